Context: an optimization exercise on an open-source flow, tuned for small area, a short achievable clock period and few clock cycles. The choices shown serve that exercise and are no tape-out recipe. RTL that was checked went through simulation tests only; none was proved equivalent to the original. The runs stand in the order in which they began. Some may have run side by side, so a run need not build on the results above it, and the first need not be the original design. The series may have gaps, and a smaller design here may also do less where the tests do not look. Function not checked in runs 3 and 8: the RTL went through the layout flow alone. No driver is modelled on the clock port, so clocking that relies on it looks cheaper here than on a real chip. No activity file was given, so power comes from the tool's default toggle rates.

File: flow/run.sh
#!/bin/bash
# synth_recipe.tcl (not shown) runs the flow's synth.tcl, then flattens the netlist and writes it again
# the make line also repeats each setting of config.mk as NAME=value (left out here)
make -C /OpenROAD-flow-scripts/flow DESIGN_CONFIG=/design/flow/config.mk WORK_HOME=/design/flow/orfs CLKGATE_MAP_FILE= SYNTH_SCRIPT=/design/flow/synth_recipe.tcl finish
File: flow/config.mk
export PLATFORM = sky130hd
export DESIGN_NAME = source_tokenizer_unit
export DESIGN_NICKNAME = source_tokenizer_unit
export VERILOG_FILES = /design/flow/design.v
export SDC_FILE = /design/flow/constraint.sdc
export NUM_CORES = 4
export LEC_CHECK = 0
export CAP_MARGIN = 20
export CORE_MARGIN = 2
export CORE_UTILIZATION = 40
export SLEW_MARGIN = 20
File: flow/constraint.sdc
create_clock -name core_clock -period 12.0 [get_ports {i_clk}]
set_input_delay 2.4000 -clock core_clock [delete_from_list [all_inputs] [get_ports {i_clk}]]
set_output_delay 2.4000 -clock core_clock [all_outputs]
set_load 0.01 [all_outputs]
File: flow/design.v
`timescale 1ns / 1ps
package stok_pkg;
    localparam int DefLineWidth   = 20;
    localparam int DefColumnWidth = 16;
    localparam int OutLineW       = 20;
    localparam int OutColW        = 16;
    localparam int QueueDepth     = 4;
    localparam int QueuePtrW      = $clog2(QueueDepth);
    localparam int NumKeywords    = 25;
    typedef enum logic [4:0] {
        M_IDLE, M_PEND, M_SHIFT, M_LCOMM, M_BCOMM, M_BSTAR, M_IDENT, M_ZERO,
        M_DEC, M_DOT, M_HEX, M_BIN, M_FRAC, M_EXPS, M_EXPD, M_STR, M_SESC,
        M_SHEX, M_COPEN, M_CESC, M_CHEX, M_CCLOSE, M_PRAGMA
    } t_lex_mode;
    localparam logic RK_TOKEN = 1'b0;
    localparam logic RK_TEXT  = 1'b1;
    localparam logic [6:0] TK_END     = 7'd0;
    localparam logic [6:0] TK_IDENT   = 7'd1;
    localparam logic [6:0] TK_INT     = 7'd2;
    localparam logic [6:0] TK_FLOAT   = 7'd3;
    localparam logic [6:0] TK_STR     = 7'd4;
    localparam logic [6:0] TK_CHAR    = 7'd5;
    localparam logic [6:0] TK_PRAGMA  = 7'd6;
    localparam logic [6:0] TK_ERROR   = 7'd7;
    localparam logic [6:0] TK_KW      = 7'd8;
    localparam logic [6:0] TK_LPAREN  = 7'd33;
    localparam logic [6:0] TK_RPAREN  = 7'd34;
    localparam logic [6:0] TK_LBRACE  = 7'd35;
    localparam logic [6:0] TK_RBRACE  = 7'd36;
    localparam logic [6:0] TK_LBRACK  = 7'd37;
    localparam logic [6:0] TK_RBRACK  = 7'd38;
    localparam logic [6:0] TK_COMMA   = 7'd39;
    localparam logic [6:0] TK_SEMI    = 7'd40;
    localparam logic [6:0] TK_COLON   = 7'd41;
    localparam logic [6:0] TK_DOT     = 7'd42;
    localparam logic [6:0] TK_QUEST   = 7'd43;
    localparam logic [6:0] TK_PLUS    = 7'd44;
    localparam logic [6:0] TK_INC     = 7'd45;
    localparam logic [6:0] TK_ADD_EQ  = 7'd46;
    localparam logic [6:0] TK_MINUS   = 7'd47;
    localparam logic [6:0] TK_ARROW   = 7'd48;
    localparam logic [6:0] TK_DECR    = 7'd49;
    localparam logic [6:0] TK_SUB_EQ  = 7'd50;
    localparam logic [6:0] TK_STAR    = 7'd51;
    localparam logic [6:0] TK_MUL_EQ  = 7'd52;
    localparam logic [6:0] TK_SLASH   = 7'd53;
    localparam logic [6:0] TK_DIV_EQ  = 7'd54;
    localparam logic [6:0] TK_PERCENT = 7'd55;
    localparam logic [6:0] TK_MOD_EQ  = 7'd56;
    localparam logic [6:0] TK_AMP     = 7'd57;
    localparam logic [6:0] TK_LAND    = 7'd58;
    localparam logic [6:0] TK_AND_EQ  = 7'd59;
    localparam logic [6:0] TK_PIPE    = 7'd60;
    localparam logic [6:0] TK_LOR     = 7'd61;
    localparam logic [6:0] TK_OR_EQ   = 7'd62;
    localparam logic [6:0] TK_CARET   = 7'd63;
    localparam logic [6:0] TK_XOR_EQ  = 7'd64;
    localparam logic [6:0] TK_TILDE   = 7'd65;
    localparam logic [6:0] TK_BANG    = 7'd66;
    localparam logic [6:0] TK_NE      = 7'd67;
    localparam logic [6:0] TK_LT      = 7'd68;
    localparam logic [6:0] TK_SHL     = 7'd69;
    localparam logic [6:0] TK_SHL_EQ  = 7'd70;
    localparam logic [6:0] TK_LE      = 7'd71;
    localparam logic [6:0] TK_GT      = 7'd72;
    localparam logic [6:0] TK_SHR     = 7'd73;
    localparam logic [6:0] TK_SHR_EQ  = 7'd74;
    localparam logic [6:0] TK_GE      = 7'd75;
    localparam logic [6:0] TK_ASSIGN  = 7'd76;
    localparam logic [6:0] TK_EQ      = 7'd77;
    function automatic logic is_alpha(input logic [7:0] c);
        is_alpha = (c >= "a" && c <= "z") || (c >= "A" && c <= "Z");
    endfunction
    function automatic logic is_digit(input logic [7:0] c);
        is_digit = c >= "0" && c <= "9";
    endfunction
    function automatic logic is_hex(input logic [7:0] c);
        is_hex = is_digit(c) || (c >= "a" && c <= "f") || (c >= "A" && c <= "F");
    endfunction
    function automatic logic [3:0] hex_val(input logic [7:0] c);
        logic [7:0] r;
        if (is_digit(c)) begin
            r = c - "0";
        end else if (c >= "a" && c <= "f") begin
            r = c - "a" + 8'd10;
        end else begin
            r = c - "A" + 8'd10;
        end
        hex_val = r[3:0];
    endfunction
    function automatic logic is_blank(input logic [7:0] c);
        is_blank = c == " " || c == 8'h09 || c == 8'h0D || c == 8'h0A;
    endfunction
    function automatic logic [6:0] op_now(input logic [7:0] c);
        logic [6:0] r;
        case (c)
            "(":     r = TK_LPAREN;
            ")":     r = TK_RPAREN;
            "{":     r = TK_LBRACE;
            "}":     r = TK_RBRACE;
            "[":     r = TK_LBRACK;
            "]":     r = TK_RBRACK;
            ",":     r = TK_COMMA;
            ";":     r = TK_SEMI;
            ":":     r = TK_COLON;
            ".":     r = TK_DOT;
            "?":     r = TK_QUEST;
            "~":     r = TK_TILDE;
            default: r = TK_END;
        endcase
        op_now = r;
    endfunction
    function automatic logic [6:0] op_alone(input logic [7:0] f);
        logic [6:0] r;
        case (f)
            "+":     r = TK_PLUS;
            "-":     r = TK_MINUS;
            "*":     r = TK_STAR;
            "/":     r = TK_SLASH;
            "%":     r = TK_PERCENT;
            "&":     r = TK_AMP;
            "|":     r = TK_PIPE;
            "^":     r = TK_CARET;
            "!":     r = TK_BANG;
            "<":     r = TK_LT;
            ">":     r = TK_GT;
            "=":     r = TK_ASSIGN;
            default: r = TK_END;
        endcase
        op_alone = r;
    endfunction
    function automatic logic [6:0] op_pair(input logic [7:0] f, input logic [7:0] b);
        logic [6:0] r;
        case (f)
            "+":     r = b == "+" ? TK_INC : b == "=" ? TK_ADD_EQ : TK_END;
            "-":     r = b == ">" ? TK_ARROW : b == "-" ? TK_DECR
                       : b == "=" ? TK_SUB_EQ : TK_END;
            "*":     r = b == "=" ? TK_MUL_EQ : TK_END;
            "/":     r = b == "=" ? TK_DIV_EQ : TK_END;
            "%":     r = b == "=" ? TK_MOD_EQ : TK_END;
            "&":     r = b == "&" ? TK_LAND : b == "=" ? TK_AND_EQ : TK_END;
            "|":     r = b == "|" ? TK_LOR : b == "=" ? TK_OR_EQ : TK_END;
            "^":     r = b == "=" ? TK_XOR_EQ : TK_END;
            "!":     r = b == "=" ? TK_NE : TK_END;
            "<":     r = b == "=" ? TK_LE : TK_END;
            ">":     r = b == "=" ? TK_GE : TK_END;
            "=":     r = b == "=" ? TK_EQ : TK_END;
            default: r = TK_END;
        endcase
        op_pair = r;
    endfunction
    function automatic logic [7:0] esc_code(input logic [7:0] e);
        logic [7:0] r;
        case (e)
            "n":     r = 8'h0A;
            "t":     r = 8'h09;
            "r":     r = 8'h0D;
            "0":     r = 8'h00;
            default: r = e;
        endcase
        esc_code = r;
    endfunction
endpackage
`timescale 1ns / 1ps
module stok_lex_pass #(
    parameter int PASS = 1
) (
    input  logic         i_again,
    input  logic [168:0] i_st,
    input  logic [331:0] i_bun,
    input  logic [7:0]   i_b,
    input  logic [19:0]  i_line,
    input  logic [15:0]  i_col,
    input  logic [24:0]  i_kw_first,
    input  logic [24:0]  i_kw_next,
    input  logic [6:0]   i_kind_now,
    output logic         o_again,
    output logic [168:0] o_st,
    output logic [331:0] o_bun
);
    function automatic logic [109:0] mk(input logic rk, input logic [6:0] tk,
                                        input logic [63:0] v, input logic [19:0] ln,
                                        input logic [15:0] cl, input logic u);
        mk = {rk, tk, v, ln, cl, u, 1'b0};
    endfunction
    function automatic logic [331:0] put(input logic [331:0] bd, input logic [109:0] x);
        logic [331:0] r;
        r = bd;
        case (bd[1:0])
            2'd0: r[111:2]   = x;
            2'd1: r[221:112] = x;
            2'd2: r[331:222] = x;
            default: ;
        endcase
        if (bd[1:0] != 2'd3) r[1:0] = bd[1:0] + 2'd1;
        put = r;
    endfunction
    logic [4:0]   s_mode;
    logic [19:0]  s_tl;
    logic [15:0]  s_tc, s_hc;
    logic [63:0]  s_acc;
    logic         s_sat;
    logic [24:0]  s_kw;
    logic [3:0]   s_wl;
    logic [7:0]   s_esc;
    logic [1:0]   s_escd;
    logic [7:0]   s_pop;
    logic         again;
    logic [7:0]   f, e;
    logic [6:0]   k;
    logic [67:0]  m;
    logic [1:0]   ed;
    logic [109:0] e1, e2;
    logic         v1, v2;
    logic [331:0] bun;
    always_comb begin
        {s_mode, s_tl, s_tc, s_hc, s_acc, s_sat, s_kw, s_wl, s_esc, s_escd, s_pop} = i_st;
        bun   = i_bun;
        again = 1'b0;
        f     = s_pop;
        k     = stok_pkg::TK_END;
        m     = 68'd0;
        e     = 8'd0;
        ed    = 2'd0;
        e1    = '0;
        e2    = '0;
        v1    = 1'b0;
        v2    = 1'b0;
        if (i_again) begin
            case (s_mode)
                stok_pkg::M_IDLE: begin
                    s_tl = i_line;
                    s_tc = i_col;
                    k = stok_pkg::op_now(i_b);
                    if (stok_pkg::is_blank(i_b)) begin
                        s_mode = stok_pkg::M_IDLE;
                    end else if (stok_pkg::is_alpha(i_b) || i_b == "_") begin
                        s_mode = stok_pkg::M_IDENT;
                        s_kw = i_kw_first;
                        s_wl = 4'd1;
                        begin e1 = mk(stok_pkg::RK_TEXT, stok_pkg::TK_END, {56'd0, i_b}, s_tl, s_tc, 1'b0); v1 = 1'b1; end
                    end else if (stok_pkg::is_digit(i_b)) begin
                        s_acc = {60'd0, stok_pkg::hex_val(i_b)};
                        s_sat = 1'b0;
                        s_mode = (i_b == "0") ? stok_pkg::M_ZERO : stok_pkg::M_DEC;
                        begin e1 = mk(stok_pkg::RK_TEXT, stok_pkg::TK_END, {56'd0, i_b}, s_tl, s_tc, 1'b0); v1 = 1'b1; end
                    end else if (i_b == "\"") begin
                        s_mode = stok_pkg::M_STR;
                    end else if (i_b == "'") begin
                        s_acc = 64'd0;
                        s_mode = stok_pkg::M_COPEN;
                    end else if (i_b == "#") begin
                        s_mode = stok_pkg::M_PRAGMA;
                    end else if (k != stok_pkg::TK_END) begin
                        begin e1 = mk(stok_pkg::RK_TOKEN, k, 64'd0, s_tl, s_tc, 1'b0); v1 = 1'b1; end
                    end else if (stok_pkg::op_alone(i_b) != stok_pkg::TK_END) begin
                        s_pop = i_b;
                        s_mode = stok_pkg::M_PEND;
                    end else begin
                        begin e1 = mk(stok_pkg::RK_TOKEN, stok_pkg::TK_ERROR, {56'd0, i_b}, s_tl, s_tc, 1'b1); v1 = 1'b1; end
                    end
                end
                stok_pkg::M_PEND: if (PASS == 1) begin
                    k = stok_pkg::op_pair(f, i_b);
                    if (f == "/" && i_b == "/") begin
                        s_mode = stok_pkg::M_LCOMM;
                    end else if (f == "/" && i_b == "*") begin
                        s_mode = stok_pkg::M_BCOMM;
                    end else if ((f == "<" || f == ">") && i_b == f) begin
                        s_mode = stok_pkg::M_SHIFT;
                    end else begin
                        s_mode = stok_pkg::M_IDLE;
                        if (k != stok_pkg::TK_END) begin
                            begin e1 = mk(stok_pkg::RK_TOKEN, k, 64'd0, s_tl, s_tc, 1'b0); v1 = 1'b1; end
                        end else begin
                            begin e1 = mk(stok_pkg::RK_TOKEN, stok_pkg::op_alone(f), 64'd0, s_tl, s_tc, 1'b0); v1 = 1'b1; end
                            again = 1'b1;
                        end
                    end
                end
                stok_pkg::M_SHIFT: if (PASS == 1) begin
                    s_mode = stok_pkg::M_IDLE;
                    if (i_b == "=") begin
                        begin e1 = mk(stok_pkg::RK_TOKEN, (f == "<") ? stok_pkg::TK_SHL_EQ : stok_pkg::TK_SHR_EQ,
                                          64'd0, s_tl, s_tc, 1'b0); v1 = 1'b1; end
                    end else begin
                        begin e1 = mk(stok_pkg::RK_TOKEN, (f == "<") ? stok_pkg::TK_SHL : stok_pkg::TK_SHR,
                                          64'd0, s_tl, s_tc, 1'b0); v1 = 1'b1; end
                        again = 1'b1;
                    end
                end
                stok_pkg::M_LCOMM: if (PASS == 1) begin
                    if (i_b == 8'h0A) s_mode = stok_pkg::M_IDLE;
                end
                stok_pkg::M_BCOMM: if (PASS == 1) begin
                    if (i_b == "*") s_mode = stok_pkg::M_BSTAR;
                end
                stok_pkg::M_BSTAR: if (PASS == 1) begin
                    if (i_b == "/") begin
                        s_mode = stok_pkg::M_IDLE;
                    end else if (i_b != "*") begin
                        s_mode = stok_pkg::M_BCOMM;
                    end
                end
                stok_pkg::M_IDENT: if (PASS == 1) begin
                    if (stok_pkg::is_alpha(i_b) || stok_pkg::is_digit(i_b) || i_b == "_") begin
                        s_kw = i_kw_next;
                        s_wl = (s_wl != 4'd15) ? s_wl + 4'd1 : s_wl;
                        begin e1 = mk(stok_pkg::RK_TEXT, stok_pkg::TK_END, {56'd0, i_b}, s_tl, s_tc, 1'b0); v1 = 1'b1; end
                    end else begin
                        begin e1 = mk(stok_pkg::RK_TOKEN, i_kind_now, 64'd0, s_tl, s_tc, 1'b0); v1 = 1'b1; end
                        s_mode = stok_pkg::M_IDLE;
                        again = 1'b1;
                    end
                end
                stok_pkg::M_ZERO, stok_pkg::M_DEC: if (PASS == 1) begin
                    if (s_mode == stok_pkg::M_ZERO && (i_b == "x" || i_b == "X")) begin
                        s_mode = stok_pkg::M_HEX;
                        begin e1 = mk(stok_pkg::RK_TEXT, stok_pkg::TK_END, {56'd0, i_b}, s_tl, s_tc, 1'b0); v1 = 1'b1; end
                    end else if (s_mode == stok_pkg::M_ZERO && (i_b == "b" || i_b == "B")) begin
                        s_mode = stok_pkg::M_BIN;
                        begin e1 = mk(stok_pkg::RK_TEXT, stok_pkg::TK_END, {56'd0, i_b}, s_tl, s_tc, 1'b0); v1 = 1'b1; end
                    end else if (stok_pkg::is_digit(i_b)) begin
                        s_mode = stok_pkg::M_DEC;
                        m = ({4'd0, s_acc} << 3) + ({4'd0, s_acc} << 1)
                            + {64'd0, stok_pkg::hex_val(i_b)};
                        if (s_sat || m[67:64] != 4'd0) begin
                            s_acc = '1;
                            s_sat = 1'b1;
                        end else begin
                            s_acc = m[63:0];
                        end
                        begin e1 = mk(stok_pkg::RK_TEXT, stok_pkg::TK_END, {56'd0, i_b}, s_tl, s_tc, 1'b0); v1 = 1'b1; end
                    end else if (i_b == ".") begin
                        s_hc = i_col;
                        s_mode = stok_pkg::M_DOT;
                    end else if (i_b == "e" || i_b == "E") begin
                        s_mode = stok_pkg::M_EXPS;
                        begin e1 = mk(stok_pkg::RK_TEXT, stok_pkg::TK_END, {56'd0, i_b}, s_tl, s_tc, 1'b0); v1 = 1'b1; end
                    end else begin
                        begin e1 = mk(stok_pkg::RK_TOKEN, stok_pkg::TK_INT, s_acc, s_tl, s_tc, 1'b0); v1 = 1'b1; end
                        s_mode = stok_pkg::M_IDLE;
                        again = 1'b1;
                    end
                end
                stok_pkg::M_DOT: if (PASS == 1) begin
                    if (stok_pkg::is_digit(i_b)) begin
                        begin e1 = mk(stok_pkg::RK_TEXT, stok_pkg::TK_END, {56'd0, 8'h2E}, s_tl, s_tc, 1'b0); v1 = 1'b1; end
                        begin e2 = mk(stok_pkg::RK_TEXT, stok_pkg::TK_END, {56'd0, i_b}, s_tl, s_tc, 1'b0); v2 = 1'b1; end
                        s_mode = stok_pkg::M_FRAC;
                    end else begin
                        begin e1 = mk(stok_pkg::RK_TOKEN, stok_pkg::TK_INT, s_acc, s_tl, s_tc, 1'b0); v1 = 1'b1; end
                        begin e2 = mk(stok_pkg::RK_TOKEN, stok_pkg::TK_DOT, 64'd0, i_line, s_hc, 1'b0); v2 = 1'b1; end
                        s_mode = stok_pkg::M_IDLE;
                        again = 1'b1;
                    end
                end
                stok_pkg::M_HEX: if (PASS == 1) begin
                    if (stok_pkg::is_hex(i_b)) begin
                        if (s_sat || s_acc[63:60] != 4'd0) begin
                            s_acc = '1;
                            s_sat = 1'b1;
                        end else begin
                            s_acc = {s_acc[59:0], stok_pkg::hex_val(i_b)};
                        end
                        begin e1 = mk(stok_pkg::RK_TEXT, stok_pkg::TK_END, {56'd0, i_b}, s_tl, s_tc, 1'b0); v1 = 1'b1; end
                    end else begin
                        begin e1 = mk(stok_pkg::RK_TOKEN, stok_pkg::TK_INT, s_acc, s_tl, s_tc, 1'b0); v1 = 1'b1; end
                        s_mode = stok_pkg::M_IDLE;
                        again = 1'b1;
                    end
                end
                stok_pkg::M_BIN: if (PASS == 1) begin
                    if (i_b == "0" || i_b == "1") begin
                        if (s_sat || s_acc[63]) begin
                            s_acc = '1;
                            s_sat = 1'b1;
                        end else begin
                            s_acc = {s_acc[62:0], i_b[0]};
                        end
                        begin e1 = mk(stok_pkg::RK_TEXT, stok_pkg::TK_END, {56'd0, i_b}, s_tl, s_tc, 1'b0); v1 = 1'b1; end
                    end else begin
                        begin e1 = mk(stok_pkg::RK_TOKEN, stok_pkg::TK_INT, s_acc, s_tl, s_tc, 1'b0); v1 = 1'b1; end
                        s_mode = stok_pkg::M_IDLE;
                        again = 1'b1;
                    end
                end
                stok_pkg::M_FRAC, stok_pkg::M_EXPS, stok_pkg::M_EXPD: if (PASS == 1) begin
                    if (stok_pkg::is_digit(i_b)) begin
                        if (s_mode == stok_pkg::M_EXPS) s_mode = stok_pkg::M_EXPD;
                        begin e1 = mk(stok_pkg::RK_TEXT, stok_pkg::TK_END, {56'd0, i_b}, s_tl, s_tc, 1'b0); v1 = 1'b1; end
                    end else if (s_mode == stok_pkg::M_FRAC && (i_b == "e" || i_b == "E")) begin
                        s_mode = stok_pkg::M_EXPS;
                        begin e1 = mk(stok_pkg::RK_TEXT, stok_pkg::TK_END, {56'd0, i_b}, s_tl, s_tc, 1'b0); v1 = 1'b1; end
                    end else if (s_mode == stok_pkg::M_EXPS && (i_b == "+" || i_b == "-")) begin
                        s_mode = stok_pkg::M_EXPD;
                        begin e1 = mk(stok_pkg::RK_TEXT, stok_pkg::TK_END, {56'd0, i_b}, s_tl, s_tc, 1'b0); v1 = 1'b1; end
                    end else begin
                        begin e1 = mk(stok_pkg::RK_TOKEN, stok_pkg::TK_FLOAT, 64'd0, s_tl, s_tc, 1'b0); v1 = 1'b1; end
                        s_mode = stok_pkg::M_IDLE;
                        again = 1'b1;
                    end
                end
                stok_pkg::M_STR: if (PASS <= 2) begin
                    if (i_b == "\"") begin
                        begin e1 = mk(stok_pkg::RK_TOKEN, stok_pkg::TK_STR, 64'd0, s_tl, s_tc, 1'b0); v1 = 1'b1; end
                        s_mode = stok_pkg::M_IDLE;
                    end else if (i_b == "\\") begin
                        s_mode = stok_pkg::M_SESC;
                    end else begin
                        begin e1 = mk(stok_pkg::RK_TEXT, stok_pkg::TK_END, {56'd0, i_b}, s_tl, s_tc, 1'b0); v1 = 1'b1; end
                    end
                end
                stok_pkg::M_SESC: if (PASS == 1) begin
                    if (i_b == "x") begin
                        s_esc = 8'd0;
                        s_escd = 2'd0;
                        s_mode = stok_pkg::M_SHEX;
                    end else begin
                        begin e1 = mk(stok_pkg::RK_TEXT, stok_pkg::TK_END, {56'd0, stok_pkg::esc_code(i_b)},
                                          s_tl, s_tc, 1'b0); v1 = 1'b1; end
                        s_mode = stok_pkg::M_STR;
                    end
                end
                stok_pkg::M_SHEX: if (PASS == 1) begin
                    if (stok_pkg::is_hex(i_b)) begin
                        e = {s_esc[3:0], stok_pkg::hex_val(i_b)};
                        ed = s_escd + 2'd1;
                        s_esc = e;
                        s_escd = ed;
                        if (ed[1]) begin
                            begin e1 = mk(stok_pkg::RK_TEXT, stok_pkg::TK_END, {56'd0, e}, s_tl, s_tc, 1'b0); v1 = 1'b1; end
                            s_mode = stok_pkg::M_STR;
                        end
                    end else begin
                        begin e1 = mk(stok_pkg::RK_TEXT, stok_pkg::TK_END, {56'd0, s_esc}, s_tl, s_tc, 1'b0); v1 = 1'b1; end
                        s_mode = stok_pkg::M_STR;
                        again = 1'b1;
                    end
                end
                stok_pkg::M_COPEN: if (PASS == 1) begin
                    if (i_b == "\\") begin
                        s_mode = stok_pkg::M_CESC;
                    end else begin
                        s_acc = {56'd0, i_b};
                        s_mode = stok_pkg::M_CCLOSE;
                    end
                end
                stok_pkg::M_CESC: if (PASS == 1) begin
                    if (i_b == "x") begin
                        s_esc = 8'd0;
                        s_escd = 2'd0;
                        s_acc = 64'd0;
                        s_mode = stok_pkg::M_CHEX;
                    end else begin
                        s_acc = {56'd0, stok_pkg::esc_code(i_b)};
                        s_mode = stok_pkg::M_CCLOSE;
                    end
                end
                stok_pkg::M_CHEX: if (PASS == 1) begin
                    if (stok_pkg::is_hex(i_b)) begin
                        e = {s_esc[3:0], stok_pkg::hex_val(i_b)};
                        ed = s_escd + 2'd1;
                        s_esc = e;
                        s_escd = ed;
                        s_acc = {56'd0, e};
                        if (ed[1]) s_mode = stok_pkg::M_CCLOSE;
                    end else begin
                        s_acc = {56'd0, s_esc};
                        s_mode = stok_pkg::M_CCLOSE;
                        again = 1'b1;
                    end
                end
                stok_pkg::M_CCLOSE: if (PASS <= 2) begin
                    s_mode = stok_pkg::M_IDLE;
                    if (i_b == "'") begin
                        begin e1 = mk(stok_pkg::RK_TOKEN, stok_pkg::TK_CHAR, s_acc, s_tl, s_tc, 1'b0); v1 = 1'b1; end
                    end else begin
                        begin e1 = mk(stok_pkg::RK_TOKEN, stok_pkg::TK_CHAR, s_acc, s_tl, s_tc, 1'b1); v1 = 1'b1; end
                        again = 1'b1;
                    end
                end
                stok_pkg::M_PRAGMA: if (PASS == 1) begin
                    if (i_b == 8'h0A) begin
                        begin e1 = mk(stok_pkg::RK_TOKEN, stok_pkg::TK_PRAGMA, 64'd0, s_tl, s_tc, 1'b0); v1 = 1'b1; end
                        s_mode = stok_pkg::M_IDLE;
                    end else begin
                        begin e1 = mk(stok_pkg::RK_TEXT, stok_pkg::TK_END, {56'd0, i_b}, s_tl, s_tc, 1'b0); v1 = 1'b1; end
                    end
                end
                default: if (PASS == 1) begin
                    s_mode = stok_pkg::M_IDLE;
                    again = 1'b1;
                end
            endcase
            if (v1) bun = put(bun, e1);
            if (v2) bun = put(bun, e2);
        end
        o_again = again;
        o_st    = {s_mode, s_tl, s_tc, s_hc, s_acc, s_sat, s_kw, s_wl, s_esc, s_escd, s_pop};
        o_bun   = bun;
    end
endmodule
`timescale 1ns / 1ps
module stok_front (
    input  logic         i_clk,
    input  logic         i_rst_n,
    input  logic         i_in_valid,
    input  logic [7:0]   i_src_byte,
    input  logic         i_end_of_input,
    output logic         o_in_stall,
    input  logic         i_q_full,
    output logic         o_push,
    output logic [331:0] o_bundle
);
    typedef logic [stok_pkg::DefLineWidth-1:0]   t_line;
    typedef logic [stok_pkg::DefColumnWidth-1:0] t_col;
    localparam t_line LineOne = 1;
    localparam t_col  ColOne  = 1;
    function automatic logic [109:0] mk(input logic rk, input logic [6:0] tk,
                                        input logic [63:0] v, input t_line ln,
                                        input t_col cl, input logic u);
        logic [stok_pkg::OutLineW-1:0] l;
        logic [stok_pkg::OutColW-1:0]  c;
        l = ln;
        c = cl;
        mk = {rk, tk, v, l, c, u, 1'b0};
    endfunction
    function automatic logic [331:0] put(input logic [331:0] bd, input logic [109:0] x);
        logic [331:0] r;
        r = bd;
        case (bd[1:0])
            2'd0: r[111:2]   = x;
            2'd1: r[221:112] = x;
            2'd2: r[331:222] = x;
            default: ;
        endcase
        if (bd[1:0] != 2'd3) r[1:0] = bd[1:0] + 2'd1;
        put = r;
    endfunction
    logic [4:0]  r_mode, s_mode;
    t_line       r_tl, s_tl;
    t_col        r_tc, s_tc, r_hc, s_hc;
    logic [63:0] r_acc, s_acc;
    logic        r_sat, s_sat;
    logic [24:0] r_kw, s_kw;
    logic [3:0]  r_wl, s_wl;
    logic [7:0]  r_esc, s_esc;
    logic [1:0]  r_escd, s_escd;
    logic [7:0]  r_pop, s_pop;
    t_line       r_line, n_line;
    t_col        r_col, n_col;
    logic [331:0] bun;
    logic         again;
    logic         accept;
    logic [7:0]   b, f, e;
    logic [6:0]   k;
    logic [67:0]  m;
    logic [1:0]   ed;
    logic [109:0] e1, e2;
    logic         v1, v2;
    logic [24:0]  kw_first, kw_next;
    logic [6:0]   kind_now;
    always_comb begin
        kw_first[0] = (b == "f");
        kw_first[1] = (b == "r");
        kw_first[2] = (b == "i");
        kw_first[3] = (b == "e");
        kw_first[4] = (b == "w");
        kw_first[5] = (b == "d");
        kw_first[6] = (b == "f");
        kw_first[7] = (b == "b");
        kw_first[8] = (b == "c");
        kw_first[9] = (b == "s");
        kw_first[10] = (b == "p");
        kw_first[11] = (b == "i");
        kw_first[12] = (b == "c");
        kw_first[13] = (b == "s");
        kw_first[14] = (b == "e");
        kw_first[15] = (b == "c");
        kw_first[16] = (b == "n");
        kw_first[17] = (b == "d");
        kw_first[18] = (b == "n");
        kw_first[19] = (b == "t");
        kw_first[20] = (b == "f");
        kw_first[21] = (b == "e");
        kw_first[22] = (b == "v");
        kw_first[23] = (b == "s");
        kw_first[24] = (b == "w");
        case (r_wl)
            4'd0: kw_next[0] = r_kw[0] && (b == "f");
            4'd1: kw_next[0] = r_kw[0] && (b == "n");
            default: kw_next[0] = 1'b0;
        endcase
        case (r_wl)
            4'd0: kw_next[1] = r_kw[1] && (b == "r");
            4'd1: kw_next[1] = r_kw[1] && (b == "e");
            4'd2: kw_next[1] = r_kw[1] && (b == "t");
            4'd3: kw_next[1] = r_kw[1] && (b == "u");
            4'd4: kw_next[1] = r_kw[1] && (b == "r");
            4'd5: kw_next[1] = r_kw[1] && (b == "n");
            default: kw_next[1] = 1'b0;
        endcase
        case (r_wl)
            4'd0: kw_next[2] = r_kw[2] && (b == "i");
            4'd1: kw_next[2] = r_kw[2] && (b == "f");
            default: kw_next[2] = 1'b0;
        endcase
        case (r_wl)
            4'd0: kw_next[3] = r_kw[3] && (b == "e");
            4'd1: kw_next[3] = r_kw[3] && (b == "l");
            4'd2: kw_next[3] = r_kw[3] && (b == "s");
            4'd3: kw_next[3] = r_kw[3] && (b == "e");
            default: kw_next[3] = 1'b0;
        endcase
        case (r_wl)
            4'd0: kw_next[4] = r_kw[4] && (b == "w");
            4'd1: kw_next[4] = r_kw[4] && (b == "h");
            4'd2: kw_next[4] = r_kw[4] && (b == "i");
            4'd3: kw_next[4] = r_kw[4] && (b == "l");
            4'd4: kw_next[4] = r_kw[4] && (b == "e");
            default: kw_next[4] = 1'b0;
        endcase
        case (r_wl)
            4'd0: kw_next[5] = r_kw[5] && (b == "d");
            4'd1: kw_next[5] = r_kw[5] && (b == "o");
            default: kw_next[5] = 1'b0;
        endcase
        case (r_wl)
            4'd0: kw_next[6] = r_kw[6] && (b == "f");
            4'd1: kw_next[6] = r_kw[6] && (b == "o");
            4'd2: kw_next[6] = r_kw[6] && (b == "r");
            default: kw_next[6] = 1'b0;
        endcase
        case (r_wl)
            4'd0: kw_next[7] = r_kw[7] && (b == "b");
            4'd1: kw_next[7] = r_kw[7] && (b == "r");
            4'd2: kw_next[7] = r_kw[7] && (b == "e");
            4'd3: kw_next[7] = r_kw[7] && (b == "a");
            4'd4: kw_next[7] = r_kw[7] && (b == "k");
            default: kw_next[7] = 1'b0;
        endcase
        case (r_wl)
            4'd0: kw_next[8] = r_kw[8] && (b == "c");
            4'd1: kw_next[8] = r_kw[8] && (b == "o");
            4'd2: kw_next[8] = r_kw[8] && (b == "n");
            4'd3: kw_next[8] = r_kw[8] && (b == "t");
            4'd4: kw_next[8] = r_kw[8] && (b == "i");
            4'd5: kw_next[8] = r_kw[8] && (b == "n");
            4'd6: kw_next[8] = r_kw[8] && (b == "u");
            4'd7: kw_next[8] = r_kw[8] && (b == "e");
            default: kw_next[8] = 1'b0;
        endcase
        case (r_wl)
            4'd0: kw_next[9] = r_kw[9] && (b == "s");
            4'd1: kw_next[9] = r_kw[9] && (b == "t");
            4'd2: kw_next[9] = r_kw[9] && (b == "r");
            4'd3: kw_next[9] = r_kw[9] && (b == "u");
            4'd4: kw_next[9] = r_kw[9] && (b == "c");
            4'd5: kw_next[9] = r_kw[9] && (b == "t");
            default: kw_next[9] = 1'b0;
        endcase
        case (r_wl)
            4'd0: kw_next[10] = r_kw[10] && (b == "p");
            4'd1: kw_next[10] = r_kw[10] && (b == "r");
            4'd2: kw_next[10] = r_kw[10] && (b == "o");
            4'd3: kw_next[10] = r_kw[10] && (b == "t");
            4'd4: kw_next[10] = r_kw[10] && (b == "o");
            4'd5: kw_next[10] = r_kw[10] && (b == "c");
            4'd6: kw_next[10] = r_kw[10] && (b == "o");
            4'd7: kw_next[10] = r_kw[10] && (b == "l");
            default: kw_next[10] = 1'b0;
        endcase
        case (r_wl)
            4'd0: kw_next[11] = r_kw[11] && (b == "i");
            4'd1: kw_next[11] = r_kw[11] && (b == "m");
            4'd2: kw_next[11] = r_kw[11] && (b == "p");
            4'd3: kw_next[11] = r_kw[11] && (b == "l");
            default: kw_next[11] = 1'b0;
        endcase
        case (r_wl)
            4'd0: kw_next[12] = r_kw[12] && (b == "c");
            4'd1: kw_next[12] = r_kw[12] && (b == "o");
            4'd2: kw_next[12] = r_kw[12] && (b == "m");
            4'd3: kw_next[12] = r_kw[12] && (b == "p");
            4'd4: kw_next[12] = r_kw[12] && (b == "o");
            4'd5: kw_next[12] = r_kw[12] && (b == "n");
            4'd6: kw_next[12] = r_kw[12] && (b == "e");
            4'd7: kw_next[12] = r_kw[12] && (b == "n");
            4'd8: kw_next[12] = r_kw[12] && (b == "t");
            default: kw_next[12] = 1'b0;
        endcase
        case (r_wl)
            4'd0: kw_next[13] = r_kw[13] && (b == "s");
            4'd1: kw_next[13] = r_kw[13] && (b == "y");
            4'd2: kw_next[13] = r_kw[13] && (b == "s");
            4'd3: kw_next[13] = r_kw[13] && (b == "t");
            4'd4: kw_next[13] = r_kw[13] && (b == "e");
            4'd5: kw_next[13] = r_kw[13] && (b == "m");
            default: kw_next[13] = 1'b0;
        endcase
        case (r_wl)
            4'd0: kw_next[14] = r_kw[14] && (b == "e");
            4'd1: kw_next[14] = r_kw[14] && (b == "x");
            4'd2: kw_next[14] = r_kw[14] && (b == "t");
            4'd3: kw_next[14] = r_kw[14] && (b == "e");
            4'd4: kw_next[14] = r_kw[14] && (b == "r");
            4'd5: kw_next[14] = r_kw[14] && (b == "n");
            default: kw_next[14] = 1'b0;
        endcase
        case (r_wl)
            4'd0: kw_next[15] = r_kw[15] && (b == "c");
            4'd1: kw_next[15] = r_kw[15] && (b == "o");
            4'd2: kw_next[15] = r_kw[15] && (b == "n");
            4'd3: kw_next[15] = r_kw[15] && (b == "s");
            4'd4: kw_next[15] = r_kw[15] && (b == "t");
            default: kw_next[15] = 1'b0;
        endcase
        case (r_wl)
            4'd0: kw_next[16] = r_kw[16] && (b == "n");
            4'd1: kw_next[16] = r_kw[16] && (b == "e");
            4'd2: kw_next[16] = r_kw[16] && (b == "w");
            default: kw_next[16] = 1'b0;
        endcase
        case (r_wl)
            4'd0: kw_next[17] = r_kw[17] && (b == "d");
            4'd1: kw_next[17] = r_kw[17] && (b == "e");
            4'd2: kw_next[17] = r_kw[17] && (b == "l");
            4'd3: kw_next[17] = r_kw[17] && (b == "e");
            4'd4: kw_next[17] = r_kw[17] && (b == "t");
            4'd5: kw_next[17] = r_kw[17] && (b == "e");
            default: kw_next[17] = 1'b0;
        endcase
        case (r_wl)
            4'd0: kw_next[18] = r_kw[18] && (b == "n");
            4'd1: kw_next[18] = r_kw[18] && (b == "u");
            4'd2: kw_next[18] = r_kw[18] && (b == "l");
            4'd3: kw_next[18] = r_kw[18] && (b == "l");
            default: kw_next[18] = 1'b0;
        endcase
        case (r_wl)
            4'd0: kw_next[19] = r_kw[19] && (b == "t");
            4'd1: kw_next[19] = r_kw[19] && (b == "r");
            4'd2: kw_next[19] = r_kw[19] && (b == "u");
            4'd3: kw_next[19] = r_kw[19] && (b == "e");
            default: kw_next[19] = 1'b0;
        endcase
        case (r_wl)
            4'd0: kw_next[20] = r_kw[20] && (b == "f");
            4'd1: kw_next[20] = r_kw[20] && (b == "a");
            4'd2: kw_next[20] = r_kw[20] && (b == "l");
            4'd3: kw_next[20] = r_kw[20] && (b == "s");
            4'd4: kw_next[20] = r_kw[20] && (b == "e");
            default: kw_next[20] = 1'b0;
        endcase
        case (r_wl)
            4'd0: kw_next[21] = r_kw[21] && (b == "e");
            4'd1: kw_next[21] = r_kw[21] && (b == "n");
            4'd2: kw_next[21] = r_kw[21] && (b == "t");
            default: kw_next[21] = 1'b0;
        endcase
        case (r_wl)
            4'd0: kw_next[22] = r_kw[22] && (b == "v");
            4'd1: kw_next[22] = r_kw[22] && (b == "o");
            4'd2: kw_next[22] = r_kw[22] && (b == "i");
            4'd3: kw_next[22] = r_kw[22] && (b == "d");
            default: kw_next[22] = 1'b0;
        endcase
        case (r_wl)
            4'd0: kw_next[23] = r_kw[23] && (b == "s");
            4'd1: kw_next[23] = r_kw[23] && (b == "i");
            4'd2: kw_next[23] = r_kw[23] && (b == "z");
            4'd3: kw_next[23] = r_kw[23] && (b == "e");
            4'd4: kw_next[23] = r_kw[23] && (b == "o");
            4'd5: kw_next[23] = r_kw[23] && (b == "f");
            default: kw_next[23] = 1'b0;
        endcase
        case (r_wl)
            4'd0: kw_next[24] = r_kw[24] && (b == "w");
            4'd1: kw_next[24] = r_kw[24] && (b == "o");
            4'd2: kw_next[24] = r_kw[24] && (b == "r");
            4'd3: kw_next[24] = r_kw[24] && (b == "l");
            4'd4: kw_next[24] = r_kw[24] && (b == "d");
            default: kw_next[24] = 1'b0;
        endcase
        kind_now = stok_pkg::TK_IDENT;
        if (r_kw[24] && r_wl == 4'd5) kind_now = stok_pkg::TK_KW + 7'd24;
        if (r_kw[23] && r_wl == 4'd6) kind_now = stok_pkg::TK_KW + 7'd23;
        if (r_kw[22] && r_wl == 4'd4) kind_now = stok_pkg::TK_KW + 7'd22;
        if (r_kw[21] && r_wl == 4'd3) kind_now = stok_pkg::TK_KW + 7'd21;
        if (r_kw[20] && r_wl == 4'd5) kind_now = stok_pkg::TK_KW + 7'd20;
        if (r_kw[19] && r_wl == 4'd4) kind_now = stok_pkg::TK_KW + 7'd19;
        if (r_kw[18] && r_wl == 4'd4) kind_now = stok_pkg::TK_KW + 7'd18;
        if (r_kw[17] && r_wl == 4'd6) kind_now = stok_pkg::TK_KW + 7'd17;
        if (r_kw[16] && r_wl == 4'd3) kind_now = stok_pkg::TK_KW + 7'd16;
        if (r_kw[15] && r_wl == 4'd5) kind_now = stok_pkg::TK_KW + 7'd15;
        if (r_kw[14] && r_wl == 4'd6) kind_now = stok_pkg::TK_KW + 7'd14;
        if (r_kw[13] && r_wl == 4'd6) kind_now = stok_pkg::TK_KW + 7'd13;
        if (r_kw[12] && r_wl == 4'd9) kind_now = stok_pkg::TK_KW + 7'd12;
        if (r_kw[11] && r_wl == 4'd4) kind_now = stok_pkg::TK_KW + 7'd11;
        if (r_kw[10] && r_wl == 4'd8) kind_now = stok_pkg::TK_KW + 7'd10;
        if (r_kw[9] && r_wl == 4'd6) kind_now = stok_pkg::TK_KW + 7'd9;
        if (r_kw[8] && r_wl == 4'd8) kind_now = stok_pkg::TK_KW + 7'd8;
        if (r_kw[7] && r_wl == 4'd5) kind_now = stok_pkg::TK_KW + 7'd7;
        if (r_kw[6] && r_wl == 4'd3) kind_now = stok_pkg::TK_KW + 7'd6;
        if (r_kw[5] && r_wl == 4'd2) kind_now = stok_pkg::TK_KW + 7'd5;
        if (r_kw[4] && r_wl == 4'd5) kind_now = stok_pkg::TK_KW + 7'd4;
        if (r_kw[3] && r_wl == 4'd4) kind_now = stok_pkg::TK_KW + 7'd3;
        if (r_kw[2] && r_wl == 4'd2) kind_now = stok_pkg::TK_KW + 7'd2;
        if (r_kw[1] && r_wl == 4'd6) kind_now = stok_pkg::TK_KW + 7'd1;
        if (r_kw[0] && r_wl == 4'd2) kind_now = stok_pkg::TK_KW + 7'd0;
    end
    assign o_in_stall = i_q_full;
    assign accept     = i_in_valid && !i_q_full;
    assign b          = i_src_byte;
    logic [168:0] p0_st, p1_st, p2_st, p3_st;
    logic [331:0] p1_bun, p2_bun, p3_bun;
    logic         p1_again, p2_again, p3_again;
    assign p0_st = {r_mode, r_tl, r_tc, r_hc, r_acc, r_sat, r_kw, r_wl, r_esc, r_escd, r_pop};
    stok_lex_pass u_pass1 (
        .i_again(1'b1), .i_st(p0_st), .i_bun(332'd0), .i_b(b), .i_line(r_line), .i_col(r_col),
        .i_kw_first(kw_first), .i_kw_next(kw_next), .i_kind_now(kind_now),
        .o_again(p1_again), .o_st(p1_st), .o_bun(p1_bun)
    );
    stok_lex_pass #(.PASS(2)) u_pass2 (
        .i_again(p1_again), .i_st(p1_st), .i_bun(p1_bun), .i_b(b), .i_line(r_line), .i_col(r_col),
        .i_kw_first(kw_first), .i_kw_next(kw_next), .i_kind_now(kind_now),
        .o_again(p2_again), .o_st(p2_st), .o_bun(p2_bun)
    );
    stok_lex_pass #(.PASS(3)) u_pass3 (
        .i_again(p2_again), .i_st(p2_st), .i_bun(p2_bun), .i_b(b), .i_line(r_line), .i_col(r_col),
        .i_kw_first(kw_first), .i_kw_next(kw_next), .i_kind_now(kind_now),
        .o_again(p3_again), .o_st(p3_st), .o_bun(p3_bun)
    );
    always_comb begin
        s_mode = r_mode; s_tl = r_tl; s_tc = r_tc; s_hc = r_hc; s_acc = r_acc;
        s_sat = r_sat; s_kw = r_kw; s_wl = r_wl; s_esc = r_esc; s_escd = r_escd;
        s_pop = r_pop;
        bun   = '0;
        again = 1'b1;
        f     = r_pop;
        k     = stok_pkg::TK_END;
        m     = 68'd0;
        e     = 8'd0;
        ed    = 2'd0;
        e1    = '0;
        e2    = '0;
        v1    = 1'b0;
        v2    = 1'b0;
        if (i_end_of_input) begin
            case (r_mode)
                stok_pkg::M_PEND:
                    begin e1 = mk(stok_pkg::RK_TOKEN, stok_pkg::op_alone(f), 64'd0, r_tl, r_tc, 1'b0); v1 = 1'b1; end
                stok_pkg::M_SHIFT:
                    begin e1 = mk(stok_pkg::RK_TOKEN, (f == "<") ? stok_pkg::TK_SHL : stok_pkg::TK_SHR,
                                      64'd0, r_tl, r_tc, 1'b0); v1 = 1'b1; end
                stok_pkg::M_IDENT: begin
                    begin e1 = mk(stok_pkg::RK_TOKEN, kind_now, 64'd0, r_tl, r_tc, 1'b0); v1 = 1'b1; end
                end
                stok_pkg::M_ZERO, stok_pkg::M_DEC, stok_pkg::M_HEX, stok_pkg::M_BIN:
                    begin e1 = mk(stok_pkg::RK_TOKEN, stok_pkg::TK_INT, r_acc, r_tl, r_tc, 1'b0); v1 = 1'b1; end
                stok_pkg::M_DOT: begin
                    begin e1 = mk(stok_pkg::RK_TOKEN, stok_pkg::TK_INT, r_acc, r_tl, r_tc, 1'b0); v1 = 1'b1; end
                    begin e2 = mk(stok_pkg::RK_TOKEN, stok_pkg::TK_DOT, 64'd0, r_line, r_hc, 1'b0); v2 = 1'b1; end
                end
                stok_pkg::M_FRAC, stok_pkg::M_EXPS, stok_pkg::M_EXPD:
                    begin e1 = mk(stok_pkg::RK_TOKEN, stok_pkg::TK_FLOAT, 64'd0, r_tl, r_tc, 1'b0); v1 = 1'b1; end
                stok_pkg::M_STR, stok_pkg::M_SESC:
                    begin e1 = mk(stok_pkg::RK_TOKEN, stok_pkg::TK_STR, 64'd0, r_tl, r_tc, 1'b1); v1 = 1'b1; end
                stok_pkg::M_SHEX: begin
                    begin e1 = mk(stok_pkg::RK_TEXT, stok_pkg::TK_END, {56'd0, r_esc}, r_tl, r_tc, 1'b0); v1 = 1'b1; end
                    begin e2 = mk(stok_pkg::RK_TOKEN, stok_pkg::TK_STR, 64'd0, r_tl, r_tc, 1'b1); v2 = 1'b1; end
                end
                stok_pkg::M_COPEN, stok_pkg::M_CESC:
                    begin e1 = mk(stok_pkg::RK_TOKEN, stok_pkg::TK_CHAR, 64'd0, r_tl, r_tc, 1'b1); v1 = 1'b1; end
                stok_pkg::M_CHEX:
                    begin e1 = mk(stok_pkg::RK_TOKEN, stok_pkg::TK_CHAR, {56'd0, r_esc}, r_tl, r_tc, 1'b1); v1 = 1'b1; end
                stok_pkg::M_CCLOSE:
                    begin e1 = mk(stok_pkg::RK_TOKEN, stok_pkg::TK_CHAR, r_acc, r_tl, r_tc, 1'b1); v1 = 1'b1; end
                stok_pkg::M_PRAGMA:
                    begin e1 = mk(stok_pkg::RK_TOKEN, stok_pkg::TK_PRAGMA, 64'd0, r_tl, r_tc, 1'b0); v1 = 1'b1; end
                default: ;
            endcase
            if (v1) bun = put(bun, e1);
            if (v2) bun = put(bun, e2);
            bun = put(bun, mk(stok_pkg::RK_TOKEN, stok_pkg::TK_END, 64'd0, r_line, r_col, 1'b0));
            s_mode = stok_pkg::M_IDLE; s_tl = LineOne; s_tc = ColOne; s_hc = ColOne;
            s_acc = 64'd0; s_sat = 1'b0; s_kw = '1; s_wl = 4'd0; s_esc = 8'd0;
            s_escd = 2'd0; s_pop = 8'd0;
        end else begin
            bun    = p3_bun;
            s_mode = p3_st[168:164]; s_tl = p3_st[163:144]; s_tc = p3_st[143:128];
            s_hc = p3_st[127:112]; s_acc = p3_st[111:48]; s_sat = p3_st[47];
            s_kw = p3_st[46:22]; s_wl = p3_st[21:18]; s_esc = p3_st[17:10];
            s_escd = p3_st[9:8]; s_pop = p3_st[7:0];
        end
        case (bun[1:0])
            2'd1: bun[2]   = 1'b1;
            2'd2: bun[112] = 1'b1;
            2'd3: bun[222] = 1'b1;
            default: ;
        endcase
    end
    always_comb begin
        n_line = r_line;
        n_col  = r_col;
        if (i_end_of_input) begin
            n_line = LineOne;
            n_col  = ColOne;
        end else if (i_src_byte == 8'h0A) begin
            n_line = (r_line != '1) ? r_line + LineOne : r_line;
            n_col  = ColOne;
        end else begin
            n_col = (r_col != '1) ? r_col + ColOne : r_col;
        end
    end
    assign o_push   = accept && (bun[1:0] != 2'd0);
    assign o_bundle = bun;
    always_ff @(posedge i_clk) begin
        if (!i_rst_n) begin
            r_mode <= stok_pkg::M_IDLE;
            r_tl   <= LineOne;
            r_tc   <= ColOne;
            r_hc   <= ColOne;
            r_acc  <= 64'd0;
            r_sat  <= 1'b0;
            r_kw   <= '1;
            r_wl   <= 4'd0;
            r_esc  <= 8'd0;
            r_escd <= 2'd0;
            r_pop  <= 8'd0;
            r_line <= LineOne;
            r_col  <= ColOne;
        end else if (accept) begin
            r_mode <= s_mode;
            r_tl   <= s_tl;
            r_tc   <= s_tc;
            r_hc   <= s_hc;
            r_acc  <= s_acc;
            r_sat  <= s_sat;
            r_kw   <= s_kw;
            r_wl   <= s_wl;
            r_esc  <= s_esc;
            r_escd <= s_escd;
            r_pop  <= s_pop;
            r_line <= n_line;
            r_col  <= n_col;
        end
    end
endmodule
`timescale 1ns / 1ps
module stok_queue (
    input  logic         i_clk,
    input  logic         i_rst_n,
    input  logic         i_push,
    input  logic [331:0] i_bundle,
    input  logic         i_pop,
    output logic [331:0] o_head,
    output logic         o_full,
    output logic         o_empty
);
    localparam int Depth = stok_pkg::QueueDepth;
    localparam int PtrW  = stok_pkg::QueuePtrW;
    logic [331:0]  r_mem [Depth];
    logic [PtrW-1:0] r_wr, n_wr, r_rd, n_rd;
    logic [PtrW:0]   r_cnt, n_cnt;
    logic            do_push, do_pop;
    assign o_full  = (r_cnt == (PtrW+1)'(Depth));
    assign o_empty = (r_cnt == '0);
    assign do_push = i_push && !o_full;
    assign do_pop  = i_pop && !o_empty;
    assign o_head  = r_mem[r_rd];
    always_comb begin
        n_wr  = do_push ? r_wr + 1'b1 : r_wr;
        n_rd  = do_pop ? r_rd + 1'b1 : r_rd;
        n_cnt = r_cnt + (PtrW+1)'(do_push) - (PtrW+1)'(do_pop);
    end
    always_ff @(posedge i_clk) begin
        if (do_push) begin
            r_mem[r_wr] <= i_bundle;
        end
    end
    always_ff @(posedge i_clk) begin
        if (!i_rst_n) begin
            r_wr  <= '0;
            r_rd  <= '0;
            r_cnt <= '0;
        end else begin
            r_wr  <= n_wr;
            r_rd  <= n_rd;
            r_cnt <= n_cnt;
        end
    end
endmodule
`timescale 1ns / 1ps
module stok_back (
    input  logic         i_clk,
    input  logic         i_rst_n,
    input  logic [331:0] i_head,
    input  logic         i_q_empty,
    output logic         o_pop,
    output logic         o_out_valid,
    output logic [109:0] o_out,
    input  logic         i_out_stall
);
    logic         r_valid, n_valid;
    logic [109:0] r_out, sel;
    logic [1:0]   r_idx, n_idx;
    logic         load, at_last;
    assign load    = !i_q_empty && (!r_valid || !i_out_stall);
    assign at_last = (r_idx == i_head[1:0] - 2'd1);
    assign o_pop   = load && at_last;
    always_comb begin
        case (r_idx)
            2'd0:    sel = i_head[111:2];
            2'd1:    sel = i_head[221:112];
            default: sel = i_head[331:222];
        endcase
    end
    always_comb begin
        n_idx   = r_idx;
        n_valid = r_valid;
        if (load) begin
            n_idx   = at_last ? 2'd0 : r_idx + 2'd1;
            n_valid = 1'b1;
        end else if (!i_out_stall) begin
            n_valid = 1'b0;
        end
    end
    always_ff @(posedge i_clk) begin
        if (load) begin
            r_out <= sel;
        end
    end
    always_ff @(posedge i_clk) begin
        if (!i_rst_n) begin
            r_valid <= 1'b0;
            r_idx   <= 2'd0;
        end else begin
            r_valid <= n_valid;
            r_idx   <= n_idx;
        end
    end
    assign o_out_valid = r_valid;
    assign o_out       = r_out;
endmodule
`timescale 1ns / 1ps
module source_tokenizer_unit (
    input  logic        i_clk,
    input  logic        i_rst_n,
    input  logic        i_in_valid,
    input  logic [7:0]  i_src_byte,
    input  logic        i_end_of_input,
    output logic        o_in_stall,
    output logic        o_out_valid,
    output logic        o_result_kind,
    output logic [6:0]  o_token_kind,
    output logic [63:0] o_token_value,
    output logic [19:0] o_start_line,
    output logic [15:0] o_start_column,
    output logic        o_unterminated,
    output logic        o_last_of_run,
    input  logic        i_out_stall
);
    logic [331:0] push_bundle, head;
    logic         q_full, q_empty;
    logic         push, pop;
    logic [109:0] out_item;
    stok_front u_front (
        .i_clk         (i_clk),
        .i_rst_n       (i_rst_n),
        .i_in_valid    (i_in_valid),
        .i_src_byte    (i_src_byte),
        .i_end_of_input(i_end_of_input),
        .o_in_stall    (o_in_stall),
        .i_q_full      (q_full),
        .o_push        (push),
        .o_bundle      (push_bundle)
    );
    stok_queue u_queue (
        .i_clk   (i_clk),
        .i_rst_n (i_rst_n),
        .i_push  (push),
        .i_bundle(push_bundle),
        .i_pop   (pop),
        .o_head  (head),
        .o_full  (q_full),
        .o_empty (q_empty)
    );
    stok_back u_back (
        .i_clk      (i_clk),
        .i_rst_n    (i_rst_n),
        .i_head     (head),
        .i_q_empty  (q_empty),
        .o_pop      (pop),
        .o_out_valid(o_out_valid),
        .o_out      (out_item),
        .i_out_stall(i_out_stall)
    );
    assign {o_result_kind, o_token_kind, o_token_value, o_start_line, o_start_column,
            o_unterminated, o_last_of_run} = out_item;
endmodule
==> results of run 1 <==
-- per-layer routing --
layer	wire, µm	part of all wire	track usage	up-vias
met4	8860	0.035	0.0838	6
met3	23700	0.093	0.0510	563
met2	112000	0.44	0.361	2966
met5	48	0.00019	0	-
li1	-	-	-	25100
met1	111000	0.43	0.360	28900
-- kinds of logic (layout without fill, tap and decap cells) --
kind of cell               count (synthesis)  count (layout)  share of synthesized area
and+or+nand+nor                         1767            1767                      0.107
AOI/OAI and AO/OA                       1723            1723                      0.144
DFF                                     1647            1647                      0.592
buffers and inverters                    558             667                     0.0275
muxes                                    348             348                     0.0953
adders and majority gates                156             156                     0.0247
xor gates and xnor gates                  91              91                    0.00998
other                                      1             452                  0.0000470
-- report_power, final --
group / internal (mW) / switching [mW] / leakage [nW]
clock network: 3.18 / 2.30 / 2.84
registers: 7.12 / 0.239 / 15.0
logic: 1.70 / 2.60 / 13.4
-- cell usage after synthesis, drive strengths merged, types with 43 or more instances --
cell    instances
nor3          121
a21o           55
nand4          65
ha            153
edfxtp       1430
o21ai         415
a21oi         340
a211oi         77
mux4          330
nor2          419
xor2           43
a22oi         205
nand3         120
dfxtp         217
and3           53
nand2         612
o22ai          44
buf            91
and2           58
xnor2          48
a22o           79
nor2b          85
clkbuf        396
or3            58
inv            70
a31oi          76
o211ai         88
-- placed cells by master, fill, tap and decap left out, types with 27 or more instances in the layout --
master and count:
clkbuf_1 29, o211ai_1 88, a211oi_1 77, dfxtp_1 215, conb_1 448, a211o_1 28
clkbuf_16 177, and3_1 52, buf_4 138, o21ai_0 404, ha_1 151, nor2b_1 80
nand2_1 612, or3_1 58, clkinv_1 33, o311ai_0 31, a31oi_1 75, a21o_1 54
o22ai_1 43, nand3_1 119, xnor2_1 48, nor2_1 410, mux4_2 330, nor4_1 27
nand2b_1 28, edfxtp_1 1430, a21oi_1 334, and2_1 55, xor2_1 43, nor3_1 114
inv_1 67, clkdlybuf4s50_1 121, nand4_1 65, a221oi_1 42, a22oi_1 205, a22o_1 78
-- how the worst max path moves through the flow --
stage                            endpoint  slack, ns  cells after the start           from
CTS                 u_queue.r_mem[1][252]       3.63                     20  i_src_byte[1]
floorplan             u_queue.r_mem[0][0]      -3.30                     18  i_src_byte[1]
detailed placement  u_queue.r_mem[3][247]       2.75                     20  i_src_byte[1]
global route         u_queue.r_mem[1][27]       3.13                     21  i_src_byte[1]
global placement    u_queue.r_mem[0][326]       2.81                     19  i_src_byte[1]
finish              u_queue.r_mem[2][253]       3.34                     21  i_src_byte[1]
-- flip-flops by register name, indices dropped and copies added, names as in the netlist, 16 cells and up, named ones only --
name,count
u_front.r_hc,16
u_front.r_col,16
u_front.r_tc,16
u_back.r_out,110
u_front.r_line,20
u_front.r_tl,20
u_front.r_acc,64
u_front.r_kw,25
u_queue.r_mem,1320
-- worst max-delay path: stages --
cell,delay [ns]
clkdlybuf4s50_1,0.56
inv_1,0.38
ha_1,0.79
o21bai_1,0.20
a41o_1,0.33
inv_2,0.19
a31oi_1,0.12
a21boi_0,0.21
buf_4,0.17
o21ai_0,0.16
a2111o_1,0.34
buf_4,0.33
nand2b_1,0.30
ha_1,0.45
inv_1,0.18
or4_1,0.77
nor2_4,0.30
a21o_1,0.12
buf_4,0.31
a21o_4,0.38
a22o_1,0.26
-- per-stage QoR --
stage | worst slack, ns | instances
after floorplan | -3.30 | 6738
after global placement | 2.81 | 9184
after detailed placement | 2.75 | 9185
after CTS | 3.63 | 9503
after global routing | 3.13 | 9504
final | 3.34 | 9507
-- final cells by class --
type,instances,area (µm²),share of cell area
Antenna cell,4,10.0,0.000109
Multi-Input combinational cell,4533,32300,0.352
Timing Repair Buffer,278,2580,0.0282
Clock buffer,217,4690,0.0512
Clock inverter,101,1150,0.0125
Sequential cell,1647,47300,0.516
Inverter,71,269,0.00294
Tap cell,2656,3320,0.0363
==> results.py, run 1 <==
metrics = {
    "outcome": {
        "status": "complete, no violations",
    },
    "finish": {
        "nets": 6873,
        "area_delta_synth_final_pct": 14.7,
        "utilization": 0.460,
        "finalInstanceArea_mm2": 0.0916,
        "fillers": 17800,
        "drive_gt1_frac": 0.124,
    },
    "clock_network": {
        "clkTransAtPathRegs_ns": 0.06,
        "cts.path.max_buffers": 3,
        "cts_resized": 0,
        "h-tree-depth": 4,
        "numClockSinks": 1647,
        "cts_hold_buf": 0,
        "insertion_delay_ns": 0.83,
        "cts_root_buffer": "clkbuf_16",
        "post_cts_buffers": 0,
        "numCtsBuffers": 173,
        "cts_tree": "done",
    },
    "hold_path": {
        "min_path_cells": 1,
        "hold_start": "u_front.r_kw[0]",
        "hp-class": "flip-flop to flip-flop",
        "min_to": "u_front.r_kw[0]",
    },
    "grt": {
        "grt_pass1_vias": 56100,
        "grt_max_degree": 130,
        "overflow": 0,
        "grtUsageTotal": 0.245,
        "grt_pass1_wl_um": 375000,
        "antenna_found_initial": 6,
    },
    "setup_path": {
        "rrSetupSlack_ns": 5.31,
        "r2r_cells": 15,
        "worstReg2RegEnd": "u_queue.r_mem[2][253]",
        "crit_path_end_kind": "flip-flop",
        "worstPathArrival_ns": 9.32,
        "reg2reg_from": "u_front.r_pop[2]",
        "cp_max_fo": 37,
        "cp-start-kind": "input pin",
        "cp.required_ns": 12.66,
        "crit_type": "input pin to flip-flop",
    },
    "placement": {
        "dp_hpwl_um": 162000,
        "dpl_cell_area_mm2": 0.0857,
        "gp_congestion": 0.970,
        "io_buffer_count": 124,
    },
    "sta": {
        "slew_violations": 0,
        "hold_ws_ns": 0.476,
        "skew_ns": 0.0378,
        "setup_tns_ns": 0,
        "rsz0062_at_grt": "no",
        "setup_viol": 0,
        "slew_headroom": 0.187,
        "timing.final.hold_violations": 0,
        "min_period_ns": 8.66,
        "worst_pin_slew_ns": 1.21,
        "post-route-period-util": 0.722,
        "max_freq_ghz": 0.115,
    },
    "logic_synthesis": {
        "ys_seq_elements": 1647,
        "yosysWarnings": 6,
        "async_flop_share": 0,
        "synth_edf_count": 1430,
        "yosysSeqAreaShare": 0.592,
        "synth_top_area_share": 0.538,
        "ys_types": 115,
        "netlist_area_mm2": 0.0799,
        "ys.flop_type": "edfxtp_1",
        "syn_area_per_cell_um2": 12.7,
        "synth_area_leaders": "edfxtp_1 (54%), mux4_2 (9.3%), dfxtp_1 (5.4%), nand2_1 (2.9%), o21ai_0 (2.6%)",
        "synthCells": 6291,
        "yosysTopAreaCell": "edfxtp_1",
    },
    "drt": {
        "drc_errors": 0,
        "drt-vias-per-instance": 6.06,
        "wire_per_inst_um": 26.8,
        "drt_iter0_drc": 7562,
        "drt-pass1-iter-count": 6,
        "postRouteAntennaNets": 0,
        "postRouteWirelength_um": 255000,
        "dr_total_vias": 57600,
    },
    "die": {
        "ios": 125,
        "die_h_um": 451,
        "die-width_um": 451,
        "dieArea_mm2": 0.203,
        "core_area_mm2": 0.199,
        "initial_core_util": 0.401,
        "rows": 164,
    },
    "power": {
        "vdd_ir_drop_max_uv": 150,
        "power_mw": 17.1,
        "p_per_area_mw_per_mm2": 187,
        "p_leak_nw": 31.2,
    },
    "flow_run": {
        "cap_violations": 0,
    },
}
Testbench counts, summed over its fixed seeds: cycles 24,251.
==> run 2: changes to the inputs <==
==> flow/design.v (replaced) <==
`timescale 1ns / 1ps
package stok_pkg;
    localparam int DefLineWidth   = 20;
    localparam int DefColumnWidth = 16;
    localparam int OutLineW       = 20;
    localparam int OutColW        = 16;
    localparam int QueueDepth     = 4;
    localparam int QueuePtrW      = $clog2(QueueDepth);
    localparam int NumKeywords    = 25;
    typedef enum logic [4:0] {
        M_IDLE, M_PEND, M_SHIFT, M_LCOMM, M_BCOMM, M_BSTAR, M_IDENT, M_ZERO,
        M_DEC, M_DOT, M_HEX, M_BIN, M_FRAC, M_EXPS, M_EXPD, M_STR, M_SESC,
        M_SHEX, M_COPEN, M_CESC, M_CHEX, M_CCLOSE, M_PRAGMA
    } t_lex_mode;
    localparam logic RK_TOKEN = 1'b0;
    localparam logic RK_TEXT  = 1'b1;
    localparam logic [6:0] TK_END     = 7'd0;
    localparam logic [6:0] TK_IDENT   = 7'd1;
    localparam logic [6:0] TK_INT     = 7'd2;
    localparam logic [6:0] TK_FLOAT   = 7'd3;
    localparam logic [6:0] TK_STR     = 7'd4;
    localparam logic [6:0] TK_CHAR    = 7'd5;
    localparam logic [6:0] TK_PRAGMA  = 7'd6;
    localparam logic [6:0] TK_ERROR   = 7'd7;
    localparam logic [6:0] TK_KW      = 7'd8;
    localparam logic [6:0] TK_LPAREN  = 7'd33;
    localparam logic [6:0] TK_RPAREN  = 7'd34;
    localparam logic [6:0] TK_LBRACE  = 7'd35;
    localparam logic [6:0] TK_RBRACE  = 7'd36;
    localparam logic [6:0] TK_LBRACK  = 7'd37;
    localparam logic [6:0] TK_RBRACK  = 7'd38;
    localparam logic [6:0] TK_COMMA   = 7'd39;
    localparam logic [6:0] TK_SEMI    = 7'd40;
    localparam logic [6:0] TK_COLON   = 7'd41;
    localparam logic [6:0] TK_DOT     = 7'd42;
    localparam logic [6:0] TK_QUEST   = 7'd43;
    localparam logic [6:0] TK_PLUS    = 7'd44;
    localparam logic [6:0] TK_INC     = 7'd45;
    localparam logic [6:0] TK_ADD_EQ  = 7'd46;
    localparam logic [6:0] TK_MINUS   = 7'd47;
    localparam logic [6:0] TK_ARROW   = 7'd48;
    localparam logic [6:0] TK_DECR    = 7'd49;
    localparam logic [6:0] TK_SUB_EQ  = 7'd50;
    localparam logic [6:0] TK_STAR    = 7'd51;
    localparam logic [6:0] TK_MUL_EQ  = 7'd52;
    localparam logic [6:0] TK_SLASH   = 7'd53;
    localparam logic [6:0] TK_DIV_EQ  = 7'd54;
    localparam logic [6:0] TK_PERCENT = 7'd55;
    localparam logic [6:0] TK_MOD_EQ  = 7'd56;
    localparam logic [6:0] TK_AMP     = 7'd57;
    localparam logic [6:0] TK_LAND    = 7'd58;
    localparam logic [6:0] TK_AND_EQ  = 7'd59;
    localparam logic [6:0] TK_PIPE    = 7'd60;
    localparam logic [6:0] TK_LOR     = 7'd61;
    localparam logic [6:0] TK_OR_EQ   = 7'd62;
    localparam logic [6:0] TK_CARET   = 7'd63;
    localparam logic [6:0] TK_XOR_EQ  = 7'd64;
    localparam logic [6:0] TK_TILDE   = 7'd65;
    localparam logic [6:0] TK_BANG    = 7'd66;
    localparam logic [6:0] TK_NE      = 7'd67;
    localparam logic [6:0] TK_LT      = 7'd68;
    localparam logic [6:0] TK_SHL     = 7'd69;
    localparam logic [6:0] TK_SHL_EQ  = 7'd70;
    localparam logic [6:0] TK_LE      = 7'd71;
    localparam logic [6:0] TK_GT      = 7'd72;
    localparam logic [6:0] TK_SHR     = 7'd73;
    localparam logic [6:0] TK_SHR_EQ  = 7'd74;
    localparam logic [6:0] TK_GE      = 7'd75;
    localparam logic [6:0] TK_ASSIGN  = 7'd76;
    localparam logic [6:0] TK_EQ      = 7'd77;
    function automatic logic is_alpha(input logic [7:0] c);
        is_alpha = (c >= "a" && c <= "z") || (c >= "A" && c <= "Z");
    endfunction
    function automatic logic is_digit(input logic [7:0] c);
        is_digit = c >= "0" && c <= "9";
    endfunction
    function automatic logic is_hex(input logic [7:0] c);
        is_hex = is_digit(c) || (c >= "a" && c <= "f") || (c >= "A" && c <= "F");
    endfunction
    function automatic logic [3:0] hex_val(input logic [7:0] c);
        logic [7:0] r;
        if (is_digit(c)) begin
            r = c - "0";
        end else if (c >= "a" && c <= "f") begin
            r = c - "a" + 8'd10;
        end else begin
            r = c - "A" + 8'd10;
        end
        hex_val = r[3:0];
    endfunction
    function automatic logic is_blank(input logic [7:0] c);
        is_blank = c == " " || c == 8'h09 || c == 8'h0D || c == 8'h0A;
    endfunction
    function automatic logic [6:0] op_now(input logic [7:0] c);
        logic [6:0] r;
        case (c)
            "(":     r = TK_LPAREN;
            ")":     r = TK_RPAREN;
            "{":     r = TK_LBRACE;
            "}":     r = TK_RBRACE;
            "[":     r = TK_LBRACK;
            "]":     r = TK_RBRACK;
            ",":     r = TK_COMMA;
            ";":     r = TK_SEMI;
            ":":     r = TK_COLON;
            ".":     r = TK_DOT;
            "?":     r = TK_QUEST;
            "~":     r = TK_TILDE;
            default: r = TK_END;
        endcase
        op_now = r;
    endfunction
    function automatic logic [6:0] op_alone(input logic [7:0] f);
        logic [6:0] r;
        case (f)
            "+":     r = TK_PLUS;
            "-":     r = TK_MINUS;
            "*":     r = TK_STAR;
            "/":     r = TK_SLASH;
            "%":     r = TK_PERCENT;
            "&":     r = TK_AMP;
            "|":     r = TK_PIPE;
            "^":     r = TK_CARET;
            "!":     r = TK_BANG;
            "<":     r = TK_LT;
            ">":     r = TK_GT;
            "=":     r = TK_ASSIGN;
            default: r = TK_END;
        endcase
        op_alone = r;
    endfunction
    function automatic logic [6:0] op_pair(input logic [7:0] f, input logic [7:0] b);
        logic [6:0] r;
        case (f)
            "+":     r = b == "+" ? TK_INC : b == "=" ? TK_ADD_EQ : TK_END;
            "-":     r = b == ">" ? TK_ARROW : b == "-" ? TK_DECR
                       : b == "=" ? TK_SUB_EQ : TK_END;
            "*":     r = b == "=" ? TK_MUL_EQ : TK_END;
            "/":     r = b == "=" ? TK_DIV_EQ : TK_END;
            "%":     r = b == "=" ? TK_MOD_EQ : TK_END;
            "&":     r = b == "&" ? TK_LAND : b == "=" ? TK_AND_EQ : TK_END;
            "|":     r = b == "|" ? TK_LOR : b == "=" ? TK_OR_EQ : TK_END;
            "^":     r = b == "=" ? TK_XOR_EQ : TK_END;
            "!":     r = b == "=" ? TK_NE : TK_END;
            "<":     r = b == "=" ? TK_LE : TK_END;
            ">":     r = b == "=" ? TK_GE : TK_END;
            "=":     r = b == "=" ? TK_EQ : TK_END;
            default: r = TK_END;
        endcase
        op_pair = r;
    endfunction
    function automatic logic [7:0] esc_code(input logic [7:0] e);
        logic [7:0] r;
        case (e)
            "n":     r = 8'h0A;
            "t":     r = 8'h09;
            "r":     r = 8'h0D;
            "0":     r = 8'h00;
            default: r = e;
        endcase
        esc_code = r;
    endfunction
endpackage
`timescale 1ns / 1ps
module source_tokenizer_unit (
    input  logic        i_clk,
    input  logic        i_rst_n,
    input  logic        i_in_valid,
    input  logic [7:0]  i_src_byte,
    input  logic        i_end_of_input,
    output logic        o_in_stall,
    output logic        o_out_valid,
    output logic        o_result_kind,
    output logic [6:0]  o_token_kind,
    output logic [63:0] o_token_value,
    output logic [19:0] o_start_line,
    output logic [15:0] o_start_column,
    output logic        o_unterminated,
    output logic        o_last_of_run,
    input  logic        i_out_stall
);
    localparam logic [4:0] M_DOT2   = 5'd23;
    localparam logic [4:0] M_DOTTOK = 5'd24;
    logic       r_av, r_ae, r_sv, r_se;
    logic [7:0] r_ab, r_sb;
    logic [4:0]  r_mode;
    logic [19:0] r_tl, r_line;
    logic [15:0] r_tc, r_col;
    logic        r_tpend;    
    logic        r_prevsat;  
    logic [63:0] r_acc;      
    logic        r_sat;      
    logic [24:0] r_kw;
    logic [3:0]  r_wl;
    logic        r_escd;
    logic        r_ov, r_ork, r_oun, r_olast, r_ovacc;
    logic [6:0]  r_otk;
    logic [7:0]  r_ovb;
    logic en, step, consume, a_free;
    assign en   = !(r_ov && i_out_stall);
    assign step = r_av && en;
    logic [7:0]  b;
    logic        eoi;
    logic [24:0] kw_first, kw_next;
    logic [6:0]  kind_now;
    assign b   = r_ab;
    assign eoi = r_ae;
    always_comb begin
        kw_first[0] = (b == "f");
        kw_first[1] = (b == "r");
        kw_first[2] = (b == "i");
        kw_first[3] = (b == "e");
        kw_first[4] = (b == "w");
        kw_first[5] = (b == "d");
        kw_first[6] = (b == "f");
        kw_first[7] = (b == "b");
        kw_first[8] = (b == "c");
        kw_first[9] = (b == "s");
        kw_first[10] = (b == "p");
        kw_first[11] = (b == "i");
        kw_first[12] = (b == "c");
        kw_first[13] = (b == "s");
        kw_first[14] = (b == "e");
        kw_first[15] = (b == "c");
        kw_first[16] = (b == "n");
        kw_first[17] = (b == "d");
        kw_first[18] = (b == "n");
        kw_first[19] = (b == "t");
        kw_first[20] = (b == "f");
        kw_first[21] = (b == "e");
        kw_first[22] = (b == "v");
        kw_first[23] = (b == "s");
        kw_first[24] = (b == "w");
        case (r_wl)
            4'd1: kw_next[0] = r_kw[0] && (b == "n");
            default: kw_next[0] = 1'b0;
        endcase
        case (r_wl)
            4'd1: kw_next[1] = r_kw[1] && (b == "e");
            4'd2: kw_next[1] = r_kw[1] && (b == "t");
            4'd3: kw_next[1] = r_kw[1] && (b == "u");
            4'd4: kw_next[1] = r_kw[1] && (b == "r");
            4'd5: kw_next[1] = r_kw[1] && (b == "n");
            default: kw_next[1] = 1'b0;
        endcase
        case (r_wl)
            4'd1: kw_next[2] = r_kw[2] && (b == "f");
            default: kw_next[2] = 1'b0;
        endcase
        case (r_wl)
            4'd1: kw_next[3] = r_kw[3] && (b == "l");
            4'd2: kw_next[3] = r_kw[3] && (b == "s");
            4'd3: kw_next[3] = r_kw[3] && (b == "e");
            default: kw_next[3] = 1'b0;
        endcase
        case (r_wl)
            4'd1: kw_next[4] = r_kw[4] && (b == "h");
            4'd2: kw_next[4] = r_kw[4] && (b == "i");
            4'd3: kw_next[4] = r_kw[4] && (b == "l");
            4'd4: kw_next[4] = r_kw[4] && (b == "e");
            default: kw_next[4] = 1'b0;
        endcase
        case (r_wl)
            4'd1: kw_next[5] = r_kw[5] && (b == "o");
            default: kw_next[5] = 1'b0;
        endcase
        case (r_wl)
            4'd1: kw_next[6] = r_kw[6] && (b == "o");
            4'd2: kw_next[6] = r_kw[6] && (b == "r");
            default: kw_next[6] = 1'b0;
        endcase
        case (r_wl)
            4'd1: kw_next[7] = r_kw[7] && (b == "r");
            4'd2: kw_next[7] = r_kw[7] && (b == "e");
            4'd3: kw_next[7] = r_kw[7] && (b == "a");
            4'd4: kw_next[7] = r_kw[7] && (b == "k");
            default: kw_next[7] = 1'b0;
        endcase
        case (r_wl)
            4'd1: kw_next[8] = r_kw[8] && (b == "o");
            4'd2: kw_next[8] = r_kw[8] && (b == "n");
            4'd3: kw_next[8] = r_kw[8] && (b == "t");
            4'd4: kw_next[8] = r_kw[8] && (b == "i");
            4'd5: kw_next[8] = r_kw[8] && (b == "n");
            4'd6: kw_next[8] = r_kw[8] && (b == "u");
            4'd7: kw_next[8] = r_kw[8] && (b == "e");
            default: kw_next[8] = 1'b0;
        endcase
        case (r_wl)
            4'd1: kw_next[9] = r_kw[9] && (b == "t");
            4'd2: kw_next[9] = r_kw[9] && (b == "r");
            4'd3: kw_next[9] = r_kw[9] && (b == "u");
            4'd4: kw_next[9] = r_kw[9] && (b == "c");
            4'd5: kw_next[9] = r_kw[9] && (b == "t");
            default: kw_next[9] = 1'b0;
        endcase
        case (r_wl)
            4'd1: kw_next[10] = r_kw[10] && (b == "r");
            4'd2: kw_next[10] = r_kw[10] && (b == "o");
            4'd3: kw_next[10] = r_kw[10] && (b == "t");
            4'd4: kw_next[10] = r_kw[10] && (b == "o");
            4'd5: kw_next[10] = r_kw[10] && (b == "c");
            4'd6: kw_next[10] = r_kw[10] && (b == "o");
            4'd7: kw_next[10] = r_kw[10] && (b == "l");
            default: kw_next[10] = 1'b0;
        endcase
        case (r_wl)
            4'd1: kw_next[11] = r_kw[11] && (b == "m");
            4'd2: kw_next[11] = r_kw[11] && (b == "p");
            4'd3: kw_next[11] = r_kw[11] && (b == "l");
            default: kw_next[11] = 1'b0;
        endcase
        case (r_wl)
            4'd1: kw_next[12] = r_kw[12] && (b == "o");
            4'd2: kw_next[12] = r_kw[12] && (b == "m");
            4'd3: kw_next[12] = r_kw[12] && (b == "p");
            4'd4: kw_next[12] = r_kw[12] && (b == "o");
            4'd5: kw_next[12] = r_kw[12] && (b == "n");
            4'd6: kw_next[12] = r_kw[12] && (b == "e");
            4'd7: kw_next[12] = r_kw[12] && (b == "n");
            4'd8: kw_next[12] = r_kw[12] && (b == "t");
            default: kw_next[12] = 1'b0;
        endcase
        case (r_wl)
            4'd1: kw_next[13] = r_kw[13] && (b == "y");
            4'd2: kw_next[13] = r_kw[13] && (b == "s");
            4'd3: kw_next[13] = r_kw[13] && (b == "t");
            4'd4: kw_next[13] = r_kw[13] && (b == "e");
            4'd5: kw_next[13] = r_kw[13] && (b == "m");
            default: kw_next[13] = 1'b0;
        endcase
        case (r_wl)
            4'd1: kw_next[14] = r_kw[14] && (b == "x");
            4'd2: kw_next[14] = r_kw[14] && (b == "t");
            4'd3: kw_next[14] = r_kw[14] && (b == "e");
            4'd4: kw_next[14] = r_kw[14] && (b == "r");
            4'd5: kw_next[14] = r_kw[14] && (b == "n");
            default: kw_next[14] = 1'b0;
        endcase
        case (r_wl)
            4'd1: kw_next[15] = r_kw[15] && (b == "o");
            4'd2: kw_next[15] = r_kw[15] && (b == "n");
            4'd3: kw_next[15] = r_kw[15] && (b == "s");
            4'd4: kw_next[15] = r_kw[15] && (b == "t");
            default: kw_next[15] = 1'b0;
        endcase
        case (r_wl)
            4'd1: kw_next[16] = r_kw[16] && (b == "e");
            4'd2: kw_next[16] = r_kw[16] && (b == "w");
            default: kw_next[16] = 1'b0;
        endcase
        case (r_wl)
            4'd1: kw_next[17] = r_kw[17] && (b == "e");
            4'd2: kw_next[17] = r_kw[17] && (b == "l");
            4'd3: kw_next[17] = r_kw[17] && (b == "e");
            4'd4: kw_next[17] = r_kw[17] && (b == "t");
            4'd5: kw_next[17] = r_kw[17] && (b == "e");
            default: kw_next[17] = 1'b0;
        endcase
        case (r_wl)
            4'd1: kw_next[18] = r_kw[18] && (b == "u");
            4'd2: kw_next[18] = r_kw[18] && (b == "l");
            4'd3: kw_next[18] = r_kw[18] && (b == "l");
            default: kw_next[18] = 1'b0;
        endcase
        case (r_wl)
            4'd1: kw_next[19] = r_kw[19] && (b == "r");
            4'd2: kw_next[19] = r_kw[19] && (b == "u");
            4'd3: kw_next[19] = r_kw[19] && (b == "e");
            default: kw_next[19] = 1'b0;
        endcase
        case (r_wl)
            4'd1: kw_next[20] = r_kw[20] && (b == "a");
            4'd2: kw_next[20] = r_kw[20] && (b == "l");
            4'd3: kw_next[20] = r_kw[20] && (b == "s");
            4'd4: kw_next[20] = r_kw[20] && (b == "e");
            default: kw_next[20] = 1'b0;
        endcase
        case (r_wl)
            4'd1: kw_next[21] = r_kw[21] && (b == "n");
            4'd2: kw_next[21] = r_kw[21] && (b == "t");
            default: kw_next[21] = 1'b0;
        endcase
        case (r_wl)
            4'd1: kw_next[22] = r_kw[22] && (b == "o");
            4'd2: kw_next[22] = r_kw[22] && (b == "i");
            4'd3: kw_next[22] = r_kw[22] && (b == "d");
            default: kw_next[22] = 1'b0;
        endcase
        case (r_wl)
            4'd1: kw_next[23] = r_kw[23] && (b == "i");
            4'd2: kw_next[23] = r_kw[23] && (b == "z");
            4'd3: kw_next[23] = r_kw[23] && (b == "e");
            4'd4: kw_next[23] = r_kw[23] && (b == "o");
            4'd5: kw_next[23] = r_kw[23] && (b == "f");
            default: kw_next[23] = 1'b0;
        endcase
        case (r_wl)
            4'd1: kw_next[24] = r_kw[24] && (b == "o");
            4'd2: kw_next[24] = r_kw[24] && (b == "r");
            4'd3: kw_next[24] = r_kw[24] && (b == "l");
            4'd4: kw_next[24] = r_kw[24] && (b == "d");
            default: kw_next[24] = 1'b0;
        endcase
        kind_now = stok_pkg::TK_IDENT;
        if (r_kw[24] && r_wl == 4'd5) kind_now = stok_pkg::TK_KW + 7'd24;
        if (r_kw[23] && r_wl == 4'd6) kind_now = stok_pkg::TK_KW + 7'd23;
        if (r_kw[22] && r_wl == 4'd4) kind_now = stok_pkg::TK_KW + 7'd22;
        if (r_kw[21] && r_wl == 4'd3) kind_now = stok_pkg::TK_KW + 7'd21;
        if (r_kw[20] && r_wl == 4'd5) kind_now = stok_pkg::TK_KW + 7'd20;
        if (r_kw[19] && r_wl == 4'd4) kind_now = stok_pkg::TK_KW + 7'd19;
        if (r_kw[18] && r_wl == 4'd4) kind_now = stok_pkg::TK_KW + 7'd18;
        if (r_kw[17] && r_wl == 4'd6) kind_now = stok_pkg::TK_KW + 7'd17;
        if (r_kw[16] && r_wl == 4'd3) kind_now = stok_pkg::TK_KW + 7'd16;
        if (r_kw[15] && r_wl == 4'd5) kind_now = stok_pkg::TK_KW + 7'd15;
        if (r_kw[14] && r_wl == 4'd6) kind_now = stok_pkg::TK_KW + 7'd14;
        if (r_kw[13] && r_wl == 4'd6) kind_now = stok_pkg::TK_KW + 7'd13;
        if (r_kw[12] && r_wl == 4'd9) kind_now = stok_pkg::TK_KW + 7'd12;
        if (r_kw[11] && r_wl == 4'd4) kind_now = stok_pkg::TK_KW + 7'd11;
        if (r_kw[10] && r_wl == 4'd8) kind_now = stok_pkg::TK_KW + 7'd10;
        if (r_kw[9] && r_wl == 4'd6) kind_now = stok_pkg::TK_KW + 7'd9;
        if (r_kw[8] && r_wl == 4'd8) kind_now = stok_pkg::TK_KW + 7'd8;
        if (r_kw[7] && r_wl == 4'd5) kind_now = stok_pkg::TK_KW + 7'd7;
        if (r_kw[6] && r_wl == 4'd3) kind_now = stok_pkg::TK_KW + 7'd6;
        if (r_kw[5] && r_wl == 4'd2) kind_now = stok_pkg::TK_KW + 7'd5;
        if (r_kw[4] && r_wl == 4'd5) kind_now = stok_pkg::TK_KW + 7'd4;
        if (r_kw[3] && r_wl == 4'd4) kind_now = stok_pkg::TK_KW + 7'd3;
        if (r_kw[2] && r_wl == 4'd2) kind_now = stok_pkg::TK_KW + 7'd2;
        if (r_kw[1] && r_wl == 4'd6) kind_now = stok_pkg::TK_KW + 7'd1;
        if (r_kw[0] && r_wl == 4'd2) kind_now = stok_pkg::TK_KW + 7'd0;
    end
    logic c_blank, c_alpha, c_digit, c_hex, c_idch, c_zero_idle;
    logic [3:0] c_hv;
    logic [6:0] c_opnow, c_opal;
    always_comb begin
        c_blank = stok_pkg::is_blank(b);
        c_alpha = stok_pkg::is_alpha(b) || b == "_";
        c_digit = stok_pkg::is_digit(b);
        c_hex   = stok_pkg::is_hex(b);
        c_idch  = c_alpha || c_digit;
        c_hv    = stok_pkg::hex_val(b);
        c_opnow = stok_pkg::op_now(b);
        c_opal  = stok_pkg::op_alone(b);
        c_zero_idle = c_blank || b == "\"" || b == "'" || b == "#" || c_opal != stok_pkg::TK_END;
    end
    logic [4:0]  s_mode;
    logic        s_done, s_emit, s_rk, s_un, s_last, s_vacc;
    logic [6:0]  s_tk;
    logic [7:0]  s_vb;
    logic [1:0]  s_tsel;    
    logic        s_tpend;
    logic [63:0] s_acc;
    logic        s_sat;
    logic [24:0] s_kw;
    logic [3:0]  s_wl;
    logic        s_escd;
    logic        s_eol;     
    logic [7:0]  f;
    logic [6:0]  k;
    logic [67:0] m;
    logic [7:0]  e;
    logic        cl, cl_vacc, cl_un, tx;
    logic [6:0]  cl_tk;
    logic [7:0]  tx_v;
    always_comb begin
        s_mode  = r_mode;
        s_done  = 1'b1;
        s_emit  = 1'b0;
        s_rk    = stok_pkg::RK_TOKEN;
        s_tk    = stok_pkg::TK_END;
        s_un    = 1'b0;
        s_last  = 1'b1;
        s_vacc  = 1'b0;
        s_vb    = 8'd0;
        s_tsel  = r_tpend ? 2'd2 : 2'd0;
        s_tpend = 1'b0;
        s_acc   = r_acc;
        s_sat   = r_sat;
        s_kw    = r_kw;
        s_wl    = r_wl;
        s_escd  = r_escd;
        s_eol   = 1'b0;
        f       = r_acc[7:0];
        k       = stok_pkg::TK_END;
        m       = 68'd0;
        e       = 8'd0;
        cl      = 1'b0;
        cl_tk   = stok_pkg::TK_END;
        cl_vacc = 1'b0;
        cl_un   = 1'b0;
        tx      = 1'b0;
        tx_v    = 8'd0;
        case (r_mode)
            stok_pkg::M_IDLE, stok_pkg::M_LCOMM, stok_pkg::M_BCOMM, stok_pkg::M_BSTAR: begin
                if (r_mode == stok_pkg::M_IDLE) s_tsel = 2'd1;
                if (eoi) begin
                    s_tsel = 2'd1;
                    s_emit = 1'b1; s_tk = stok_pkg::TK_END; s_mode = stok_pkg::M_IDLE; s_eol = 1'b1;
                end else if (r_mode == stok_pkg::M_LCOMM) begin
                    if (b == 8'h0A) s_mode = stok_pkg::M_IDLE;
                end else if (r_mode == stok_pkg::M_BCOMM) begin
                    if (b == "*") s_mode = stok_pkg::M_BSTAR;
                end else if (r_mode == stok_pkg::M_BSTAR) begin
                    if (b == "/") s_mode = stok_pkg::M_IDLE;
                    else if (b != "*") s_mode = stok_pkg::M_BCOMM;
                end else if (c_blank) begin
                    s_mode = stok_pkg::M_IDLE;
                end else if (c_alpha) begin
                    s_mode = stok_pkg::M_IDENT;
                    s_kw = kw_first;
                    s_wl = 4'd1;
                    begin tx = 1'b1; tx_v = b; end
                end else if (c_digit) begin
                    s_acc = {60'd0, c_hv};
                    s_sat = 1'b0;
                    s_mode = (b == "0") ? stok_pkg::M_ZERO : stok_pkg::M_DEC;
                    begin tx = 1'b1; tx_v = b; end
                end else if (b == "\"") begin
                    s_mode = stok_pkg::M_STR;
                end else if (b == "'") begin
                    s_mode = stok_pkg::M_COPEN;
                end else if (b == "#") begin
                    s_mode = stok_pkg::M_PRAGMA;
                end else if (c_opnow != stok_pkg::TK_END) begin
                    s_emit = 1'b1; s_tk = c_opnow;
                end else if (c_opal != stok_pkg::TK_END) begin
                    s_acc[7:0] = b;
                    s_mode = stok_pkg::M_PEND;
                end else begin
                    s_emit = 1'b1; s_tk = stok_pkg::TK_ERROR; s_vb = b; s_un = 1'b1;
                end
            end
            stok_pkg::M_PEND: begin
                k = stok_pkg::op_pair(f, b);
                if (eoi) begin
                    begin cl = 1'b1; cl_tk = stok_pkg::op_alone(f); cl_vacc = 1'b0; cl_un = 1'b0; end
                end else if (f == "/" && b == "/") begin
                    s_mode = stok_pkg::M_LCOMM;
                end else if (f == "/" && b == "*") begin
                    s_mode = stok_pkg::M_BCOMM;
                end else if ((f == "<" || f == ">") && b == f) begin
                    s_mode = stok_pkg::M_SHIFT;
                end else if (k != stok_pkg::TK_END) begin
                    s_emit = 1'b1; s_tk = k; s_mode = stok_pkg::M_IDLE;
                end else begin
                    begin cl = 1'b1; cl_tk = stok_pkg::op_alone(f); cl_vacc = 1'b0; cl_un = 1'b0; end
                end
            end
            stok_pkg::M_SHIFT: begin
                if (!eoi && b == "=") begin
                    s_emit = 1'b1; s_tk = (f == "<") ? stok_pkg::TK_SHL_EQ : stok_pkg::TK_SHR_EQ; s_mode = stok_pkg::M_IDLE;
                end else begin
                    begin cl = 1'b1; cl_tk = (f == "<") ? stok_pkg::TK_SHL : stok_pkg::TK_SHR; cl_vacc = 1'b0; cl_un = 1'b0; end
                end
            end
            stok_pkg::M_IDENT: begin
                if (!eoi && c_idch) begin
                    s_kw = kw_next;
                    s_wl = s_wl + 4'd1;
                    begin tx = 1'b1; tx_v = b; end
                end else begin
                    begin cl = 1'b1; cl_tk = kind_now; cl_vacc = 1'b0; cl_un = 1'b0; end
                end
            end
            stok_pkg::M_ZERO, stok_pkg::M_DEC: begin
                m = ({4'd0, r_acc} << 3) + ({4'd0, r_acc} << 1) + {64'd0, c_hv};
                if (eoi) begin
                    begin cl = 1'b1; cl_tk = stok_pkg::TK_INT; cl_vacc = 1'b1; cl_un = 1'b0; end
                end else if (r_mode == stok_pkg::M_ZERO && (b == "x" || b == "X")) begin
                    s_mode = stok_pkg::M_HEX;
                    begin tx = 1'b1; tx_v = b; end
                end else if (r_mode == stok_pkg::M_ZERO && (b == "b" || b == "B")) begin
                    s_mode = stok_pkg::M_BIN;
                    begin tx = 1'b1; tx_v = b; end
                end else if (c_digit) begin
                    s_mode = stok_pkg::M_DEC;
                    s_acc = m[63:0];
                    s_sat = r_sat || m[67:64] != 4'd0;
                    begin tx = 1'b1; tx_v = b; end
                end else if (b == ".") begin
                    s_mode = stok_pkg::M_DOT;
                end else if (b == "e" || b == "E") begin
                    s_mode = stok_pkg::M_EXPS;
                    begin tx = 1'b1; tx_v = b; end
                end else begin
                    begin cl = 1'b1; cl_tk = stok_pkg::TK_INT; cl_vacc = 1'b1; cl_un = 1'b0; end
                end
            end
            stok_pkg::M_DOT: begin
                if (!eoi && c_digit) begin
                    begin tx = 1'b1; tx_v = 8'h2E; end
                    s_last = 1'b0;
                    s_done = 1'b0;
                    s_mode = M_DOT2;
                end else begin
                    s_emit = 1'b1; s_tk = stok_pkg::TK_INT; s_vacc = 1'b1; s_last = 1'b0;
                    s_done = 1'b0;
                    s_mode = M_DOTTOK;
                end
            end
            M_DOT2: begin
                begin tx = 1'b1; tx_v = b; end
                s_mode = stok_pkg::M_FRAC;
            end
            M_DOTTOK: begin
                s_tsel = 2'd2;
                begin cl = 1'b1; cl_tk = stok_pkg::TK_DOT; cl_vacc = 1'b0; cl_un = 1'b0; end
            end
            stok_pkg::M_HEX: begin
                if (!eoi && c_hex) begin
                    s_sat = r_sat || r_acc[63:60] != 4'd0;
                    s_acc = {r_acc[59:0], c_hv};
                    begin tx = 1'b1; tx_v = b; end
                end else begin
                    begin cl = 1'b1; cl_tk = stok_pkg::TK_INT; cl_vacc = 1'b1; cl_un = 1'b0; end
                end
            end
            stok_pkg::M_BIN: begin
                if (!eoi && (b == "0" || b == "1")) begin
                    s_sat = r_sat || r_acc[63];
                    s_acc = {r_acc[62:0], b[0]};
                    begin tx = 1'b1; tx_v = b; end
                end else begin
                    begin cl = 1'b1; cl_tk = stok_pkg::TK_INT; cl_vacc = 1'b1; cl_un = 1'b0; end
                end
            end
            stok_pkg::M_FRAC, stok_pkg::M_EXPS, stok_pkg::M_EXPD: begin
                if (!eoi && c_digit) begin
                    if (r_mode == stok_pkg::M_EXPS) s_mode = stok_pkg::M_EXPD;
                    begin tx = 1'b1; tx_v = b; end
                end else if (!eoi && r_mode == stok_pkg::M_FRAC && (b == "e" || b == "E")) begin
                    s_mode = stok_pkg::M_EXPS;
                    begin tx = 1'b1; tx_v = b; end
                end else if (!eoi && r_mode == stok_pkg::M_EXPS && (b == "+" || b == "-")) begin
                    s_mode = stok_pkg::M_EXPD;
                    begin tx = 1'b1; tx_v = b; end
                end else begin
                    begin cl = 1'b1; cl_tk = stok_pkg::TK_FLOAT; cl_vacc = 1'b0; cl_un = 1'b0; end
                end
            end
            stok_pkg::M_STR: begin
                if (eoi) begin
                    begin cl = 1'b1; cl_tk = stok_pkg::TK_STR; cl_vacc = 1'b0; cl_un = 1'b1; end
                end else if (b == "\"") begin
                    s_emit = 1'b1; s_tk = stok_pkg::TK_STR; s_mode = stok_pkg::M_IDLE;
                end else if (b == "\\") begin
                    s_mode = stok_pkg::M_SESC;
                end else begin
                    begin tx = 1'b1; tx_v = b; end
                end
            end
            stok_pkg::M_SESC: begin
                if (eoi) begin
                    begin cl = 1'b1; cl_tk = stok_pkg::TK_STR; cl_vacc = 1'b0; cl_un = 1'b1; end
                end else if (b == "x") begin
                    s_acc = 64'd0;
                    s_sat = 1'b0;
                    s_escd = 1'b0;
                    s_mode = stok_pkg::M_SHEX;
                end else begin
                    begin tx = 1'b1; tx_v = stok_pkg::esc_code(b); end
                    s_mode = stok_pkg::M_STR;
                end
            end
            stok_pkg::M_SHEX: begin
                e = {r_acc[3:0], c_hv};
                if (!eoi && c_hex) begin
                    s_acc[7:0] = e;
                    s_escd = 1'b1;
                    if (r_escd) begin
                        s_emit = 1'b1; s_rk = stok_pkg::RK_TEXT; s_vacc = 1'b1;
                        s_mode = stok_pkg::M_STR;
                    end
                end else begin
                    s_emit = 1'b1; s_rk = stok_pkg::RK_TEXT; s_vacc = 1'b1;
                    if (!eoi && b == "\\") begin
                        s_mode = stok_pkg::M_SESC;
                    end else begin
                        s_mode = stok_pkg::M_STR;
                        s_done = 1'b0;
                        s_last = 1'b0;
                    end
                end
            end
            stok_pkg::M_COPEN, stok_pkg::M_CESC: begin
                if (eoi) begin
                    begin cl = 1'b1; cl_tk = stok_pkg::TK_CHAR; cl_vacc = 1'b0; cl_un = 1'b1; end
                end else if (r_mode == stok_pkg::M_COPEN && b == "\\") begin
                    s_mode = stok_pkg::M_CESC;
                end else if (r_mode == stok_pkg::M_CESC && b == "x") begin
                    s_acc = 64'd0;
                    s_sat = 1'b0;
                    s_escd = 1'b0;
                    s_mode = stok_pkg::M_CHEX;
                end else begin
                    s_acc = {56'd0, (r_mode == stok_pkg::M_CESC) ? stok_pkg::esc_code(b) : b};
                    s_sat = 1'b0;
                    s_mode = stok_pkg::M_CCLOSE;
                end
            end
            stok_pkg::M_CHEX: begin
                e = {r_acc[3:0], c_hv};
                if (!eoi && c_hex) begin
                    s_acc[7:0] = e;
                    s_escd = 1'b1;
                    if (r_escd) s_mode = stok_pkg::M_CCLOSE;
                end else if (!eoi && b == "'") begin
                    s_emit = 1'b1; s_tk = stok_pkg::TK_CHAR; s_vacc = 1'b1; s_mode = stok_pkg::M_IDLE;
                end else begin
                    begin cl = 1'b1; cl_tk = stok_pkg::TK_CHAR; cl_vacc = 1'b1; cl_un = 1'b1; end
                end
            end
            stok_pkg::M_CCLOSE: begin
                if (!eoi && b == "'") begin
                    s_emit = 1'b1; s_tk = stok_pkg::TK_CHAR; s_vacc = 1'b1; s_mode = stok_pkg::M_IDLE;
                end else begin
                    begin cl = 1'b1; cl_tk = stok_pkg::TK_CHAR; cl_vacc = 1'b1; cl_un = 1'b1; end
                end
            end
            stok_pkg::M_PRAGMA: begin
                if (eoi) begin
                    begin cl = 1'b1; cl_tk = stok_pkg::TK_PRAGMA; cl_vacc = 1'b0; cl_un = 1'b0; end
                end else if (b == 8'h0A) begin
                    s_emit = 1'b1; s_tk = stok_pkg::TK_PRAGMA; s_mode = stok_pkg::M_IDLE;
                end else begin
                    begin tx = 1'b1; tx_v = b; end
                end
            end
            default: begin
                s_mode = stok_pkg::M_IDLE;
                s_done = 1'b0;
            end
        endcase
        if (tx) begin
            s_emit = 1'b1; s_rk = stok_pkg::RK_TEXT; s_tk = stok_pkg::TK_END; s_vb = tx_v;
        end
        if (cl) begin
            s_emit = 1'b1; s_rk = stok_pkg::RK_TOKEN; s_tk = cl_tk; s_vacc = cl_vacc;
            s_un = cl_un; s_mode = stok_pkg::M_IDLE;
            if (eoi) begin
                s_done = 1'b0; s_last = 1'b0;
            end else begin
                s_last = c_zero_idle;
                if (c_blank) begin
                    s_done = 1'b1;
                end else if (b == "\"") begin
                    s_done = 1'b1; s_mode = stok_pkg::M_STR; s_tpend = 1'b1;
                end else if (b == "'") begin
                    s_done = 1'b1; s_mode = stok_pkg::M_COPEN; s_tpend = 1'b1;
                end else if (b == "#") begin
                    s_done = 1'b1; s_mode = stok_pkg::M_PRAGMA; s_tpend = 1'b1;
                end else if (c_opal != stok_pkg::TK_END && !cl_vacc) begin
                    s_done = 1'b1; s_mode = stok_pkg::M_PEND; s_tpend = 1'b1;
                    s_acc[7:0] = b;
                end else begin
                    s_done = 1'b0;
                end
            end
        end
    end
    logic [15:0] pcol;    
    assign pcol    = r_prevsat ? 16'hFFFF : r_col - 16'd1;
    assign consume = step && s_done;
    assign a_free  = !r_av || consume;
    always_ff @(posedge i_clk) begin
        if (!i_rst_n) begin
            r_av <= 1'b0;
            r_sv <= 1'b0;
        end else if (r_sv) begin
            if (a_free) begin
                r_av <= 1'b1;
                r_sv <= 1'b0;
            end
        end else if (i_in_valid) begin
            if (a_free) r_av <= 1'b1;
            else        r_sv <= 1'b1;
        end else if (a_free) begin
            r_av <= 1'b0;
        end
    end
    always_ff @(posedge i_clk) begin
        if (r_sv) begin
            if (a_free) begin
                r_ab <= r_sb;
                r_ae <= r_se;
            end
        end else if (i_in_valid) begin
            if (a_free) begin
                r_ab <= i_src_byte;
                r_ae <= i_end_of_input;
            end else begin
                r_sb <= i_src_byte;
                r_se <= i_end_of_input;
            end
        end
    end
    assign o_in_stall = r_sv;
    always_ff @(posedge i_clk) begin
        if (!i_rst_n) begin
            r_mode  <= stok_pkg::M_IDLE;
            r_line  <= 20'd1;
            r_col   <= 16'd1;
            r_tpend <= 1'b0;
            r_ov    <= 1'b0;
        end else if (en) begin
            r_ov <= step && s_emit;
            if (step) begin
                r_mode  <= s_mode;
                r_tpend <= s_tpend;
                if (s_done) begin
                    if (s_eol) begin
                        r_line <= 20'd1;
                        r_col  <= 16'd1;
                    end else if (b == 8'h0A) begin
                        if (r_line != 20'hFFFFF) r_line <= r_line + 20'd1;
                        r_col <= 16'd1;
                    end else if (r_col != 16'hFFFF) begin
                        r_col <= r_col + 16'd1;
                    end
                end
            end
        end
    end
    always_ff @(posedge i_clk) begin
        if (step) begin
            r_acc  <= s_acc;
            r_sat  <= s_sat;
            r_kw   <= s_kw;
            r_wl   <= s_wl;
            r_escd <= s_escd;
            if (s_done) r_prevsat <= (r_col == 16'hFFFF);
            case (s_tsel)
                2'd1: begin r_tl <= r_line; r_tc <= r_col; end
                2'd2: begin r_tl <= r_line; r_tc <= pcol; end
                default: ;
            endcase
            r_ork   <= s_rk;
            r_otk   <= s_tk;
            r_oun   <= s_un;
            r_olast <= s_last;
            r_ovacc <= s_vacc;
            r_ovb   <= s_vb;
        end
    end
    assign o_out_valid    = r_ov;
    assign o_result_kind  = r_ork;
    assign o_token_kind   = r_otk;
    assign o_token_value  = r_ovacc ? (r_acc | {64{r_sat}}) : {56'd0, r_ovb};
    assign o_start_line   = r_tl;
    assign o_start_column = r_tc;
    assign o_unterminated = r_oun;
    assign o_last_of_run  = r_olast;
endmodule
==> results.py, run 2 <==
metrics = {
    "sta": {
        "max_freq_ghz": 0.148,
        "skew_ns": 0.0204,
        "worst_pin_slew_ns": 1.07,
        "rsz0062_at_grt": "no",
        "slew_violations": 0,
        "setup_tns_ns": 0,
        "timing.final.hold_violations": 0,
        "setup_viol": 0,
        "min_period_ns": 6.74,
        "slew_headroom": 0.282,
        "post-route-period-util": 0.562,
    },
    "clock_network": {
        "cts_resized": 0,
        "insertion_delay_ns": 0.58,
        "h-tree-depth": 1,
        "clkTransAtPathRegs_ns": 0.07,
        "numCtsBuffers": 27,
        "numClockSinks": 214,
        "cts_root_buffer": "clkbuf_16",
        "post_cts_buffers": 0,
        "cts_hold_buf": 0,
        "cts.path.max_buffers": 3,
        "cts_tree": "done",
    },
    "power": {
        "p_leak_nw": 8.02,
        "p_per_area_mw_per_mm2": 196,
        "vdd_ir_drop_max_uv": 108,
        "power_mw": 4.24,
    },
    "logic_synthesis": {
        "synthCells": 2305,
        "yosysSeqAreaShare": 0.311,
        "synth_area_leaders": "edfxtp_1 (26%), ha_1 (9.2%), o21ai_0 (4.9%), dfxtp_1 (4.7%), a21oi_1 (4.6%)",
        "async_flop_share": 0,
        "ys_seq_elements": 214,
        "ys_types": 106,
        "ys.flop_type": "edfxtp_1",
        "yosysTopAreaCell": "edfxtp_1",
        "synth_edf_count": 169,
        "synth_common_cells": "nand2_1 (220), nor2_1 (189), o21ai_0 (187), a21oi_1 (175), edfxtp_1 (169)",
        "synth.most_common_cell": "nand2_1",
        "yosysWarnings": 1,
        "synth_top_area_share": 0.264,
        "syn_area_per_cell_um2": 8.34,
        "netlist_area_mm2": 0.0192,
    },
    "finish": {
        "area_delta_synth_final_pct": 12.5,
        "final_cell_mix": "nand2_1 (220), o21ai_0 (187), nor2_1 (186), a21oi_1 (175), edfxtp_1 (169)",
        "top_regs": "r_acc x64, r_kw x25",
        "final_common_cell": "nand2_1",
        "drive_gt1_frac": 0.0515,
        "nets": 2488,
        "largest_reg_flops": 64,
        "fillers": 4710,
        "top_register": "r_acc",
    },
    "flow_run": {
        "cap_violations": 0,
    },
    "setup_path": {
        "cp.buffers_inverters": 1,
        "cp_slowest_cell": "o21ai_2",
        "cp-start-kind": "flip-flop",
        "crit_path_end_kind": "flip-flop",
        "cp_max_fo": 21,
        "crit_chain": "inv_1 > ha_1 > o21ba_2 > o21ai_2 > nand2_1 > xnor2_1 > fa_1 > fa_1 > nor2b_1 > o31a_1 > o21ai_0 > a21oi_1 > a41oi_1 > o31ai_1 > a41oi_1 > o31ai_1 > mux2i_1 > a41oi_1",
        "worstPathArrival_ns": 7.04,
        "critPathMaxStageDelay_ns": 0.70,
        "reg2reg_from": "r_ab[1]",
        "cp.required_ns": 12.30,
        "cpLargestDelayFamily": "compound AO/OA/AOI/OAI gates",
        "worstSetupStartpoint": "r_ab[1]",
        "cpMostUsedCell": "a41oi_1",
        "crit_type": "flip-flop to flip-flop",
    },
    "drt": {
        "drt-vias-per-instance": 6.44,
        "postRouteAntennaNets": 0,
        "dr_total_vias": 19100,
        "drc_errors": 0,
        "drt_iter0_drc": 2434,
        "drt-pass1-iter-count": 6,
        "wire_per_inst_um": 22.6,
        "postRouteWirelength_um": 67000,
    },
    "placement": {
        "gp_congestion": 0.998,
        "dp_hpwl_um": 49800,
        "io_buffer_count": 124,
    },
    "die": {
        "dieArea_mm2": 0.0498,
        "die-width_um": 223,
        "die_h_um": 223,
        "initial_core_util": 0.404,
        "core_area_mm2": 0.0476,
        "ios": 125,
        "rows": 80,
    },
    "grt": {
        "grt_pass1_wl_um": 104000,
        "antenna_found_initial": 2,
        "grt_pass1_vias": 17800,
        "grt_max_degree": 71,
        "grtUsageTotal": 0.260,
        "overflow": 0,
    },
    "hold_path": {
        "hp-class": "flip-flop to flip-flop",
        "hold_start": "r_tpend",
    },
    "outcome": {
        "status": "complete, no violations",
    },
}
==> run 2: worst min-delay path: stages, from the launching register on <==
cell	delay, ns
dfxtp_1	0.31
nand2_1	0.05
a21oi_1	0.05
==> run 2: path summary, 6_finish.rpt <==
check,to,slack [ns],cells after the start
setup reg to reg,r_sat,5.26,18
hold reg to reg,r_tpend,0.45,2
hold / removal,r_tpend,0.45,2
setup / recovery,r_sat,5.26,18
==> run 2: cells by family after synthesis <==
group | share of synthesized area
AND/OR/NAND/NOR | 0.222
adder cells (fa/ha/maj) | 0.0943
AO/OA/AOI/OAI | 0.277
multiplexers | 0.00995
XOR/XNOR | 0.0396
flip-flops | 0.311
buffers and inverters | 0.0466
==> run 2: final cells by class <==
cell class / count / area [µm²] / share of cell area
timing repair buffer: 150 / 1440 / 0.0664
sequential: 214 / 5980 / 0.276
clock inverter: 9 / 88.8 / 0.00410
tap: 615 / 769 / 0.0356
antenna: 2 / 5.00 / 0.000231
inverter: 53 / 199 / 0.00919
clock buffer: 38 / 758 / 0.0350
multi-input combinational: 1886 / 12400 / 0.573
==> run 2: layer usage <==
metal  part of all wire  GRT usage  up-vias  wire, µm
met1               0.44      0.366     9159     29800
met5                  0          0        -         0
li1                   -          -     8876         -
met3              0.076     0.0337      145      5110
met4              0.035     0.0852        0      2320
met2               0.45      0.412      915     29900
==> run 2: power by group <==
group          switching, mW  total, mW  internal (mW)  leakage [nW]
clock network          0.342      0.803          0.461         0.412
logic                   1.34       2.24          0.901          5.63
registers              0.194       1.19          0.995          1.97
==> run 2: through the flow <==
stage / setup slack [ns] / utilization / std cells / cell area [µm²] / hold slack, ns
after global placement: 5.40 / 0.436 / 2918 / 20800 / 0.443
after global routing: 4.85 / 0.454 / 2966 / 21600 / 0.485
after CTS: 5.40 / 0.454 / 2965 / 21600 / 0.454
final: 5.26 / 0.454 / 2967 / 21600 / 0.450
after detailed placement: 5.43 / 0.436 / 2918 / 20800 / 0.445
after floorplan: 2.44 / - / 2305 / 19200 / 0.432
Testbench counts for the RTL of run 2, summed over its fixed seeds: cycles 24,942.
==> run 3: changes to the inputs <==
--- a/flow/design.v
+++ b/flow/design.v
@@ -163,2 +163,34 @@
 endpackage
+module stok_add #(
+    parameter int W = 64
+) (
+    input  logic [W-1:0] i_a,
+    input  logic [W-1:0] i_b,
+    input  logic         i_ci,
+    output logic [W:0]   o_s
+);
+    logic [W-1:0] p, g, gg, pp;
+    always_comb begin
+        p  = i_a ^ i_b;
+        g  = i_a & i_b;
+        gg = g;
+        pp = p;
+        gg[0] = g[0] | (p[0] & i_ci);
+        for (int d = 1; d < W; d = d * 2) begin
+            for (int i = 2 * d - 1; i < W; i = i + 2 * d) begin
+                gg[i] = gg[i] | (pp[i] & gg[i - d]);
+                pp[i] = pp[i] & pp[i - d];
+            end
+        end
+        for (int d = W / 2; d >= 1; d = d / 2) begin
+            for (int i = 3 * d - 1; i < W; i = i + 2 * d) begin
+                gg[i] = gg[i] | (pp[i] & gg[i - d]);
+                pp[i] = pp[i] & pp[i - d];
+            end
+        end
+        o_s[0] = p[0] ^ i_ci;
+        for (int i = 1; i < W; i = i + 1) o_s[i] = p[i] ^ gg[i - 1];
+        o_s[W] = gg[W - 1];
+    end
+endmodule
 `timescale 1ns / 1ps
@@ -187,5 +219,5 @@
     logic [19:0] r_tl, r_line;
-    logic [15:0] r_tc, r_col;
+    logic [15:0] r_tc, r_col;  
+    logic        r_c1;         
     logic        r_tpend;    
-    logic        r_prevsat;  
     logic [63:0] r_acc;      
@@ -404,28 +436,29 @@
         endcase
-        kind_now = stok_pkg::TK_IDENT;
-        if (r_kw[24] && r_wl == 4'd5) kind_now = stok_pkg::TK_KW + 7'd24;
-        if (r_kw[23] && r_wl == 4'd6) kind_now = stok_pkg::TK_KW + 7'd23;
-        if (r_kw[22] && r_wl == 4'd4) kind_now = stok_pkg::TK_KW + 7'd22;
-        if (r_kw[21] && r_wl == 4'd3) kind_now = stok_pkg::TK_KW + 7'd21;
-        if (r_kw[20] && r_wl == 4'd5) kind_now = stok_pkg::TK_KW + 7'd20;
-        if (r_kw[19] && r_wl == 4'd4) kind_now = stok_pkg::TK_KW + 7'd19;
-        if (r_kw[18] && r_wl == 4'd4) kind_now = stok_pkg::TK_KW + 7'd18;
-        if (r_kw[17] && r_wl == 4'd6) kind_now = stok_pkg::TK_KW + 7'd17;
-        if (r_kw[16] && r_wl == 4'd3) kind_now = stok_pkg::TK_KW + 7'd16;
-        if (r_kw[15] && r_wl == 4'd5) kind_now = stok_pkg::TK_KW + 7'd15;
-        if (r_kw[14] && r_wl == 4'd6) kind_now = stok_pkg::TK_KW + 7'd14;
-        if (r_kw[13] && r_wl == 4'd6) kind_now = stok_pkg::TK_KW + 7'd13;
-        if (r_kw[12] && r_wl == 4'd9) kind_now = stok_pkg::TK_KW + 7'd12;
-        if (r_kw[11] && r_wl == 4'd4) kind_now = stok_pkg::TK_KW + 7'd11;
-        if (r_kw[10] && r_wl == 4'd8) kind_now = stok_pkg::TK_KW + 7'd10;
-        if (r_kw[9] && r_wl == 4'd6) kind_now = stok_pkg::TK_KW + 7'd9;
-        if (r_kw[8] && r_wl == 4'd8) kind_now = stok_pkg::TK_KW + 7'd8;
-        if (r_kw[7] && r_wl == 4'd5) kind_now = stok_pkg::TK_KW + 7'd7;
-        if (r_kw[6] && r_wl == 4'd3) kind_now = stok_pkg::TK_KW + 7'd6;
-        if (r_kw[5] && r_wl == 4'd2) kind_now = stok_pkg::TK_KW + 7'd5;
-        if (r_kw[4] && r_wl == 4'd5) kind_now = stok_pkg::TK_KW + 7'd4;
-        if (r_kw[3] && r_wl == 4'd4) kind_now = stok_pkg::TK_KW + 7'd3;
-        if (r_kw[2] && r_wl == 4'd2) kind_now = stok_pkg::TK_KW + 7'd2;
-        if (r_kw[1] && r_wl == 4'd6) kind_now = stok_pkg::TK_KW + 7'd1;
-        if (r_kw[0] && r_wl == 4'd2) kind_now = stok_pkg::TK_KW + 7'd0;
+        kind_now = 7'd0;
+        kind_now = kind_now | ((r_kw[24] && r_wl == 4'd5) ? 7'd32 : 7'd0);
+        kind_now = kind_now | ((r_kw[23] && r_wl == 4'd6) ? 7'd31 : 7'd0);
+        kind_now = kind_now | ((r_kw[22] && r_wl == 4'd4) ? 7'd30 : 7'd0);
+        kind_now = kind_now | ((r_kw[21] && r_wl == 4'd3) ? 7'd29 : 7'd0);
+        kind_now = kind_now | ((r_kw[20] && r_wl == 4'd5) ? 7'd28 : 7'd0);
+        kind_now = kind_now | ((r_kw[19] && r_wl == 4'd4) ? 7'd27 : 7'd0);
+        kind_now = kind_now | ((r_kw[18] && r_wl == 4'd4) ? 7'd26 : 7'd0);
+        kind_now = kind_now | ((r_kw[17] && r_wl == 4'd6) ? 7'd25 : 7'd0);
+        kind_now = kind_now | ((r_kw[16] && r_wl == 4'd3) ? 7'd24 : 7'd0);
+        kind_now = kind_now | ((r_kw[15] && r_wl == 4'd5) ? 7'd23 : 7'd0);
+        kind_now = kind_now | ((r_kw[14] && r_wl == 4'd6) ? 7'd22 : 7'd0);
+        kind_now = kind_now | ((r_kw[13] && r_wl == 4'd6) ? 7'd21 : 7'd0);
+        kind_now = kind_now | ((r_kw[12] && r_wl == 4'd9) ? 7'd20 : 7'd0);
+        kind_now = kind_now | ((r_kw[11] && r_wl == 4'd4) ? 7'd19 : 7'd0);
+        kind_now = kind_now | ((r_kw[10] && r_wl == 4'd8) ? 7'd18 : 7'd0);
+        kind_now = kind_now | ((r_kw[9] && r_wl == 4'd6) ? 7'd17 : 7'd0);
+        kind_now = kind_now | ((r_kw[8] && r_wl == 4'd8) ? 7'd16 : 7'd0);
+        kind_now = kind_now | ((r_kw[7] && r_wl == 4'd5) ? 7'd15 : 7'd0);
+        kind_now = kind_now | ((r_kw[6] && r_wl == 4'd3) ? 7'd14 : 7'd0);
+        kind_now = kind_now | ((r_kw[5] && r_wl == 4'd2) ? 7'd13 : 7'd0);
+        kind_now = kind_now | ((r_kw[4] && r_wl == 4'd5) ? 7'd12 : 7'd0);
+        kind_now = kind_now | ((r_kw[3] && r_wl == 4'd4) ? 7'd11 : 7'd0);
+        kind_now = kind_now | ((r_kw[2] && r_wl == 4'd2) ? 7'd10 : 7'd0);
+        kind_now = kind_now | ((r_kw[1] && r_wl == 4'd6) ? 7'd9 : 7'd0);
+        kind_now = kind_now | ((r_kw[0] && r_wl == 4'd2) ? 7'd8 : 7'd0);
+        if (kind_now == 7'd0) kind_now = stok_pkg::TK_IDENT;
     end
@@ -440,3 +473,3 @@
         c_idch  = c_alpha || c_digit;
-        c_hv    = stok_pkg::hex_val(b);
+        c_hv    = b[6] ? b[3:0] + 4'd9 : b[3:0];
         c_opnow = stok_pkg::op_now(b);
@@ -445,2 +478,10 @@
     end
+    assign lo4    = {1'b0, r_acc[1:0], 1'b0} + {1'b0, b[2:0]};
+    assign add_ci = b[3] | lo4[3];
+    stok_add #(.W(64)) u_add (
+        .i_a (r_acc),
+        .i_b ({2'd0, r_acc[63:2]}),
+        .i_ci(add_ci),
+        .o_s (sum65)
+    );
     logic [4:0]  s_mode;
@@ -460,2 +501,5 @@
     logic [67:0] m;
+    logic [3:0]  lo4;
+    logic [64:0] sum65;
+    logic        add_ci;
     logic [7:0]  e;
@@ -565,3 +609,3 @@
             stok_pkg::M_ZERO, stok_pkg::M_DEC: begin
-                m = ({4'd0, r_acc} << 3) + ({4'd0, r_acc} << 1) + {64'd0, c_hv};
+                m = {sum65, lo4[2:0]};
                 if (eoi) begin
@@ -760,4 +804,9 @@
     end
-    logic [15:0] pcol;    
-    assign pcol    = r_prevsat ? 16'hFFFF : r_col - 16'd1;
+    logic [15:0] ccol, col_inc;
+    logic [19:0] line_inc;
+    always_comb begin
+        for (int i = 0; i < 16; i = i + 1) col_inc[i] = r_col[i] ^ (&(r_col | ~((16'd1 << i) - 16'd1)));
+        for (int i = 0; i < 20; i = i + 1) line_inc[i] = r_line[i] ^ (&(r_line | ~((20'd1 << i) - 20'd1)));
+        ccol = r_c1 ? 16'd1 : ((&r_col) ? r_col : col_inc);
+    end
     assign consume = step && s_done;
@@ -801,3 +850,3 @@
             r_line  <= 20'd1;
-            r_col   <= 16'd1;
+            r_c1    <= 1'b1;
             r_tpend <= 1'b0;
@@ -810,10 +859,8 @@
                 if (s_done) begin
+                    r_col <= ccol;
+                    r_c1  <= s_eol || b == 8'h0A;
                     if (s_eol) begin
                         r_line <= 20'd1;
-                        r_col  <= 16'd1;
-                    end else if (b == 8'h0A) begin
-                        if (r_line != 20'hFFFFF) r_line <= r_line + 20'd1;
-                        r_col <= 16'd1;
-                    end else if (r_col != 16'hFFFF) begin
-                        r_col <= r_col + 16'd1;
+                    end else if (b == 8'h0A && !(&r_line)) begin
+                        r_line <= line_inc;
                     end
@@ -830,6 +877,5 @@
             r_escd <= s_escd;
-            if (s_done) r_prevsat <= (r_col == 16'hFFFF);
             case (s_tsel)
-                2'd1: begin r_tl <= r_line; r_tc <= r_col; end
-                2'd2: begin r_tl <= r_line; r_tc <= pcol; end
+                2'd1: begin r_tl <= r_line; r_tc <= ccol; end
+                2'd2: begin r_tl <= r_line; r_tc <= r_col; end
                 default: ;
==> flow/flow/run.sh (new file) <==
#!/bin/bash
# Layout: the standard flow, with one extra step after placement that
# resizes and buffers the placed netlist for more setup slack than the
# standard flow asks for (the clock and constraints are unchanged).
set -euo pipefail
HERE=$(pwd)
bash standard.sh synth floorplan place > "$HERE/log_std_place.txt" 2>&1
RES=$HERE/orfs/results/$FLOW_PLATFORM/source_tokenizer_unit/base
cp "$RES/3_place.odb" "$HERE/3_place_std.odb"
RES="$RES" openroad -no_splash -exit "$HERE/flow/opt_place.tcl" > "$HERE/log_opt_place.txt" 2>&1
bash standard.sh > "$HERE/log_std_finish.txt" 2>&1
==> flow/flow/opt_place.tcl (new file) <==
# Extra setup repair on the placed design, then legalise and write it back.
set res $::env(RES)
set plat $::env(FLOW_HOME)/platforms/$::env(FLOW_PLATFORM)
read_liberty $plat/lib/sky130_fd_sc_hd__tt_025C_1v80.lib
read_db $res/3_place.odb
read_sdc $res/3_place.sdc
source $plat/setRC.tcl
set_dont_use {sky130_fd_sc_hd__probe_p_8 sky130_fd_sc_hd__probec_p_8 sky130_fd_sc_hd__lpflow_*}
estimate_parasitics -placement
report_worst_slack -max
report_design_area
set margin 8.0
if { [info exists ::env(OPT_MARGIN)] } { set margin $::env(OPT_MARGIN) }
repair_design
repair_timing -setup -setup_margin $margin -skip_gate_cloning -verbose
detailed_placement
check_placement -verbose
estimate_parasitics -placement
report_worst_slack -max
report_design_area
write_db $res/3_place.odb
==> flow/standard.sh (new file) <==
#!/bin/bash
# synth_recipe.tcl (not shown) runs the flow's synth.tcl, then flattens the netlist and writes it again
# the make line also repeats each setting of config.mk as NAME=value (left out here)
make -C /OpenROAD-flow-scripts/flow DESIGN_CONFIG=/design/flow/config.mk WORK_HOME=/design/flow/orfs CLKGATE_MAP_FILE= SYNTH_SCRIPT=/design/flow/synth_recipe.tcl "${@:-finish}"
removed: flow/run.sh
==> results.py, run 3 <==
metrics = {
    "sta": {
        "worst_pin_slew_ns": 1.13,
        "setup_tns_ns": 0,
        "post-route-period-util": 0.379,
        "setup_viol": 0,
        "max_freq_ghz": 0.220,
        "slew_headroom": 0.246,
        "rsz0062_at_grt": "no",
        "timing.final.hold_violations": 0,
        "min_period_ns": 4.55,
        "slew_violations": 0,
        "skew_ns": 0.0342,
        "setup_slack_ns": 7.45,
    },
    "logic_synthesis": {
        "synthCells": 1931,
        "yosysSeqAreaShare": 0.355,
        "syn_area_per_cell_um2": 8.92,
        "synth_area_leaders": "edfxtp_1 (32%), ha_1 (5.9%), nor2_1 (4.1%), fa_1 (3.8%), a21oi_1 (3.8%)",
        "synth_edf_count": 184,
        "synth.most_common_cell": "nor2_1",
        "ys_types": 91,
        "synth_top_area_share": 0.321,
        "async_flop_share": 0,
        "ys_seq_elements": 214,
        "yosysTopAreaCell": "edfxtp_1",
        "yosysWarnings": 2,
        "synth_common_cells": "nor2_1 (186), edfxtp_1 (184), nand2_1 (144), a21oi_1 (130), o21ai_0 (118)",
        "ys.flop_type": "edfxtp_1",
        "netlist_area_mm2": 0.0172,
    },
    "finish": {
        "final_common_cell": "edfxtp_1",
        "drive_gt1_frac": 0.113,
        "top_regs": "r_acc x64, r_kw x25",
        "largest_reg_flops": 64,
        "top_register": "r_acc",
        "final_cell_mix": "edfxtp_1 (184), nor2_1 (179), nand2_1 (141), clkdlybuf4s50_1 (123), a21oi_1 (119)",
        "antennaDiodeCount": 0,
        "nets": 2165,
        "area_delta_synth_final_pct": 20.5,
    },
    "setup_path": {
        "cpMostUsedCell": "buf_12",
        "crit_path_end_kind": "primary output",
        "r2r_cells": 19,
        "crit_chain": "buf_12 > buf_12 > a21oi_1 > clkdlybuf4s50_1",
        "worstReg2RegEnd": "r_sat",
        "rrSetupSlack_ns": 7.51,
        "cp.buffers_inverters": 3,
        "cp.depth": 4,
        "worstSetupEndpoint": "o_token_value[2]",
        "cp-start-kind": "flip-flop",
        "cpLargestDelayFamily": "buffers and inverters",
        "worstPathArrival_ns": 2.15,
        "critPathMaxStageDelay_ns": 0.62,
        "cp_slowest_cell": "clkdlybuf4s50_1",
        "reg2reg_from": "r_ab[1]",
        "cp_max_fo": 37,
        "crit_type": "flip-flop to primary output",
        "cp.required_ns": 9.60,
        "worstSetupStartpoint": "r_ovacc",
    },
    "clock_network": {
        "cts_resized": 0,
        "cts_tree": "done",
        "cts.path.max_buffers": 3,
        "h-tree-depth": 1,
        "post_cts_buffers": 0,
        "numCtsBuffers": 26,
        "cts_hold_buf": 0,
        "numClockSinks": 214,
        "insertion_delay_ns": 0.57,
        "cts_root_buffer": "clkbuf_16",
        "clkTransAtPathRegs_ns": 0.06,
    },
    "drt": {
        "drc_errors": 0,
        "wire_per_inst_um": 23.5,
        "dr_total_vias": 16700,
        "postRouteAntennaNets": 0,
        "drt-pass1-iter-count": 7,
        "drt-vias-per-instance": 6.43,
        "drt_iter0_drc": 1794,
        "postRouteWirelength_um": 61100,
    },
    "die": {
        "initial_core_util": 0.403,
        "die-width_um": 212,
        "core_area_mm2": 0.0428,
        "ios": 125,
        "die_h_um": 212,
        "dieArea_mm2": 0.0448,
        "rows": 76,
    },
    "flow_run": {
        "cap_violations": 0,
    },
    "hold_path": {
        "hp-class": "flip-flop to flip-flop",
    },
    "power": {
        "p_leak_nw": 7.72,
        "power.switching_mw": 1.73,
        "p_per_area_mw_per_mm2": 204,
        "pwr-share-clk": 0.209,
        "p_int_mw": 2.51,
        "pwr-share-comb": 0.508,
        "seqPwrFrac": 0.283,
        "vdd_ir_drop_max_uv": 116,
        "switching_share": 0.408,
    },
    "placement": {
        "io_buffer_count": 124,
        "dp_slack_ns": 6.58,
        "dp_hpwl_um": 42000,
        "gp_congestion": 1.03,
    },
    "grt": {
        "grt_pass1_vias": 16100,
        "grt_pass1_wl_um": 94800,
        "grt_max_degree": 66,
        "antenna_found_initial": 0,
        "overflow": 0,
        "grtUsageTotal": 0.269,
    },
    "outcome": {
        "status": "complete, no violations",
    },
}
[run 3: cells by family after synthesis]
family                     count (synthesis)  synth area share
AOI/OAI and AO/OA                        661             0.267
xor gates and xnor gates                  46            0.0234
adders and majority gates                114            0.0971
buffers and inverters                    201            0.0448
DFF                                      214             0.355
muxes                                     19            0.0121
and+or+nand+nor                          676             0.200
[run 3: worst min-delay path by stage]
stage / from / end / slack (ns) / depth (start not counted)
6_report: r_tpend / r_tpend / 0.47 / 2
3_5_place_dp: r_line[1] / r_tl[1] / 0.46 / 0
4_1_cts: r_tpend / r_tpend / 0.47 / 2
3_3_place_gp: r_tpend / r_tpend / 0.45 / 2
5_1_grt: r_line[1] / r_tl[1] / 0.49 / 0
2_1_floorplan: r_line[1] / r_tl[1] / 0.43 / 0
[run 3: through the flow]
step / power, mW / utilization / instances / hold slack (ns) / area, µm²
detailed placement: 3.13 / 0.443 / 2502 / 0.460 / 18900
finish: 4.23 / 0.485 / 2604 / 0.470 / 20800
floorplan: 2.43 / - / 1931 / 0.428 / 17200
global route: 4.50 / 0.485 / 2604 / 0.488 / 20800
global placement: 3.10 / 0.443 / 2502 / 0.447 / 18900
CTS: 4.23 / 0.485 / 2604 / 0.473 / 20800
[run 3: layout make-up]
| class | instances | area, µm² |
|---|---|---|
| Clock buffer | 36 | 771 |
| Clock inverter | 12 | 190 |
| Fill cell | 4071 | 22000 |
| Inverter | 64 | 244 |
| Multi-Input combinational cell | 1516 | 10600 |
| Sequential cell | 214 | 6130 |
| Tap cell | 546 | 683 |
| Timing Repair Buffer | 216 | 2110 |
[run 3: power by group through the flow]
stage	registers [mW]	clock network, mW	logic [mW]
finish	1.20	0.885	2.15
global route	1.22	0.929	2.34
CTS	1.20	0.902	2.13
detailed placement	1.25	0	1.88
global placement	1.24	0	1.86
floorplan	1.18	0	1.25
[run 3: worst register-to-register path, delay by kind of cell (launching register included)]
kind                     cells  cell delay [ns]
buffers and inverters        1             0.19
flip-flops                   1             0.49
adder cells (fa/ha/maj)      5             1.49
AO/OA/AOI/OAI                9             1.63
XOR/XNOR                     1             0.13
AND/OR/NAND/NOR              3             0.27
[run 3: routing by layer]
layer	share of wire	up-vias	global-route usage
met2	0.45	812	0.428
met5	0	-	0
met3	0.078	172	0.0445
met1	0.43	8109	0.366
met4	0.044	0	0.107
li1	-	7642	-
==> run 4: changes to the inputs <==
--- a/flow/design.v
+++ b/flow/design.v
@@ -478,3 +478,39 @@
     end
-    assign lo4    = {1'b0, r_acc[1:0], 1'b0} + {1'b0, b[2:0]};
+    always_comb begin
+        case ({r_acc[1:0], b[2:0]})
+            5'd0: lo4 = 4'd0;
+            5'd1: lo4 = 4'd1;
+            5'd2: lo4 = 4'd2;
+            5'd3: lo4 = 4'd3;
+            5'd4: lo4 = 4'd4;
+            5'd5: lo4 = 4'd5;
+            5'd6: lo4 = 4'd6;
+            5'd7: lo4 = 4'd7;
+            5'd8: lo4 = 4'd2;
+            5'd9: lo4 = 4'd3;
+            5'd10: lo4 = 4'd4;
+            5'd11: lo4 = 4'd5;
+            5'd12: lo4 = 4'd6;
+            5'd13: lo4 = 4'd7;
+            5'd14: lo4 = 4'd8;
+            5'd15: lo4 = 4'd9;
+            5'd16: lo4 = 4'd4;
+            5'd17: lo4 = 4'd5;
+            5'd18: lo4 = 4'd6;
+            5'd19: lo4 = 4'd7;
+            5'd20: lo4 = 4'd8;
+            5'd21: lo4 = 4'd9;
+            5'd22: lo4 = 4'd10;
+            5'd23: lo4 = 4'd11;
+            5'd24: lo4 = 4'd6;
+            5'd25: lo4 = 4'd7;
+            5'd26: lo4 = 4'd8;
+            5'd27: lo4 = 4'd9;
+            5'd28: lo4 = 4'd10;
+            5'd29: lo4 = 4'd11;
+            5'd30: lo4 = 4'd12;
+            5'd31: lo4 = 4'd13;
+            default: lo4 = 4'd0;
+        endcase
+    end
     assign add_ci = b[3] | lo4[3];
@@ -557,3 +593,3 @@
                 end else if (c_digit) begin
-                    s_acc = {60'd0, c_hv};
+                    s_acc = {60'd0, b[3:0]};
                     s_sat = 1'b0;
@@ -711,3 +747,3 @@
                 if (!eoi && c_hex) begin
-                    s_acc[7:0] = e;
+                    s_acc = {r_acc[59:0], c_hv};
                     s_escd = 1'b1;
@@ -747,3 +783,3 @@
                 if (!eoi && c_hex) begin
-                    s_acc[7:0] = e;
+                    s_acc = {r_acc[59:0], c_hv};
                     s_escd = 1'b1;
@@ -812,3 +848,3 @@
     assign consume = step && s_done;
-    assign a_free  = !r_av || consume;
+    assign a_free  = !r_av || (s_done && !r_ov) || (s_done && !i_out_stall);
     always_ff @(posedge i_clk) begin
@@ -817,12 +853,5 @@
             r_sv <= 1'b0;
-        end else if (r_sv) begin
-            if (a_free) begin
-                r_av <= 1'b1;
-                r_sv <= 1'b0;
-            end
-        end else if (i_in_valid) begin
-            if (a_free) r_av <= 1'b1;
-            else        r_sv <= 1'b1;
-        end else if (a_free) begin
-            r_av <= 1'b0;
+        end else begin
+            if (a_free) r_av <= r_sv || i_in_valid;
+            r_sv <= !a_free && (r_sv || i_in_valid);
         end
@@ -830,15 +859,9 @@
     always_ff @(posedge i_clk) begin
-        if (r_sv) begin
-            if (a_free) begin
-                r_ab <= r_sb;
-                r_ae <= r_se;
-            end
-        end else if (i_in_valid) begin
-            if (a_free) begin
-                r_ab <= i_src_byte;
-                r_ae <= i_end_of_input;
-            end else begin
-                r_sb <= i_src_byte;
-                r_se <= i_end_of_input;
-            end
+        if (!r_sv) begin
+            r_sb <= i_src_byte;
+            r_se <= i_end_of_input;
+        end
+        if (a_free) begin
+            r_ab <= r_sv ? r_sb : i_src_byte;
+            r_ae <= r_sv ? r_se : i_end_of_input;
         end
==> results.py, run 4 <==
metrics = {
    "clock_network": {
        "cts_hold_buf": 0,
        "numClockSinks": 214,
        "clkTransAtPathRegs_ns": 0.06,
        "cts_tree": "done",
        "numCtsBuffers": 26,
        "cts_root_buffer": "clkbuf_16",
        "post_cts_buffers": 0,
        "insertion_delay_ns": 0.56,
        "cts_resized": 0,
        "cts.path.max_buffers": 3,
        "h-tree-depth": 1,
    },
    "sta": {
        "skew_ns": 0.0156,
        "hold_ws_ns": 0.471,
        "setup_viol": 0,
        "rsz0062_at_grt": "no",
        "max_freq_ghz": 0.218,
        "worst_pin_slew_ns": 1.07,
        "post-route-period-util": 0.383,
        "timing.final.hold_violations": 0,
        "slew_headroom": 0.281,
        "min_period_ns": 4.59,
        "setup_tns_ns": 0,
        "slew_violations": 0,
    },
    "die": {
        "ios": 125,
        "rows": 77,
        "dieArea_mm2": 0.0461,
        "die_h_um": 215,
        "core_area_mm2": 0.0440,
        "die-width_um": 215,
        "initial_core_util": 0.404,
    },
    "flow_run": {
        "cap_violations": 0,
    },
    "finish": {
        "layout.cells.non_filler": 2725,
        "utilization": 0.492,
        "regArea_mm2": 0.00604,
        "nets": 2242,
        "antennaDiodeCount": 0,
        "largest_reg_flops": 64,
        "area_delta_synth_final_pct": 21.9,
        "fillers": 4175,
        "final_cell_mix": "nor2_1 (177), edfxtp_1 (175), nand2_1 (158), clkdlybuf4s50_1 (123), o21ai_0 (100)",
        "multi_input_area_mm2": 0.0113,
        "drive_gt1_frac": 0.135,
        "top_register": "r_acc",
        "final_common_cell": "nor2_1",
        "top_regs": "r_acc x64, r_kw x25",
    },
    "logic_synthesis": {
        "ys_types": 108,
        "yosysSeqAreaShare": 0.340,
        "async_flop_share": 0,
        "synth_common_cells": "nor2_1 (181), edfxtp_1 (175), nand2_1 (163), o21ai_0 (111), clkbuf_1 (109)",
        "syn_area_per_cell_um2": 8.92,
        "synth_top_area_share": 0.296,
        "yosysTopAreaCell": "edfxtp_1",
        "synthCells": 1992,
        "synth_area_leaders": "edfxtp_1 (30%), ha_1 (5.9%), dfxtp_1 (4.4%), nor2_1 (3.8%), fa_1 (3.6%)",
        "netlist_area_mm2": 0.0178,
        "ys.flop_type": "edfxtp_1",
        "yosysWarnings": 2,
        "synth_edf_count": 175,
        "ys_seq_elements": 214,
        "synth.most_common_cell": "nor2_1",
    },
    "drt": {
        "dr_total_vias": 17500,
        "drc_errors": 0,
        "drt_iter0_drc": 2088,
        "drt-pass1-iter-count": 8,
        "drt-vias-per-instance": 6.42,
        "postRouteWirelength_um": 64700,
        "postRouteAntennaNets": 0,
        "wire_per_inst_um": 23.7,
    },
    "grt": {
        "grt_pass1_vias": 17000,
        "grt_pass1_wl_um": 101000,
        "grtUsageTotal": 0.274,
        "grt_max_degree": 73,
        "antenna_found_initial": 1,
        "overflow": 0,
    },
    "power": {
        "power_mw": 3.54,
        "vdd_ir_drop_max_uv": 117,
        "p_per_area_mw_per_mm2": 164,
        "p_leak_nw": 8.05,
    },
    "setup_path": {
        "worstPathArrival_ns": 2.19,
        "cp-start-kind": "flip-flop",
        "cp_max_fo": 72,
        "crit_path_end_kind": "primary output",
        "cp.required_ns": 9.60,
        "rrSetupSlack_ns": 7.43,
        "crit_type": "flip-flop to primary output",
    },
    "hold_path": {
        "hp-class": "flip-flop to flip-flop",
    },
    "placement": {
        "io_buffer_count": 124,
        "dp_cells": 2599,
        "gp_congestion": 0.966,
        "dp_hpwl_um": 44200,
    },
    "outcome": {
        "status": "complete, no violations",
    },
}
[run 4: changes by cell type after synthesis, sizes merged, moves of 10 or more]
| cell | change |
|---|---|
| a22oi | +13 |
| nand4 | -20 |
| a21oi | -30 |
| nor4 | +12 |
| nand2 | +19 |
| o211ai | -10 |
| o311ai | +21 |
| a21o | -11 |
| a221o | -10 |
[run 4: critical path, stage by stage, from the launching register on]
cell and delay, ns:
edfxtp_1 0.37, buf_12 0.27, nor2_1 0.09, a21oi_1 0.26
clkdlybuf4s50_1 0.59
[run 4: metrics by stage]
stage | setup slack (ns) | cell area, µm²
6_report | 7.41 | 21700
5_1_grt | 7.19 | 21700
4_1_cts | 7.41 | 21700
3_5_place_dp | 6.39 | 19400
3_3_place_gp | 6.52 | 19400
2_1_floorplan | 6.64 | 17800
[run 4: final cells by class]
class,count,area share
clock buffers,37,0.0358
clock inverters,11,0.00543
inverters,68,0.0124
multi-input cells,1568,0.520
flip-flops and latches,214,0.279
well taps,592,0.0342
repair buffers,235,0.113
[run 4: path summary, 6_finish.rpt]
kind,from,cells after the start,end
setup / recovery,r_ovacc,4,o_token_value[5]
hold / removal,r_sb[3],1,r_sb[3]
hold reg to reg,r_sb[3],1,r_sb[3]
setup reg to reg,r_ab[1],21,r_sat
[run 4: metal layers]
metal | vias to the layer above | wire (µm) | track usage
met3 | 170 | 5320 | 0.0447
met2 | 892 | 29400 | 0.439
met1 | 8516 | 27100 | 0.365
met5 | - | 0 | 0
li1 | 7908 | - | -
met4 | 0 | 2970 | 0.121
[run 4: logic make-up after synthesis]
family / synth area share
AOI/OAI and AO/OA: 0.261
xor gates and xnor gates: 0.0276
adders and majority gates: 0.0952
buffers and inverters: 0.0488
DFF: 0.340
muxes: 0.0150
and+or+nand+nor: 0.213
[run 4: where the power goes]
group          switching (mW)  internal [mW]  leakage [nW]  total [mW]
clock network           0.335          0.493         0.433       0.828
registers              0.0811          0.949          2.02        1.03
logic                    1.02          0.662          5.60        1.69
total                    1.44           2.10          8.05        3.54
Testbench counts for the RTL of run 4, summed over its fixed seeds: cycles 24,942.
==> run 5: changes to the inputs <==
==> flow/flow/run.sh (replaced) <==
#!/bin/bash
# Layout: the standard flow, with an extra setup repair after placement
# and after clock tree synthesis that resizes and buffers the netlist for more
# setup slack than the standard flow asks for. The clock, the constraints and
# the registers are unchanged.
set -euo pipefail
HERE=$(pwd)
RES=$HERE/orfs/results/$FLOW_PLATFORM/source_tokenizer_unit/base
bash standard.sh synth floorplan place > "$HERE/log_std_place.txt" 2>&1
STAGE=3_place RES="$RES" openroad -no_splash -exit "$HERE/flow/opt.tcl" > "$HERE/log_opt_place.txt" 2>&1
bash standard.sh cts > "$HERE/log_std_cts.txt" 2>&1
STAGE=4_cts RES="$RES" openroad -no_splash -exit "$HERE/flow/opt.tcl" > "$HERE/log_opt_cts.txt" 2>&1
bash standard.sh > "$HERE/log_std_finish.txt" 2>&1
==> flow/flow/opt.tcl (new file) <==
# Extra setup repair on a placed (or clock-tree) stage's design, then legalise
# and write it back over the stage's result.
set res $::env(RES)
set stage $::env(STAGE)
set plat $::env(FLOW_HOME)/platforms/$::env(FLOW_PLATFORM)
read_liberty $plat/lib/sky130_fd_sc_hd__tt_025C_1v80.lib
read_db $res/$stage.odb
read_sdc $res/$stage.sdc
source $plat/setRC.tcl
set_dont_use {sky130_fd_sc_hd__probe_p_8 sky130_fd_sc_hd__probec_p_8 sky130_fd_sc_hd__lpflow_*}
if { $stage == "4_cts" } {
  set_propagated_clock [all_clocks]
}
estimate_parasitics -placement
report_worst_slack -max
report_worst_slack -min
report_design_area
set margin 8.5
if { [info exists ::env(OPT_MARGIN)] } { set margin $::env(OPT_MARGIN) }
repair_design
repair_timing -setup -setup_margin $margin -skip_gate_cloning -verbose
if { $stage == "4_cts" } {
  repair_timing -hold -hold_margin 0.1 -verbose
}
detailed_placement
check_placement -verbose
estimate_parasitics -placement
report_worst_slack -max
report_worst_slack -min
report_design_area
report_checks -path_delay max -format full_clock_expanded -digits 3
write_db $res/$stage.odb
removed: flow/flow/opt_place.tcl
==> results.py, run 5 <==
metrics = {
    "setup_path": {
        "reg2reg_from": "r_ab[1]",
        "cp-start-kind": "flip-flop",
        "cp.required_ns": 12.31,
        "crit_path_end_kind": "flip-flop",
        "crit_type": "flip-flop to flip-flop",
        "worstReg2RegEnd": "r_sat",
        "worstPathArrival_ns": 4.75,
        "rrSetupSlack_ns": 7.55,
        "cp_max_fo": 5,
        "r2r_cells": 20,
    },
    "logic_synthesis": {
        "synth_area_leaders": "edfxtp_1 (30%), ha_1 (5.9%), dfxtp_1 (4.4%), nor2_1 (3.8%), fa_1 (3.6%)",
        "ys_seq_elements": 214,
        "netlist_area_mm2": 0.0178,
        "synth_common_cells": "nor2_1 (181), edfxtp_1 (175), nand2_1 (163), o21ai_0 (111), clkbuf_1 (109)",
        "syn_area_per_cell_um2": 8.92,
        "yosysTopAreaCell": "edfxtp_1",
        "ys.flop_type": "edfxtp_1",
        "yosysSeqAreaShare": 0.340,
        "yosysWarnings": 2,
        "synth_top_area_share": 0.296,
        "synth_edf_count": 175,
        "synth.most_common_cell": "nor2_1",
        "synthCells": 1992,
        "async_flop_share": 0,
        "ys_types": 108,
    },
    "power": {
        "pwr-share-comb": 0.520,
        "seqPwrFrac": 0.271,
        "p_leak_nw": 9.01,
        "power_mw": 3.79,
        "pwr-share-clk": 0.209,
        "switching_share": 0.420,
        "vdd_ir_drop_max_uv": 119,
        "p_int_mw": 2.20,
        "p_per_area_mw_per_mm2": 163,
        "power.switching_mw": 1.59,
    },
    "finish": {
        "largest_reg_flops": 64,
        "top_register": "r_acc",
        "finalInstanceArea_mm2": 0.0233,
        "top_regs": "r_acc x64, r_kw x25",
        "nets": 2357,
        "fillers": 4028,
        "layout.cells.non_filler": 2840,
        "drive_gt1_frac": 0.265,
        "final_common_cell": "edfxtp_1",
        "final_cell_mix": "edfxtp_1 (175), nor2_1 (173), nand2_1 (156), buf_4 (132), o21ai_0 (95)",
        "antennaDiodeCount": 0,
        "area_delta_synth_final_pct": 31.0,
    },
    "clock_network": {
        "cts.path.max_buffers": 3,
        "numCtsBuffers": 26,
        "h-tree-depth": 1,
        "insertion_delay_ns": 0.56,
        "cts_tree": "done",
        "numClockSinks": 214,
        "cts_resized": 0,
        "clkTransAtPathRegs_ns": 0.06,
        "post_cts_buffers": 0,
        "cts_root_buffer": "clkbuf_16",
        "cts_hold_buf": 0,
    },
    "sta": {
        "slew_violations": 0,
        "rsz0062_at_grt": "no",
        "worst_pin_slew_ns": 1.09,
        "min_period_ns": 4.45,
        "hold_ws_ns": 0.469,
        "skew_ns": 0.0137,
        "slew_headroom": 0.266,
        "setup_tns_ns": 0,
        "setup_viol": 0,
        "timing.final.hold_violations": 0,
        "post-route-period-util": 0.371,
        "max_freq_ghz": 0.225,
    },
    "placement": {
        "io_buffer_count": 124,
        "dp_cells": 2599,
        "dp_hpwl_um": 44200,
        "gp_congestion": 0.966,
        "dpl_cell_area_mm2": 0.0194,
    },
    "hold_path": {
        "hold_start": "r_sb[3]",
        "min_path_cells": 1,
        "hp-class": "flip-flop to flip-flop",
        "min_to": "r_sb[3]",
    },
    "drt": {
        "dr_total_vias": 18400,
        "postRouteAntennaNets": 0,
        "postRouteWirelength_um": 70300,
        "wire_per_inst_um": 24.7,
        "drt-vias-per-instance": 6.47,
        "drt_iter0_drc": 2262,
        "drc_errors": 0,
        "drt-pass1-iter-count": 9,
    },
    "flow_run": {
        "cap_violations": 0,
    },
    "die": {
        "core_area_mm2": 0.0440,
        "die-width_um": 215,
        "dieArea_mm2": 0.0461,
        "rows": 77,
        "ios": 125,
        "die_h_um": 215,
        "initial_core_util": 0.404,
    },
    "grt": {
        "grt_pass1_wl_um": 109000,
        "grt_pass1_vias": 18200,
        "antenna_found_initial": 0,
        "overflow": 0,
        "grtUsageTotal": 0.298,
        "grt_max_degree": 66,
    },
    "outcome": {
        "status": "complete, no violations",
    },
}
run 5: cell counts after synthesis:
No cell type changed its count.
run 5: how the worst max path moves through the flow:
stage	from	endpoint	slack, ns
global route	r_ab[2]	r_acc[61]	7.31
CTS	r_ab[2]	r_sat	7.48
global placement	i_out_stall	r_acc[49]	6.52
detailed placement	i_out_stall	r_acc[49]	6.39
finish	r_ab[1]	r_sat	7.55
floorplan	i_out_stall	r_acc[10]	6.64
run 5: kinds of logic after synthesis:
| family | share of synthesized area |
|---|---|
| fa+ha+maj | 0.0952 |
| mux | 0.0150 |
| flops | 0.340 |
| buf+inv | 0.0488 |
| simple gates | 0.213 |
| compound gates | 0.261 |
| xor+xnor | 0.0276 |
run 5: final cells by class:
| type | instances | area [µm²] | area share |
|---|---|---|---|
| timing repair buffer | 350 | 3340 | 0.144 |
| multi-input combinational | 1568 | 12000 | 0.517 |
| clock buffer | 35 | 747 | 0.0321 |
| tap | 592 | 741 | 0.0318 |
| sequential | 214 | 6040 | 0.259 |
| inverter | 68 | 275 | 0.0118 |
| clock inverter | 13 | 100 | 0.00430 |
run 5: layer usage:
| metal | wire length [µm] | track usage | part of all wire | vias to the layer above |
|---|---|---|---|---|
| li1 | - | - | - | 8150 |
| met1 | 28200 | 0.385 | 0.40 | 8946 |
| met2 | 32000 | 0.484 | 0.46 | 1047 |
| met3 | 6140 | 0.0501 | 0.087 | 240 |
| met4 | 3950 | 0.144 | 0.056 | 0 |
| met5 | 0 | 0 | 0 | - |
run 5: through the flow:
stage	util	worst slack, ns
2_1_floorplan	-	6.64
3_3_place_gp	0.441	6.52
3_5_place_dp	0.441	6.39
4_1_cts	0.523	7.48
5_1_grt	0.529	7.31
6_report	0.529	7.55
run 5: critical path, stage by stage, from the launching register on:
cell and delay [ns]:
edfxtp_1 0.45, buf_4 0.20, ha_4 0.17, a21oi_1 0.07
o221a_2 0.24, fa_2 0.35, fa_2 0.37, nand2b_4 0.16
a21oi_4 0.13, o211ai_1 0.12, and2_1 0.21, a2111o_1 0.36
o211a_1 0.15, o21ba_4 0.21, nor2b_4 0.12, fa_2 0.34
xnor2_1 0.13, nor2_1 0.11, nand3_1 0.08, o21ai_1 0.14
o21ai_1 0.08
run 5: power groups by stage:
stage	Sequential [mW]	Combinational [mW]	Clock (mW)
6_report	1.03	1.97	0.792
5_1_grt	1.04	2.08	0.832
4_1_cts	1.03	1.85	0.805
3_5_place_dp	1.08	1.41	0
3_3_place_gp	1.08	1.40	0
2_1_floorplan	1.04	0.944	0
==> run 6: changes to the inputs <==
--- a/flow/design.v
+++ b/flow/design.v
@@ -172,2 +172,3 @@
     logic [W-1:0] p, g, gg, pp;
+    logic [W:0]   c;
     always_comb begin
@@ -177,3 +178,2 @@
         pp = p;
-        gg[0] = g[0] | (p[0] & i_ci);
         for (int d = 1; d < W; d = d * 2) begin
@@ -190,5 +190,6 @@
         end
-        o_s[0] = p[0] ^ i_ci;
-        for (int i = 1; i < W; i = i + 1) o_s[i] = p[i] ^ gg[i - 1];
-        o_s[W] = gg[W - 1];
+        c[0] = i_ci;
+        for (int i = 0; i < W; i = i + 1) c[i + 1] = gg[i] | (pp[i] & i_ci);
+        for (int i = 0; i < W; i = i + 1) o_s[i] = p[i] ^ c[i];
+        o_s[W] = c[W];
     end
--- a/flow/flow/opt.tcl
+++ b/flow/flow/opt.tcl
@@ -1,3 +1,4 @@
 # Extra setup repair on a placed (or clock-tree) stage's design, then legalise
-# and write it back over the stage's result.
+# and write it back over the stage's result. The repair aims a little above the
+# worst slack each round, so it works only on the paths that set the period.
 set res $::env(RES)
@@ -17,8 +18,20 @@
 report_design_area
-set margin 8.5
-if { [info exists ::env(OPT_MARGIN)] } { set margin $::env(OPT_MARGIN) }
+set step 0.25
+if { [info exists ::env(OPT_STEP)] } { set step $::env(OPT_STEP) }
+set rounds 10
+if { [info exists ::env(OPT_ROUNDS)] } { set rounds $::env(OPT_ROUNDS) }
 repair_design
-repair_timing -setup -setup_margin $margin -skip_gate_cloning -verbose
+set ws [sta::time_sta_ui [sta::worst_slack_cmd max]]
+for { set i 0 } { $i < $rounds } { incr i } {
+  set target [expr { $ws + $step }]
+  puts "round $i: worst slack $ws, aiming at $target"
+  repair_timing -setup -setup_margin $target -skip_gate_cloning
+  set nws [sta::time_sta_ui [sta::worst_slack_cmd max]]
+  if { $nws < $ws + 0.03 } {
+    break
+  }
+  set ws $nws
+}
 if { $stage == "4_cts" } {
-  repair_timing -hold -hold_margin 0.1 -verbose
+  repair_timing -hold -hold_margin 0.1
 }
==> results.py, run 6 <==
metrics = {
    "power": {
        "power.switching_mw": 1.95,
        "p_int_mw": 2.43,
        "p_per_area_mw_per_mm2": 213,
        "pwr-share-clk": 0.187,
        "p_leak_nw": 7.93,
        "seqPwrFrac": 0.273,
        "vdd_ir_drop_max_uv": 143,
        "pwr-share-comb": 0.540,
        "power_mw": 4.39,
        "switching_share": 0.445,
    },
    "placement": {
        "dp_slack_ns": 6.55,
        "dpl_cell_area_mm2": 0.0186,
        "io_buffer_count": 124,
        "dp_hpwl_um": 43400,
        "gp_congestion": 0.990,
        "dp_cells": 2554,
    },
    "drt": {
        "drc_errors": 0,
        "wire_per_inst_um": 23.7,
        "postRouteWirelength_um": 63700,
        "drt_iter0_drc": 1849,
        "drt-vias-per-instance": 6.44,
        "drt-pass1-iter-count": 6,
        "postRouteAntennaNets": 0,
        "dr_total_vias": 17300,
    },
    "grt": {
        "antenna_found_initial": 0,
        "grt_pass1_vias": 16800,
        "grt_pass1_wl_um": 99000,
        "grtUsageTotal": 0.283,
        "grt_max_degree": 66,
        "overflow": 0,
    },
    "die": {
        "ios": 125,
        "rows": 75,
        "die_h_um": 210,
        "initial_core_util": 0.405,
        "die-width_um": 210,
        "dieArea_mm2": 0.0442,
        "core_area_mm2": 0.0419,
    },
    "logic_synthesis": {
        "synth_common_cells": "nor2_1 (203), nand2_1 (193), edfxtp_1 (175), o21ai_0 (170), a21oi_1 (133)",
        "netlist_area_mm2": 0.0170,
        "yosysTopAreaCell": "edfxtp_1",
        "synth_area_leaders": "edfxtp_1 (31%), ha_1 (6.3%), o21ai_0 (5.0%), dfxtp_1 (4.6%), nor2_1 (4.5%)",
        "ys.flop_type": "edfxtp_1",
        "synth_top_area_share": 0.309,
        "ys_seq_elements": 214,
        "synth.most_common_cell": "nor2_1",
        "yosysSeqAreaShare": 0.355,
        "ys_types": 92,
        "synth_edf_count": 175,
        "syn_area_per_cell_um2": 8.51,
        "yosysWarnings": 2,
        "synthCells": 1999,
        "async_flop_share": 0,
    },
    "clock_network": {
        "insertion_delay_ns": 0.58,
        "cts.path.max_buffers": 3,
        "numCtsBuffers": 27,
        "numClockSinks": 214,
        "h-tree-depth": 1,
        "clkTransAtPathRegs_ns": 0.06,
        "post_cts_buffers": 0,
        "cts_hold_buf": 0,
        "cts_resized": 0,
        "cts_tree": "done",
        "cts_root_buffer": "clkbuf_16",
    },
    "setup_path": {
        "crit_path_end_kind": "primary output",
        "cp.buffers_inverters": 4,
        "crit_type": "flip-flop to primary output",
        "cp_max_fo": 32,
        "cp.required_ns": 9.60,
        "worstPathArrival_ns": 1.83,
        "cpLargestDelayFamily": "buffers and inverters",
        "crit_chain": "buf_12 > buf_4 > buf_16 > o21a_1 > dlymetal6s2s_1",
        "cp-start-kind": "flip-flop",
        "cp_slowest_cell": "edfxtp_1",
        "critPathMaxStageDelay_ns": 0.42,
    },
    "sta": {
        "skew_ns": 0.0268,
        "max_freq_ghz": 0.236,
        "min_period_ns": 4.23,
        "slew_violations": 0,
        "setup_viol": 0,
        "setup_slack_ns": 7.77,
        "hold_ws_ns": 0.470,
        "rsz0062_at_grt": "no",
        "timing.final.hold_violations": 0,
        "slew_headroom": 0.322,
        "worst_pin_slew_ns": 1.01,
        "setup_tns_ns": 0,
        "post-route-period-util": 0.353,
    },
    "finish": {
        "fillers": 4028,
        "utilization": 0.491,
        "finalInstanceArea_mm2": 0.0206,
        "final_common_cell": "nor2_1",
        "multi_input_area_mm2": 0.0106,
        "top_register": "r_acc",
        "nets": 2225,
        "layout.cells.non_filler": 2686,
        "final_cell_mix": "nor2_1 (191), nand2_1 (188), edfxtp_1 (175), o21ai_0 (167), a21oi_1 (129)",
        "regArea_mm2": 0.00604,
        "top_regs": "r_acc x64, r_kw x25",
        "drive_gt1_frac": 0.131,
        "largest_reg_flops": 64,
        "area_delta_synth_final_pct": 21.0,
        "antennaDiodeCount": 0,
    },
    "outcome": {
        "status": "complete, no violations",
    },
    "hold_path": {
        "hp-class": "flip-flop to flip-flop",
    },
    "flow_run": {
        "cap_violations": 0,
    },
}
run 6: per-layer routing:
metal,vias to the layer above,GRT usage,wire length [µm]
li1,7891,-,-
met4,0,0.116,2770
met1,8382,0.373,26200
met5,-,0,0
met3,156,0.0407,4800
met2,865,0.468,29900
run 6: final cells by class:
cell class                 instances  area share
clock inverter                    15     0.00517
inverter                          31     0.00584
sequential                       214       0.294
multi-input combinational       1621       0.515
timing repair buffer             231       0.109
tap                              539      0.0328
clock buffer                      35      0.0388
run 6: logic make-up (layout without fill, tap and decap cells):
| logic type | count (synthesis) | count (layout) | share of synthesized area |
|---|---|---|---|
| AOI/OAI and AO/OA | 686 | 686 | 0.268 |
| muxes | 26 | 26 | 0.0161 |
| adders and majority gates | 86 | 86 | 0.0637 |
| buffers and inverters | 164 | 312 | 0.0385 |
| DFF | 214 | 214 | 0.355 |
| and+or+nand+nor | 753 | 753 | 0.223 |
| xor gates and xnor gates | 70 | 70 | 0.0361 |
run 6: worst reg2reg max path: cells and delay by family (launching register included):
family          cells  cell delay (ns)
compound gates      7             2.06
simple gates        3             0.99
flops               1             0.81
run 6: power by group through the flow:
stage / Clock [mW] / Sequential [mW] / Combinational (mW)
floorplan: 0 / 1.16 / 1.40
global placement: 0 / 1.27 / 1.99
detailed placement: 0 / 1.28 / 2.01
CTS: 0.835 / 1.19 / 2.33
global route: 0.863 / 1.22 / 2.55
finish: 0.819 / 1.20 / 2.37
run 6: final timing paths:
| path | startpoint | slack (ns) | depth (start not counted) | end |
|---|---|---|---|---|
| hold / removal | r_line[1] | 0.47 | 0 | r_tl[1] |
| setup reg to reg | r_mode[1] | 7.86 | 10 | r_acc[4] |
| hold reg to reg | r_line[1] | 0.47 | 0 | r_tl[1] |
| setup / recovery | r_sat | 7.77 | 5 | o_token_value[16] |
Testbench counts for the RTL of run 6, summed over its fixed seeds: cycles 24,942.
==> run 7: changes to the inputs <==
--- a/flow/config.mk
+++ b/flow/config.mk
@@ -9,3 +9,4 @@
 export CORE_MARGIN = 2
-export CORE_UTILIZATION = 40
+export CORE_UTILIZATION = 60
+export PLACE_DENSITY = 0.75
 export SLEW_MARGIN = 20
==> results.py, run 7 <==
metrics = {
    "outcome": {
        "status": "complete, no violations",
    },
    "logic_synthesis": {
        "synthCells": 1999,
        "ys_types": 92,
        "netlist_area_mm2": 0.0170,
        "synth.most_common_cell": "nor2_1",
        "synth_comb_area_leader": "compound AO/OA/AOI/OAI gates",
        "synth-simple-area-share": 0.223,
        "syn_area_per_cell_um2": 8.51,
        "synth_fa_ha_area_frac": 0.0637,
        "synth_top_area_share": 0.309,
        "synthMuxAreaShare": 0.0161,
        "yosysSeqAreaShare": 0.355,
        "yosysTopAreaCell": "edfxtp_1",
        "synth_compound_area_frac": 0.268,
        "synth_common_cells": "nor2_1 (203), nand2_1 (193), edfxtp_1 (175), o21ai_0 (170), a21oi_1 (133)",
        "ys.flop_type": "edfxtp_1",
        "synth_edf_count": 175,
        "async_flop_share": 0,
        "synth_area_leaders": "edfxtp_1 (31%), ha_1 (6.3%), o21ai_0 (5.0%), dfxtp_1 (4.6%), nor2_1 (4.5%)",
        "yosysWarnings": 2,
        "synth_xor_area_frac": 0.0361,
        "ys_seq_elements": 214,
    },
    "setup_path": {
        "cp.required_ns": 9.60,
        "r2r_cells": 11,
        "crit_path_end_kind": "primary output",
        "worstPathArrival_ns": 1.81,
        "reg2reg_from": "r_ab[0]",
        "cp-start-kind": "flip-flop",
        "rrSetupSlack_ns": 7.92,
        "cp_max_fo": 18,
        "crit_type": "flip-flop to primary output",
        "worstReg2RegEnd": "r_ov",
    },
    "sta": {
        "timing.final.hold_violations": 0,
        "skew_ns": 0.0171,
        "rsz0062_at_grt": "no",
        "min_period_ns": 4.21,
        "max_freq_ghz": 0.237,
        "hold_ws_ns": 0.471,
        "post-route-period-util": 0.351,
        "setup_viol": 0,
        "slew_headroom": 0.270,
        "slew_violations": 0,
        "worst_pin_slew_ns": 1.09,
        "setup_tns_ns": 0,
    },
    "finish": {
        "multi_input_area_mm2": 0.0107,
        "fillers": 1999,
        "top_register": "r_acc",
        "nets": 2227,
        "largest_reg_flops": 64,
        "utilization": 0.735,
        "final_cell_mix": "nand2_1 (188), nor2_1 (188), edfxtp_1 (175), o21ai_0 (168), a21oi_1 (122)",
        "layout.cells.non_filler": 2528,
        "drive_gt1_frac": 0.139,
        "top_regs": "r_acc x64, r_kw x25",
        "area_delta_synth_final_pct": 20.4,
        "regArea_mm2": 0.00604,
    },
    "drt": {
        "drc_errors": 0,
        "postRouteWirelength_um": 64700,
        "postRouteAntennaNets": 0,
        "drt-pass1-iter-count": 8,
        "route.met2.wl_um": 28300,
        "m1WireLength_um": 23600,
        "met3_length_um": 8970,
        "dr_total_vias": 18600,
        "drt_iter0_drc": 3145,
        "top_layer": "met4",
        "wire_per_inst_um": 25.6,
        "drt-vias-per-instance": 7.36,
    },
    "clock_network": {
        "numCtsBuffers": 25,
        "cts_root_buffer": "clkbuf_16",
        "insertion_delay_ns": 0.56,
        "cts_tree": "done",
        "post_cts_buffers": 0,
        "numClockSinks": 214,
        "cts_resized": 0,
        "h-tree-depth": 1,
        "cts_hold_buf": 0,
        "cts.path.max_buffers": 3,
        "clkTransAtPathRegs_ns": 0.06,
    },
    "hold_path": {
        "hp-class": "flip-flop to flip-flop",
        "hold_start": "r_sb[3]",
        "min_to": "r_sb[3]",
        "min_path_cells": 1,
    },
    "die": {
        "rows": 61,
        "initial_core_util": 0.610,
        "core_area_mm2": 0.0279,
        "ios": 125,
        "die_h_um": 172,
        "dieArea_mm2": 0.0297,
        "die-width_um": 172,
    },
    "grt": {
        "antenna_found_initial": 2,
        "grtUsageTotal": 0.423,
        "grt_max_degree": 66,
        "grt_pass1_vias": 17100,
        "overflow": 0,
        "grt_pass1_wl_um": 97600,
    },
    "power": {
        "power_mw": 4.44,
        "vdd_ir_drop_max_uv": 136,
        "p_per_area_mw_per_mm2": 217,
        "switching_share": 0.455,
        "pwr-share-comb": 0.559,
        "power.switching_mw": 2.02,
        "p_int_mw": 2.42,
        "pwr-share-clk": 0.171,
        "p_leak_nw": 7.90,
        "seqPwrFrac": 0.271,
    },
    "placement": {
        "gp_congestion": 1.05,
        "io_buffer_count": 124,
        "dp_hpwl_um": 40700,
        "dp_cells": 2389,
    },
    "flow_run": {
        "cap_violations": 0,
    },
}
==> run 7: cells by family (layout without fill, tap and decap cells) <==
kind of cell,Yosys count,count (layout)
buffers and inverters,164,312
flip-flops,214,214
other,0,3
AND/OR/NAND/NOR,753,753
adder cells (fa/ha/maj),86,86
multiplexers,26,26
XOR/XNOR,70,70
AO/OA/AOI/OAI,686,686
==> run 7: cell type report <==
type | count | area share
Multi-Input combinational cell | 1621 | 0.523
Sequential cell | 214 | 0.295
Timing Repair Buffer | 235 | 0.113
Clock buffer | 31 | 0.0346
Tap cell | 378 | 0.0231
Inverter | 31 | 0.00617
Clock inverter | 15 | 0.00538
Antenna cell | 3 | 0.000367
==> run 7: layer usage <==
metal  GRT usage  up-vias
met4       0.205        0
met2       0.649     1663
met5           0        -
met3       0.111      370
li1            -     7922
met1       0.555     8652
==> run 7: worst max-delay path by stage <==
stage | startpoint | end | slack, ns | depth (start not counted)
after floorplan | i_out_stall | r_acc[10] | 5.36 | 7
after global placement | i_out_stall | r_acc[17] | 6.64 | 10
after detailed placement | i_out_stall | r_acc[17] | 6.61 | 10
after CTS | r_ovacc | o_token_value[26] | 7.64 | 4
after global routing | r_acc[0] | o_token_value[0] | 7.72 | 3
final | r_ovacc | o_token_value[5] | 7.79 | 6
==> run 7: metrics by stage <==
stage	area [µm²]	setup WS [ns]
4_1_cts	20500	7.64
2_1_floorplan	17000	5.36
5_1_grt	20500	7.72
6_report	20500	7.79
3_5_place_dp	18400	6.61
3_3_place_gp	18400	6.64
==> run 7: worst max-delay path, stage by stage, from the launching register on <==
cell      delay [ns]
edfxtp_1        0.41
buf_12          0.15
buf_4           0.16
buf_12          0.17
nor2_4          0.16
a21oi_4         0.05
buf_2           0.14
==> run 7: power groups by stage <==
stage	clock [mW]	combinational (mW)	sequential, mW
final	0.759	2.48	1.20
after global routing	0.783	2.61	1.21
after CTS	0.759	2.36	1.19
after detailed placement	0	1.99	1.24
after global placement	0	1.95	1.23
after floorplan	0	1.40	1.16
==> run 8: changes to the inputs <==
--- a/flow/design.v
+++ b/flow/design.v
@@ -228,3 +228,4 @@
     logic        r_escd;
-    logic        r_ov, r_ork, r_oun, r_olast, r_ovacc;
+    logic        r_ov, r_ork, r_oun, r_olast;
+    logic [7:0]  r_vl;       
     logic [6:0]  r_otk;
@@ -465,15 +466,30 @@
     end
-    logic c_blank, c_alpha, c_digit, c_hex, c_idch, c_zero_idle;
+    logic c_blank, c_alpha, c_digit, c_hex, c_idch, c_zero_idle, c_isop, c_isal;
     logic [3:0] c_hv;
     logic [6:0] c_opnow, c_opal;
+    logic [7:0] nb;
+    logic [7:0] n_cls, r_cls;
     always_comb begin
-        c_blank = stok_pkg::is_blank(b);
-        c_alpha = stok_pkg::is_alpha(b) || b == "_";
-        c_digit = stok_pkg::is_digit(b);
-        c_hex   = stok_pkg::is_hex(b);
-        c_idch  = c_alpha || c_digit;
-        c_hv    = b[6] ? b[3:0] + 4'd9 : b[3:0];
-        c_opnow = stok_pkg::op_now(b);
-        c_opal  = stok_pkg::op_alone(b);
-        c_zero_idle = c_blank || b == "\"" || b == "'" || b == "#" || c_opal != stok_pkg::TK_END;
+        nb = r_sv ? r_sb : i_src_byte;
+        n_cls[0] = stok_pkg::is_blank(nb);
+        n_cls[1] = stok_pkg::is_alpha(nb) || nb == "_";
+        n_cls[2] = stok_pkg::is_digit(nb);
+        n_cls[3] = stok_pkg::is_hex(nb);
+        n_cls[4] = n_cls[1] || n_cls[2];
+        n_cls[5] = stok_pkg::op_now(nb) != stok_pkg::TK_END;
+        n_cls[6] = stok_pkg::op_alone(nb) != stok_pkg::TK_END;
+        n_cls[7] = n_cls[0] || nb == "\"" || nb == "'" || nb == "#" || n_cls[6];
+    end
+    always_comb begin
+        c_blank     = r_cls[0];
+        c_alpha     = r_cls[1];
+        c_digit     = r_cls[2];
+        c_hex       = r_cls[3];
+        c_idch      = r_cls[4];
+        c_isop      = r_cls[5];
+        c_isal      = r_cls[6];
+        c_zero_idle = r_cls[7];
+        c_hv        = b[6] ? b[3:0] + 4'd9 : b[3:0];
+        c_opnow     = stok_pkg::op_now(b);
+        c_opal      = stok_pkg::op_alone(b);
     end
@@ -604,5 +620,5 @@
                     s_mode = stok_pkg::M_PRAGMA;
-                end else if (c_opnow != stok_pkg::TK_END) begin
+                end else if (c_isop) begin
                     s_emit = 1'b1; s_tk = c_opnow;
-                end else if (c_opal != stok_pkg::TK_END) begin
+                end else if (c_isal) begin
                     s_acc[7:0] = b;
@@ -814,2 +830,7 @@
         endcase
+        if (r_sat && (r_mode == stok_pkg::M_ZERO || r_mode == stok_pkg::M_DEC
+                      || r_mode == stok_pkg::M_DOT || r_mode == stok_pkg::M_HEX
+                      || r_mode == stok_pkg::M_BIN)) begin
+            s_acc = '1;
+        end
         if (tx) begin
@@ -832,3 +853,3 @@
                     s_done = 1'b1; s_mode = stok_pkg::M_PRAGMA; s_tpend = 1'b1;
-                end else if (c_opal != stok_pkg::TK_END && !cl_vacc) begin
+                end else if (c_isal && !cl_vacc) begin
                     s_done = 1'b1; s_mode = stok_pkg::M_PEND; s_tpend = 1'b1;
@@ -865,4 +886,5 @@
         if (a_free) begin
-            r_ab <= r_sv ? r_sb : i_src_byte;
-            r_ae <= r_sv ? r_se : i_end_of_input;
+            r_ab  <= nb;
+            r_ae  <= r_sv ? r_se : i_end_of_input;
+            r_cls <= n_cls;
         end
@@ -910,3 +932,4 @@
             r_olast <= s_last;
-            r_ovacc <= s_vacc;
+            r_vl[0] <= s_vacc;
+            for (int k = 1; k < 8; k = k + 1) r_vl[k] <= s_vacc && (r_sat || r_acc[8*k +: 8] != 8'd0);
             r_ovb   <= s_vb;
@@ -917,3 +940,6 @@
     assign o_token_kind   = r_otk;
-    assign o_token_value  = r_ovacc ? (r_acc | {64{r_sat}}) : {56'd0, r_ovb};
+    always_comb begin
+        for (int k = 0; k < 8; k = k + 1) o_token_value[8*k +: 8] = r_acc[8*k +: 8] & {8{r_vl[k]}};
+        o_token_value[7:0] = o_token_value[7:0] | r_ovb;
+    end
     assign o_start_line   = r_tl;
==> flow/flow/run.sh (replaced) <==
#!/bin/bash
set -euo pipefail
HERE=$(pwd)
RES=$HERE/orfs/results/$FLOW_PLATFORM/source_tokenizer_unit/base
OPT=$HERE/opt
mkdir -p "$OPT"

# $1: stage (3_place or 4_cts); $2: latency allowance added to the period
rounds() {
  local stage=$1 lat=$2
  cp "$RES/$stage.odb" "$OPT/${stage}_0.odb"
  STAGE=$stage RES="$RES" IN="$OPT/${stage}_0.odb" OUT="$OPT/${stage}_0.odb" STEP=0 \
    openroad -no_splash -exit "$HERE/flow/opt_round.tcl" > "$HERE/log_${stage}_round0.txt" 2>&1
  local best=0 bestq
  bestq=$(awk -v l="$lat" '{ printf "%.6f", $1 * (12 - $2 + l) }' "$OPT/${stage}_0.odb.m")
  local i prev q
  for i in $(seq 1 12); do
    prev=$((i - 1))
    STAGE=$stage RES="$RES" IN="$OPT/${stage}_$prev.odb" OUT="$OPT/${stage}_$i.odb" STEP=0.2 \
      openroad -no_splash -exit "$HERE/flow/opt_round.tcl" > "$HERE/log_${stage}_round$i.txt" 2>&1
    q=$(awk -v l="$lat" '{ printf "%.6f", $1 * (12 - $2 + l) }' "$OPT/${stage}_$i.odb.m")
    echo "$stage round $i: $(cat "$OPT/${stage}_$i.odb.m") proxy $q (best $bestq)" >> "$HERE/log_rounds.txt"
    if awk -v a="$q" -v b="$bestq" 'BEGIN { exit !(a < b * 0.998) }'; then
      best=$i; bestq=$q
    else
      break
    fi
  done
  echo "$stage: keeping round $best" >> "$HERE/log_rounds.txt"
  cp "$OPT/${stage}_$best.odb" "$RES/$stage.odb"
}

bash standard.sh synth floorplan place > "$HERE/log_std_place.txt" 2>&1
rounds 3_place 0.35
bash standard.sh cts > "$HERE/log_std_cts.txt" 2>&1
rounds 4_cts 0
bash standard.sh > "$HERE/log_std_finish.txt" 2>&1
==> flow/flow/opt_round.tcl (new file) <==
# One round of setup repair on a placed (or clock-tree) stage's design: aim
# STEP above the worst slack, legalise, and write the design and its cell area
# and worst slack (to OUT.m). With STEP 0 only the port buffers are set to the
# smallest buffer (placement stage) and the design is measured.
set stage $::env(STAGE)
set res $::env(RES)
set plat $::env(FLOW_HOME)/platforms/$::env(FLOW_PLATFORM)
read_liberty $plat/lib/sky130_fd_sc_hd__tt_025C_1v80.lib
read_db $::env(IN)
read_sdc $res/$stage.sdc
source $plat/setRC.tcl
set_dont_use {sky130_fd_sc_hd__probe_p_8 sky130_fd_sc_hd__probec_p_8 sky130_fd_sc_hd__lpflow_*}
if { $stage == "4_cts" } {
  set_propagated_clock [all_clocks]
}
set step $::env(STEP)
if { $step == 0 } {
  if { $stage == "3_place" } {
    # the port buffers that buffer_ports chose are larger than the ports
    # need; start them at the smallest buffer and let the repair size them up
    set n 0
    foreach inst [[ord::get_db_block] getInsts] {
      set name [$inst getName]
      if { [regexp {^(input|output)[0-9]+$} $name]
           && [[$inst getMaster] getName] == "sky130_fd_sc_hd__clkdlybuf4s50_1" } {
        replace_cell $name sky130_fd_sc_hd__buf_1
        incr n
      }
    }
    puts "port buffers resized: $n"
    estimate_parasitics -placement
    repair_design
  }
} else {
  estimate_parasitics -placement
  set ws [sta::time_sta_ui [sta::worst_slack_cmd max]]
  set target [expr { $ws + $step }]
  puts "worst slack $ws, aiming at $target"
  repair_timing -setup -setup_margin $target -skip_gate_cloning
  if { $stage == "4_cts" } {
    repair_timing -hold -hold_margin 0.1
  }
  detailed_placement
  check_placement -verbose
}
estimate_parasitics -placement
set ws [sta::time_sta_ui [sta::worst_slack_cmd max]]
set area [rsz::design_area]
set area_um [expr { $area * 1e12 }]
report_worst_slack -max
report_worst_slack -min
report_design_area
set f [open "$::env(OUT).m" w]
puts $f "$area_um $ws"
close $f
write_db $::env(OUT)
removed: flow/flow/opt.tcl
==> results.py, run 8 <==
metrics = {
    "finish": {
        "fillers": 2251,
        "top_register": "r_acc",
        "final_common_cell": "edfxtp_1",
        "multi_input_area_mm2": 0.0105,
        "drive_gt1_frac": 0.110,
        "regArea_mm2": 0.00649,
        "antennaDiodeCount": 0,
        "top_regs": "r_acc x64, r_kw x25",
        "final_cell_mix": "edfxtp_1 (190), o21ai_0 (182), nand2_1 (174), nor2_1 (164), a21oi_1 (138)",
        "nets": 2214,
        "area_delta_synth_final_pct": 13.8,
        "largest_reg_flops": 64,
    },
    "setup_path": {
        "cp.required_ns": 12.18,
        "cp-start-kind": "flip-flop",
        "cp_max_fo": 56,
        "crit_type": "flip-flop to flip-flop",
        "worstPathArrival_ns": 4.25,
        "crit_path_end_kind": "flip-flop",
    },
    "sta": {
        "post-route-period-util": 0.339,
        "slew_violations": 0,
        "setup_tns_ns": 0,
        "slew_headroom": 0.274,
        "timing.final.hold_violations": 0,
        "setup_viol": 0,
        "max_freq_ghz": 0.246,
        "min_period_ns": 4.07,
        "setup_slack_ns": 7.93,
        "worst_pin_slew_ns": 1.09,
        "skew_ns": 0.0114,
        "rsz0062_at_grt": "no",
    },
    "logic_synthesis": {
        "ys_types": 91,
        "synth_common_cells": "edfxtp_1 (190), o21ai_0 (187), nand2_1 (179), nor2_1 (169), a21oi_1 (139)",
        "ys_seq_elements": 229,
        "yosysWarnings": 2,
        "synth_area_leaders": "edfxtp_1 (33%), ha_1 (5.9%), o21ai_0 (5.4%), dfxtp_1 (4.5%), a21oi_1 (4.0%)",
        "synth.most_common_cell": "edfxtp_1",
        "yosysSeqAreaShare": 0.375,
        "synth_top_area_share": 0.330,
        "netlist_area_mm2": 0.0173,
        "synth_edf_count": 190,
        "async_flop_share": 0,
        "yosysTopAreaCell": "edfxtp_1",
        "syn_area_per_cell_um2": 8.67,
        "ys.flop_type": "edfxtp_1",
        "synthCells": 1996,
    },
    "die": {
        "initial_core_util": 0.606,
        "die_h_um": 174,
        "die-width_um": 174,
        "rows": 62,
        "core_area_mm2": 0.0285,
        "ios": 125,
        "dieArea_mm2": 0.0302,
    },
    "clock_network": {
        "cts_tree": "done",
        "cts_hold_buf": 0,
        "cts.path.max_buffers": 3,
        "cts_root_buffer": "clkbuf_16",
        "cts_resized": 0,
        "numCtsBuffers": 25,
        "h-tree-depth": 1,
        "insertion_delay_ns": 0.55,
        "numClockSinks": 229,
        "post_cts_buffers": 0,
        "clkTransAtPathRegs_ns": 0.07,
    },
    "grt": {
        "grt_pass1_vias": 17200,
        "grt_max_degree": 66,
        "grt_pass1_wl_um": 97000,
        "grtUsageTotal": 0.402,
        "antenna_found_initial": 0,
        "overflow": 0,
    },
    "flow_run": {
        "cap_violations": 0,
    },
    "placement": {
        "io_buffer_count": 124,
        "dp_hpwl_um": 41500,
        "dp_slack_ns": 6.80,
        "gp_congestion": 1.03,
    },
    "power": {
        "seqPwrFrac": 0.285,
        "switching_share": 0.469,
        "power.switching_mw": 2.25,
        "p_per_area_mw_per_mm2": 244,
        "vdd_ir_drop_max_uv": 174,
        "pwr-share-clk": 0.164,
        "pwr-share-comb": 0.551,
        "p_leak_nw": 7.09,
        "p_int_mw": 2.55,
    },
    "drt": {
        "drt-pass1-iter-count": 7,
        "drt-vias-per-instance": 7.21,
        "drc_errors": 0,
        "wire_per_inst_um": 24.9,
        "drt_iter0_drc": 3270,
        "dr_total_vias": 18200,
        "postRouteWirelength_um": 62700,
        "postRouteAntennaNets": 0,
    },
    "hold_path": {
        "hp-class": "flip-flop to flip-flop",
    },
    "outcome": {
        "status": "complete, no violations",
    },
}
run 8: power by group through the flow:
stage | Clock, mW | Sequential (mW) | Combinational (mW)
4_1_cts | 0.790 | 1.37 | 2.50
6_report | 0.789 | 1.37 | 2.65
5_1_grt | 0.821 | 1.39 | 2.81
2_1_floorplan | 0 | 1.30 | 1.64
3_5_place_dp | 0 | 1.46 | 2.30
3_3_place_gp | 0 | 1.44 | 2.24
run 8: logic make-up after synthesis:
| group | Yosys count | synth area share |
|---|---|---|
| AND/OR/NAND/NOR | 755 | 0.224 |
| AO/OA/AOI/OAI | 655 | 0.248 |
| multiplexers | 19 | 0.0116 |
| XOR/XNOR | 79 | 0.0400 |
| adder cells (fa/ha/maj) | 84 | 0.0610 |
| buffers and inverters | 175 | 0.0407 |
| flip-flops | 229 | 0.375 |
run 8: worst max-delay path: stages, from the launching register on:
cell	delay, ns
edfxtp_1	0.37
buf_4	0.29
inv_1	0.39
buf_4	0.32
nand2_1	0.25
nor2_1	0.35
nor2_1	0.07
nor2_1	0.09
o211ai_1	0.15
a211oi_1	0.53
a31oi_1	0.22
nor2_4	0.13
buf_6	0.46
run 8: worst paths after layout:
path | start | to | slack [ns] | depth (start not counted)
setup reg to reg | r_ae | r_acc[8] | 7.93 | 12
hold / removal | r_line[1] | r_tl[1] | 0.48 | 0
setup / recovery | r_ae | r_acc[8] | 7.93 | 12
hold reg to reg | r_line[1] | r_tl[1] | 0.48 | 0
run 8: routing by layer:
| layer | GRT usage | up-vias | wire, µm |
|---|---|---|---|
| met3 | 0.0882 | 298 | 7470 |
| met4 | 0.199 | 0 | 3570 |
| met1 | 0.527 | 8564 | 23600 |
| met2 | 0.632 | 1442 | 28100 |
| met5 | 0 | - | 0 |
| li1 | - | 7862 | - |
run 8: cell type report:
cell class / instances / share of cell area
multi-input cells: 1592 / 0.531
clock buffers: 30 / 0.0343
well taps: 384 / 0.0244
flip-flops and latches: 229 / 0.330
repair buffers: 221 / 0.0642
clock inverters: 16 / 0.00749
inverters: 49 / 0.00953
run 8: through the flow:
step	instances	hold slack, ns	total power [mW]	cell area (µm²)	util
after detailed placement	2403	0.456	3.76	18800	0.657
after floorplan	1996	0.429	2.94	17300	-
after global routing	2521	0.490	5.02	19700	0.690
after CTS	2514	0.475	4.66	19600	0.687
after global placement	2403	0.450	3.68	18700	0.657
final	2521	0.478	4.81	19700	0.690
==> run 9: changes to the inputs <==
==> flow/design.v: back to that of run 6 <==
==> flow/flow/run.sh (replaced) <==
#!/bin/bash
# Layout: the standard flow, with an extra setup repair after placement
# and after clock tree synthesis that resizes and buffers the netlist for more
# setup slack than the standard flow asks for. The clock, the constraints and
# the registers are unchanged.
set -euo pipefail
HERE=$(pwd)
RES=$HERE/orfs/results/$FLOW_PLATFORM/source_tokenizer_unit/base
bash standard.sh synth floorplan place > "$HERE/log_std_place.txt" 2>&1
STAGE=3_place RES="$RES" openroad -no_splash -exit "$HERE/flow/opt.tcl" > "$HERE/log_opt_place.txt" 2>&1
bash standard.sh cts > "$HERE/log_std_cts.txt" 2>&1
STAGE=4_cts RES="$RES" openroad -no_splash -exit "$HERE/flow/opt.tcl" > "$HERE/log_opt_cts.txt" 2>&1
bash standard.sh > "$HERE/log_std_finish.txt" 2>&1
==> flow/flow/opt.tcl (new file) <==
# Extra setup repair on a placed (or clock-tree) stage's design, then legalise
# and write it back over the stage's result. The repair aims a little above the
# worst slack each round, so it works only on the paths that set the period.
set res $::env(RES)
set stage $::env(STAGE)
set plat $::env(FLOW_HOME)/platforms/$::env(FLOW_PLATFORM)
read_liberty $plat/lib/sky130_fd_sc_hd__tt_025C_1v80.lib
read_db $res/$stage.odb
read_sdc $res/$stage.sdc
source $plat/setRC.tcl
set_dont_use {sky130_fd_sc_hd__probe_p_8 sky130_fd_sc_hd__probec_p_8 sky130_fd_sc_hd__lpflow_*}
if { $stage == "4_cts" } {
  set_propagated_clock [all_clocks]
}
if { $stage == "3_place" } {
  # the port buffers that buffer_ports chose are larger than the ports need;
  # start them at the smallest buffer and let the repair below size them up
  set n 0
  foreach inst [[ord::get_db_block] getInsts] {
    set name [$inst getName]
    if { [regexp {^(input|output)[0-9]+$} $name]
         && [[$inst getMaster] getName] == "sky130_fd_sc_hd__clkdlybuf4s50_1" } {
      replace_cell $name sky130_fd_sc_hd__buf_1
      incr n
    }
  }
  puts "port buffers resized: $n"
}
estimate_parasitics -placement
report_worst_slack -max
report_worst_slack -min
report_design_area
set step 0.25
if { [info exists ::env(OPT_STEP)] } { set step $::env(OPT_STEP) }
set rounds 10
if { [info exists ::env(OPT_ROUNDS)] } { set rounds $::env(OPT_ROUNDS) }
repair_design
set ws [sta::time_sta_ui [sta::worst_slack_cmd max]]
for { set i 0 } { $i < $rounds } { incr i } {
  set target [expr { $ws + $step }]
  puts "round $i: worst slack $ws, aiming at $target"
  repair_timing -setup -setup_margin $target -skip_gate_cloning
  set nws [sta::time_sta_ui [sta::worst_slack_cmd max]]
  if { $nws < $ws + 0.03 } {
    break
  }
  set ws $nws
}
if { $stage == "4_cts" } {
  repair_timing -hold -hold_margin 0.1
}
detailed_placement
check_placement -verbose
estimate_parasitics -placement
report_worst_slack -max
report_worst_slack -min
report_design_area
report_checks -path_delay max -format full_clock_expanded -digits 3
write_db $res/$stage.odb
removed: flow/flow/opt_round.tcl
==> results.py, run 9 <==
metrics = {
    "setup_path": {
        "worstPathArrival_ns": 4.37,
        "cp_max_fo": 13,
        "critPathMaxStageDelay_ns": 0.49,
        "cp_slowest_cell": "edfxtp_1",
        "cp-start-kind": "flip-flop",
        "crit_type": "flip-flop to flip-flop",
        "cp.required_ns": 12.28,
        "crit_chain": "ha_2 > and3_1 > o2111a_1 > a311oi_1 > o2111ai_2 > o21ai_1 > a21oi_1 > or3_1 > or2_1 > a221oi_1 > o21ai_0",
        "crit_path_end_kind": "flip-flop",
    },
    "clock_network": {
        "cts.path.max_buffers": 3,
        "insertion_delay_ns": 0.56,
        "cts_resized": 0,
        "cts_root_buffer": "clkbuf_16",
        "numClockSinks": 214,
        "numCtsBuffers": 25,
        "cts_tree": "done",
        "cts_hold_buf": 0,
        "h-tree-depth": 1,
        "clkTransAtPathRegs_ns": 0.06,
        "post_cts_buffers": 0,
    },
    "finish": {
        "final_common_cell": "nor2_1",
        "final_cell_mix": "nor2_1 (195), nand2_1 (188), edfxtp_1 (175), o21ai_0 (169), a21oi_1 (126)",
        "finalInstanceArea_mm2": 0.0194,
        "top_register": "r_acc",
        "largest_reg_flops": 64,
        "nets": 2205,
        "area_delta_synth_final_pct": 14.0,
        "top_regs": "r_acc x64, r_kw x25",
        "drive_gt1_frac": 0.106,
        "antennaDiodeCount": 0,
    },
    "logic_synthesis": {
        "yosysWarnings": 2,
        "yosysSeqAreaShare": 0.355,
        "ys_types": 92,
        "ys_seq_elements": 214,
        "synthCells": 1999,
        "synth_edf_count": 175,
        "syn_area_per_cell_um2": 8.51,
        "synth.most_common_cell": "nor2_1",
        "synth_area_leaders": "edfxtp_1 (31%), ha_1 (6.3%), o21ai_0 (5.0%), dfxtp_1 (4.6%), nor2_1 (4.5%)",
        "synth_top_area_share": 0.309,
        "ys.flop_type": "edfxtp_1",
        "netlist_area_mm2": 0.0170,
        "async_flop_share": 0,
        "synth_common_cells": "nor2_1 (203), nand2_1 (193), edfxtp_1 (175), o21ai_0 (170), a21oi_1 (133)",
        "yosysTopAreaCell": "edfxtp_1",
    },
    "die": {
        "die_h_um": 172,
        "dieArea_mm2": 0.0297,
        "rows": 61,
        "ios": 125,
        "core_area_mm2": 0.0279,
        "die-width_um": 172,
        "initial_core_util": 0.610,
    },
    "placement": {
        "dpl_cell_area_mm2": 0.0184,
        "io_buffer_count": 124,
        "gp_congestion": 1.05,
        "dp_hpwl_um": 40700,
    },
    "sta": {
        "slew_headroom": 0.261,
        "max_freq_ghz": 0.244,
        "post-route-period-util": 0.341,
        "setup_tns_ns": 0,
        "timing.final.hold_violations": 0,
        "min_period_ns": 4.10,
        "rsz0062_at_grt": "no",
        "worst_pin_slew_ns": 1.11,
        "slew_violations": 0,
        "setup_viol": 0,
        "skew_ns": 0.0173,
    },
    "drt": {
        "postRouteWirelength_um": 62000,
        "drt-vias-per-instance": 7.25,
        "drc_errors": 0,
        "drt-pass1-iter-count": 7,
        "dr_total_vias": 18100,
        "wire_per_inst_um": 24.8,
        "postRouteAntennaNets": 0,
        "drt_iter0_drc": 3050,
    },
    "grt": {
        "grt_max_degree": 66,
        "grt_pass1_vias": 16700,
        "overflow": 0,
        "grtUsageTotal": 0.404,
        "grt_pass1_wl_um": 94000,
        "antenna_found_initial": 1,
    },
    "power": {
        "pwr-share-clk": 0.170,
        "vdd_ir_drop_max_uv": 129,
        "seqPwrFrac": 0.282,
        "switching_share": 0.464,
        "power.switching_mw": 1.94,
        "p_int_mw": 2.24,
        "pwr-share-comb": 0.548,
        "p_leak_nw": 7.06,
        "p_per_area_mw_per_mm2": 216,
    },
    "hold_path": {
        "hp-class": "flip-flop to flip-flop",
    },
    "outcome": {
        "status": "complete, no violations",
    },
    "flow_run": {
        "cap_violations": 0,
    },
}
run 9: cell types whose count changed in the layout (fill, tap and decap cells not counted), sizes merged, moves of 11 or more:
cell    change
xnor2      -11
nand2      +14
and2       -49
clkbuf     +14
o21a       +55
buf        -19
a21o       -16
edfxtp     -15
nor2       +33
a221oi     -47
nor3       -16
a22oi      +54
inv        -17
run 9: critical path: cells and delay by family (launching register included):
kind	cells	cell delay, ns
flip-flops	1	0.49
AO/OA/AOI/OAI	7	1.96
adder cells (fa/ha/maj)	1	0.35
AND/OR/NAND/NOR	3	1.02
run 9: layer usage:
layer	track usage	wire length (µm)	vias to the layer above
met5	0	0	-
li1	-	-	7872
met2	0.625	27200	1445
met1	0.534	23500	8495
met3	0.100	7770	325
met4	0.189	3530	0
run 9: layout make-up:
cell class | instances | area, µm²
clock buffer | 33 | 666
clock inverter | 13 | 88.8
fill | 2221 | 8480
inverter | 31 | 124
multi-input combinational | 1621 | 10600
sequential | 214 | 6040
tap | 378 | 473
timing repair buffer | 213 | 1390
run 9: power groups by stage:
stage | clock network (mW) | logic (mW) | registers [mW]
after floorplan | 0 | 1.40 | 1.16
after global placement | 0 | 1.95 | 1.23
after detailed placement | 0 | 1.99 | 1.24
after CTS | 0.715 | 2.07 | 1.20
after global routing | 0.741 | 2.43 | 1.19
final | 0.711 | 2.29 | 1.18
run 9: final timing paths:
kind,slack (ns),endpoint,from,depth (start not counted)
worst max-delay path,7.90,r_acc[1],r_ab[0],11
worst min-delay path,0.47,r_sb[3],r_sb[3],1
worst max register to register,7.90,r_acc[1],r_ab[0],11
worst min register to register,0.47,r_sb[3],r_sb[3],1
run 9: metrics by stage:
step | utilization | hold WS, ns | power, mW | setup WS [ns] | std cells
2_1_floorplan | - | 0.423 | 2.56 | 5.36 | 1999
3_3_place_gp | 0.659 | 0.453 | 3.18 | 6.64 | 2388
3_5_place_dp | 0.660 | 0.458 | 3.23 | 6.61 | 2389
4_1_cts | 0.679 | 0.473 | 3.99 | 7.69 | 2472
5_1_grt | 0.696 | 0.487 | 4.37 | 7.85 | 2503
6_report | 0.696 | 0.471 | 4.18 | 7.90 | 2503
run 9: logic make-up after synthesis:
| group | after synthesis | synth area share |
|---|---|---|
| XOR/XNOR | 70 | 0.0361 |
| multiplexers | 26 | 0.0161 |
| AND/OR/NAND/NOR | 753 | 0.223 |
| adder cells (fa/ha/maj) | 86 | 0.0637 |
| buffers and inverters | 164 | 0.0385 |
| flip-flops | 214 | 0.355 |
| AO/OA/AOI/OAI | 686 | 0.268 |
Testbench counts for the RTL of run 9, summed over its fixed seeds: cycles 24,942.
==> run 10: changes to the inputs <==
==> flow/flow/run.sh (replaced) <==
#!/bin/bash
set -euo pipefail
HERE=$(pwd)
RES=$HERE/orfs/results/$FLOW_PLATFORM/source_tokenizer_unit/base
OPT=$HERE/opt
mkdir -p "$OPT"

# $1: stage (3_place or 4_cts); $2: latency allowance added to the period
rounds() {
  local stage=$1 lat=$2
  cp "$RES/$stage.odb" "$OPT/${stage}_0.odb"
  STAGE=$stage RES="$RES" IN="$OPT/${stage}_0.odb" OUT="$OPT/${stage}_0.odb" STEP=0 \
    openroad -no_splash -exit "$HERE/flow/opt_round.tcl" > "$HERE/log_${stage}_round0.txt" 2>&1
  local best=0 bestq
  bestq=$(awk -v l="$lat" '{ printf "%.6f", $1 * (12 - $2 + l) }' "$OPT/${stage}_0.odb.m")
  local i prev q
  for i in $(seq 1 12); do
    prev=$((i - 1))
    STAGE=$stage RES="$RES" IN="$OPT/${stage}_$prev.odb" OUT="$OPT/${stage}_$i.odb" STEP=0.2 \
      openroad -no_splash -exit "$HERE/flow/opt_round.tcl" > "$HERE/log_${stage}_round$i.txt" 2>&1
    q=$(awk -v l="$lat" '{ printf "%.6f", $1 * (12 - $2 + l) }' "$OPT/${stage}_$i.odb.m")
    echo "$stage round $i: $(cat "$OPT/${stage}_$i.odb.m") proxy $q (best $bestq)" >> "$HERE/log_rounds.txt"
    if awk -v a="$q" -v b="$bestq" 'BEGIN { exit !(a < b * 0.998) }'; then
      best=$i; bestq=$q
    else
      break
    fi
  done
  echo "$stage: keeping round $best" >> "$HERE/log_rounds.txt"
  cp "$OPT/${stage}_$best.odb" "$RES/$stage.odb"
}

bash standard.sh synth floorplan place > "$HERE/log_std_place.txt" 2>&1
rounds 3_place 0.35
bash standard.sh cts > "$HERE/log_std_cts.txt" 2>&1
rounds 4_cts 0
bash standard.sh > "$HERE/log_std_finish.txt" 2>&1
==> flow/flow/opt_round.tcl (new file) <==
# One round of setup repair on a placed (or clock-tree) stage's design: aim
# STEP above the worst slack, legalise, and write the design and its cell area
# and worst slack (to OUT.m). With STEP 0 only the port buffers are set to the
# smallest buffer (placement stage) and the design is measured.
set stage $::env(STAGE)
set res $::env(RES)
set plat $::env(FLOW_HOME)/platforms/$::env(FLOW_PLATFORM)
read_liberty $plat/lib/sky130_fd_sc_hd__tt_025C_1v80.lib
read_db $::env(IN)
read_sdc $res/$stage.sdc
source $plat/setRC.tcl
set_dont_use {sky130_fd_sc_hd__probe_p_8 sky130_fd_sc_hd__probec_p_8 sky130_fd_sc_hd__lpflow_*}
if { $stage == "4_cts" } {
  set_propagated_clock [all_clocks]
}
set step $::env(STEP)
if { $step == 0 } {
  if { $stage == "3_place" } {
    # the port buffers that buffer_ports chose are larger than the ports
    # need; start them at the smallest buffer and let the repair size them up
    set n 0
    foreach inst [[ord::get_db_block] getInsts] {
      set name [$inst getName]
      if { [regexp {^(input|output)[0-9]+$} $name]
           && [[$inst getMaster] getName] == "sky130_fd_sc_hd__clkdlybuf4s50_1" } {
        replace_cell $name sky130_fd_sc_hd__buf_1
        incr n
      }
    }
    puts "port buffers resized: $n"
    estimate_parasitics -placement
    repair_design
  }
} else {
  estimate_parasitics -placement
  set ws [sta::time_sta_ui [sta::worst_slack_cmd max]]
  set target [expr { $ws + $step }]
  puts "worst slack $ws, aiming at $target"
  repair_timing -setup -setup_margin $target -skip_gate_cloning
  if { $stage == "4_cts" } {
    repair_timing -hold -hold_margin 0.1
  }
  detailed_placement
  check_placement -verbose
}
estimate_parasitics -placement
set ws [sta::time_sta_ui [sta::worst_slack_cmd max]]
set area [rsz::design_area]
set area_um [expr { $area * 1e12 }]
report_worst_slack -max
report_worst_slack -min
report_design_area
set f [open "$::env(OUT).m" w]
puts $f "$area_um $ws"
close $f
write_db $::env(OUT)
removed: flow/flow/opt.tcl
==> results.py, run 10 <==
metrics = {
    "setup_path": {
        "cp.required_ns": 12.28,
        "crit_path_end_kind": "flip-flop",
        "worstPathArrival_ns": 4.62,
        "cp-start-kind": "flip-flop",
        "crit_type": "flip-flop to flip-flop",
        "cp_max_fo": 15,
    },
    "grt": {
        "overflow": 0,
        "grt_max_degree": 66,
        "grtUsageTotal": 0.402,
        "grt_pass1_vias": 16600,
        "grt_pass1_wl_um": 93400,
        "antenna_found_initial": 2,
    },
    "die": {
        "core_area_mm2": 0.0279,
        "die-width_um": 172,
        "ios": 125,
        "rows": 61,
        "initial_core_util": 0.610,
        "die_h_um": 172,
        "dieArea_mm2": 0.0297,
    },
    "clock_network": {
        "insertion_delay_ns": 0.56,
        "cts_root_buffer": "clkbuf_16",
        "cts_hold_buf": 0,
        "cts.path.max_buffers": 3,
        "numCtsBuffers": 25,
        "h-tree-depth": 1,
        "cts_resized": 0,
        "clkTransAtPathRegs_ns": 0.06,
        "numClockSinks": 214,
        "post_cts_buffers": 0,
        "cts_tree": "done",
    },
    "logic_synthesis": {
        "synthCells": 1999,
        "ys_seq_elements": 214,
        "synth_fa_ha_area_frac": 0.0637,
        "synth_xor_area_frac": 0.0361,
        "synth.most_common_cell": "nor2_1",
        "ys_types": 92,
        "synth_edf_count": 175,
        "synthMuxAreaShare": 0.0161,
        "syn_area_per_cell_um2": 8.51,
        "netlist_area_mm2": 0.0170,
        "yosysSeqAreaShare": 0.355,
        "yosysWarnings": 2,
        "synth_top_area_share": 0.309,
        "async_flop_share": 0,
        "synth-simple-area-share": 0.223,
        "ys.flop_type": "edfxtp_1",
        "synth_compound_area_frac": 0.268,
        "synth_comb_area_leader": "compound AO/OA/AOI/OAI gates",
        "synth_common_cells": "nor2_1 (203), nand2_1 (193), edfxtp_1 (175), o21ai_0 (170), a21oi_1 (133)",
        "synth_area_leaders": "edfxtp_1 (31%), ha_1 (6.3%), o21ai_0 (5.0%), dfxtp_1 (4.6%), nor2_1 (4.5%)",
        "yosysTopAreaCell": "edfxtp_1",
    },
    "power": {
        "p_leak_nw": 6.88,
        "p_per_area_mw_per_mm2": 215,
        "vdd_ir_drop_max_uv": 127,
        "power_mw": 4.11,
    },
    "finish": {
        "finalInstanceArea_mm2": 0.0191,
        "final_cell_mix": "nor2_1 (197), nand2_1 (190), edfxtp_1 (175), o21ai_0 (169), a21oi_1 (126)",
        "layout.cells.non_filler": 2479,
        "drive_gt1_frac": 0.0905,
        "largest_reg_flops": 64,
        "utilization": 0.685,
        "top_regs": "r_acc x64, r_kw x25",
        "top_register": "r_acc",
        "area_delta_synth_final_pct": 12.2,
        "nets": 2180,
        "final_common_cell": "nor2_1",
    },
    "sta": {
        "skew_ns": 0.0172,
        "hold_ws_ns": 0.470,
        "min_period_ns": 4.33,
        "timing.final.hold_violations": 0,
        "setup_viol": 0,
        "max_freq_ghz": 0.231,
        "slew_violations": 0,
        "worst_pin_slew_ns": 1.07,
        "setup_slack_ns": 7.67,
        "rsz0062_at_grt": "no",
        "slew_headroom": 0.286,
        "setup_tns_ns": 0,
        "post-route-period-util": 0.361,
    },
    "drt": {
        "drt-pass1-iter-count": 7,
        "drt-vias-per-instance": 7.25,
        "drt_iter0_drc": 3164,
        "wire_per_inst_um": 24.8,
        "drc_errors": 0,
        "dr_total_vias": 18000,
        "postRouteAntennaNets": 0,
        "postRouteWirelength_um": 61500,
    },
    "placement": {
        "gp_congestion": 1.05,
        "dpl_cell_area_mm2": 0.0184,
        "io_buffer_count": 124,
        "dp_slack_ns": 6.61,
        "dp_cells": 2389,
        "dp_hpwl_um": 40700,
    },
    "hold_path": {
        "hp-class": "flip-flop to flip-flop",
    },
    "outcome": {
        "status": "complete, no violations",
    },
    "flow_run": {
        "cap_violations": 0,
    },
}
==> run 10: path summary, 6_finish.rpt <==
check,start,endpoint,slack [ns],cells after the start
worst max-delay path,r_ab[6],r_acc[0],7.67,10
worst min register to register,r_sb[3],r_sb[3],0.47,1
worst max register to register,r_ab[6],r_acc[0],7.67,10
worst min-delay path,r_sb[3],r_sb[3],0.47,1
==> run 10: area by class of cell <==
type / count / area (µm²)
Timing Repair Buffer: 188 / 1130
Clock inverter: 13 / 114
Inverter: 31 / 120
Fill cell: 2286 / 8780
Clock buffer: 32 / 662
Multi-Input combinational cell: 1621 / 10500
Sequential cell: 214 / 6040
Tap cell: 378 / 473
Antenna cell: 2 / 5.00
==> run 10: worst max-delay path, cell delays in order, from the launching register on <==
cell and delay, ns:
edfxtp_1 0.65, clkbuf_8 0.31, nor3b_1 0.76, o21a_1 0.30
o2111ai_2 0.31, o21ai_1 0.28, a21oi_1 0.17, or3_1 0.46
or2_1 0.35, a221oi_1 0.33, o22ai_1 0.14
==> run 10: cell families after synthesis <==
| group | count (synthesis) |
|---|---|
| multiplexers | 26 |
| flip-flops | 214 |
| adder cells (fa/ha/maj) | 86 |
| AND/OR/NAND/NOR | 753 |
| AO/OA/AOI/OAI | 686 |
| XOR/XNOR | 70 |
| buffers and inverters | 164 |
==> run 10: routing by layer <==
metal	part of all wire	up-vias	GRT usage
met5	0	-	0
met4	0.054	0	0.189
met3	0.13	299	0.0982
met1	0.37	8365	0.537
met2	0.44	1498	0.615
li1	-	7819	-
==> run 10: report_power, final <==
| part | switching [mW] | internal (mW) |
|---|---|---|
| logic | 1.42 | 0.758 |
| registers | 0.170 | 1.02 |
| clock network | 0.323 | 0.414 |
| total | 1.91 | 2.20 |
==> run 11: changes to the inputs <==
--- a/flow/flow/run.sh
+++ b/flow/flow/run.sh
@@ -30,2 +30,3 @@
   cp "$OPT/${stage}_$best.odb" "$RES/$stage.odb"
+  cp "$OPT/${stage}_$best.odb.m" "$OPT/${stage}_kept.m"
 }
@@ -36,2 +37,4 @@
 rounds 4_cts 0
-bash standard.sh > "$HERE/log_std_finish.txt" 2>&1
+GRT_MARGIN=$(awk '{ printf "%.3f", $2 - 0.1 }' "$OPT/4_cts_kept.m")
+echo "global route repair margin: $GRT_MARGIN" >> "$HERE/log_rounds.txt"
+SETUP_SLACK_MARGIN=$GRT_MARGIN SKIP_GATE_CLONING=1 bash standard.sh > "$HERE/log_std_finish.txt" 2>&1
==> results.py, run 11 <==
metrics = {
    "setup_path": {
        "cp_max_fo": 14,
        "worstPathArrival_ns": 4.40,
        "crit_type": "flip-flop to flip-flop",
        "crit_path_end_kind": "flip-flop",
        "cp-start-kind": "flip-flop",
        "cp.required_ns": 12.28,
    },
    "drt": {
        "route.met2.wl_um": 26900,
        "dr_total_vias": 18100,
        "drt-pass1-iter-count": 9,
        "postRouteWirelength_um": 61800,
        "wire_per_inst_um": 24.8,
        "drc_errors": 0,
        "met3_length_um": 7950,
        "drt-vias-per-instance": 7.27,
        "m1WireLength_um": 23500,
        "top_layer": "met4",
        "postRouteAntennaNets": 0,
        "drt_iter0_drc": 3148,
    },
    "die": {
        "core_area_mm2": 0.0279,
        "dieArea_mm2": 0.0297,
        "initial_core_util": 0.610,
        "die-width_um": 172,
        "ios": 125,
        "die_h_um": 172,
        "rows": 61,
    },
    "logic_synthesis": {
        "yosysWarnings": 2,
        "synth.most_common_cell": "nor2_1",
        "synth_area_leaders": "edfxtp_1 (31%), ha_1 (6.3%), o21ai_0 (5.0%), dfxtp_1 (4.6%), nor2_1 (4.5%)",
        "synth_top_area_share": 0.309,
        "ys_seq_elements": 214,
        "yosysSeqAreaShare": 0.355,
        "synth_edf_count": 175,
        "synth_common_cells": "nor2_1 (203), nand2_1 (193), edfxtp_1 (175), o21ai_0 (170), a21oi_1 (133)",
        "yosysTopAreaCell": "edfxtp_1",
        "ys.flop_type": "edfxtp_1",
        "netlist_area_mm2": 0.0170,
        "synthCells": 1999,
        "syn_area_per_cell_um2": 8.51,
        "ys_types": 92,
        "async_flop_share": 0,
    },
    "sta": {
        "setup_slack_ns": 7.88,
        "skew_ns": 0.0185,
        "setup_tns_ns": 0,
        "min_period_ns": 4.12,
        "rsz0062_at_grt": "no",
        "max_freq_ghz": 0.243,
        "post-route-period-util": 0.343,
        "slew_violations": 0,
        "setup_viol": 0,
        "worst_pin_slew_ns": 1.10,
        "slew_headroom": 0.268,
        "timing.final.hold_violations": 0,
    },
    "placement": {
        "dp_hpwl_um": 40700,
        "dp_slack_ns": 6.61,
        "io_buffer_count": 124,
        "dpl_cell_area_mm2": 0.0184,
        "gp_congestion": 1.05,
    },
    "grt": {
        "antenna_found_initial": 2,
        "grt_pass1_wl_um": 93400,
        "grt_pass1_vias": 16600,
        "overflow": 0,
        "grt_max_degree": 66,
        "grtUsageTotal": 0.402,
    },
    "finish": {
        "area_delta_synth_final_pct": 13.1,
        "nets": 2196,
        "fillers": 2270,
        "top_regs": "r_acc x64, r_kw x25",
        "final_cell_mix": "nor2_1 (197), nand2_1 (190), edfxtp_1 (175), o21ai_0 (169), a21oi_1 (126)",
        "top_register": "r_acc",
        "final_common_cell": "nor2_1",
        "drive_gt1_frac": 0.0983,
        "largest_reg_flops": 64,
        "finalInstanceArea_mm2": 0.0192,
    },
    "clock_network": {
        "clkTransAtPathRegs_ns": 0.06,
        "numClockSinks": 214,
        "cts_hold_buf": 0,
        "insertion_delay_ns": 0.56,
        "cts.path.max_buffers": 3,
        "numCtsBuffers": 25,
        "cts_root_buffer": "clkbuf_16",
        "cts_tree": "done",
        "h-tree-depth": 1,
    },
    "hold_path": {
        "hp-class": "flip-flop to flip-flop",
    },
    "outcome": {
        "status": "complete, no violations",
    },
    "power": {
        "p_per_area_mw_per_mm2": 215,
        "vdd_ir_drop_max_uv": 129,
        "p_leak_nw": 6.97,
    },
    "flow_run": {
        "cap_violations": 0,
    },
}
==> run 11: changes by cell type in the layout (fill, tap and decap cells not counted), sizes merged <==
cell and change:
buf +16
==> run 11: layout make-up <==
type | instances | area (µm²) | share of cell area
multi-input cells | 1621 | 10600 | 0.549
well taps | 378 | 473 | 0.0246
diodes | 2 | 5.00 | 0.000260
inverters | 31 | 120 | 0.00625
clock inverters | 13 | 114 | 0.00592
clock buffers | 32 | 662 | 0.0344
repair buffers | 204 | 1270 | 0.0660
flip-flops and latches | 214 | 6040 | 0.314
==> run 11: kinds of logic (layout without fill, tap and decap cells) <==
family          Yosys count  after routing  synth area share
other cells               0              2                 0
xor+xnor                 70             70            0.0361
buf+inv                 164            280            0.0385
compound gates          686            686             0.268
mux                      26             26            0.0161
flops                   214            214             0.355
simple gates            753            753             0.223
fa+ha+maj                86             86            0.0637
==> run 11: timing repair <==
item / 4_1_cts / 5_1_grt
setup buffers: 0 / 16
gates resized for setup: 0 / 4
setup endpoints to repair: 0 / 8
==> run 11: worst max-delay path: stages, from the launching register on <==
cell and delay, ns:
edfxtp_1 0.50, inv_2 0.21, ha_4 0.27, nand3b_1 0.27, nor4bb_2 0.48, a21oi_1 0.13
and3_1 0.22, o21bai_1 0.18, a2111o_1 0.52, o211a_2 0.41, or2_1 0.32, o21ai_0 0.21
o21ai_0 0.12
==> run 11: worst paths after layout <==
path,startpoint,slack (ns),to,cells past startpoint
worst min register to register,r_sb[3],0.47,r_sb[3],1
worst min-delay path,r_sb[3],0.47,r_sb[3],1
worst max register to register,r_ab[1],7.88,r_acc[4],12
worst max-delay path,r_ab[1],7.88,r_acc[4],12
==> run 11: where the power goes <==
part / leakage (nW) / total [mW] / switching, mW / internal, mW
sequential: 2.00 / 1.18 / 0.156 / 1.02
combinational: 4.59 / 2.22 / 1.45 / 0.779
clock: 0.380 / 0.739 / 0.324 / 0.414
total: 6.97 / 4.14 / 1.93 / 2.22
==> run 11: stage by stage <==
step           cells  utilization  hold slack [ns]  total power, mW
2_1_floorplan   1999            -            0.423             2.56
3_5_place_dp    2389        0.660            0.458             3.23
3_3_place_gp    2388        0.659            0.453             3.18
5_1_grt         2493        0.690            0.487             4.32
6_report        2495        0.690            0.470             4.14
4_1_cts         2449        0.671            0.473             3.92
==> run 11: layer usage <==
layer  GRT usage  vias up
li1            -     7863
met1       0.537     8483
met3      0.0982      320
met5           0        -
met4       0.189        0
met2       0.615     1474
==> run 12: changes to the inputs <==
--- a/flow/config.mk
+++ b/flow/config.mk
@@ -9,4 +9,3 @@
 export CORE_MARGIN = 2
-export CORE_UTILIZATION = 60
-export PLACE_DENSITY = 0.75
+export CORE_UTILIZATION = 40
 export SLEW_MARGIN = 20
==> results.py, run 12 <==
metrics = {
    "clock_network": {
        "cts_tree": "done",
        "insertion_delay_ns": 0.57,
        "clkTransAtPathRegs_ns": 0.06,
        "cts.path.max_buffers": 3,
        "numCtsBuffers": 27,
        "cts_hold_buf": 0,
        "cts_root_buffer": "clkbuf_16",
        "h-tree-depth": 1,
        "numClockSinks": 214,
    },
    "finish": {
        "largest_reg_flops": 64,
        "layout.cells.non_filler": 2667,
        "top_regs": "r_acc x64, r_kw x25",
        "drive_gt1_frac": 0.102,
        "final_common_cell": "nor2_1",
        "nets": 2206,
        "area_delta_synth_final_pct": 15.0,
        "antennaDiodeCount": 0,
        "top_register": "r_acc",
        "fillers": 4162,
        "final_cell_mix": "nor2_1 (198), nand2_1 (190), edfxtp_1 (175), o21ai_0 (167), a21oi_1 (131)",
    },
    "setup_path": {
        "worstPathArrival_ns": 4.43,
        "crit_path_end_kind": "flip-flop",
        "cp.required_ns": 12.29,
        "crit_type": "flip-flop to flip-flop",
        "cp_slowest_cell": "edfxtp_1",
        "cpMostUsedCell": "o21ai_0",
        "cp_max_fo": 17,
        "critPathMaxStageDelay_ns": 0.51,
        "crit_chain": "buf_4 > ha_4 > or3b_1 > a2111oi_4 > a211oi_1 > nand2_1 > o211ai_1 > a2111o_1 > o211a_1 > or2_1 > o21ai_0 > o21ai_0",
        "cp-start-kind": "flip-flop",
    },
    "drt": {
        "wire_per_inst_um": 23.7,
        "drt-pass1-iter-count": 9,
        "top_layer": "met4",
        "postRouteWirelength_um": 63300,
        "route.met2.wl_um": 29500,
        "postRouteAntennaNets": 0,
        "met3_length_um": 4870,
        "drt-vias-per-instance": 6.45,
        "dr_total_vias": 17200,
        "drt_iter0_drc": 1869,
        "drc_errors": 0,
        "m1WireLength_um": 25900,
    },
    "die": {
        "ios": 125,
        "dieArea_mm2": 0.0442,
        "die-width_um": 210,
        "die_h_um": 210,
        "core_area_mm2": 0.0419,
        "initial_core_util": 0.405,
        "rows": 75,
    },
    "power": {
        "p_per_area_mw_per_mm2": 215,
        "vdd_ir_drop_max_uv": 142,
        "power_mw": 4.21,
        "p_leak_nw": 7.06,
    },
    "sta": {
        "setup_slack_ns": 7.86,
        "min_period_ns": 4.14,
        "setup_viol": 0,
        "max_freq_ghz": 0.242,
        "slew_violations": 0,
        "setup_tns_ns": 0,
        "hold_ws_ns": 0.475,
        "post-route-period-util": 0.345,
        "rsz0062_at_grt": "no",
        "slew_headroom": 0.326,
        "timing.final.hold_violations": 0,
        "worst_pin_slew_ns": 1.01,
        "skew_ns": 0.0170,
    },
    "grt": {
        "grt_pass1_wl_um": 98100,
        "antenna_found_initial": 0,
        "grt_pass1_vias": 16800,
        "overflow": 0,
        "grtUsageTotal": 0.281,
        "grt_max_degree": 66,
    },
    "logic_synthesis": {
        "synthMuxAreaShare": 0.0161,
        "synth_comb_area_leader": "compound AO/OA/AOI/OAI gates",
        "synth_common_cells": "nor2_1 (203), nand2_1 (193), edfxtp_1 (175), o21ai_0 (170), a21oi_1 (133)",
        "synth_area_leaders": "edfxtp_1 (31%), ha_1 (6.3%), o21ai_0 (5.0%), dfxtp_1 (4.6%), nor2_1 (4.5%)",
        "synth_fa_ha_area_frac": 0.0637,
        "synth_top_area_share": 0.309,
        "yosysSeqAreaShare": 0.355,
        "ys_types": 92,
        "synthCells": 1999,
        "synth.most_common_cell": "nor2_1",
        "async_flop_share": 0,
        "yosysTopAreaCell": "edfxtp_1",
        "yosysWarnings": 2,
        "synth-simple-area-share": 0.223,
        "synth_edf_count": 175,
        "ys.flop_type": "edfxtp_1",
        "netlist_area_mm2": 0.0170,
        "ys_seq_elements": 214,
        "synth_xor_area_frac": 0.0361,
        "syn_area_per_cell_um2": 8.51,
        "synth_compound_area_frac": 0.268,
    },
    "placement": {
        "dp_hpwl_um": 43400,
        "gp_congestion": 0.990,
        "io_buffer_count": 124,
        "dp_slack_ns": 6.55,
        "dp_cells": 2554,
    },
    "outcome": {
        "status": "complete, no violations",
    },
    "hold_path": {
        "hp-class": "flip-flop to flip-flop",
    },
    "flow_run": {
        "cap_violations": 0,
    },
}
-- run 12: final timing paths --
kind / to / slack, ns / cells after the start / startpoint
max: r_acc[4] / 7.86 / 12 / r_ab[1]
min: r_sb[6] / 0.48 / 1 / r_sb[6]
max reg2reg: r_acc[4] / 7.86 / 12 / r_ab[1]
min reg2reg: r_sb[6] / 0.48 / 1 / r_sb[6]
-- run 12: what timing repair did --
item	4_1_cts	5_1_grt
endpoints found under the setup margin	0	62
gates resized for setup	0	6
setup buffers	0	1
-- run 12: layout make-up --
type                    count  area [µm²]  share of cell area
clock buffers              35         798              0.0408
clock inverters            15         106             0.00544
inverters                  31         123             0.00627
multi-input cells        1621       10500               0.536
flip-flops and latches    214        6040               0.309
well taps                 539         674              0.0345
repair buffers            212        1330              0.0678
-- run 12: through the flow --
stage / utilization / instance area [µm²]
after floorplan: - / 17000
after global placement: 0.444 / 18600
after detailed placement: 0.444 / 18600
after CTS: 0.457 / 19200
after global routing: 0.466 / 19600
final: 0.466 / 19600
-- run 12: report_power, final --
part / internal, mW / switching, mW / total [mW]
sequential: 1.02 / 0.165 / 1.19
clock: 0.472 / 0.343 / 0.815
combinational: 0.796 / 1.41 / 2.21
total: 2.29 / 1.92 / 4.21
-- run 12: kinds of logic after synthesis --
logic type,count (synthesis)
and+or+nand+nor,753
adders and majority gates,86
muxes,26
buffers and inverters,164
AOI/OAI and AO/OA,686
xor gates and xnor gates,70
DFF,214
-- run 12: critical path, delay by kind of cell, from the launching register on --
family | cells | cell delay, ns
flip-flops | 1 | 0.51
adder cells (fa/ha/maj) | 1 | 0.28
AO/OA/AOI/OAI | 7 | 1.90
buffers and inverters | 1 | 0.26
AND/OR/NAND/NOR | 3 | 0.92
-- run 12: routing by layer --
metal	vias up	GRT usage
met5	-	0
met4	0	0.115
met3	190	0.0393
met2	838	0.466
met1	8303	0.368
li1	7872	-
==> run 13: changes to the inputs <==
==> flow/flow/run.sh (replaced) <==
#!/bin/bash
# Layout: the standard flow, with an extra setup repair after placement
# and after clock tree synthesis that resizes and buffers the netlist for more
# setup slack than the standard flow asks for. The clock, the constraints and
# the registers are unchanged.
set -euo pipefail
HERE=$(pwd)
RES=$HERE/orfs/results/$FLOW_PLATFORM/source_tokenizer_unit/base
bash standard.sh synth floorplan place > "$HERE/log_std_place.txt" 2>&1
STAGE=3_place RES="$RES" openroad -no_splash -exit "$HERE/flow/opt.tcl" > "$HERE/log_opt_place.txt" 2>&1
bash standard.sh cts > "$HERE/log_std_cts.txt" 2>&1
STAGE=4_cts RES="$RES" openroad -no_splash -exit "$HERE/flow/opt.tcl" > "$HERE/log_opt_cts.txt" 2>&1
bash standard.sh > "$HERE/log_std_finish.txt" 2>&1
==> flow/flow/opt.tcl (new file) <==
# Extra setup repair on a placed (or clock-tree) stage's design, then legalise
# and write it back over the stage's result. The repair aims a little above the
# worst slack each round, so it works only on the paths that set the period.
set res $::env(RES)
set stage $::env(STAGE)
set plat $::env(FLOW_HOME)/platforms/$::env(FLOW_PLATFORM)
read_liberty $plat/lib/sky130_fd_sc_hd__tt_025C_1v80.lib
read_db $res/$stage.odb
read_sdc $res/$stage.sdc
source $plat/setRC.tcl
set_dont_use {sky130_fd_sc_hd__probe_p_8 sky130_fd_sc_hd__probec_p_8 sky130_fd_sc_hd__lpflow_*}
if { $stage == "4_cts" } {
  set_propagated_clock [all_clocks]
}
if { $stage == "3_place" } {
  # the port buffers that buffer_ports chose are larger than the ports need;
  # start them at the smallest buffer and let the repair below size them up
  set n 0
  foreach inst [[ord::get_db_block] getInsts] {
    set name [$inst getName]
    if { [regexp {^(input|output)[0-9]+$} $name]
         && [[$inst getMaster] getName] == "sky130_fd_sc_hd__clkdlybuf4s50_1" } {
      replace_cell $name sky130_fd_sc_hd__buf_1
      incr n
    }
  }
  puts "port buffers resized: $n"
}
estimate_parasitics -placement
report_worst_slack -max
report_worst_slack -min
report_design_area
set step 0.25
if { [info exists ::env(OPT_STEP)] } { set step $::env(OPT_STEP) }
set rounds 10
if { [info exists ::env(OPT_ROUNDS)] } { set rounds $::env(OPT_ROUNDS) }
repair_design
set ws [sta::time_sta_ui [sta::worst_slack_cmd max]]
for { set i 0 } { $i < $rounds } { incr i } {
  set target [expr { $ws + $step }]
  puts "round $i: worst slack $ws, aiming at $target"
  repair_timing -setup -setup_margin $target -skip_gate_cloning
  set nws [sta::time_sta_ui [sta::worst_slack_cmd max]]
  if { $nws < $ws + 0.03 } {
    break
  }
  set ws $nws
}
if { $stage == "4_cts" } {
  repair_timing -hold -hold_margin 0.1
}
detailed_placement
check_placement -verbose
estimate_parasitics -placement
report_worst_slack -max
report_worst_slack -min
report_design_area
report_checks -path_delay max -format full_clock_expanded -digits 3
write_db $res/$stage.odb
--- a/flow/config.mk
+++ b/flow/config.mk
@@ -9,3 +9,6 @@
 export CORE_MARGIN = 2
-export CORE_UTILIZATION = 40
+export CORE_UTILIZATION = 60
+export CTS_CLUSTER_DIAMETER = 80
+export CTS_CLUSTER_SIZE = 24
+export PLACE_DENSITY = 0.75
 export SLEW_MARGIN = 20
removed: flow/flow/opt_round.tcl
==> results.py, run 13 <==
metrics = {
    "outcome": {
        "status": "complete, no violations",
    },
    "finish": {
        "drive_gt1_frac": 0.123,
        "final_common_cell": "nor2_1",
        "largest_reg_flops": 64,
        "final_cell_mix": "nor2_1 (189), nand2_1 (188), edfxtp_1 (175), o21ai_0 (169), a21oi_1 (125)",
        "area_delta_synth_final_pct": 13.1,
        "top_register": "r_acc",
        "nets": 2202,
        "top_regs": "r_acc x64, r_kw x25",
        "finalInstanceArea_mm2": 0.0192,
        "fillers": 2236,
    },
    "logic_synthesis": {
        "syn_area_per_cell_um2": 8.51,
        "synthMuxAreaShare": 0.0161,
        "synth_fa_ha_area_frac": 0.0637,
        "netlist_area_mm2": 0.0170,
        "yosysSeqAreaShare": 0.355,
        "synthCells": 1999,
        "synth_top_area_share": 0.309,
        "synth_common_cells": "nor2_1 (203), nand2_1 (193), edfxtp_1 (175), o21ai_0 (170), a21oi_1 (133)",
        "ys_seq_elements": 214,
        "synth-simple-area-share": 0.223,
        "synth_comb_area_leader": "compound AO/OA/AOI/OAI gates",
        "synth.most_common_cell": "nor2_1",
        "synth_edf_count": 175,
        "synth_xor_area_frac": 0.0361,
        "synth_compound_area_frac": 0.268,
        "ys.flop_type": "edfxtp_1",
        "synth_area_leaders": "edfxtp_1 (31%), ha_1 (6.3%), o21ai_0 (5.0%), dfxtp_1 (4.6%), nor2_1 (4.5%)",
        "yosysTopAreaCell": "edfxtp_1",
        "yosysWarnings": 2,
        "async_flop_share": 0,
        "ys_types": 92,
    },
    "grt": {
        "grt_pass1_vias": 16500,
        "grt_max_degree": 66,
        "overflow": 0,
        "grt_pass1_wl_um": 94000,
        "grtUsageTotal": 0.406,
        "antenna_found_initial": 1,
    },
    "sta": {
        "rsz0062_at_grt": "no",
        "skew_ns": 0.0187,
        "worst_pin_slew_ns": 1.12,
        "post-route-period-util": 0.337,
        "setup_viol": 0,
        "setup_tns_ns": 0,
        "timing.final.hold_violations": 0,
        "min_period_ns": 4.04,
        "slew_violations": 0,
        "hold_ws_ns": 0.479,
        "max_freq_ghz": 0.247,
        "slew_headroom": 0.250,
    },
    "placement": {
        "io_buffer_count": 124,
        "dpl_cell_area_mm2": 0.0184,
        "dp_hpwl_um": 40700,
        "gp_congestion": 1.05,
    },
    "setup_path": {
        "r2r_cells": 12,
        "worstPathArrival_ns": 1.64,
        "cp.required_ns": 9.60,
        "crit_type": "flip-flop to primary output",
        "crit_path_end_kind": "primary output",
        "cp-start-kind": "flip-flop",
        "cp_max_fo": 9,
    },
    "flow_run": {
        "cap_violations": 0,
    },
    "clock_network": {
        "insertion_delay_ns": 0.51,
        "cts_root_buffer": "clkbuf_16",
        "numClockSinks": 214,
        "numCtsBuffers": 15,
        "h-tree-depth": 1,
        "post_cts_buffers": 0,
        "cts.path.max_buffers": 3,
        "cts_tree": "done",
        "cts_resized": 0,
        "clkTransAtPathRegs_ns": 0.09,
        "cts_hold_buf": 0,
    },
    "drt": {
        "drt-vias-per-instance": 7.23,
        "drt_iter0_drc": 3018,
        "postRouteWirelength_um": 61900,
        "wire_per_inst_um": 24.9,
        "drt-pass1-iter-count": 7,
        "dr_total_vias": 18000,
        "drc_errors": 0,
        "postRouteAntennaNets": 0,
    },
    "power": {
        "vdd_ir_drop_max_uv": 146,
        "p_leak_nw": 7.06,
        "p_per_area_mw_per_mm2": 209,
    },
    "die": {
        "die-width_um": 172,
        "die_h_um": 172,
        "dieArea_mm2": 0.0297,
        "rows": 61,
        "initial_core_util": 0.610,
        "ios": 125,
        "core_area_mm2": 0.0279,
    },
    "hold_path": {
        "min_path_cells": 1,
        "hp-class": "flip-flop to flip-flop",
    },
}
run 13: cell counts after synthesis:
Identical to the previous run, type by type.
run 13: final cells by class:
cell class	count	area (µm²)	share of cell area
multi-input combinational	1621	10600	0.552
antenna	1	2.50	0.000130
clock buffer	18	397	0.0206
timing repair buffer	220	1540	0.0803
inverter	31	124	0.00644
tap	378	473	0.0246
clock inverter	6	46.3	0.00241
sequential	214	6040	0.314
run 13: critical path: stages (launching register included):
cell and delay (ns):
edfxtp_1 0.42, buf_12 0.17, buf_12 0.15, nor2_1 0.16, a21oi_2 0.10, clkbuf_2 0.13
run 13: where the power goes:
group | internal [mW] | leakage, nW | switching, mW
sequential | 1.02 | 2.00 | 0.158
clock | 0.242 | 0.217 | 0.276
combinational | 0.850 | 4.84 | 1.47
total | 2.11 | 7.06 | 1.90
run 13: layer usage:
metal  up-vias  wire length (µm)  GRT usage  part of all wire
met5         -                 0          0                 0
li1       7848                 -          -                 -
met1      8433             23700      0.538              0.38
met3       299              7650     0.0938              0.12
met2      1404             27300      0.630              0.44
met4         0              3330      0.187             0.054
run 13: final timing paths:
kind	startpoint	end	slack, ns
max	r_sat	o_token_value[5]	7.96
min	r_sb[3]	r_sb[3]	0.48
max reg2reg	r_ab[2]	r_acc[1]	8.02
min reg2reg	r_sb[3]	r_sb[3]	0.48
run 13: metrics by stage:
stage / power (mW) / std cells / setup WS, ns / utilization
global route: 4.20 / 2488 / 7.86 / 0.690
CTS: 3.79 / 2450 / 7.74 / 0.668
finish: 4.01 / 2489 / 7.96 / 0.691
detailed placement: 3.23 / 2389 / 6.61 / 0.660
global placement: 3.18 / 2388 / 6.64 / 0.659
floorplan: 2.56 / 1999 / 5.36 / -
run 13: kinds of logic after synthesis:
logic type               after synthesis
XOR/XNOR                              70
adder cells (fa/ha/maj)               86
AND/OR/NAND/NOR                      753
AO/OA/AOI/OAI                        686
multiplexers                          26
flip-flops                           214
buffers and inverters                164
==> run 14: changes to the inputs <==
--- a/flow/config.mk
+++ b/flow/config.mk
@@ -10,4 +10,4 @@
 export CORE_UTILIZATION = 60
-export CTS_CLUSTER_DIAMETER = 80
-export CTS_CLUSTER_SIZE = 24
+export CTS_CLUSTER_DIAMETER = 90
+export CTS_CLUSTER_SIZE = 28
 export PLACE_DENSITY = 0.75
==> results.py, run 14 <==
metrics = {
    "outcome": {
        "status": "complete, no violations",
    },
    "setup_path": {
        "crit_path_end_kind": "primary output",
        "cp_max_fo": 13,
        "crit_type": "flip-flop to primary output",
        "worstSetupStartpoint": "r_sat",
        "critPathMaxStageDelay_ns": 0.42,
        "worstPathArrival_ns": 1.65,
        "cp_slowest_cell": "edfxtp_1",
        "reg2reg_from": "r_ab[1]",
        "crit_chain": "buf_12 > buf_4 > nor2_1 > a21oi_4 > clkbuf_2",
        "cp.required_ns": 9.60,
        "cp-start-kind": "flip-flop",
    },
    "sta": {
        "skew_ns": 0.0280,
        "post-route-period-util": 0.338,
        "hold_ws_ns": 0.481,
        "worst_pin_slew_ns": 1.13,
        "setup_slack_ns": 7.95,
        "slew_headroom": 0.244,
        "slew_violations": 0,
        "max_freq_ghz": 0.247,
        "rsz0062_at_grt": "no",
        "timing.final.hold_violations": 0,
        "setup_tns_ns": 0,
        "setup_viol": 0,
        "min_period_ns": 4.05,
    },
    "finish": {
        "top_register": "r_acc",
        "drive_gt1_frac": 0.103,
        "area_delta_synth_final_pct": 12.1,
        "final_cell_mix": "nor2_1 (195), nand2_1 (188), edfxtp_1 (175), o21ai_0 (169), a21oi_1 (126)",
        "nets": 2199,
        "final_common_cell": "nor2_1",
        "layout.cells.non_filler": 2485,
        "top_regs": "r_acc x64, r_kw x25",
        "largest_reg_flops": 64,
    },
    "drt": {
        "wire_per_inst_um": 24.7,
        "drc_errors": 0,
        "postRouteWirelength_um": 61400,
        "drt-pass1-iter-count": 9,
        "drt-vias-per-instance": 7.26,
        "dr_total_vias": 18000,
        "drt_iter0_drc": 2953,
        "postRouteAntennaNets": 0,
    },
    "clock_network": {
        "numClockSinks": 214,
        "cts_root_buffer": "clkbuf_16",
        "clkTransAtPathRegs_ns": 0.10,
        "cts_tree": "done",
        "insertion_delay_ns": 0.50,
        "numCtsBuffers": 13,
        "cts_hold_buf": 0,
        "cts.path.max_buffers": 3,
        "post_cts_buffers": 0,
        "h-tree-depth": 1,
        "cts_resized": 0,
    },
    "grt": {
        "overflow": 0,
        "use_met2": 0.624,
        "antenna_found_initial": 1,
        "grtUsageMet3": 0.0941,
        "grtUsageMet1": 0.536,
        "grtUsageTotal": 0.402,
        "grt_max_degree": 66,
        "busiest_layer": "met2",
        "grt_pass1_vias": 16500,
        "grt_pass1_wl_um": 93400,
    },
    "logic_synthesis": {
        "netlist_area_mm2": 0.0170,
        "synth.most_common_cell": "nor2_1",
        "ys.flop_type": "edfxtp_1",
        "yosysWarnings": 2,
        "yosysTopAreaCell": "edfxtp_1",
        "ys_types": 92,
        "synth_edf_count": 175,
        "synth_top_area_share": 0.309,
        "ys_seq_elements": 214,
        "synth_area_leaders": "edfxtp_1 (31%), ha_1 (6.3%), o21ai_0 (5.0%), dfxtp_1 (4.6%), nor2_1 (4.5%)",
        "yosysSeqAreaShare": 0.355,
        "synth_common_cells": "nor2_1 (203), nand2_1 (193), edfxtp_1 (175), o21ai_0 (170), a21oi_1 (133)",
        "syn_area_per_cell_um2": 8.51,
        "async_flop_share": 0,
        "synthCells": 1999,
    },
    "die": {
        "rows": 61,
        "die-width_um": 172,
        "dieArea_mm2": 0.0297,
        "die_h_um": 172,
        "core_area_mm2": 0.0279,
        "initial_core_util": 0.610,
        "ios": 125,
    },
    "flow_run": {
        "cap_violations": 0,
    },
    "hold_path": {
        "hold_start": "r_sb[3]",
        "hp-class": "flip-flop to flip-flop",
    },
    "placement": {
        "dp_hpwl_um": 40700,
        "dp_cells": 2389,
        "dp_slack_ns": 6.61,
        "gp_congestion": 1.05,
        "io_buffer_count": 124,
    },
    "power": {
        "p_leak_nw": 6.91,
        "vdd_ir_drop_max_uv": 153,
        "p_per_area_mw_per_mm2": 208,
    },
}
[run 14: cell count changes in the layout (fill, tap and decap cells not counted), moves of 6 or more]
cell,delta
buf_1,+31
clkbuf_2,-22
buf_2,-8
buf_4,+7
nor2_1,+6
[run 14: worst paths after layout]
path	cells after the start	slack (ns)	to
max	5	7.95	o_token_value[2]
min	1	0.48	r_sb[3]
max reg2reg	11	8.05	r_ov
min reg2reg	1	0.48	r_sb[3]
[run 14: layer usage]
metal  up-vias  wire, µm
met5         -         0
met4         0      3310
met1      8461     23400
li1       7840         -
met3       295      7770
met2      1450     26900
[run 14: cell type report]
cell class                      count  area (µm²)
Antenna cell                        1        2.50
Clock buffer                       16         337
Clock inverter                      5        78.8
Fill cell                        2280        8790
Inverter                           31         124
Multi-Input combinational cell   1621       10600
Sequential cell                   214        6040
Tap cell                          378         473
Timing Repair Buffer              219        1410
[run 14: worst max-delay path, delay by kind of cell, from the launching register on]
family	cells	cell delay, ns
AO/OA/AOI/OAI	1	0.09
buffers and inverters	3	0.45
AND/OR/NAND/NOR	1	0.19
flip-flops	1	0.42
[run 14: where the power goes]
group	internal [mW]	total (mW)	switching (mW)
combinational	0.829	2.29	1.47
clock	0.231	0.499	0.268
sequential	1.02	1.17	0.149
[run 14: cells by family after synthesis]
group	synth area share
compound gates	0.268
xor+xnor	0.0361
fa+ha+maj	0.0637
buf+inv	0.0385
flops	0.355
mux	0.0161
simple gates	0.223
[run 14: per-stage QoR]
step / area [µm²] / total power [mW] / util
floorplan: 17000 / 2.56 / -
global placement: 18400 / 3.18 / 0.659
detailed placement: 18400 / 3.23 / 0.660
CTS: 18600 / 3.77 / 0.667
global route: 19100 / 4.15 / 0.684
finish: 19100 / 3.96 / 0.684
==> run 15: changes to the inputs <==
==> flow/flow/run.sh (replaced) <==
#!/bin/bash
# Layout: the standard flow, with an extra setup repair after placement
# and after clock tree synthesis that resizes and buffers the netlist for more
# setup slack than the standard flow asks for. The clock, the constraints and
# the registers are unchanged. The global route stage's own repair then aims
# at the slack reached after clock tree synthesis.
set -euo pipefail
HERE=$(pwd)
RES=$HERE/orfs/results/$FLOW_PLATFORM/source_tokenizer_unit/base
bash standard.sh synth floorplan place > "$HERE/log_std_place.txt" 2>&1
STAGE=3_place RES="$RES" WS_FILE="$HERE/ws_3_place.txt" openroad -no_splash -exit "$HERE/flow/opt.tcl" > "$HERE/log_opt_place.txt" 2>&1
bash standard.sh cts > "$HERE/log_std_cts.txt" 2>&1
STAGE=4_cts RES="$RES" WS_FILE="$HERE/ws_4_cts.txt" openroad -no_splash -exit "$HERE/flow/opt.tcl" > "$HERE/log_opt_cts.txt" 2>&1
# the global route stage's own repair aims at the slack reached after clock
# tree synthesis, with the global route's parasitics
GRT_MARGIN=$(awk '{ printf "%.3f", $1 - 0.1 }' "$HERE/ws_4_cts.txt")
echo "global route repair margin: $GRT_MARGIN" > "$HERE/log_grt_margin.txt"
SETUP_SLACK_MARGIN=$GRT_MARGIN SKIP_GATE_CLONING=1 bash standard.sh > "$HERE/log_std_finish.txt" 2>&1
--- a/flow/flow/opt.tcl
+++ b/flow/flow/opt.tcl
@@ -58,2 +58,5 @@
 report_checks -path_delay max -format full_clock_expanded -digits 3
+set f [open $::env(WS_FILE) w]
+puts $f [sta::time_sta_ui [sta::worst_slack_cmd max]]
+close $f
 write_db $res/$stage.odb
--- a/flow/config.mk
+++ b/flow/config.mk
@@ -10,4 +10,4 @@
 export CORE_UTILIZATION = 60
-export CTS_CLUSTER_DIAMETER = 90
-export CTS_CLUSTER_SIZE = 28
+export CTS_CLUSTER_DIAMETER = 80
+export CTS_CLUSTER_SIZE = 24
 export PLACE_DENSITY = 0.75
==> results.py, run 15 <==
metrics = {
    "outcome": {
        "status": "complete, no violations",
    },
    "logic_synthesis": {
        "synth_top_area_share": 0.309,
        "synth_area_leaders": "edfxtp_1 (31%), ha_1 (6.3%), o21ai_0 (5.0%), dfxtp_1 (4.6%), nor2_1 (4.5%)",
        "ys.flop_type": "edfxtp_1",
        "netlist_area_mm2": 0.0170,
        "synth.most_common_cell": "nor2_1",
        "async_flop_share": 0,
        "yosysTopAreaCell": "edfxtp_1",
        "syn_area_per_cell_um2": 8.51,
        "synthCells": 1999,
        "yosysSeqAreaShare": 0.355,
        "synth_edf_count": 175,
        "synth_common_cells": "nor2_1 (203), nand2_1 (193), edfxtp_1 (175), o21ai_0 (170), a21oi_1 (133)",
        "ys_seq_elements": 214,
        "yosysWarnings": 2,
        "ys_types": 92,
    },
    "drt": {
        "drt-vias-per-instance": 7.23,
        "drt-pass1-iter-count": 7,
        "drc_errors": 0,
        "dr_total_vias": 18000,
        "wire_per_inst_um": 24.9,
        "postRouteWirelength_um": 61900,
        "drt_iter0_drc": 3018,
        "postRouteAntennaNets": 0,
    },
    "finish": {
        "fillers": 2236,
        "largest_reg_flops": 64,
        "utilization": 0.691,
        "final_common_cell": "nor2_1",
        "finalInstanceArea_mm2": 0.0192,
        "top_regs": "r_acc x64, r_kw x25",
        "final_cell_mix": "nor2_1 (189), nand2_1 (188), edfxtp_1 (175), o21ai_0 (169), a21oi_1 (125)",
        "multi_input_area_mm2": 0.0106,
        "drive_gt1_frac": 0.123,
        "area_delta_synth_final_pct": 13.1,
        "top_register": "r_acc",
        "nets": 2202,
        "layout.cells.non_filler": 2489,
        "regArea_mm2": 0.00604,
    },
    "placement": {
        "dpl_cell_area_mm2": 0.0184,
        "dp_cells": 2389,
        "gp_congestion": 1.05,
        "dp_hpwl_um": 40700,
        "io_buffer_count": 124,
    },
    "sta": {
        "timing.final.hold_violations": 0,
        "post-route-period-util": 0.337,
        "max_freq_ghz": 0.247,
        "min_period_ns": 4.04,
        "setup_tns_ns": 0,
        "skew_ns": 0.0187,
        "slew_headroom": 0.250,
        "setup_viol": 0,
        "rsz0062_at_grt": "no",
        "slew_violations": 0,
        "worst_pin_slew_ns": 1.12,
    },
    "grt": {
        "grt_max_degree": 66,
        "antenna_found_initial": 1,
        "grt_pass1_wl_um": 94000,
        "grtUsageTotal": 0.406,
        "overflow": 0,
        "grt_pass1_vias": 16500,
    },
    "power": {
        "vdd_ir_drop_max_uv": 146,
        "switching_share": 0.474,
        "power.switching_mw": 1.90,
        "p_int_mw": 2.11,
        "p_per_area_mw_per_mm2": 209,
        "p_leak_nw": 7.06,
        "pwr-share-comb": 0.578,
        "pwr-share-clk": 0.129,
        "seqPwrFrac": 0.294,
    },
    "setup_path": {
        "crit_chain": "buf_12 > buf_12 > nor2_1 > a21oi_2 > clkbuf_2",
        "crit_path_end_kind": "primary output",
        "worstPathArrival_ns": 1.64,
        "cp_max_fo": 9,
        "cp.required_ns": 9.60,
        "critPathMaxStageDelay_ns": 0.42,
        "crit_type": "flip-flop to primary output",
        "cp-start-kind": "flip-flop",
        "cpMostUsedCell": "buf_12",
        "cp_slowest_cell": "edfxtp_1",
    },
    "clock_network": {
        "cts_root_buffer": "clkbuf_16",
        "cts.path.max_buffers": 3,
        "cts_hold_buf": 0,
        "h-tree-depth": 1,
        "post_cts_buffers": 0,
        "numCtsBuffers": 15,
        "insertion_delay_ns": 0.51,
        "cts_resized": 0,
        "cts_tree": "done",
        "clkTransAtPathRegs_ns": 0.09,
        "numClockSinks": 214,
    },
    "die": {
        "rows": 61,
        "die-width_um": 172,
        "core_area_mm2": 0.0279,
        "ios": 125,
        "die_h_um": 172,
        "initial_core_util": 0.610,
        "dieArea_mm2": 0.0297,
    },
    "flow_run": {
        "cap_violations": 0,
    },
    "hold_path": {
        "hp-class": "flip-flop to flip-flop",
    },
}
-- run 15: final cells by class --
type	instances	share of cell area
Multi-Input combinational cell	1621	0.552
Sequential cell	214	0.314
Timing Repair Buffer	220	0.0803
Tap cell	378	0.0246
Clock buffer	18	0.0206
Inverter	31	0.00644
Clock inverter	6	0.00241
Antenna cell	1	0.000130
-- run 15: path summary, 6_finish.rpt --
check,depth (start not counted),slack [ns],endpoint,start
worst max register to register,12,8.02,r_acc[1],r_ab[2]
worst min-delay path,1,0.48,r_sb[3],r_sb[3]
worst max-delay path,5,7.96,o_token_value[5],r_sat
worst min register to register,1,0.48,r_sb[3],r_sb[3]
-- run 15: logic make-up (layout without fill, tap and decap cells) --
group | count (synthesis) | count (layout) | synth area share
compound gates | 686 | 686 | 0.268
xor+xnor | 70 | 70 | 0.0361
fa+ha+maj | 86 | 86 | 0.0637
buf+inv | 164 | 275 | 0.0385
flops | 214 | 214 | 0.355
mux | 26 | 26 | 0.0161
other cells | 0 | 1 | 0
simple gates | 753 | 753 | 0.223
-- run 15: power by group through the flow --
stage	clock (mW)	combinational (mW)	sequential (mW)
after floorplan	0	1.40	1.16
after global placement	0	1.95	1.23
after detailed placement	0	1.99	1.24
after CTS	0.520	2.07	1.20
after global routing	0.538	2.46	1.19
final	0.518	2.32	1.18
-- run 15: worst max-delay path: cells and delay by family (launching register included) --
family,cells,cell delay [ns]
DFF,1,0.42
buffers and inverters,3,0.45
and+or+nand+nor,1,0.16
AOI/OAI and AO/OA,1,0.10
-- run 15: layer usage --
layer  up-vias  wire, µm  GRT usage
li1       7848         -          -
met1      8433     23700      0.538
met2      1404     27300      0.630
met3       299      7650     0.0938
met4         0      3330      0.187
met5         -         0          0
-- run 15: per-stage QoR --
stage	hold slack [ns]	worst slack, ns	power [mW]
after floorplan	0.423	5.36	2.56
after global placement	0.453	6.64	3.18
after detailed placement	0.458	6.61	3.23
after CTS	0.480	7.74	3.79
after global routing	0.495	7.86	4.20
final	0.479	7.96	4.01

[what the ideal ports hide]
The results above use ideal ports. As a check the final layouts listed here were re-extracted and re-timed, cells and wires unchanged.
Step 1, drivers: a clkbuf_16 drives i_clk and a buf_2 each remaining input, both assumed.
Step 2 adds t to the input delays and takes it off the output delays; t is the mean of the earliest and latest rising clock arrival at the registers after step 1. Input paths then give back, and output paths get back, about the clock's delay inside the block.
Three values: no drivers, after step 1, after step 2; two values: the first two.
| run | t (ns) | slack for setup (ns) | hold slack, ns | slew at the worst register clock pin (ns) | worst data-port slew with drivers (ns) |
|---|---|---|---|---|---|
| run 1 | 0.906 | 3.337 / 3.409 / 2.503 | 0.476 / 0.476 / 0.476 | 0.07 / 0.07 | 0.03 |
| run 2 | 0.635 | 5.255 / 5.255 / 5.255 | 0.450 / 0.450 / 0.450 | 0.07 / 0.07 | 0.07 |
| run 3 | 0.610 | 7.451 / 7.396 / 7.514 | 0.470 / 0.470 / 0.470 | 0.06 / 0.06 | 0.03 |
| run 4 | 0.609 | 7.410 / 7.353 / 7.427 | 0.471 / 0.471 / 0.471 | 0.07 / 0.07 | 0.05 |
| run 5 | 0.618 | 7.554 / 7.554 / 7.554 | 0.469 / 0.469 / 0.469 | 0.06 / 0.06 | 0.06 |
| run 6 | 0.623 | 7.768 / 7.710 / 7.822 | 0.470 / 0.470 / 0.470 | 0.06 / 0.06 | 0.05 |
| run 7 | 0.611 | 7.786 / 7.729 / 7.880 | 0.471 / 0.471 / 0.471 | 0.07 / 0.07 | 0.04 |
| run 8 | 0.595 | 7.935 / 7.935 / 7.935 | 0.478 / 0.478 / 0.478 | 0.07 / 0.07 | 0.03 |
| run 9 | 0.603 | 7.902 / 7.855 / 7.855 | 0.471 / 0.471 / 0.471 | 0.06 / 0.06 | 0.04 |
| run 10 | 0.607 | 7.666 / 7.666 / 7.666 | 0.470 / 0.470 / 0.470 | 0.07 / 0.07 | 0.04 |
| run 11 | 0.607 | 7.882 / 7.836 / 7.728 | 0.470 / 0.470 / 0.470 | 0.06 / 0.06 | 0.04 |
| run 12 | 0.621 | 7.864 / 7.864 / 7.863 | 0.475 / 0.475 / 0.475 | 0.06 / 0.06 | 0.03 |
| run 13 | 0.553 | 7.956 / 7.901 / 7.877 | 0.479 / 0.479 / 0.479 | 0.10 / 0.10 | 0.04 |
| run 14 | 0.548 | 7.948 / 7.890 / 7.848 | 0.481 / 0.481 / 0.481 | 0.11 / 0.11 | 0.04 |
| run 15 | 0.553 | 7.956 / 7.901 / 7.877 | 0.479 / 0.479 / 0.479 | 0.10 / 0.10 | 0.04 |
After both steps setup and hold are still met in every run listed. For run 1, which loses most, drivers alone change the setup slack by +0.072 ns; drivers and shift together by -0.834 ns.
